What follows belongs to an exercise in optimizing a design on an open flow for small area, a short achievable clock period and few clock cycles per item; a production flow would make more cautious choices.
Where RTL was checked, it was by simulation tests only, not by an equivalence proof against the original.
The runs stand in the order in which they began. Some may have run side by side, so a run need not build on the results above it, and the first need not be the original design.
Not every run is shown, and edits may drop behaviour that the tests do not exercise.
No functional check of the RTL was part of runs 10 and 12.
No activity file was given, so power comes from the tool's default toggle rates.

==> design.v <==
package cc_pkg;
    localparam int board_dim = 6;
    localparam int cell_count = board_dim * board_dim;
    localparam logic [2:0] red    = 3'd0;
    localparam logic [2:0] blue   = 3'd1;
    localparam logic [2:0] green  = 3'd2;
    localparam logic [2:0] yellow = 3'd3;
    localparam logic [2:0] orange = 3'd4;
    localparam logic [2:0] purple = 3'd5;
    localparam logic [2:0] empty  = 3'd7;
    localparam logic [1:0] up    = 2'd0;
    localparam logic [1:0] down  = 2'd1;
    localparam logic [1:0] left  = 2'd2;
    localparam logic [1:0] right = 2'd3;
    localparam logic [2:0] idle         = 3'd0;
    localparam logic [2:0] load_actions = 3'd1;
    localparam logic [2:0] scan         = 3'd2;
    localparam logic [2:0] clear        = 3'd3;
    localparam logic [2:0] next_action  = 3'd4;
    localparam logic [2:0] report       = 3'd5;
endpackage
`timescale 1ns/1ns
module line_match (
    input  logic [3*cc_pkg::board_dim-1:0] cells,
    output logic [cc_pkg::board_dim-3:0]   hits,
    output logic [cc_pkg::board_dim-1:0]   covered
);
    always_comb begin
        covered = '0;
        for (int w = 0; w < cc_pkg::board_dim - 2; w++) begin
            hits[w] = (cells[3*w +: 3] != cc_pkg::empty)
                   && (cells[3*w +: 3] == cells[3*(w+1) +: 3])
                   && (cells[3*(w+1) +: 3] == cells[3*(w+2) +: 3]);
            if (hits[w]) begin
                covered[w +: 3] = 3'b111;
            end
        end
    end
endmodule
`timescale 1ns/1ns
module board_store (
    input  logic                         clk,
    input  logic                         rst_n,
    input  logic                         color_valid,
    input  logic [2:0]                   color,
    input  logic                         swap_en,
    input  logic [5:0]                   swap_a,
    input  logic [5:0]                   swap_b,
    input  logic                         clear_en,
    input  logic [cc_pkg::cell_count-1:0] clear_mask,
    input  logic                         game_end,
    output logic [3*cc_pkg::cell_count-1:0] board
);
    logic [3*cc_pkg::cell_count-1:0] cells;
    logic [5:0]                      load_ptr;
    logic                            load_ok;
    assign load_ok = color_valid && (load_ptr < cc_pkg::cell_count);
    always_ff @(posedge clk or negedge rst_n) begin
        if (!rst_n) begin
            for (int k = 0; k < cc_pkg::cell_count; k++) begin
                cells[3*k +: 3] <= cc_pkg::red;
            end
            load_ptr <= '0;
        end else if (game_end) begin
            for (int k = 0; k < cc_pkg::cell_count; k++) begin
                cells[3*k +: 3] <= cc_pkg::red;
            end
            load_ptr <= '0;
        end else if (clear_en) begin
            for (int k = 0; k < cc_pkg::cell_count; k++) begin
                if (clear_mask[k]) begin
                    cells[3*k +: 3] <= cc_pkg::empty;
                end
            end
        end else if (swap_en) begin
            for (int k = 0; k < cc_pkg::cell_count; k++) begin
                if (6'(k) == swap_b) begin
                    cells[3*k +: 3] <= cells[3*swap_a +: 3];
                end else if (6'(k) == swap_a) begin
                    cells[3*k +: 3] <= cells[3*swap_b +: 3];
                end
            end
        end else if (load_ok) begin
            for (int k = 0; k < cc_pkg::cell_count; k++) begin
                if (6'(k) == load_ptr) begin
                    cells[3*k +: 3] <= color;
                end
            end
            load_ptr <= load_ptr + 6'd1;
        end
    end
    assign board = cells;
endmodule
`timescale 1ns/1ns
module action_queue #(
    parameter int max_actions = 10
) (
    input  logic       clk,
    input  logic       rst_n,
    input  logic       action_valid,
    input  logic [7:0] action,
    input  logic       pop,
    input  logic       game_end,
    output logic [7:0] head,
    output logic       action_left,
    output logic       started
);
    localparam int ptr_w = $clog2(max_actions + 1);
    logic [7:0]       entries [max_actions];
    logic [ptr_w-1:0] fill_ptr;
    logic [ptr_w-1:0] rd_ptr;
    logic             sealed;
    logic             append;
    assign append = action_valid && !sealed && (fill_ptr < max_actions);
    always_ff @(posedge clk) begin
        if (append) begin
            entries[fill_ptr] <= action;
        end
    end
    always_ff @(posedge clk or negedge rst_n) begin
        if (!rst_n) begin
            fill_ptr <= '0;
            rd_ptr   <= '0;
            started  <= 1'b0;
            sealed   <= 1'b0;
        end else if (game_end) begin
            fill_ptr <= '0;
            rd_ptr   <= '0;
            started  <= 1'b0;
            sealed   <= 1'b0;
        end else begin
            if (append) begin
                fill_ptr <= fill_ptr + 1'b1;
                started  <= 1'b1;
            end
            if (started && !action_valid) begin
                sealed <= 1'b1;
            end
            if (pop && action_left) begin
                rd_ptr <= rd_ptr + 1'b1;
            end
        end
    end
    assign action_left = rd_ptr < fill_ptr;
    assign head = action_left ? entries[rd_ptr] : '0;
endmodule
`timescale 1ns/1ns
module match_scan (
    input  logic                            clk,
    input  logic                            rst_n,
    input  logic [3*cc_pkg::cell_count-1:0] board,
    input  logic                            scan_start,
    input  logic                            game_end,
    output logic                            scan_done,
    output logic [cc_pkg::cell_count-1:0]   clear_mask,
    output logic [6:0]                      total
);
    localparam int dim = cc_pkg::board_dim;
    logic [3*dim-1:0]              row_cells;
    logic [3*dim-1:0]              col_cells;
    logic [dim-3:0]                row_hits;
    logic [dim-3:0]                col_hits;
    logic [dim-1:0]                row_cov;
    logic [dim-1:0]                col_cov;
    logic [cc_pkg::cell_count-1:0] line_mask;
    logic [2:0]                    line;
    logic                          busy;
    always_comb begin
        line_mask = '0;
        for (int j = 0; j < dim; j++) begin
            row_cells[3*j +: 3] = board[3*(int'(line) * dim + j) +: 3];
            col_cells[3*j +: 3] = board[3*(j * dim + int'(line)) +: 3];
            if (row_cov[j]) begin
                line_mask[int'(line) * dim + j] = 1'b1;
            end
            if (col_cov[j]) begin
                line_mask[j * dim + int'(line)] = 1'b1;
            end
        end
    end
    line_match row_match_inst (
        .cells   (row_cells),
        .hits    (row_hits),
        .covered (row_cov)
    );
    line_match col_match_inst (
        .cells   (col_cells),
        .hits    (col_hits),
        .covered (col_cov)
    );
    always_ff @(posedge clk or negedge rst_n) begin
        if (!rst_n) begin
            busy       <= 1'b0;
            line       <= '0;
            clear_mask <= '0;
            total      <= '0;
        end else if (game_end) begin
            busy       <= 1'b0;
            line       <= '0;
            clear_mask <= '0;
            total      <= '0;
        end else if (scan_start) begin
            busy       <= 1'b1;
            line       <= '0;
            clear_mask <= '0;
        end else if (busy) begin
            clear_mask <= clear_mask | line_mask;
            total <= total + 7'($countones(row_hits) + $countones(col_hits));
            if (scan_done) begin
                busy <= 1'b0;
                line <= '0;
            end else begin
                line <= line + 3'd1;
            end
        end
    end
    assign scan_done = busy && (line == 3'(dim - 1));
endmodule
`timescale 1ns/1ns
module cc_ctrl #(
    parameter int max_actions = 10
) (
    input  logic                            clk,
    input  logic                            rst_n,
    input  logic [3*cc_pkg::cell_count-1:0] board,
    input  logic                            started,
    input  logic                            action_left,
    input  logic [7:0]                      head,
    input  logic                            scan_done,
    input  logic [6:0]                      total,
    input  logic                            action_valid,
    output logic                            scan_start,
    output logic                            clear_en,
    output logic                            swap_en,
    output logic [5:0]                      swap_a,
    output logic [5:0]                      swap_b,
    output logic                            pop,
    output logic                            game_end,
    output logic                            out_valid,
    output logic [6:0]                      score
);
    localparam int cnt_w = $clog2(max_actions + 1);
    logic [2:0]       state;
    logic [2:0]       state_nxt;
    logic [cnt_w-1:0] act_cnt;
    logic [1:0]       head_dir;
    logic [2:0]       head_row;
    logic [2:0]       head_col;
    logic [2:0]       nb_row;
    logic [2:0]       nb_col;
    logic             src_ok;
    logic             nb_ok;
    logic             legal;
    assign head_dir = head[7:6];
    assign head_row = head[5:3];
    assign head_col = head[2:0];
    always_comb begin
        nb_row = head_row;
        nb_col = head_col;
        nb_ok  = 1'b0;
        case (head_dir)
            cc_pkg::up: begin
                nb_row = head_row - 3'd1;
                nb_ok  = head_row != 3'd0;
            end
            cc_pkg::down: begin
                nb_row = head_row + 3'd1;
                nb_ok  = head_row < cc_pkg::board_dim - 1;
            end
            cc_pkg::left: begin
                nb_col = head_col - 3'd1;
                nb_ok  = head_col != 3'd0;
            end
            cc_pkg::right: begin
                nb_col = head_col + 3'd1;
                nb_ok  = head_col < cc_pkg::board_dim - 1;
            end
        endcase
    end
    assign swap_a = {3'b000, head_row} * 6'd6 + {3'b000, head_col};
    assign swap_b = {3'b000, nb_row} * 6'd6 + {3'b000, nb_col};
    assign src_ok = (head_row < cc_pkg::board_dim) && (head_col < cc_pkg::board_dim);
    assign legal  = src_ok && nb_ok
                 && (board[3*swap_a +: 3] != cc_pkg::empty)
                 && (board[3*swap_b +: 3] != cc_pkg::empty);
    always_comb begin
        state_nxt  = state;
        scan_start = 1'b0;
        clear_en   = 1'b0;
        swap_en    = 1'b0;
        pop        = 1'b0;
        game_end   = 1'b0;
        case (state)
            cc_pkg::idle: begin
                if (action_valid) begin
                    state_nxt = cc_pkg::load_actions;
                end
            end
            cc_pkg::load_actions: begin
                if (started && !action_valid) begin
                    scan_start = 1'b1;
                    state_nxt  = cc_pkg::scan;
                end
            end
            cc_pkg::scan: begin
                if (scan_done) begin
                    state_nxt = cc_pkg::clear;
                end
            end
            cc_pkg::clear: begin
                clear_en  = 1'b1;
                state_nxt = cc_pkg::next_action;
            end
            cc_pkg::next_action: begin
                if (action_left && (act_cnt < max_actions)) begin
                    pop = 1'b1;
                    if (legal) begin
                        swap_en    = 1'b1;
                        scan_start = 1'b1;
                        state_nxt  = cc_pkg::scan;
                    end
                end else begin
                    state_nxt = cc_pkg::report;
                end
            end
            cc_pkg::report: begin
                game_end  = 1'b1;
                state_nxt = cc_pkg::idle;
            end
            default: begin
                state_nxt = cc_pkg::idle;
            end
        endcase
    end
    always_ff @(posedge clk or negedge rst_n) begin
        if (!rst_n) begin
            state   <= cc_pkg::idle;
            act_cnt <= '0;
        end else begin
            state <= state_nxt;
            if (game_end) begin
                act_cnt <= '0;
            end else if (pop) begin
                act_cnt <= act_cnt + 1'b1;
            end
        end
    end
    always_ff @(posedge clk or negedge rst_n) begin
        if (!rst_n) begin
            out_valid <= 1'b0;
            score     <= '0;
        end else begin
            out_valid <= state == cc_pkg::report;
            score     <= (state == cc_pkg::report) ? total : '0;
        end
    end
endmodule
`timescale 1ns/1ns
module cc_top #(
    parameter int max_actions = 10
) (
    input  logic            clk,
    input  logic            rst_n,
    input  logic            color_valid,
    input  logic [2:0]      color,
    input  logic            action_valid,
    input  logic [7:0]      action,
    output logic            out_valid,
    output logic [6:0]      score
);
    logic [107:0]        board;
    logic [35:0]         clear_mask;
    logic [6:0]          total;
    logic [7:0]          head;
    logic [5:0]          swap_a;
    logic [5:0]          swap_b;
    logic                scan_done;
    logic                action_left;
    logic                started;
    logic                scan_start;
    logic                clear_en;
    logic                swap_en;
    logic                pop;
    logic                game_end;
    board_store board_store_inst (
        .clk         (clk),
        .rst_n       (rst_n),
        .color_valid (color_valid),
        .color       (color),
        .swap_en     (swap_en),
        .swap_a      (swap_a),
        .swap_b      (swap_b),
        .clear_en    (clear_en),
        .clear_mask  (clear_mask),
        .game_end    (game_end),
        .board       (board)
    );
    action_queue #(
        .max_actions (max_actions)
    ) action_queue_inst (
        .clk          (clk),
        .rst_n        (rst_n),
        .action_valid (action_valid),
        .action       (action),
        .pop          (pop),
        .game_end     (game_end),
        .head         (head),
        .action_left  (action_left),
        .started      (started)
    );
    match_scan match_scan_inst (
        .clk        (clk),
        .rst_n      (rst_n),
        .board      (board),
        .scan_start (scan_start),
        .game_end   (game_end),
        .scan_done  (scan_done),
        .clear_mask (clear_mask),
        .total      (total)
    );
    cc_ctrl #(
        .max_actions (max_actions)
    ) cc_ctrl_inst (
        .clk          (clk),
        .rst_n        (rst_n),
        .board        (board),
        .started      (started),
        .action_left  (action_left),
        .head         (head),
        .scan_done    (scan_done),
        .total        (total),
        .action_valid (action_valid),
        .scan_start   (scan_start),
        .clear_en     (clear_en),
        .swap_en      (swap_en),
        .swap_a       (swap_a),
        .swap_b       (swap_b),
        .pop          (pop),
        .game_end     (game_end),
        .out_valid    (out_valid),
        .score        (score)
    );
endmodule
==> run.sh <==
#!/bin/bash
# synth_recipe.tcl (not shown) runs the flow's synth.tcl, then flattens the netlist and writes it again
# the make line also repeats each setting of config.mk as NAME=value (left out here)
make -C /OpenROAD-flow-scripts/flow DESIGN_CONFIG=/design/flow/config.mk WORK_HOME=/design/flow/orfs CLKGATE_MAP_FILE= SYNTH_SCRIPT=/design/flow/synth_recipe.tcl finish
==> config.mk <==
export PLATFORM = sky130hd
export DESIGN_NAME = cc_top
export DESIGN_NICKNAME = cc_top
export VERILOG_FILES = /design/flow/design.v
export SDC_FILE = /design/flow/constraint.sdc
export NUM_CORES = 4
export LEC_CHECK = 0
export CAP_MARGIN = 20
export CORE_MARGIN = 2
export CORE_UTILIZATION = 30
export SLEW_MARGIN = 20
==> constraint.sdc <==
create_clock -name core_clock -period 10.0 [get_ports {clk}]
set_input_delay 2.0000 -clock core_clock [delete_from_list [all_inputs] [get_ports {clk}]]
set_output_delay 2.0000 -clock core_clock [all_outputs]
set_load 0.01 [all_outputs]
==> qor.yml, run 1 <==
die:
  io-pin-count: 23
  dieArea_mm2: 0.113
  chipWidth_um: 336
  dieHeight_um: 336
  rows: 121
  core_mm2: 0.109
  initial_core_util_pct: 30.3
logic_synthesis:
  yosys-top-cells-count: "nand2_1, nor2_1, mux2i_1"
  seq_area_frac_synth_pct: 21.3
  ys_types: 101
  synthTopCellsByArea: "dfrtp_1, mux4_2, mux2i_1"
  synth_nets: 3921
  async_flop_share_pct: 69.9
  synth.most_common_cell: "nand2_1"
  synth-edff-count: 80
  synth_largest_area_cell: "dfrtp_1"
  synth-main-ff-cell: "dfrtp_1"
  netlist.area_leader.share_pct: 14.0
  syn_inst: 3799
  syn_area_mm2: 0.0332
  synth-seq-cells: 266
  syn_avg_cell_area_um2: 8.73
  yosysWarningCount: 5
final_layout:
  drive_gt1_share_pct: 16.3
  nets: 3705
  syn_to_final_growth_pct: 7.71
  fill_cells: 11396
  fin_cells: 5082
global_route:
  grt_pass1_vias: 31749
  grt_usage_pct: 26.9
  grt_pass1_wl_mm: 227
  grt_max_degree: 151
  grt_overflow_total: 0
  antenna_found_initial: 8
clock_tree:
  cts_buffer_depth: 3
  clkSinkCount: 266
  hold_buffers: 0
  ctsResizeCount: 0
  cts_setup_buffers: 0
  root_buffer: "clkbuf_16"
  clock_latency_ns: 0.63
  cts_max_level: 1
  cts_tree: "done"
  clk_pin_slew_ns: 0.07
  cts_made_buffers: 31
sta:
  worstMarginPinSlew_ns: 1.21
  fin_crit_ns: 9.44
  finalClockSkew_ns: 0.0307
  drv_slew: 0
  final_hold_viol_count: 0
  tns_ns: 0
  fin_crit_sh_pct: 94.4
  rsz0062_at_grt: "false"
  max_freq_mhz: 106
  maxSlewHeadroom_pct: 18.9
  setup_viol: 0
placement:
  routabilityCongestion: 1.05
  port-buffer-count: 22
  dp_hpwl_mm: 113
  numPlacedInstances: 5026
worst_setup_path:
  rr_worst_depth: 29
  endpoint_kind: "flip-flop"
  crit_arrival_ns: 9.95
  r2r_slack_ns: 0.56
  crit_slowest_cell: "xnor2_1"
  crit_path_start: "match_scan_inst.line[0]$_DFFE_PN0P_"
  worstSetupPathType: "reg2reg"
  cp-start-kind: "flip-flop"
  r2r_end: "match_scan_inst.total[6]$_DFFE_PN0P_"
  r2r_start: "match_scan_inst.line[0]$_DFFE_PN0P_"
  cpMostUsedCell: "fa_1"
  endpoint: "match_scan_inst.total[6]$_DFFE_PN0P_"
  required_ns: 10.51
  critPathMaxFanout: 12
  slowest_delay_ns: 0.89
worst_hold_path:
  hold_class: "reg2reg"
run_status:
  status: "complete, no violations"
route:
  antenna_left: 0
  drt_iter0_markers: 5375
  dr.pass1.iters: 8
  drt-total-wl_mm: 158
  num_vias: 33922
  routedWlPerCell_um: 31.0
  drc_errors: 0
  via_per_inst: 6.67
job:
  drv_cap: 0
-- routing by layer --
layer	vias up	global-route usage (%)	part of all wire, %
met4	8	14.7	6.9
met3	650	7.44	13
met2	2674	40.5	42
li1	13950	-	-
met1	16640	35.0	37
met5	-	0	0.034
-- stage by stage --
stage               area [um2]  hold WS [ns]  worst slack [ns]  utilization (%)
global placement         34600         0.470             0.956             31.6
finish                   35700         0.486             0.555             32.7
global route             35700         0.504             0.174             32.7
floorplan                33200         0.454            0.0496                -
detailed placement       34600         0.474             0.861             31.7
CTS                      35700         0.493             0.814             32.7
-- cell families (layout without fill, tap and decap cells) --
logic type,after synthesis,after routing,share of synthesized area (%)
simple gates,1127,1127,16.1
buf+inv,493,299,6.01
fa+ha+maj,107,107,4.38
flops,266,266,21.3
xor+xnor,88,88,2.45
compound gates,1032,1032,20.8
other cells,0,1,0
mux,686,686,29.0
-- cells in the final DEF (no fill, tap or decap), types with 19 or more instances in the layout --
cell	instances
o21ai_0	273
o21ai_1	19
mux2_1	33
and2_1	36
or3_1	30
buf_4	109
xor2_1	22
nand2b_1	38
nand4_1	26
a211oi_1	36
o211ai_1	44
nand3_1	84
mux4_2	199
nand2_1	353
nor2_1	295
inv_1	100
o21a_1	24
ha_1	90
edfxtp_1	80
and3_1	39
or2_2	19
a31oi_1	65
xnor2_1	61
a21oi_1	186
nor4_1	20
a221oi_1	31
mux2_2	162
a221o_1	25
clkbuf_16	31
mux2i_1	292
o22ai_1	31
clkdlybuf4s50_1	21
nor3_1	79
a21o_1	38
dfrtp_1	185
o31ai_1	28
nor2b_1	36
-- flip-flops by register name, indices dropped and copies added, names as in the netlist --
register,flops
match_scan_inst.total,7
action_queue_inst.started,1
action_queue_inst.entries,80
board_store_inst.cells,108
cc_ctrl_inst.score,7
cc_ctrl_inst.state,3
match_scan_inst.line,3
cc_ctrl_inst.out_valid,1
cc_ctrl_inst.act_cnt,4
board_store_inst.load_ptr,6
match_scan_inst.clear_mask,36
match_scan_inst.busy,1
action_queue_inst.sealed,1
action_queue_inst.rd_ptr,4
action_queue_inst.fill_ptr,4
-- worst min path at each step --
stage                                         startpoint                                    to  cells after the start
global route        match_scan_inst.total[1]$_DFFE_PN0P_  match_scan_inst.total[1]$_DFFE_PN0P_                      1
floorplan              cc_ctrl_inst.state[0]$_DFFE_PN0P_     cc_ctrl_inst.state[0]$_DFFE_PN0P_                      1
detailed placement  match_scan_inst.total[1]$_DFFE_PN0P_  match_scan_inst.total[1]$_DFFE_PN0P_                      1
global placement    match_scan_inst.total[1]$_DFFE_PN0P_  match_scan_inst.total[1]$_DFFE_PN0P_                      1
CTS                 match_scan_inst.total[1]$_DFFE_PN0P_  match_scan_inst.total[1]$_DFFE_PN0P_                      1
finish              match_scan_inst.total[1]$_DFFE_PN0P_  match_scan_inst.total[1]$_DFFE_PN0P_                      1
-- critical path, delay by kind of cell, from the launching register on --
kind	cells	cell delay (ns)
AOI/OAI and AO/OA	5	1.24
xor gates and xnor gates	4	1.95
adders and majority gates	8	3.28
buffers and inverters	6	1.07
DFF	1	0.44
muxes	1	0.38
and+or+nand+nor	5	0.95
-- cell type report --
| cell class | instances | area (um2) | share of cell area (%) |
|---|---|---|---|
| multi-input cells | 3040 | 24200 | 67.7 |
| flip-flops and latches | 266 | 7060 | 19.8 |
| well taps | 1476 | 1850 | 5.17 |
| repair buffers | 135 | 1120 | 3.14 |
| clock buffers | 39 | 826 | 2.31 |
| inverters | 109 | 410 | 1.15 |
| clock inverters | 16 | 259 | 0.725 |
| diodes | 1 | 2.50 | 0.00701 |
Testbench counts, summed over its fixed seeds: cycles 51,875, games 480.
Power of run 1 is left out: the tool's default activity adds up to more than one toggle a clock period on the data nets, which glitch-free logic cannot reach.
==> run 2, diff against run 1 <==
==> design.v (replaced) <==
package cc_pkg;
    localparam int board_dim = 6;
    localparam int cell_count = board_dim * board_dim;
    localparam logic [2:0] red    = 3'd0;
    localparam logic [2:0] blue   = 3'd1;
    localparam logic [2:0] green  = 3'd2;
    localparam logic [2:0] yellow = 3'd3;
    localparam logic [2:0] orange = 3'd4;
    localparam logic [2:0] purple = 3'd5;
    localparam logic [2:0] empty  = 3'd7;
    localparam logic [1:0] up    = 2'd0;
    localparam logic [1:0] down  = 2'd1;
    localparam logic [1:0] left  = 2'd2;
    localparam logic [1:0] right = 2'd3;
    localparam logic [2:0] idle         = 3'd0;
    localparam logic [2:0] load_actions = 3'd1;
    localparam logic [2:0] scan         = 3'd2;
    localparam logic [2:0] clear        = 3'd3;
    localparam logic [2:0] next_action  = 3'd4;
    localparam logic [2:0] report       = 3'd5;
endpackage
`timescale 1ns/1ns
module line_match (
    input  logic [3*cc_pkg::board_dim-1:0] cells,
    output logic [cc_pkg::board_dim-3:0]   hits,
    output logic [cc_pkg::board_dim-1:0]   covered
);
    logic [cc_pkg::board_dim-2:0] eq;
    always_comb begin
        for (int p = 0; p < cc_pkg::board_dim - 1; p++) begin
            eq[p] = cells[3*p +: 3] == cells[3*(p+1) +: 3];
        end
        for (int w = 0; w < cc_pkg::board_dim - 2; w++) begin
            hits[w] = (cells[3*w +: 3] != cc_pkg::empty) && eq[w] && eq[w+1];
        end
        covered = '0;
        for (int w = 0; w < cc_pkg::board_dim - 2; w++) begin
            covered[w +: 3] = covered[w +: 3] | {3{hits[w]}};
        end
    end
endmodule
`timescale 1ns/1ns
module board_store (
    input  logic                            clk,
    input  logic                            rst_n,
    input  logic                            color_valid,
    input  logic [2:0]                      color,
    input  logic                            commit,
    input  logic [3*cc_pkg::cell_count-1:0] next_board,
    input  logic                            game_end,
    output logic [3*cc_pkg::cell_count-1:0] board,
    output logic                            stale
);
    localparam int dim = cc_pkg::board_dim;
    logic [2:0] load_row;
    logic [2:0] load_col;
    logic       load_ok;
    logic       wipe;
    assign load_ok = color_valid && (load_row != 3'(dim));
    assign wipe    = game_end || (stale && color_valid);
    always_ff @(posedge clk or negedge rst_n) begin
        if (!rst_n) begin
            load_row <= '0;
            load_col <= '0;
            stale    <= 1'b1;
        end else if (game_end) begin
            load_row <= '0;
            load_col <= '0;
            stale    <= 1'b0;
        end else begin
            if (color_valid || commit) begin
                stale <= 1'b0;
            end
            if (load_ok) begin
                if (load_col == 3'(dim - 1)) begin
                    load_col <= '0;
                    load_row <= load_row + 3'd1;
                end else begin
                    load_col <= load_col + 3'd1;
                end
            end
        end
    end
    always_ff @(posedge clk) begin
        for (int r = 0; r < dim; r++) begin
            for (int c = 0; c < dim; c++) begin
                if (load_ok && load_row == 3'(r) && load_col == 3'(c)) begin
                    board[3*(r*dim + c) +: 3] <= color;
                end else if (wipe) begin
                    board[3*(r*dim + c) +: 3] <= cc_pkg::red;
                end else if (commit) begin
                    board[3*(r*dim + c) +: 3] <= next_board[3*(r*dim + c) +: 3];
                end
            end
        end
    end
endmodule
`timescale 1ns/1ns
module action_queue #(
    parameter int max_actions = 10
) (
    input  logic       clk,
    input  logic       rst_n,
    input  logic       action_valid,
    input  logic [7:0] action,
    input  logic       game_end,
    output logic [7:0] head,
    output logic       head_valid,
    output logic       started
);
    localparam int cnt_w = $clog2(max_actions + 1);
    logic [cnt_w-1:0] kept;
    always_ff @(posedge clk) begin
        head <= action;
    end
    always_ff @(posedge clk or negedge rst_n) begin
        if (!rst_n) begin
            kept       <= '0;
            head_valid <= 1'b0;
            started    <= 1'b0;
        end else if (game_end) begin
            kept       <= '0;
            head_valid <= 1'b0;
            started    <= 1'b0;
        end else begin
            head_valid <= action_valid && (kept != cnt_w'(max_actions));
            if (action_valid) begin
                started <= 1'b1;
                if (kept != cnt_w'(max_actions)) begin
                    kept <= kept + 1'b1;
                end
            end
        end
    end
endmodule
`timescale 1ns/1ns
module match_scan (
    input  logic [3*cc_pkg::cell_count-1:0] board,
    output logic [cc_pkg::cell_count-1:0]   clear_mask,
    output logic [5:0]                      hits
);
    localparam int dim = cc_pkg::board_dim;
    logic [3*dim-1:0] row_cells [dim];
    logic [3*dim-1:0] col_cells [dim];
    logic [dim-3:0]   row_hits  [dim];
    logic [dim-3:0]   col_hits  [dim];
    logic [dim-1:0]   row_cov   [dim];
    logic [dim-1:0]   col_cov   [dim];
    logic [4*dim-1:0] all_row_hits;
    logic [4*dim-1:0] all_col_hits;
    always_comb begin
        for (int i = 0; i < dim; i++) begin
            for (int j = 0; j < dim; j++) begin
                row_cells[i][3*j +: 3] = board[3*(i*dim + j) +: 3];
                col_cells[i][3*j +: 3] = board[3*(j*dim + i) +: 3];
            end
        end
    end
    for (genvar i = 0; i < dim; i++) begin : g_line
        line_match row_inst (
            .cells   (row_cells[i]),
            .hits    (row_hits[i]),
            .covered (row_cov[i])
        );
        line_match col_inst (
            .cells   (col_cells[i]),
            .hits    (col_hits[i]),
            .covered (col_cov[i])
        );
    end
    always_comb begin
        for (int i = 0; i < dim; i++) begin
            all_row_hits[4*i +: 4] = row_hits[i];
            all_col_hits[4*i +: 4] = col_hits[i];
            for (int j = 0; j < dim; j++) begin
                clear_mask[i*dim + j] = row_cov[i][j] | col_cov[j][i];
            end
        end
    end
    assign hits = 6'($countones(all_row_hits)) + 6'($countones(all_col_hits));
endmodule
`timescale 1ns/1ns
module cc_ctrl (
    input  logic                            clk,
    input  logic                            rst_n,
    input  logic [3*cc_pkg::cell_count-1:0] board,
    input  logic                            stale,
    input  logic                            started,
    input  logic [7:0]                      head,
    input  logic                            head_valid,
    input  logic                            action_valid,
    output logic [3*cc_pkg::cell_count-1:0] scan_board,
    input  logic [cc_pkg::cell_count-1:0]   clear_mask,
    input  logic [5:0]                      hits,
    output logic [3*cc_pkg::cell_count-1:0] next_board,
    output logic                            commit,
    output logic                            game_end,
    output logic                            out_valid,
    output logic [6:0]                      score
);
    localparam int dim = cc_pkg::board_dim;
    localparam int n   = cc_pkg::cell_count;
    logic [1:0]   head_dir;
    logic [2:0]   head_row;
    logic [2:0]   head_col;
    logic [3:0]   dir_hot;
    logic [dim-1:0] row_hot;
    logic [dim-1:0] col_hot;
    logic [n-1:0] sel;
    logic [n-1:0] full;
    logic [n-1:0] can;
    logic [n-1:0] from_up;
    logic [n-1:0] from_dn;
    logic [n-1:0] from_lf;
    logic [n-1:0] from_rt;
    logic         legal;
    logic         first;
    logic         apply;
    logic [6:0]   total;
    logic [6:0]   total_nxt;
    assign head_dir = head[7:6];
    assign head_row = head[5:3];
    assign head_col = head[2:0];
    always_comb begin
        for (int d = 0; d < 4; d++) begin
            dir_hot[d] = head_dir == 2'(d);
        end
        for (int i = 0; i < dim; i++) begin
            row_hot[i] = head_valid && (head_row == 3'(i));
            col_hot[i] = head_col == 3'(i);
        end
    end
    always_comb begin
        for (int k = 0; k < n; k++) begin
            sel[k]  = row_hot[k / dim] && col_hot[k % dim];
            full[k] = board[3*k +: 3] != cc_pkg::empty;
        end
        for (int k = 0; k < n; k++) begin
            can[k] = 1'b0;
            if (k / dim > 0)       can[k] = can[k] | (dir_hot[cc_pkg::up]    && full[k - dim]);
            if (k / dim < dim - 1) can[k] = can[k] | (dir_hot[cc_pkg::down]  && full[k + dim]);
            if (k % dim > 0)       can[k] = can[k] | (dir_hot[cc_pkg::left]  && full[k - 1]);
            if (k % dim < dim - 1) can[k] = can[k] | (dir_hot[cc_pkg::right] && full[k + 1]);
            can[k] = can[k] && full[k] && sel[k];
        end
    end
    assign legal = |can;
    always_comb begin
        for (int k = 0; k < n; k++) begin
            from_up[k] = sel[k] && dir_hot[cc_pkg::up];
            from_dn[k] = sel[k] && dir_hot[cc_pkg::down];
            from_lf[k] = sel[k] && dir_hot[cc_pkg::left];
            from_rt[k] = sel[k] && dir_hot[cc_pkg::right];
            if (k / dim > 0)       from_up[k] = from_up[k] | (sel[k - dim] && dir_hot[cc_pkg::down]);
            if (k / dim < dim - 1) from_dn[k] = from_dn[k] | (sel[k + dim] && dir_hot[cc_pkg::up]);
            if (k % dim > 0)       from_lf[k] = from_lf[k] | (sel[k - 1] && dir_hot[cc_pkg::right]);
            if (k % dim < dim - 1) from_rt[k] = from_rt[k] | (sel[k + 1] && dir_hot[cc_pkg::left]);
        end
        for (int k = 0; k < n; k++) begin
            scan_board[3*k +: 3] = board[3*k +: 3];
            if (k / dim > 0       && from_up[k]) scan_board[3*k +: 3] = board[3*(k - dim) +: 3];
            if (k / dim < dim - 1 && from_dn[k]) scan_board[3*k +: 3] = board[3*(k + dim) +: 3];
            if (k % dim > 0       && from_lf[k]) scan_board[3*k +: 3] = board[3*(k - 1) +: 3];
            if (k % dim < dim - 1 && from_rt[k]) scan_board[3*k +: 3] = board[3*(k + 1) +: 3];
        end
    end
    always_comb begin
        for (int k = 0; k < n; k++) begin
            next_board[3*k +: 3] = scan_board[3*k +: 3] | {3{clear_mask[k] | stale}};
        end
    end
    assign first     = action_valid && !started;
    assign apply     = head_valid && legal;
    assign commit    = first || apply;
    assign game_end  = started && !action_valid;
    assign total_nxt = total + (apply ? 7'(hits) : 7'd0);
    always_ff @(posedge clk) begin
        if (first) begin
            total <= stale ? 7'd48 : 7'(hits);
        end else begin
            total <= total_nxt;
        end
    end
    always_ff @(posedge clk or negedge rst_n) begin
        if (!rst_n) begin
            out_valid <= 1'b0;
            score     <= '0;
        end else begin
            out_valid <= game_end;
            score     <= game_end ? total_nxt : '0;
        end
    end
endmodule
`timescale 1ns/1ns
module cc_top #(
    parameter int max_actions = 10
) (
    input  logic            clk,
    input  logic            rst_n,
    input  logic            color_valid,
    input  logic [2:0]      color,
    input  logic            action_valid,
    input  logic [7:0]      action,
    output logic            out_valid,
    output logic [6:0]      score
);
    logic [107:0] board;
    logic [107:0] scan_board;
    logic [107:0] next_board;
    logic [35:0]  clear_mask;
    logic [5:0]   hits;
    logic [7:0]   head;
    logic         head_valid;
    logic         started;
    logic         stale;
    logic         commit;
    logic         game_end;
    board_store board_store_inst (
        .clk         (clk),
        .rst_n       (rst_n),
        .color_valid (color_valid),
        .color       (color),
        .commit      (commit),
        .next_board  (next_board),
        .game_end    (game_end),
        .board       (board),
        .stale       (stale)
    );
    action_queue #(
        .max_actions (max_actions)
    ) action_queue_inst (
        .clk          (clk),
        .rst_n        (rst_n),
        .action_valid (action_valid),
        .action       (action),
        .game_end     (game_end),
        .head         (head),
        .head_valid   (head_valid),
        .started      (started)
    );
    match_scan match_scan_inst (
        .board      (scan_board),
        .clear_mask (clear_mask),
        .hits       (hits)
    );
    cc_ctrl cc_ctrl_inst (
        .clk          (clk),
        .rst_n        (rst_n),
        .board        (board),
        .stale        (stale),
        .started      (started),
        .head         (head),
        .head_valid   (head_valid),
        .action_valid (action_valid),
        .scan_board   (scan_board),
        .clear_mask   (clear_mask),
        .hits         (hits),
        .next_board   (next_board),
        .commit       (commit),
        .game_end     (game_end),
        .out_valid    (out_valid),
        .score        (score)
    );
endmodule
==> qor.yml, run 2 <==
run_status:
  status: "complete, no violations"  # unchanged
logic_synthesis:
  syn_inst: 2257  # was 3799
  netlist.area_leader.share_pct: 17.5  # was 14.0%
  synthTopCellsByArea: "edfxtp_1, xnor2_1, a21oi_1"  # was dfrtp_1, mux4_2, mux2i_1
  syn_area_mm2: 0.0185  # was 0.0332 mm2
  synth_largest_area_cell: "edfxtp_1"  # was dfrtp_1
  ys_types: 105  # was 101
  synthSimpleGateAreaFrac_pct: 22.3  # was 16.1%
  muxShareOfSynthArea_pct: 2.88  # was 29.0%
  synth-xor-area-share_pct: 9.03  # was 2.45%
  synth_nets: 2342  # was 3921
  synth_fa_ha_area_share_pct: 6.36  # was 4.38%
  synth-edff-count: 108  # was 80
  synth_compound_gate_area_share_pct: 31.1  # was 20.8%
  synth-main-ff-cell: "edfxtp_1"  # was dfrtp_1
  syn_avg_cell_area_um2: 8.19  # was 8.73 um2
  synth_comb_area_leader: "compound AO/OA/AOI/OAI gates"  # was multiplexers
  seq_area_frac_synth_pct: 22.0  # was 21.3%
  yosys-top-cells-count: "a21oi_1, nor2_1, nand2_1"  # was nand2_1, nor2_1, mux2i_1
  synth-seq-cells: 144  # was 266
  async_flop_share_pct: 14.6  # was 69.9%
  yosysWarningCount: 27  # was 5
route:
  drt_iter0_markers: 3715  # was 5375
  drc_errors: 0  # unchanged
  dr.pass1.iters: 6  # was 8
  via_per_inst: 6.88  # was 6.67
  num_vias: 21446  # was 33922
  antenna_left: 0  # unchanged
  drt-total-wl_mm: 96.4  # was 158 mm
  routedWlPerCell_um: 30.9  # was 31.0 um
final_layout:
  largest_register: "board_store_inst.board"  # was board_store_inst.cells
  largest_reg_flops: 108  # unchanged
  layout_common_cells: "buf_4, a21oi_1, nor2_1"  # was nand2_1, nor2_1, mux2i_1
  nets: 2396  # was 3705
  syn_to_final_growth_pct: 14.4  # was 7.71%
  fin_cells: 3116  # was 5082
  drive_gt1_share_pct: 16.1  # was 16.3%
  final_common_cell: "buf_4"  # was nand2_1
  reg_top3: "board_store_inst.board: 108 flops, action_queue_inst.head: 8 flops"  # was board_store_inst.cells: 108 flops, action_queue_inst.entries: 80 flops, match_scan_inst.clear_mask: 36 flops
placement:
  numPlacedInstances: 3069  # was 5026
  routabilityCongestion: 1.02  # was 1.05
  dp_hpwl_mm: 71.2  # was 113 mm
  port-buffer-count: 22  # unchanged
die:
  dieArea_mm2: 0.0636  # was 0.113 mm2
  dieHeight_um: 252  # was 336 um
  rows: 91  # was 121
  chipWidth_um: 252  # was 336 um
  core_mm2: 0.0614  # was 0.109 mm2
  io-pin-count: 23  # unchanged
  initial_core_util_pct: 30.1  # was 30.3%
worst_setup_path:
  crit_path_start: "action_queue_inst.head[1]$_DFF_P_"  # was match_scan_inst.line[0]$_DFFE_PN0P_
  endpoint_kind: "flip-flop"  # unchanged
  cp-start-kind: "flip-flop"  # unchanged
  crit_arrival_ns: 10.11  # was 9.95 ns
  worstSetupPathType: "reg2reg"  # unchanged
  critPathMaxFanout: 13  # was 12
  r2r_start: "action_queue_inst.head[1]$_DFF_P_"  # was match_scan_inst.line[0]$_DFFE_PN0P_
  required_ns: 10.38  # was 10.51 ns
clock_tree:
  clock_latency_ns: 0.51  # was 0.63 ns
  root_buffer: "clkbuf_16"  # unchanged
  clk_pin_slew_ns: 0.08  # was 0.07 ns
  cts_made_buffers: 17  # was 31
  hold_buffers: 0  # unchanged
  clkSinkCount: 144  # was 266
  cts_max_level: 4  # was 1
  cts_tree: "done"  # unchanged
  cts_buffer_depth: 2  # was 3
global_route:
  antenna_found_initial: 2  # was 8
  grt_pass1_wl_mm: 135  # was 227 mm
  grt_usage_pct: 29.1  # was 26.9%
  grt_pass1_vias: 19880  # was 31749
  grt_overflow_total: 0  # unchanged
  grt_max_degree: 48  # was 151
worst_hold_path:
  hold_class: "reg2reg"  # unchanged
  holdCritStartpoint: "cc_ctrl_inst.total[6]$_SDFF_PP0_"  # was match_scan_inst.total[1]$_DFFE_PN0P_
sta:
  max_freq_mhz: 103  # was 106 MHz
  setup_viol: 0  # unchanged
  fin_crit_sh_pct: 97.3  # was 94.4%
  drv_slew: 0  # unchanged
  finalClockSkew_ns: 0.0164  # was 0.0307 ns
  final_hold_viol_count: 0  # unchanged
  worstMarginPinSlew_ns: 1.18  # was 1.21 ns
  maxSlewHeadroom_pct: 21.3  # was 18.9%
  fin_crit_ns: 9.73  # was 9.44 ns
pwr:
  power_w: 0.00565
  p_switching_w: 0.00299
  power_switching_share_pct: 52.9
  vdd_drop_max_mv: 0.179
  power_leakage_nw: 7.37
  power_density_mw_per_mm2: 267
  combPwrFrac_pct: 59.9
  clkPwrFrac_pct: 12.1
  p_seq_share_pct: 28.0
  p_int_w: 0.00266
job:
  drv_cap: 0  # unchanged
[run 2: changes by cell type after synthesis, sizes merged, moves of 39 or more]
cell / before / now
nand2: 354 / 130
dfrtp: 186 / 20
clkbuf: 271 / 81
mux2: 195 / 6
ha: 92 / 30
mux4: 199 / 6
nor2: 297 / 163
o21ai: 293 / 98
xor2: 22 / 61
o211ai: 47 / 7
xnor2: 63 / 128
a22o: 8 / 56
mux2i: 292 / 33
[run 2: worst paths after layout]
| check | endpoint | slack [ns] | cells past startpoint |
|---|---|---|---|
| setup / recovery | cc_ctrl_inst.total[5]$_DFF_P_ | 0.27 | 27 |
| setup reg to reg | cc_ctrl_inst.total[5]$_DFF_P_ | 0.27 | 27 |
| min in group asynchronous | cc_ctrl_inst.score[2]$_DFF_PN0_ | 1.50 | 1 |
| max in group asynchronous | action_queue_inst.kept[1]$_DFFE_PN0P_ | 8.11 | 1 |
| hold reg to reg | cc_ctrl_inst.total[6]$_SDFF_PP0_ | 0.52 | 2 |
| hold / removal | cc_ctrl_inst.total[6]$_SDFF_PP0_ | 0.52 | 2 |
[run 2: cell families (layout without fill, tap and decap cells)]
kind of cell | after synthesis | count (layout)
AO/OA/AOI/OAI | 787 | 787
XOR/XNOR | 189 | 190
adder cells (fa/ha/maj) | 70 | 70
buffers and inverters | 269 | 334
flip-flops | 144 | 144
multiplexers | 45 | 45
other | 0 | 2
AND/OR/NAND/NOR | 753 | 754
[run 2: final cells by class]
type | instances | area (um2)
antenna | 2 | 5.00
clock buffer | 17 | 425
clock inverter | 15 | 161
fill | 6228 | 40200
inverter | 98 | 368
multi-input combinational | 1846 | 13500
sequential | 144 | 4080
tap | 790 | 988
timing repair buffer | 204 | 1650
[run 2: through the flow]
stage / util, % / hold WS (ns) / worst slack [ns] / setup TNS [ns] / instance area (um2)
2_1_floorplan: - / 0.472 / 0.877 / 0 / 18500
3_3_place_gp: 33.0 / 0.504 / 0.106 / 0 / 20300
3_5_place_dp: 33.0 / 0.491 / -0.0470 / -0.104 / 20300
4_1_cts: 34.0 / 0.516 / 0.00111 / 0 / 20800
5_1_grt: 34.5 / 0.586 / -0.00809 / -0.0123 / 21200
6_report: 34.5 / 0.517 / 0.265 / 0 / 21200
[run 2: power groups by stage]
stage | Combinational [W] | Sequential (W) | Clock (W)
global route | 0.00359 | 0.00155 | 0.000705
finish | 0.00338 | 0.00159 | 0.000685
CTS | 0.00321 | 0.00151 | 0.000684
floorplan | 0.00220 | 0.00116 | 0
detailed placement | 0.00317 | 0.00152 | 0
global placement | 0.00312 | 0.00152 | 0
[run 2: routing by layer]
metal	global-route usage, %	up-vias	routed length (um)
met5	0	-	0
met4	18.4	0	6930
met3	8.71	438	13700
met2	42.5	1900	40000
met1	37.3	10300	35700
li1	-	8808	-
[run 2: critical path: stages (launching register included)]
cell       delay (ns)
dfxtp_2          0.47
or4b_1           0.66
nor4_2           0.58
a2bb2oi_1        0.25
o2bb2ai_1        0.33
o211ai_1         0.18
a211o_1          0.35
or2_2            0.35
inv_1            0.20
fa_1             0.43
inv_1            0.08
fa_1             0.43
fa_1             0.52
fa_1             0.53
fa_1             0.54
fa_1             0.54
fa_1             0.52
fa_1             0.48
fa_1             0.47
or2_2            0.32
inv_1            0.07
ha_1             0.22
a21o_1           0.18
a21oi_1          0.24
o21bai_1         0.09
a21oi_1          0.20
xor2_1           0.22
a22oi_1          0.12
[run 2: timing repair]
item,CTS,global route
gates resized for setup,1,36
cloned,0,2
setup buffers,0,11
setup endpoints to repair,6,10
pin swaps,0,5
Testbench counts for the RTL of run 2, summed over its fixed seeds: cycles 22,560, games 480.
==> run 3, diff against run 2 <==
==> design.v (replaced) <==
package cc_pkg;
    localparam int board_dim = 6;
    localparam int cell_count = board_dim * board_dim;
    localparam logic [2:0] red    = 3'd0;
    localparam logic [2:0] blue   = 3'd1;
    localparam logic [2:0] green  = 3'd2;
    localparam logic [2:0] yellow = 3'd3;
    localparam logic [2:0] orange = 3'd4;
    localparam logic [2:0] purple = 3'd5;
    localparam logic [2:0] empty  = 3'd7;
    localparam logic [1:0] up    = 2'd0;
    localparam logic [1:0] down  = 2'd1;
    localparam logic [1:0] left  = 2'd2;
    localparam logic [1:0] right = 2'd3;
    localparam logic [2:0] idle         = 3'd0;
    localparam logic [2:0] load_actions = 3'd1;
    localparam logic [2:0] scan         = 3'd2;
    localparam logic [2:0] clear        = 3'd3;
    localparam logic [2:0] next_action  = 3'd4;
    localparam logic [2:0] report       = 3'd5;
endpackage
`timescale 1ns/1ns
module line_match (
    input  logic [3*cc_pkg::board_dim-1:0] cells,
    output logic [cc_pkg::board_dim-3:0]   hits,
    output logic [cc_pkg::board_dim-1:0]   covered,
    output logic [2:0]                     count
);
    logic [cc_pkg::board_dim-2:0] eq;
    always_comb begin
        for (int p = 0; p < cc_pkg::board_dim - 1; p++) begin
            eq[p] = cells[3*p +: 3] == cells[3*(p+1) +: 3];
        end
        for (int w = 0; w < cc_pkg::board_dim - 2; w++) begin
            hits[w] = (cells[3*w +: 3] != cc_pkg::empty) && eq[w] && eq[w+1];
        end
        covered = '0;
        for (int w = 0; w < cc_pkg::board_dim - 2; w++) begin
            covered[w +: 3] = covered[w +: 3] | {3{hits[w]}};
        end
    end
    assign count = {2'b00, hits[0]} + {2'b00, hits[1]} + {2'b00, hits[2]} + {2'b00, hits[3]};
endmodule
`timescale 1ns/1ns
module board_store (
    input  logic                            clk,
    input  logic                            rst_n,
    input  logic                            color_valid,
    input  logic [2:0]                      color,
    input  logic                            action_valid,
    input  logic [cc_pkg::board_dim-2:0]    vrows,
    input  logic [cc_pkg::board_dim-1:0]    hrows,
    input  logic [cc_pkg::board_dim-1:0]    cols,
    input  logic                            wipe,
    input  logic                            game_end,
    input  logic [cc_pkg::cell_count-1:0]   clear_mask,
    output logic [3*cc_pkg::cell_count-1:0] scan_board
);
    localparam int dim = cc_pkg::board_dim;
    localparam int n   = cc_pkg::cell_count;
    logic [3*n-1:0] board;
    logic [n-1:0]   full;
    logic [n-1:0]   swap_v;
    logic [n-1:0]   swap_h;
    logic [n-1:0]   keep;
    logic [n-1:0]   load;
    logic [n-1:0]   clear;
    logic [2:0]     load_row;
    logic [2:0]     load_col;
    logic           stale;
    logic           blank;
    always_ff @(posedge clk or negedge rst_n) begin
        if (!rst_n) begin
            load_row <= '0;
            load_col <= '0;
            stale    <= 1'b1;
        end else if (game_end) begin
            load_row <= '0;
            load_col <= '0;
        end else begin
            if (color_valid || action_valid) begin
                stale <= 1'b0;
            end
            if (color_valid && load_row != 3'(dim)) begin
                if (load_col == 3'(dim - 1)) begin
                    load_col <= '0;
                    load_row <= load_row + 3'd1;
                end else begin
                    load_col <= load_col + 3'd1;
                end
            end
        end
    end
    assign blank = wipe || stale;
    always_comb begin
        for (int k = 0; k < n; k++) begin
            full[k] = board[3*k +: 3] != cc_pkg::empty;
        end
        for (int k = 0; k < n; k++) begin
            swap_v[k] = 1'b0;
            swap_h[k] = 1'b0;
            if (k / dim < dim - 1) begin
                swap_v[k] = vrows[k / dim] && cols[k % dim] && full[k] && full[k + dim];
            end
            if (k % dim < dim - 1) begin
                swap_h[k] = hrows[k / dim] && cols[k % dim] && full[k] && full[k + 1];
            end
        end
        for (int k = 0; k < n; k++) begin
            keep[k] = !(blank || swap_v[k] || swap_h[k]);
            if (k / dim > 0) keep[k] = keep[k] && !swap_v[k - dim];
            if (k % dim > 0) keep[k] = keep[k] && !swap_h[k - 1];
            load[k]  = color_valid && load_row == 3'(k / dim) && load_col == 3'(k % dim);
            clear[k] = clear_mask[k] && action_valid;
        end
    end
    always_comb begin
        for (int k = 0; k < n; k++) begin
            scan_board[3*k +: 3] = board[3*k +: 3] & {3{keep[k]}};
            if (k / dim > 0) begin
                scan_board[3*k +: 3] = scan_board[3*k +: 3] | (board[3*(k - dim) +: 3] & {3{swap_v[k - dim]}});
            end
            if (k / dim < dim - 1) begin
                scan_board[3*k +: 3] = scan_board[3*k +: 3] | (board[3*(k + dim) +: 3] & {3{swap_v[k]}});
            end
            if (k % dim > 0) begin
                scan_board[3*k +: 3] = scan_board[3*k +: 3] | (board[3*(k - 1) +: 3] & {3{swap_h[k - 1]}});
            end
            if (k % dim < dim - 1) begin
                scan_board[3*k +: 3] = scan_board[3*k +: 3] | (board[3*(k + 1) +: 3] & {3{swap_h[k]}});
            end
        end
    end
    always_ff @(posedge clk) begin
        for (int k = 0; k < n; k++) begin
            board[3*k +: 3] <= scan_board[3*k +: 3] | {3{clear[k]}} | (color & {3{load[k]}});
        end
    end
endmodule
`timescale 1ns/1ns
module action_queue #(
    parameter int max_actions = 10
) (
    input  logic                         clk,
    input  logic                         rst_n,
    input  logic                         action_valid,
    input  logic [7:0]                   action,
    input  logic                         game_end,
    output logic [cc_pkg::board_dim-2:0] vrows,
    output logic [cc_pkg::board_dim-1:0] hrows,
    output logic [cc_pkg::board_dim-1:0] cols,
    output logic                         started
);
    localparam int dim   = cc_pkg::board_dim;
    localparam int cnt_w = $clog2(max_actions + 1);
    logic [cnt_w-1:0] kept;
    logic             more;
    logic [1:0]       dir;
    logic [2:0]       row;
    logic [2:0]       col;
    logic             take;
    logic [dim-1:0]   row_is;
    logic [dim-1:0]   col_is;
    assign dir  = action[7:6];
    assign row  = action[5:3];
    assign col  = action[2:0];
    assign take = action_valid && more;
    always_comb begin
        for (int i = 0; i < dim; i++) begin
            row_is[i] = row == 3'(i);
            col_is[i] = col == 3'(i);
        end
    end
    always_ff @(posedge clk or negedge rst_n) begin
        if (!rst_n) begin
            vrows <= '0;
            hrows <= '0;
        end else begin
            for (int i = 0; i < dim - 1; i++) begin
                vrows[i] <= take && (col < 3'(dim))
                         && ((dir == cc_pkg::up && row_is[i + 1]) || (dir == cc_pkg::down && row_is[i]));
            end
            for (int i = 0; i < dim; i++) begin
                hrows[i] <= take && row_is[i]
                         && ((dir == cc_pkg::left && col != 3'd0 && col < 3'(dim))
                          || (dir == cc_pkg::right && col < 3'(dim - 1)));
            end
        end
    end
    always_ff @(posedge clk) begin
        for (int i = 0; i < dim; i++) begin
            if (i < dim - 1) begin
                cols[i] <= dir == cc_pkg::left ? col_is[i + 1] : col_is[i];
            end else begin
                cols[i] <= dir != cc_pkg::left && col_is[i];
            end
        end
    end
    always_ff @(posedge clk or negedge rst_n) begin
        if (!rst_n) begin
            kept    <= '0;
            more    <= 1'b1;
            started <= 1'b0;
        end else if (game_end) begin
            kept    <= '0;
            more    <= 1'b1;
            started <= 1'b0;
        end else if (action_valid) begin
            started <= 1'b1;
            if (take) begin
                kept <= kept + 1'b1;
                more <= kept != cnt_w'(max_actions - 1);
            end
        end
    end
endmodule
`timescale 1ns/1ns
module match_scan (
    input  logic [3*cc_pkg::cell_count-1:0] board,
    output logic [cc_pkg::cell_count-1:0]   clear_mask,
    output logic [3*2*cc_pkg::board_dim-1:0] line_counts
);
    localparam int dim = cc_pkg::board_dim;
    logic [3*dim-1:0] row_cells [dim];
    logic [3*dim-1:0] col_cells [dim];
    logic [dim-3:0]   row_hits  [dim];
    logic [dim-3:0]   col_hits  [dim];
    logic [dim-1:0]   row_cov   [dim];
    logic [dim-1:0]   col_cov   [dim];
    always_comb begin
        for (int i = 0; i < dim; i++) begin
            for (int j = 0; j < dim; j++) begin
                row_cells[i][3*j +: 3] = board[3*(i*dim + j) +: 3];
                col_cells[i][3*j +: 3] = board[3*(j*dim + i) +: 3];
            end
        end
    end
    for (genvar i = 0; i < dim; i++) begin : g_line
        line_match row_inst (
            .cells   (row_cells[i]),
            .hits    (row_hits[i]),
            .covered (row_cov[i]),
            .count   (line_counts[3*i +: 3])
        );
        line_match col_inst (
            .cells   (col_cells[i]),
            .hits    (col_hits[i]),
            .covered (col_cov[i]),
            .count   (line_counts[3*(dim + i) +: 3])
        );
    end
    always_comb begin
        for (int i = 0; i < dim; i++) begin
            for (int j = 0; j < dim; j++) begin
                clear_mask[i*dim + j] = row_cov[i][j] | col_cov[j][i];
            end
        end
    end
endmodule
`timescale 1ns/1ns
module cc_ctrl (
    input  logic                             clk,
    input  logic                             rst_n,
    input  logic                             started,
    input  logic                             action_valid,
    input  logic [3*2*cc_pkg::board_dim-1:0] line_counts,
    output logic                             game_end,
    output logic                             wipe,
    output logic                             out_valid,
    output logic [6:0]                       score
);
    localparam int lines = 2 * cc_pkg::board_dim;
    logic [3*lines-1:0] cnt_l;
    logic               act_l;
    logic               end_l;
    logic [5:0]         row_a;
    logic [5:0]         row_b;
    logic [5:0]         sum_a;
    logic [5:0]         sum_b;
    logic               act_q;
    logic               end_q;
    logic [6:0]         total;
    logic [6:0]         total_nxt;
    assign game_end = started && !action_valid;
    assign wipe     = end_l;
    sum12 sum12_inst (
        .in_0  (cnt_l[0 +: 3]),
        .in_1  (cnt_l[3 +: 3]),
        .in_2  (cnt_l[6 +: 3]),
        .in_3  (cnt_l[9 +: 3]),
        .in_4  (cnt_l[12 +: 3]),
        .in_5  (cnt_l[15 +: 3]),
        .in_6  (cnt_l[18 +: 3]),
        .in_7  (cnt_l[21 +: 3]),
        .in_8  (cnt_l[24 +: 3]),
        .in_9  (cnt_l[27 +: 3]),
        .in_10 (cnt_l[30 +: 3]),
        .in_11 (cnt_l[33 +: 3]),
        .row_a (row_a),
        .row_b (row_b)
    );
    always_ff @(posedge clk) begin
        cnt_l <= line_counts;
        sum_a <= row_a;
        sum_b <= row_b;
    end
    always_ff @(posedge clk or negedge rst_n) begin
        if (!rst_n) begin
            act_l <= 1'b0;
            end_l <= 1'b0;
            act_q <= 1'b0;
            end_q <= 1'b0;
        end else begin
            act_l <= action_valid || started;
            end_l <= game_end;
            act_q <= act_l;
            end_q <= end_l;
        end
    end
    assign total_nxt = total + (act_q ? 7'(sum_a) + 7'(sum_b) : 7'd0);
    always_ff @(posedge clk or negedge rst_n) begin
        if (!rst_n) begin
            total     <= '0;
            out_valid <= 1'b0;
            score     <= '0;
        end else begin
            total     <= end_q ? 7'd0 : total_nxt;
            out_valid <= end_q;
            score     <= end_q ? total_nxt : '0;
        end
    end
endmodule
module sum12 (
    input  logic [2:0] in_0,
    input  logic [2:0] in_1,
    input  logic [2:0] in_2,
    input  logic [2:0] in_3,
    input  logic [2:0] in_4,
    input  logic [2:0] in_5,
    input  logic [2:0] in_6,
    input  logic [2:0] in_7,
    input  logic [2:0] in_8,
    input  logic [2:0] in_9,
    input  logic [2:0] in_10,
    input  logic [2:0] in_11,
    output logic [5:0] row_a,
    output logic [5:0] row_b
);
    logic t1, t2, t3, t4, t5, t6, t7, t8, t9, t10, t11, t12, t13, t14, t15, t16, t17, t18, t19, t20, t21, t22, t23, t24, t25, t26, t27, t28, t29, t30, t31, t32, t33, t34, t35, t36, t37, t38, t39, t40, t41, t42, t43, t44, t45, t46, t47, t48, t49, t50, t51, t52, t53, t54;
    assign t1 = in_0[0] ^ in_1[0] ^ in_2[0];
    assign t2 = (in_0[0] & in_1[0]) | (in_0[0] & in_2[0]) | (in_1[0] & in_2[0]);
    assign t3 = in_3[0] ^ in_4[0] ^ in_5[0];
    assign t4 = (in_3[0] & in_4[0]) | (in_3[0] & in_5[0]) | (in_4[0] & in_5[0]);
    assign t5 = in_6[0] ^ in_7[0] ^ in_8[0];
    assign t6 = (in_6[0] & in_7[0]) | (in_6[0] & in_8[0]) | (in_7[0] & in_8[0]);
    assign t7 = in_9[0] ^ in_10[0] ^ in_11[0];
    assign t8 = (in_9[0] & in_10[0]) | (in_9[0] & in_11[0]) | (in_10[0] & in_11[0]);
    assign t9 = in_0[1] ^ in_1[1] ^ in_2[1];
    assign t10 = (in_0[1] & in_1[1]) | (in_0[1] & in_2[1]) | (in_1[1] & in_2[1]);
    assign t11 = in_3[1] ^ in_4[1] ^ in_5[1];
    assign t12 = (in_3[1] & in_4[1]) | (in_3[1] & in_5[1]) | (in_4[1] & in_5[1]);
    assign t13 = in_6[1] ^ in_7[1] ^ in_8[1];
    assign t14 = (in_6[1] & in_7[1]) | (in_6[1] & in_8[1]) | (in_7[1] & in_8[1]);
    assign t15 = in_9[1] ^ in_10[1] ^ in_11[1];
    assign t16 = (in_9[1] & in_10[1]) | (in_9[1] & in_11[1]) | (in_10[1] & in_11[1]);
    assign t17 = in_0[2] ^ in_1[2] ^ in_2[2];
    assign t18 = (in_0[2] & in_1[2]) | (in_0[2] & in_2[2]) | (in_1[2] & in_2[2]);
    assign t19 = in_3[2] ^ in_4[2] ^ in_5[2];
    assign t20 = (in_3[2] & in_4[2]) | (in_3[2] & in_5[2]) | (in_4[2] & in_5[2]);
    assign t21 = in_6[2] ^ in_7[2] ^ in_8[2];
    assign t22 = (in_6[2] & in_7[2]) | (in_6[2] & in_8[2]) | (in_7[2] & in_8[2]);
    assign t23 = in_9[2] ^ in_10[2] ^ in_11[2];
    assign t24 = (in_9[2] & in_10[2]) | (in_9[2] & in_11[2]) | (in_10[2] & in_11[2]);
    assign t25 = t1 ^ t3 ^ t5;
    assign t26 = (t1 & t3) | (t1 & t5) | (t3 & t5);
    assign t27 = t2 ^ t4 ^ t6;
    assign t28 = (t2 & t4) | (t2 & t6) | (t4 & t6);
    assign t29 = t8 ^ t9 ^ t11;
    assign t30 = (t8 & t9) | (t8 & t11) | (t9 & t11);
    assign t31 = t10 ^ t12 ^ t14;
    assign t32 = (t10 & t12) | (t10 & t14) | (t12 & t14);
    assign t33 = t16 ^ t17 ^ t19;
    assign t34 = (t16 & t17) | (t16 & t19) | (t17 & t19);
    assign t35 = t18 ^ t20 ^ t22;
    assign t36 = (t18 & t20) | (t18 & t22) | (t20 & t22);
    assign t37 = t26 ^ t27 ^ t29;
    assign t38 = (t26 & t27) | (t26 & t29) | (t27 & t29);
    assign t39 = t28 ^ t30 ^ t31;
    assign t40 = (t28 & t30) | (t28 & t31) | (t30 & t31);
    assign t41 = t33 ^ t21 ^ t23;
    assign t42 = (t33 & t21) | (t33 & t23) | (t21 & t23);
    assign t43 = t32 ^ t34 ^ t35;
    assign t44 = (t32 & t34) | (t32 & t35) | (t34 & t35);
    assign t45 = t37 ^ t13 ^ t15;
    assign t46 = (t37 & t13) | (t37 & t15) | (t13 & t15);
    assign t47 = t38 ^ t39 ^ t41;
    assign t48 = (t38 & t39) | (t38 & t41) | (t39 & t41);
    assign t49 = t40 ^ t42 ^ t43;
    assign t50 = (t40 & t42) | (t40 & t43) | (t42 & t43);
    assign t51 = t48 ^ t49 ^ t24;
    assign t52 = (t48 & t49) | (t48 & t24) | (t49 & t24);
    assign t53 = t50 ^ t44 ^ t36;
    assign t54 = (t50 & t44) | (t50 & t36) | (t44 & t36);
    assign row_a[0] = t25;
    assign row_b[0] = t7;
    assign row_a[1] = t45;
    assign row_b[1] = 1'b0;
    assign row_a[2] = t46;
    assign row_b[2] = t47;
    assign row_a[3] = t51;
    assign row_b[3] = 1'b0;
    assign row_a[4] = t52;
    assign row_b[4] = t53;
    assign row_a[5] = t54;
    assign row_b[5] = 1'b0;
endmodule
`timescale 1ns/1ns
module cc_top #(
    parameter int max_actions = 10
) (
    input  logic            clk,
    input  logic            rst_n,
    input  logic            color_valid,
    input  logic [2:0]      color,
    input  logic            action_valid,
    input  logic [7:0]      action,
    output logic            out_valid,
    output logic [6:0]      score
);
    logic [107:0] scan_board;
    logic [35:0]  clear_mask;
    logic [35:0]  line_counts;
    logic [4:0]   vrows;
    logic [5:0]   hrows;
    logic [5:0]   cols;
    logic         started;
    logic         game_end;
    logic         wipe;
    board_store board_store_inst (
        .clk          (clk),
        .rst_n        (rst_n),
        .color_valid  (color_valid),
        .color        (color),
        .action_valid (action_valid),
        .vrows        (vrows),
        .hrows        (hrows),
        .cols         (cols),
        .wipe         (wipe),
        .game_end     (game_end),
        .clear_mask   (clear_mask),
        .scan_board   (scan_board)
    );
    action_queue #(
        .max_actions (max_actions)
    ) action_queue_inst (
        .clk          (clk),
        .rst_n        (rst_n),
        .action_valid (action_valid),
        .action       (action),
        .game_end     (game_end),
        .vrows        (vrows),
        .hrows        (hrows),
        .cols         (cols),
        .started      (started)
    );
    match_scan match_scan_inst (
        .board       (scan_board),
        .clear_mask  (clear_mask),
        .line_counts (line_counts)
    );
    cc_ctrl cc_ctrl_inst (
        .clk          (clk),
        .rst_n        (rst_n),
        .started      (started),
        .action_valid (action_valid),
        .line_counts  (line_counts),
        .game_end     (game_end),
        .wipe         (wipe),
        .out_valid    (out_valid),
        .score        (score)
    );
endmodule
==> qor.yml, run 3 <==
run_status:
  status: "complete, no violations"  # unchanged
worst_setup_path:
  required_ns: 10.45  # was 10.38 ns
  r2r_start: "board_store_inst.board[49]$_DFF_P_"  # was action_queue_inst.head[1]$_DFF_P_
  worstSetupPathType: "reg2reg"  # unchanged
  slowest_delay_ns: 1.00  # was 0.66 ns
  path_delay_family: "simple AND/OR/NAND/NOR gates"  # was adder cells
  rr_worst_depth: 11  # was 27
  path_cells: "nand3_1, nand2_1, a21oi_1, a2111oi_1, a211o_1, xnor2_1, nand3_1, nor3b_1, fa_1, ha_1, ha_1"
  endpoint_kind: "flip-flop"  # unchanged
  crit_arrival_ns: 5.57  # was 10.11 ns
  r2r_slack_ns: 4.88  # was 0.27 ns
  cp-start-kind: "flip-flop"  # unchanged
  r2r_end: "cc_ctrl_inst.cnt_l[28]$_DFF_P_"  # was cc_ctrl_inst.total[5]$_DFF_P_
  critical_path_buf_inv_count: 0  # was 3
  critPathMaxFanout: 11  # was 13
  crit_slowest_cell: "nor3b_1"  # was or4b_1
  crit_path_start: "board_store_inst.board[49]$_DFF_P_"  # was action_queue_inst.head[1]$_DFF_P_
final_layout:
  final_common_cell: "nand2_1"  # was buf_4
  drive_gt1_share_pct: 7.29  # was 16.1%
  nets: 1929  # was 2396
  syn_to_final_growth_pct: 9.93  # was 14.4%
  diodes: 0  # was 2
  reg_top3: "board_store_inst.board: 108 flops, cc_ctrl_inst.cnt_l: 36 flops"  # was board_store_inst.board: 108 flops, action_queue_inst.head: 8 flops
  largest_reg_flops: 108  # unchanged
  largest_register: "board_store_inst.board"  # unchanged
  layout_common_cells: "nand2_1, nand3_1, dfxtp_1"  # was buf_4, a21oi_1, nor2_1
logic_synthesis:
  synth-edff-count: 0  # was 108
  syn_area_mm2: 0.0155  # was 0.0185 mm2
  synth.most_common_cell: "nand2_1"
  async_flop_share_pct: 21.3  # was 14.6%
  synth_nets: 1978  # was 2342
  syn_avg_cell_area_um2: 8.29  # was 8.19 um2
  synth-main-ff-cell: "dfxtp_1"  # was edfxtp_1
  synth_compound_gate_area_share_pct: 25.0  # was 31.1%
  synth-seq-cells: 202  # was 144
  synth_comb_area_leader: "compound AO/OA/AOI/OAI gates"  # unchanged
  seq_area_frac_synth_pct: 27.5  # was 22.0%
  ys_types: 93  # was 105
  yosys-top-cells-count: "nand2_1, nand3_1, dfxtp_1"  # was a21oi_1, nor2_1, nand2_1
  synthTopCellsByArea: "dfxtp_1, dfrtp_1, nand3_1"  # was edfxtp_1, xnor2_1, a21oi_1
  netlist.area_leader.share_pct: 20.5  # was 17.5%
  synth_fa_ha_area_share_pct: 9.44  # was 6.36%
  synthSimpleGateAreaFrac_pct: 22.0  # was 22.3%
  yosysWarningCount: 13  # was 27
  synth-xor-area-share_pct: 10.3  # was 9.03%
  muxShareOfSynthArea_pct: 0.0726  # was 2.88%
  syn_inst: 1870  # was 2257
  synth_largest_area_cell: "dfxtp_1"  # was edfxtp_1
clock_tree:
  clkSinkCount: 202  # was 144
  clk_pin_slew_ns: 0.07  # was 0.08 ns
  cts_made_buffers: 24  # was 17
  clock_latency_ns: 0.56  # was 0.51 ns
  hold_buffers: 0  # unchanged
  cts_tree: "done"  # unchanged
  cts_max_level: 1  # was 4
  root_buffer: "clkbuf_16"  # unchanged
  cts_setup_buffers: 0  # unchanged
  cts_buffer_depth: 3  # was 2
  ctsResizeCount: 0  # was 1
die:
  core_mm2: 0.0512  # was 0.0614 mm2
  chipWidth_um: 231  # was 252 um
  rows: 83  # was 91
  dieHeight_um: 231  # was 252 um
  io-pin-count: 23  # unchanged
  initial_core_util_pct: 30.3  # was 30.1%
  dieArea_mm2: 0.0535  # was 0.0636 mm2
route:
  drc_errors: 0  # unchanged
  via_per_inst: 6.08  # was 6.88
  routedWlPerCell_um: 23.5  # was 30.9 um
  antenna_left: 0  # unchanged
  num_vias: 15318  # was 21446
  drt-total-wl_mm: 59.3  # was 96.4 mm
  dr.pass1.iters: 9  # was 6
  drt_iter0_markers: 2143  # was 3715
sta:
  hold_ws_ns: 0.358  # was 0.517 ns
  max_freq_mhz: 195  # was 103 MHz
  fin_crit_sh_pct: 51.2  # was 97.3%
  tns_ns: 0  # unchanged
  worstMarginPinSlew_ns: 1.19  # was 1.18 ns
  rsz0062_at_grt: "false"
  setup_viol: 0  # unchanged
  drv_slew: 0  # unchanged
  final_hold_viol_count: 0  # unchanged
  maxSlewHeadroom_pct: 20.4  # was 21.3%
  fin_crit_ns: 5.12  # was 9.73 ns
  finalClockSkew_ns: 0.0287  # was 0.0164 ns
pwr:
  vdd_drop_max_mv: 0.128  # was 0.179 mV
  power_w: 0.00507  # was 0.00565 W
  power_density_mw_per_mm2: 297  # was 267 mW/mm2
  power_leakage_nw: 6.46  # was 7.37 nW
worst_hold_path:
  holdPathStages: 0  # was 2
  holdCritStartpoint: "cc_ctrl_inst.act_l$_DFF_PN0_"  # was cc_ctrl_inst.total[6]$_SDFF_PP0_
  whs_endpoint: "cc_ctrl_inst.act_q$_DFF_PN0_"  # was cc_ctrl_inst.total[6]$_SDFF_PP0_
  hold_class: "reg2reg"  # unchanged
placement:
  port-buffer-count: 22  # unchanged
  dp_hpwl_mm: 45.3  # was 71.2 mm
  routabilityCongestion: 0.986  # was 1.02
global_route:
  grt_usage_pct: 21.6  # was 29.1%
  antenna_found_initial: 0  # was 2
  grt_pass1_vias: 14789  # was 19880
  grt_pass1_wl_mm: 89.3  # was 135 mm
  grt_max_degree: 44  # was 48
  grt_overflow_total: 0  # unchanged
job:
  drv_cap: 0  # unchanged
[run 3: changes by cell type after synthesis, sizes merged, moves of 52 or more]
cell / before / now
o211ai: 7 / 71
nor2: 163 / 103
a211oi: 66 / 11
nand3: 117 / 169
o21ai: 98 / 31
nor3: 102 / 46
nand2: 130 / 184
buf: 90 / 32
dfxtp: 15 / 159
a21oi: 164 / 80
edfxtp: 108 / 0
[run 3: worst max path at each step]
stage | slack, ns | depth (start not counted) | to
4_1_cts | 5.14 | 11 | cc_ctrl_inst.cnt_l[28]$_DFF_P_
3_5_place_dp | 5.17 | 11 | cc_ctrl_inst.cnt_l[28]$_DFF_P_
5_1_grt | 4.76 | 11 | cc_ctrl_inst.cnt_l[28]$_DFF_P_
6_report | 4.88 | 11 | cc_ctrl_inst.cnt_l[28]$_DFF_P_
2_1_floorplan | 6.36 | 12 | cc_ctrl_inst.cnt_l[13]$_DFF_P_
3_3_place_gp | 5.19 | 11 | cc_ctrl_inst.cnt_l[28]$_DFF_P_
[run 3: area by class of cell]
type / count / area [um2]
tap: 680 / 851
inverter: 103 / 387
timing repair buffer: 39 / 340
fill: 5342 / 34100
sequential: 202 / 4260
clock buffer: 25 / 614
clock inverter: 18 / 216
multi-input combinational: 1451 / 10400
[run 3: per-layer routing]
layer	vias to the layer above	global-route usage (%)	share of wire, %
met4	0	10.5	5.8
met5	-	0	0
met1	7360	27.9	40
li1	6859	-	-
met2	888	34.4	44
met3	211	4.28	10
[run 3: worst reg2reg max path, stage by stage (launching register included)]
cell       delay (ns)
dfxtp_1          0.53
nand3_1          0.47
nand2_1          0.45
a21oi_1          0.14
a2111oi_1        0.59
a211o_1          0.44
xnor2_1          0.16
nand3_1          0.17
nor3b_1          1.00
fa_1             0.58
ha_1             0.21
ha_1             0.26
[run 3: per-stage QoR]
step | area (um2) | util (%) | cells | setup WS (ns)
2_1_floorplan | 15500 | - | 1870 | 6.36
3_3_place_gp | 16200 | 31.7 | 2475 | 5.19
3_5_place_dp | 16200 | 31.7 | 2475 | 5.17
4_1_cts | 17000 | 33.3 | 2518 | 5.14
5_1_grt | 17000 | 33.3 | 2518 | 4.76
6_report | 17000 | 33.3 | 2518 | 4.88
[run 3: cell families after synthesis]
family | Yosys count
fa+ha+maj | 93
flops | 202
buf+inv | 217
compound gates | 496
simple gates | 678
xor+xnor | 183
mux | 1
[run 3: where the power goes]
| part | total, W | leakage [nW] | internal [W] | switching, W |
|---|---|---|---|---|
| logic | 0.00250 | 4.18 | 0.000949 | 0.00155 |
| clock network | 0.000930 | 0.397 | 0.000534 | 0.000396 |
| registers | 0.00164 | 1.89 | 0.00112 | 0.000520 |
Testbench counts for the RTL of run 3, summed over its fixed seeds: cycles 23,520, games 480.
==> run 4, diff against run 3 <==
==> flow/run.sh (new file) <==
#!/bin/bash
# The standard layout, with plain buffers (not delay buffers) on the ports.
set -euo pipefail
cp standard.sh standard_copy.sh.txt
bash standard.sh BUFFER_PORTS_ARGS="-buffer_cell sky130_fd_sc_hd__buf_4" finish > orfs_make.log 2>&1
==> standard.sh (new file) <==
#!/bin/bash
# synth_recipe.tcl (not shown) runs the flow's synth.tcl, then flattens the netlist and writes it again
# the make line also repeats each setting of config.mk as NAME=value (left out here)
make -C /OpenROAD-flow-scripts/flow DESIGN_CONFIG=/design/flow/config.mk WORK_HOME=/design/flow/orfs CLKGATE_MAP_FILE= SYNTH_SCRIPT=/design/flow/synth_recipe.tcl "${@:-finish}"
--- a/config.mk
+++ b/config.mk
@@ -7,5 +7,5 @@
 export LEC_CHECK = 0
 export CAP_MARGIN = 20
 export CORE_MARGIN = 2
-export CORE_UTILIZATION = 30
+export CORE_UTILIZATION = 50
 export SLEW_MARGIN = 20
removed: run.sh
==> qor.yml, run 4 <==
route:
  drc_errors: 0  # unchanged
  dr.pass1.iters: 10  # was 9
  routedWlPerCell_um: 26.4  # was 23.5 um
  via_per_inst: 6.86  # was 6.08
  num_vias: 15272  # was 15318
  antenna_left: 0  # unchanged
  drt-total-wl_mm: 58.9  # was 59.3 mm
  drt_iter0_markers: 1916  # was 2143
sta:
  fin_crit_sh_pct: 50.3  # was 51.2%
  rsz0062_at_grt: "false"  # unchanged
  maxSlewHeadroom_pct: 30.1  # was 20.4%
  worstMarginPinSlew_ns: 1.04  # was 1.19 ns
  fin_crit_ns: 5.03  # was 5.12 ns
  finalClockSkew_ns: 0.0269  # was 0.0287 ns
  setup_viol: 0  # unchanged
  drv_slew: 0  # unchanged
  final_hold_viol_count: 0  # unchanged
  tns_ns: 0  # unchanged
  max_freq_mhz: 199  # was 195 MHz
clock_tree:
  clock_latency_ns: 0.56  # about the same
  clkSinkCount: 202  # unchanged
  hold_buffers: 0  # unchanged
  cts_made_buffers: 24  # unchanged
  root_buffer: "clkbuf_16"  # unchanged
  cts_buffer_depth: 3  # unchanged
  cts_tree: "done"  # unchanged
  cts_setup_buffers: 0  # unchanged
  cts_max_level: 1  # unchanged
  clk_pin_slew_ns: 0.06  # was 0.07 ns
  ctsResizeCount: 0  # unchanged
logic_synthesis:
  syn_inst: 1870  # unchanged
  synth_largest_area_cell: "dfxtp_1"  # unchanged
  syn_area_mm2: 0.0155  # unchanged
  yosysWarningCount: 13  # unchanged
  synth_nets: 1978  # unchanged
  synth-main-ff-cell: "dfxtp_1"  # unchanged
  synth-edff-count: 0  # unchanged
  seq_area_frac_synth_pct: 27.5  # unchanged
  async_flop_share_pct: 21.3  # unchanged
  ys_types: 93  # unchanged
  syn_avg_cell_area_um2: 8.29  # unchanged
  synth-seq-cells: 202  # unchanged
  yosys-top-cells-count: "nand2_1, nand3_1, dfxtp_1"  # unchanged
  synthTopCellsByArea: "dfxtp_1, dfrtp_1, nand3_1"  # unchanged
  netlist.area_leader.share_pct: 20.5  # unchanged
  synth.most_common_cell: "nand2_1"  # unchanged
global_route:
  grt_pass1_wl_mm: 90.0  # was 89.3 mm
  grt_pass1_vias: 14713  # was 14789
  grt_max_degree: 44  # unchanged
  grt_usage_pct: 35.5  # was 21.6%
  grt_overflow_total: 0  # unchanged
  antenna_found_initial: 1  # was 0
worst_setup_path:
  crit_arrival_ns: 5.46  # was 5.57 ns
  endpoint_kind: "flip-flop"  # unchanged
  rr_worst_depth: 12  # was 11
  required_ns: 10.44  # was 10.45 ns
  worst-path-stages: 12  # was 11
  slowest_delay_ns: 0.97  # was 1.00 ns
  cp-start-kind: "flip-flop"  # unchanged
  critical_path_buf_inv_count: 2  # was 0
  crit_slowest_cell: "dfxtp_1"  # was nor3b_1
  path_delay_family: "simple AND/OR/NAND/NOR gates"  # unchanged
  worstSetupPathType: "reg2reg"  # unchanged
  critPathMaxFanout: 22  # was 11
  path_cells: "nand2_1, nor2_1, nor3_2, a21oi_1, xnor2_1, nand3_1, nor4_1, inv_1, fa_1, inv_1, ha_1, ha_1"  # was nand3_1, nand2_1, a21oi_1, a2111oi_1, a211o_1, xnor2_1, nand3_1, nor3b_1, fa_1, ha_1, ha_1
placement:
  dp_hpwl_mm: 45.0  # was 45.3 mm
  routabilityCongestion: 0.978  # was 0.986
  numPlacedInstances: 2184  # was 2475
  port-buffer-count: 22  # unchanged
final_layout:
  drive_gt1_share_pct: 7.87  # was 7.29%
  fin_cells: 2227  # was 2518
  reg_top3: "board_store_inst.board: 108 flops, cc_ctrl_inst.cnt_l: 36 flops"  # unchanged
  final_common_cell: "nand2_1"  # unchanged
  syn_to_final_growth_pct: 7.33  # was 9.93%
  layout_common_cells: "nand2_1, nand3_1, dfxtp_1"  # unchanged
  largest_reg_flops: 108  # unchanged
  largest_register: "board_store_inst.board"  # unchanged
  nets: 1923  # was 1929
run_status:
  status: "complete, no violations"  # unchanged
die:
  rows: 64  # was 83
  io-pin-count: 23  # unchanged
  dieHeight_um: 180  # was 231 um
  dieArea_mm2: 0.0324  # was 0.0535 mm2
  initial_core_util_pct: 50.7  # was 30.3%
  chipWidth_um: 180  # was 231 um
  core_mm2: 0.0306  # was 0.0512 mm2
worst_hold_path:
  hold_class: "reg2reg"  # unchanged
  holdPathStages: 0  # unchanged
pwr:
  power_density_mw_per_mm2: 308  # was 297 mW/mm2
  power_leakage_nw: 6.50  # was 6.46 nW
  vdd_drop_max_mv: 0.152  # was 0.128 mV
job:
  drv_cap: 0  # unchanged
==> run 4: layer usage <==
layer	track usage, %	up-vias	wire (um)
met2	56.1	892	26100
met3	4.69	220	5660
li1	-	6853	-
met4	17.0	0	3400
met5	0	-	0
met1	48.1	7307	23700
==> run 4: metrics by stage <==
stage	total power, W	cell area, um2	util (%)	hold slack (ns)	worst slack [ns]
CTS	0.00506	16600	54.4	0.356	5.05
global placement	0.00402	15700	51.5	0.333	5.13
finish	0.00513	16600	54.4	0.353	4.97
floorplan	0.00320	15500	-	0.331	6.36
detailed placement	0.00404	15800	51.5	0.342	5.08
global route	0.00544	16600	54.4	0.369	4.75
==> run 4: cell families after synthesis <==
logic type | after synthesis | share of synthesized area (%)
multiplexers | 1 | 0.0726
AND/OR/NAND/NOR | 678 | 22.0
buffers and inverters | 217 | 5.66
AO/OA/AOI/OAI | 496 | 25.0
XOR/XNOR | 183 | 10.3
adder cells (fa/ha/maj) | 93 | 9.44
flip-flops | 202 | 27.5
==> run 4: cell type report <==
cell class | instances | area [um2]
fill | 2973 | 13900
multi-input combinational | 1451 | 10400
sequential | 202 | 4260
clock buffer | 29 | 671
tap | 396 | 495
inverter | 103 | 387
timing repair buffer | 33 | 243
clock inverter | 12 | 214
antenna | 1 | 2.50
==> run 4: power breakdown <==
group / switching, W / total, W / internal (W)
Combinational: 0.00154 / 0.00248 / 0.000944
Clock: 0.000381 / 0.00101 / 0.000628
Sequential: 0.000517 / 0.00164 / 0.00112
==> run 4: worst register-to-register path, delay by kind of cell, from the launching register on <==
kind	cells	cell delay (ns)
buffers and inverters	2	0.25
and+or+nand+nor	5	1.77
adders and majority gates	3	1.05
DFF	1	0.97
AOI/OAI and AO/OA	1	0.70
xor gates and xnor gates	1	0.19
==> run 4: final timing paths <==
| check | from | end | slack (ns) |
|---|---|---|---|
| worst max-delay path | action_queue_inst.cols[2]$_DFF_P_ | cc_ctrl_inst.cnt_l[7]$_DFF_P_ | 4.97 |
| worst min-delay path | cc_ctrl_inst.act_l$_DFF_PN0_ | cc_ctrl_inst.act_q$_DFF_PN0_ | 0.35 |
| worst max register to register | action_queue_inst.cols[2]$_DFF_P_ | cc_ctrl_inst.cnt_l[7]$_DFF_P_ | 4.97 |
| worst min register to register | cc_ctrl_inst.act_l$_DFF_PN0_ | cc_ctrl_inst.act_q$_DFF_PN0_ | 0.35 |
| max in group asynchronous | rst_n | action_queue_inst.more$_DFFE_PN1P_ | 8.15 |
| min in group asynchronous | rst_n | cc_ctrl_inst.score[3]$_DFF_PN0_ | 1.46 |
==> run 5, diff against run 4 <==
--- a/design.v
+++ b/design.v
@@ -39,7 +39,9 @@
             covered[w +: 3] = covered[w +: 3] | {3{hits[w]}};
         end
     end
-    assign count = {2'b00, hits[0]} + {2'b00, hits[1]} + {2'b00, hits[2]} + {2'b00, hits[3]};
+    assign count[2] = &hits;
+    assign count[1] = (hits[0] | hits[2]) & (hits[1] | hits[3]) & !count[2];
+    assign count[0] = (hits[0] ^ hits[1]) ^ (hits[2] ^ hits[3]);
 endmodule
 `timescale 1ns/1ns
 module board_store (
==> flow/run.sh (replaced) <==
#!/bin/bash
# The standard layout with two changes: ABC's default mapping script in
# synthesis (flow/synth.tcl), and plain buffers (not delay buffers) on the
# ports. Each tool's output is kept in the ORFS logs; make's in orfs_make.log.
set -euo pipefail
here=$(pwd)
bash standard.sh SYNTH_SCRIPT="$here/flow/synth.tcl" \
  BUFFER_PORTS_ARGS="-buffer_cell sky130_fd_sc_hd__buf_4" SETUP_SLACK_MARGIN=6.0 finish > orfs_make.log 2>&1
==> flow/synth.tcl (new file) <==
# synth_recipe.tcl (the standard synthesis), except that ABC maps the logic
# with its default script for a liberty library instead of ORFS's speed
# script. Registers are mapped before ABC runs, so they are the standard
# synthesis's, with the same names and cells.
proc synth {args} { yosys synth -nofsm -noshare {*}$args }
proc abc {args} {
  set i [lsearch -exact $args -script]
  if {$i >= 0} {
    set args [lreplace $args $i [expr {$i + 1}]]
  }
  puts "OWN-FLOW abc $args"
  yosys abc {*}$args
}
source $::env(SCRIPTS_DIR)/synth.tcl
# left out here: clear keep_hierarchy, flatten, clean up, hide names made inside functions, write 1_2_yosys.v
==> qor.yml, run 5 <==
logic_synthesis:
  synth-edff-count: 0  # unchanged
  synthTopCellsByArea: "dfxtp_1, xnor2_1, dfrtp_1"  # was dfxtp_1, dfrtp_1, nand3_1
  synth_nets: 1851  # was 1978
  synth-main-ff-cell: "dfxtp_1"  # unchanged
  synth_largest_area_cell: "dfxtp_1"  # unchanged
  netlist.area_leader.share_pct: 21.2  # was 20.5%
  syn_area_mm2: 0.0150  # was 0.0155 mm2
  ys_types: 76  # was 93
  yosysWarningCount: 13  # unchanged
  synth-seq-cells: 202  # unchanged
  yosys-top-cells-count: "nand2_1, dfxtp_1, inv_1"  # was nand2_1, nand3_1, dfxtp_1
  seq_area_frac_synth_pct: 28.4  # was 27.5%
  async_flop_share_pct: 21.3  # unchanged
  syn_inst: 1758  # was 1870
  synth.most_common_cell: "nand2_1"  # unchanged
  syn_avg_cell_area_um2: 8.55  # was 8.29 um2
clock_tree:
  cts_buffer_depth: 3  # unchanged
  clk_pin_slew_ns: 0.07  # was 0.06 ns
  cts_max_level: 1  # unchanged
  cts_made_buffers: 24  # unchanged
  clock_latency_ns: 0.55  # was 0.56 ns
  root_buffer: "clkbuf_16"  # unchanged
  clkSinkCount: 202  # unchanged
  cts_tree: "done"  # unchanged
  hold_buffers: 0  # unchanged
pwr:
  power_density_mw_per_mm2: 327  # was 308 mW/mm2
  vdd_drop_max_mv: 0.146  # was 0.152 mV
  power_leakage_nw: 6.83  # was 6.50 nW
route:
  routedWlPerCell_um: 26.5  # was 26.4 um
  antenna_left: 0  # unchanged
  drt_iter0_markers: 2186  # was 1916
  num_vias: 14750  # was 15272
  dr.pass1.iters: 9  # was 10
  via_per_inst: 6.88  # was 6.86
  drc_errors: 0  # unchanged
  drt-total-wl_mm: 56.8  # was 58.9 mm
final_layout:
  final_area_mm2: 0.0165  # was 0.0166 mm2
  diodes: 0  # was 1
  syn_to_final_growth_pct: 9.85  # was 7.33%
  drive_gt1_share_pct: 10.8  # was 7.87%
  fill_cells: 2753  # was 2973
  reg_top3: "board_store_inst.board: 108 flops, cc_ctrl_inst.cnt_l: 36 flops"  # unchanged
  nets: 1829  # was 1923
  largest_reg_flops: 108  # unchanged
  largest_register: "board_store_inst.board"  # unchanged
  final_common_cell: "nand2_1"  # unchanged
  layout_common_cells: "nand2_1, dfxtp_1, inv_1"  # was nand2_1, nand3_1, dfxtp_1
worst_setup_path:
  cpMostUsedCell: "nand3_1"
  worstSetupPathType: "reg2reg"  # unchanged
  path_delay_family: "simple AND/OR/NAND/NOR gates"  # unchanged
  slowest_delay_ns: 0.60  # was 0.97 ns
  endpoint_kind: "flip-flop"  # unchanged
  critPathMaxFanout: 8  # was 22
  critical_path_buf_inv_count: 1  # was 2
  crit_arrival_ns: 4.38  # was 5.46 ns
  cp-start-kind: "flip-flop"  # unchanged
  path_cells: "nand3_1, and4_1, or4b_4, o211ai_2, xnor2_1, nand3_1, a311oi_2, inv_1, ha_1, xor2_1"  # was nand2_1, nor2_1, nor3_2, a21oi_1, xnor2_1, nand3_1, nor4_1, inv_1, fa_1, inv_1, ha_1, ha_1
  crit_slowest_cell: "or4b_4"  # was dfxtp_1
  required_ns: 10.39  # was 10.44 ns
sta:
  setup_viol: 0  # unchanged
  tns_ns: 0  # unchanged
  drv_slew: 0  # unchanged
  rsz0062_at_grt: "true"  # was false
  maxSlewHeadroom_pct: 40.5  # was 30.1%
  fin_crit_sh_pct: 39.9  # was 50.3%
  finalClockSkew_ns: 0.0146  # was 0.0269 ns
  fin_crit_ns: 3.99  # was 5.03 ns
  worstMarginPinSlew_ns: 0.893  # was 1.04 ns
  timing.final.ws_setup_ns: 6.01  # was 4.97 ns
  max_freq_mhz: 251  # was 199 MHz
  final_hold_viol_count: 0  # unchanged
global_route:
  grt_pass1_vias: 14044  # was 14713
  grt_max_degree: 46  # was 44
  grt_use_met2_pct: 55.6  # was 56.1%
  grt_usage_pct: 35.4  # was 35.5%
  met3_usage_pct: 7.09  # was 4.69%
  grt_overflow_total: 0  # unchanged
  grt_pass1_wl_mm: 85.5  # was 90.0 mm
  busiest_layer: "met2"  # unchanged
  grtUsageMet1_pct: 46.6  # was 48.1%
  antenna_found_initial: 3  # was 1
placement:
  dp_slack_ns: 5.90  # was 5.08 ns
  routabilityCongestion: 0.957  # was 0.978
  port-buffer-count: 22  # unchanged
  dp_hpwl_mm: 41.8  # was 45.0 mm
  place_area_mm2: 0.0154  # was 0.0158 mm2
die:
  initial_core_util_pct: 50.7  # about the same
  dieHeight_um: 177  # was 180 um
  core_mm2: 0.0296  # was 0.0306 mm2
  dieArea_mm2: 0.0315  # was 0.0324 mm2
  chipWidth_um: 177  # was 180 um
  rows: 63  # was 64
  io-pin-count: 23  # unchanged
job:
  drv_cap: 0  # unchanged
run_status:
  status: "complete, no violations"  # unchanged
worst_hold_path:
  hold_class: "reg2reg"  # unchanged
[run 5: cell types whose count changed in the layout (fill, tap and decap cells not counted), sizes merged, moves of 33 or more]
cell | previous run | this run
inv | 103 | 149
nand4 | 17 | 72
xnor2 | 88 | 124
nand3 | 169 | 104
nand2 | 184 | 219
a31oi | 51 | 18
nor2 | 103 | 64
and4 | 16 | 63
a222oi | 20 | 79
[run 5: repair_timing]
action / in CTS / in global routing
hold endpoints to repair: 0 / 0
resized for setup: 4 / 34
setup buffers: 0 / 1
endpoints found under the setup margin: 8 / 32
pin swaps: 0 / 1
[run 5: cell families after synthesis]
logic type	Yosys count	share of synthesized area, %
and+or+nand+nor	654	24.0
AOI/OAI and AO/OA	412	22.9
buffers and inverters	219	5.65
DFF	202	28.4
xor gates and xnor gates	191	11.1
adders and majority gates	78	7.89
muxes	2	0.133
[run 5: path summary, 6_finish.rpt]
check                                                   startpoint                              endpoint  slack (ns)  cells past startpoint
min in group asynchronous                                    rst_n       cc_ctrl_inst.score[2]$_DFF_PN0_        1.44                      1
worst max register to register  board_store_inst.board[81]$_DFF_P_        cc_ctrl_inst.cnt_l[12]$_DFF_P_        6.01                     10
worst min register to register        cc_ctrl_inst.act_l$_DFF_PN0_          cc_ctrl_inst.act_q$_DFF_PN0_        0.35                      0
max in group asynchronous                                    rst_n  action_queue_inst.hrows[5]$_DFF_PN0_        8.13                      1
worst max-delay path            board_store_inst.board[81]$_DFF_P_        cc_ctrl_inst.cnt_l[12]$_DFF_P_        6.01                     10
worst min-delay path                  cc_ctrl_inst.act_l$_DFF_PN0_          cc_ctrl_inst.act_q$_DFF_PN0_        0.35                      0
[run 5: worst register-to-register path: stages (launching register included)]
cell and delay (ns):
dfxtp_1 0.53, nand3_1 0.30, and4_1 0.40, or4b_4 0.60
o211ai_2 0.38, xnor2_1 0.17, nand3_1 0.22, a311oi_2 0.37
inv_1 0.13, ha_1 0.31, xor2_1 0.42
[run 5: layout make-up]
type	instances	area, um2	area share [%]
multi-input combinational	1337	10200	61.7
inverter	146	548	3.32
clock buffer	27	622	3.77
tap	390	488	2.96
sequential	202	4260	25.8
timing repair buffer	25	188	1.14
clock inverter	16	215	1.30
[run 5: metrics by stage]
stage | hold slack, ns | util, % | std cells | power [W]
2_1_floorplan | 0.331 | - | 1758 | 0.00329
3_3_place_gp | 0.340 | 52.0 | 2099 | 0.00423
3_5_place_dp | 0.340 | 52.0 | 2099 | 0.00426
4_1_cts | 0.353 | 54.9 | 2142 | 0.00523
5_1_grt | 0.363 | 55.7 | 2143 | 0.00568
6_report | 0.351 | 55.7 | 2143 | 0.00539
[run 5: metal layers]
layer | up-vias | wire (um)
met3 | 217 | 6350
met1 | 7064 | 22500
met4 | 2 | 2900
met5 | - | 18
li1 | 6551 | -
met2 | 916 | 25000
[run 5: report_power, final]
group,leakage (nW),internal (W),switching (W)
sequential,1.88,0.00112,0.000526
combinational,4.54,0.00102,0.00178
clock,0.412,0.000557,0.000388
total,6.83,0.00270,0.00269
Testbench counts for the RTL of run 5, summed over its fixed seeds: cycles 23,520, games 480.
==> run 6, diff against run 5 <==
--- a/flow/run.sh
+++ b/flow/run.sh
@@ -5,4 +5,4 @@
 set -euo pipefail
 here=$(pwd)
 bash standard.sh SYNTH_SCRIPT="$here/flow/synth.tcl" \
-  BUFFER_PORTS_ARGS="-buffer_cell sky130_fd_sc_hd__buf_4" SETUP_SLACK_MARGIN=6.0 finish > orfs_make.log 2>&1
+  BUFFER_PORTS_ARGS="-buffer_cell sky130_fd_sc_hd__buf_4" SETUP_SLACK_MARGIN=6.5 finish > orfs_make.log 2>&1
==> qor.yml, run 6 <==
run_status:
  status: "complete, no violations"  # unchanged
sta:
  fin_crit_ns: 3.58  # was 3.99 ns
  finalClockSkew_ns: 0.0173  # was 0.0146 ns
  worstMarginPinSlew_ns: 0.885  # was 0.893 ns
  final_hold_viol_count: 0  # unchanged
  max_freq_mhz: 279  # was 251 MHz
  setup_viol: 0  # unchanged
  tns_ns: 0  # unchanged
  drv_slew: 0  # unchanged
  rsz0062_at_grt: "true"  # unchanged
  maxSlewHeadroom_pct: 41.0  # was 40.5%
  fin_crit_sh_pct: 35.8  # was 39.9%
clock_tree:
  cts_tree: "done"  # unchanged
  cts_buffer_depth: 3  # unchanged
  hold_buffers: 0  # unchanged
  clock_latency_ns: 0.56  # was 0.55 ns
  cts_made_buffers: 24  # unchanged
  clk_pin_slew_ns: 0.07  # about the same
  cts_max_level: 1  # unchanged
  root_buffer: "clkbuf_16"  # unchanged
  clkSinkCount: 202  # unchanged
pwr:
  power_density_mw_per_mm2: 328  # was 327 mW/mm2
  power_leakage_nw: 7.51  # was 6.83 nW
  vdd_drop_max_mv: 0.169  # was 0.146 mV
job:
  drv_cap: 0  # unchanged
route:
  num_vias: 15680  # was 14750
  routedWlPerCell_um: 26.4  # was 26.5 um
  drc_errors: 0  # unchanged
  via_per_inst: 6.93  # was 6.88
  antenna_left: 0  # unchanged
  drt-total-wl_mm: 59.7  # was 56.8 mm
  dr.pass1.iters: 11  # was 9
  drt_iter0_markers: 2402  # was 2186
worst_setup_path:
  required_ns: 10.47  # was 10.39 ns
  critPathMaxFanout: 7  # was 8
  cp-start-kind: "flip-flop"  # unchanged
  endpoint_kind: "flip-flop"  # unchanged
  worstSetupPathType: "reg2reg"  # unchanged
  rr_worst_depth: 11  # was 10
  crit_arrival_ns: 4.05  # was 4.38 ns
final_layout:
  syn_to_final_growth_pct: 22.5  # was 9.85%
  diodes: 0  # unchanged
  final_area_mm2: 0.0184  # was 0.0165 mm2
  fill_cells: 2540  # was 2753
  largest_reg_flops: 108  # unchanged
  nets: 1947  # was 1829
  final_common_cell: "nand2_1"  # unchanged
  reg_top3: "board_store_inst.board: 108 flops, cc_ctrl_inst.cnt_l: 36 flops"  # unchanged
  largest_register: "board_store_inst.board"  # unchanged
  layout_common_cells: "nand2_1, inv_1, buf_4"  # was nand2_1, dfxtp_1, inv_1
  drive_gt1_share_pct: 24.7  # was 10.8%
  fin_util_pct: 62.1  # was 55.7%
logic_synthesis:
  syn_inst: 1758  # unchanged
  async_flop_share_pct: 21.3  # unchanged
  syn_avg_cell_area_um2: 8.55  # unchanged
  synth_largest_area_cell: "dfxtp_1"  # unchanged
  synth-main-ff-cell: "dfxtp_1"  # unchanged
  yosysWarningCount: 13  # unchanged
  seq_area_frac_synth_pct: 28.4  # unchanged
  ys_types: 76  # unchanged
  synthTopCellsByArea: "dfxtp_1, xnor2_1, dfrtp_1"  # unchanged
  netlist.area_leader.share_pct: 21.2  # unchanged
  syn_area_mm2: 0.0150  # unchanged
  synth-seq-cells: 202  # unchanged
  synth-edff-count: 0  # unchanged
  synth.most_common_cell: "nand2_1"  # unchanged
  synth_nets: 1851  # unchanged
  yosys-top-cells-count: "nand2_1, dfxtp_1, inv_1"  # unchanged
die:
  core_mm2: 0.0296  # unchanged
  initial_core_util_pct: 50.7  # unchanged
  dieHeight_um: 177  # unchanged
  chipWidth_um: 177  # unchanged
  rows: 63  # unchanged
  io-pin-count: 23  # unchanged
  dieArea_mm2: 0.0315  # unchanged
worst_hold_path:
  holdPathStages: 0  # unchanged
  hold_class: "reg2reg"  # unchanged
global_route:
  grt_usage_pct: 36.7  # was 35.4%
  grt_pass1_vias: 14556  # was 14044
  grt_overflow_total: 0  # unchanged
  grt_max_degree: 46  # unchanged
  antenna_found_initial: 3  # unchanged
  grt_pass1_wl_mm: 88.7  # was 85.5 mm
placement:
  routabilityCongestion: 0.957  # unchanged
  port-buffer-count: 22  # unchanged
  dp_hpwl_mm: 41.8  # unchanged
  place_area_mm2: 0.0154  # unchanged
-- run 6: cell counts after synthesis --
No cell type changed its count.
-- run 6: area by class of cell --
cell class	count	area (um2)	share of cell area, %
timing repair buffer	143	1130	6.16
inverter	146	548	2.98
tap	390	488	2.65
clock buffer	27	622	3.38
sequential	202	4340	23.6
multi-input combinational	1337	11100	60.1
clock inverter	16	215	1.17
-- run 6: per-layer routing --
| layer | track usage, % | up-vias | wire length (um) |
|---|---|---|---|
| met3 | 7.84 | 271 | 7010 |
| li1 | - | 6797 | - |
| met5 | 0 | - | 0 |
| met4 | 17.3 | 0 | 3230 |
| met1 | 48.0 | 7489 | 22900 |
| met2 | 57.6 | 1123 | 26600 |
-- run 6: cells by family after synthesis --
group / Yosys count / synth area share (%)
muxes: 2 / 0.133
buffers and inverters: 219 / 5.65
xor gates and xnor gates: 191 / 11.1
and+or+nand+nor: 654 / 24.0
AOI/OAI and AO/OA: 412 / 22.9
DFF: 202 / 28.4
adders and majority gates: 78 / 7.89
-- run 6: power by group --
| part | leakage (nW) | total [W] | internal, W | switching (W) |
|---|---|---|---|---|
| Sequential | 1.89 | 0.00171 | 0.00115 | 0.000562 |
| Combinational | 5.21 | 0.00337 | 0.00135 | 0.00202 |
| Clock | 0.412 | 0.000951 | 0.000557 | 0.000395 |
| Total | 7.51 | 0.00604 | 0.00306 | 0.00298 |
-- run 6: what timing repair did --
item                                    in CTS  in global routing
hold endpoints to repair                     0                  0
resized for setup                          131                134
pin swaps                                   25                 63
setup buffers                               39                 80
endpoints found under the setup margin     109                110
-- run 6: worst paths after layout --
kind / slack (ns) / startpoint / endpoint
setup / recovery: 6.42 / board_store_inst.board[69]$_DFF_P_ / cc_ctrl_inst.cnt_l[10]$_DFF_P_
hold / removal: 0.35 / cc_ctrl_inst.act_l$_DFF_PN0_ / cc_ctrl_inst.act_q$_DFF_PN0_
setup reg to reg: 6.42 / board_store_inst.board[69]$_DFF_P_ / cc_ctrl_inst.cnt_l[10]$_DFF_P_
hold reg to reg: 0.35 / cc_ctrl_inst.act_l$_DFF_PN0_ / cc_ctrl_inst.act_q$_DFF_PN0_
max in group asynchronous: 8.11 / rst_n / action_queue_inst.vrows[0]$_DFF_PN0_
min in group asynchronous: 1.44 / rst_n / cc_ctrl_inst.score[2]$_DFF_PN0_
-- run 6: per-stage QoR --
step	setup WS (ns)	hold WS [ns]	instances	total power (W)
4_1_cts	6.49	0.353	2181	0.00555
6_report	6.42	0.350	2261	0.00604
2_1_floorplan	6.63	0.331	1758	0.00329
3_5_place_dp	5.90	0.340	2099	0.00426
5_1_grt	6.40	0.363	2261	0.00630
3_3_place_gp	5.91	0.340	2099	0.00423
-- run 6: worst max-delay path: stages, from the launching register on --
cell      delay (ns)
dfxtp_1         0.50
nand3_2         0.19
and4_2          0.35
or4b_4          0.60
o211ai_4        0.29
buf_4           0.17
xnor2_1         0.14
nand4_1         0.24
buf_4           0.22
o22ai_1         0.33
o21ai_0         0.30
nor2_1          0.18
==> run 7, diff against run 6 <==
--- a/config.mk
+++ b/config.mk
@@ -7,5 +7,5 @@
 export LEC_CHECK = 0
 export CAP_MARGIN = 20
 export CORE_MARGIN = 2
-export CORE_UTILIZATION = 50
+export CORE_UTILIZATION = 65
 export SLEW_MARGIN = 20
==> qor.yml, run 7 <==
logic_synthesis:
  syn_avg_cell_area_um2: 8.55  # unchanged
  async_flop_share_pct: 21.3  # unchanged
  netlist.area_leader.share_pct: 21.2  # unchanged
  seq_area_frac_synth_pct: 28.4  # unchanged
  ys_types: 76  # unchanged
  synthTopCellsByArea: "dfxtp_1, xnor2_1, dfrtp_1"  # unchanged
  syn_area_mm2: 0.0150  # unchanged
  synth_largest_area_cell: "dfxtp_1"  # unchanged
  synth.most_common_cell: "nand2_1"  # unchanged
  synth-edff-count: 0  # unchanged
  synth-seq-cells: 202  # unchanged
  yosys-top-cells-count: "nand2_1, dfxtp_1, inv_1"  # unchanged
  yosysWarningCount: 13  # unchanged
  syn_inst: 1758  # unchanged
  synth-main-ff-cell: "dfxtp_1"  # unchanged
  synth_nets: 1851  # unchanged
worst_setup_path:
  critPathMaxFanout: 8  # was 7
  r2r_start: "board_store_inst.board[67]$_DFF_P_"  # was board_store_inst.board[69]$_DFF_P_
  required_ns: 10.40  # was 10.47 ns
  path_cells: "nand3_2, and4_2, or4b_4, o211ai_4, buf_4, xnor2_1, nand3_2, a311oi_4, buf_4, and3_1, a221oi_2"  # was nand3_2, and4_2, or4b_4, o211ai_4, buf_4, xnor2_1, nand4_1, buf_4, o22ai_1, o21ai_0, nor2_1
  endpoint_kind: "flip-flop"  # unchanged
  critical_path_buf_inv_count: 2  # unchanged
  slowest_delay_ns: 0.59  # was 0.60 ns
  crit_slowest_cell: "or4b_4"  # unchanged
  path_delay_family: "simple AND/OR/NAND/NOR gates"  # unchanged
  worstSetupPathType: "reg2reg"  # unchanged
  cp-start-kind: "flip-flop"  # unchanged
  r2r_slack_ns: 6.43  # was 6.42 ns
  rr_worst_depth: 11  # unchanged
  crit_arrival_ns: 3.97  # was 4.05 ns
  r2r_end: "cc_ctrl_inst.cnt_l[13]$_DFF_P_"  # was cc_ctrl_inst.cnt_l[10]$_DFF_P_
clock_tree:
  clock_latency_ns: 0.54  # was 0.56 ns
  clk_pin_slew_ns: 0.06  # was 0.07 ns
  cts_buffer_depth: 3  # unchanged
  cts_tree: "done"  # unchanged
  cts_max_level: 1  # unchanged
  hold_buffers: 0  # unchanged
  root_buffer: "clkbuf_16"  # unchanged
  clkSinkCount: 202  # unchanged
  cts_made_buffers: 24  # unchanged
final_layout:
  drive_gt1_share_pct: 22.4  # was 24.7%
  final_common_cell: "nand2_1"  # unchanged
  layout_common_cells: "nand2_1, inv_1, xnor2_1"  # was nand2_1, inv_1, buf_4
  diodes: 0  # unchanged
  nets: 1905  # was 1947
  largest_register: "board_store_inst.board"  # unchanged
  largest_reg_flops: 108  # unchanged
  syn_to_final_growth_pct: 18.3  # was 22.5%
  reg_top3: "board_store_inst.board: 108 flops, cc_ctrl_inst.cnt_l: 36 flops"  # unchanged
route:
  antenna_left: 0  # unchanged
  drt-total-wl_mm: 55.1  # was 59.7 mm
  num_vias: 15531  # was 15680
  via_per_inst: 7.35  # was 6.93
  drc_errors: 0  # unchanged
  dr.pass1.iters: 9  # was 11
  routedWlPerCell_um: 26.1  # was 26.4 um
  drt_iter0_markers: 2547  # was 2402
worst_hold_path:
  holdPathStages: 0  # unchanged
  whs_endpoint: "cc_ctrl_inst.act_q$_DFF_PN0_"  # unchanged
  holdCritStartpoint: "cc_ctrl_inst.act_l$_DFF_PN0_"  # unchanged
  hold_class: "reg2reg"  # unchanged
die:
  core_mm2: 0.0226  # was 0.0296 mm2
  rows: 55  # was 63
  dieArea_mm2: 0.0244  # was 0.0315 mm2
  io-pin-count: 23  # unchanged
  initial_core_util_pct: 66.4  # was 50.7%
  chipWidth_um: 156  # was 177 um
  dieHeight_um: 156  # was 177 um
pwr:
  combPwrFrac_pct: 54.7  # was 55.9%
  p_int_w: 0.00297  # was 0.00306 W
  power_density_mw_per_mm2: 325  # was 328 mW/mm2
  clkPwrFrac_pct: 15.9  # was 15.8%
  power_switching_share_pct: 48.7  # was 49.3%
  power_leakage_nw: 7.27  # was 7.51 nW
  p_switching_w: 0.00282  # was 0.00298 W
  p_seq_share_pct: 29.4  # was 28.3%
  vdd_drop_max_mv: 0.208  # was 0.169 mV
sta:
  drv_slew: 0  # unchanged
  final_hold_viol_count: 0  # unchanged
  finalClockSkew_ns: 0.0175  # was 0.0173 ns
  rsz0062_at_grt: "true"  # unchanged
  fin_crit_ns: 3.57  # was 3.58 ns
  worstMarginPinSlew_ns: 0.874  # was 0.885 ns
  timing.final.ws_setup_ns: 6.43  # was 6.42 ns
  max_freq_mhz: 280  # was 279 MHz
  setup_viol: 0  # unchanged
  maxSlewHeadroom_pct: 41.7  # was 41.0%
  tns_ns: 0  # unchanged
  fin_crit_sh_pct: 35.7  # was 35.8%
placement:
  port-buffer-count: 22  # unchanged
  routabilityCongestion: 0.986  # was 0.957
  dp_hpwl_mm: 39.3  # was 41.8 mm
  dp_slack_ns: 5.99  # was 5.90 ns
global_route:
  grt_overflow_total: 0  # unchanged
  antenna_found_initial: 1  # was 3
  grt_usage_pct: 43.5  # was 36.7%
  grt_pass1_wl_mm: 82.2  # was 88.7 mm
  grt_max_degree: 46  # unchanged
  grt_pass1_vias: 14547  # was 14556
run_status:
  status: "complete, no violations"  # unchanged
job:
  drv_cap: 0  # unchanged
## run 7: cell counts after synthesis
No cell type changed its count.
## run 7: power by group through the flow
stage               sequential, W  clock [W]  combinational [W]
floorplan                 0.00138          0            0.00191
global placement          0.00161          0            0.00250
detailed placement        0.00161          0            0.00257
CTS                       0.00161   0.000916            0.00279
global route              0.00170   0.000948            0.00339
finish                    0.00170   0.000917            0.00317
## run 7: how the worst max path moves through the flow
stage	start	end	cells after the start
detailed placement	action_valid	board_store_inst.load_row[1]$_DFFE_PN0P_	7
CTS	board_store_inst.stale$_DFFE_PN1P_	board_store_inst.board[21]$_DFF_P_	13
finish	board_store_inst.board[67]$_DFF_P_	cc_ctrl_inst.cnt_l[13]$_DFF_P_	11
global placement	board_store_inst.board[46]$_DFF_P_	board_store_inst.board[81]$_DFF_P_	11
floorplan	action_valid	board_store_inst.load_row[1]$_DFFE_PN0P_	7
global route	board_store_inst.board[67]$_DFF_P_	cc_ctrl_inst.cnt_l[13]$_DFF_P_	11
## run 7: cell type report
class	instances	area [um2]
well taps	285	357
inverters	146	548
fillers	1553	4860
flip-flops and latches	202	4340
multi-input cells	1337	10900
clock inverters	11	136
clock buffers	32	682
repair buffers	101	806
## run 7: through the flow
stage          power, W  hold slack [ns]  cells  area [um2]  util [%]
2_1_floorplan   0.00329            0.331   1758       15000         -
3_3_place_gp    0.00412            0.336   1995       15300      67.5
3_5_place_dp    0.00417            0.337   1995       15300      67.5
4_1_cts         0.00532            0.351   2060       16900      74.4
5_1_grt         0.00603            0.363   2114       17800      78.5
6_report        0.00579            0.363   2114       17800      78.5
## run 7: kinds of logic after synthesis
logic type | after synthesis | share of synthesized area [%]
AOI/OAI and AO/OA | 412 | 22.9
xor gates and xnor gates | 191 | 11.1
adders and majority gates | 78 | 7.89
buffers and inverters | 219 | 5.65
DFF | 202 | 28.4
muxes | 2 | 0.133
and+or+nand+nor | 654 | 24.0
## run 7: routing by layer
metal / GRT usage (%) / vias to the layer above / part of all wire [%]
met5: 0 / - / 0.024
met4: 24.6 / 2 / 7.5
met3: 11.3 / 367 / 14
met2: 66.9 / 1299 / 43
met1: 55.5 / 7168 / 36
li1: - / 6695 / -
## run 7: worst register-to-register path, stage by stage (launching register included)
cell	delay [ns]
dfxtp_2	0.45
nand3_2	0.22
and4_2	0.36
or4b_4	0.60
o211ai_4	0.28
buf_4	0.18
xnor2_1	0.14
nand3_2	0.20
a311oi_4	0.42
buf_4	0.19
and3_1	0.30
a221oi_2	0.10
## run 7: timing repair
action                                 in CTS  in global routing
resized for setup                          99                142
setup buffers                              22                 54
setup endpoints to repair                  96                107
endpoints found under the hold margin       0                  0
pin swaps                                  14                 33
==> run 8, diff against run 7 <==
--- a/design.v
+++ b/design.v
@@ -56,7 +56,8 @@
     input  logic                            wipe,
     input  logic                            game_end,
     input  logic [cc_pkg::cell_count-1:0]   clear_mask,
-    output logic [3*cc_pkg::cell_count-1:0] scan_board
+    output logic [3*cc_pkg::cell_count-1:0] scan_board,
+    output logic                            illegal
 );
     localparam int dim = cc_pkg::board_dim;
     localparam int n   = cc_pkg::cell_count;
@@ -64,6 +65,8 @@
     logic [n-1:0]   full;
     logic [n-1:0]   swap_v;
     logic [n-1:0]   swap_h;
+    logic [n-1:0]   touched;
+    logic [n-1:0]   hold;
     logic [n-1:0]   keep;
     logic [n-1:0]   load;
     logic [n-1:0]   clear;
@@ -101,19 +104,22 @@
         for (int k = 0; k < n; k++) begin
             swap_v[k] = 1'b0;
             swap_h[k] = 1'b0;
-            if (k / dim < dim - 1) begin
-                swap_v[k] = vrows[k / dim] && cols[k % dim] && full[k] && full[k + dim];
-            end
-            if (k % dim < dim - 1) begin
-                swap_h[k] = hrows[k / dim] && cols[k % dim] && full[k] && full[k + 1];
-            end
+            if (k / dim < dim - 1) swap_v[k] = vrows[k / dim] && cols[k % dim];
+            if (k % dim < dim - 1) swap_h[k] = hrows[k / dim] && cols[k % dim];
         end
         for (int k = 0; k < n; k++) begin
-            keep[k] = !(blank || swap_v[k] || swap_h[k]);
-            if (k / dim > 0) keep[k] = keep[k] && !swap_v[k - dim];
-            if (k % dim > 0) keep[k] = keep[k] && !swap_h[k - 1];
-            load[k]  = color_valid && load_row == 3'(k / dim) && load_col == 3'(k % dim);
-            clear[k] = clear_mask[k] && action_valid;
+            touched[k] = swap_v[k] || swap_h[k];
+            if (k / dim > 0) touched[k] = touched[k] || swap_v[k - dim];
+            if (k % dim > 0) touched[k] = touched[k] || swap_h[k - 1];
+            keep[k] = !(blank || touched[k]);
+            load[k] = color_valid && load_row == 3'(k / dim) && load_col == 3'(k % dim);
+        end
+    end
+    assign illegal = |(touched & ~full);
+    always_comb begin
+        for (int k = 0; k < n; k++) begin
+            hold[k]  = touched[k] && illegal;
+            clear[k] = clear_mask[k] && action_valid && !illegal;
         end
     end
     always_comb begin
@@ -135,7 +141,8 @@
     end
     always_ff @(posedge clk) begin
         for (int k = 0; k < n; k++) begin
-            board[3*k +: 3] <= scan_board[3*k +: 3] | {3{clear[k]}} | (color & {3{load[k]}});
+            board[3*k +: 3] <= (hold[k] ? board[3*k +: 3] : scan_board[3*k +: 3])
+                             | {3{clear[k]}} | (color & {3{load[k]}});
         end
     end
 endmodule
@@ -265,6 +272,7 @@
     input  logic                             rst_n,
     input  logic                             started,
     input  logic                             action_valid,
+    input  logic                             illegal,
     input  logic [3*2*cc_pkg::board_dim-1:0] line_counts,
     output logic                             game_end,
     output logic                             wipe,
@@ -313,7 +321,7 @@
             act_q <= 1'b0;
             end_q <= 1'b0;
         end else begin
-            act_l <= action_valid || started;
+            act_l <= (action_valid || started) && !illegal;
             end_l <= game_end;
             act_q <= act_l;
             end_q <= end_l;
@@ -438,6 +446,7 @@
     logic         started;
     logic         game_end;
     logic         wipe;
+    logic         illegal;
     board_store board_store_inst (
         .clk          (clk),
         .rst_n        (rst_n),
@@ -450,7 +459,8 @@
         .wipe         (wipe),
         .game_end     (game_end),
         .clear_mask   (clear_mask),
-        .scan_board   (scan_board)
+        .scan_board   (scan_board),
+        .illegal      (illegal)
     );
     action_queue #(
         .max_actions (max_actions)
@@ -475,6 +485,7 @@
         .rst_n        (rst_n),
         .started      (started),
         .action_valid (action_valid),
+        .illegal      (illegal),
         .line_counts  (line_counts),
         .game_end     (game_end),
         .wipe         (wipe),
--- a/config.mk
+++ b/config.mk
@@ -7,5 +7,5 @@
 export LEC_CHECK = 0
 export CAP_MARGIN = 20
 export CORE_MARGIN = 2
-export CORE_UTILIZATION = 65
+export CORE_UTILIZATION = 50
 export SLEW_MARGIN = 20
==> qor.yml, run 8 <==
die:
  dieArea_mm2: 0.0330  # was 0.0244 mm2
  initial_core_util_pct: 50.5  # was 66.4%
  core_mm2: 0.0313  # was 0.0226 mm2
  chipWidth_um: 182  # was 156 um
  rows: 65  # was 55
  io-pin-count: 23  # unchanged
  dieHeight_um: 182  # was 156 um
global_route:
  grt_pass1_vias: 15383  # was 14547
  met3_usage_pct: 6.76  # was 11.3%
  antenna_found_initial: 0  # was 1
  grt_overflow_total: 0  # unchanged
  grt_pass1_wl_mm: 94.6  # was 82.2 mm
  busiest_layer: "met2"  # unchanged
  grt_use_met2_pct: 55.1  # was 66.9%
  grtUsageMet1_pct: 50.7  # was 55.5%
  grt_usage_pct: 37.1  # was 43.5%
  grt_max_degree: 53  # was 46
clock_tree:
  root_buffer: "clkbuf_16"  # unchanged
  cts_buffer_depth: 3  # unchanged
  cts_tree: "done"  # unchanged
  clock_latency_ns: 0.55  # was 0.54 ns
  hold_buffers: 0  # unchanged
  clkSinkCount: 202  # unchanged
  cts_made_buffers: 26  # was 24
  clk_pin_slew_ns: 0.06  # about the same
  cts_max_level: 1  # unchanged
logic_synthesis:
  synth-main-ff-cell: "dfxtp_1"  # unchanged
  syn_inst: 1991  # was 1758
  syn_avg_cell_area_um2: 7.94  # was 8.55 um2
  synth-edff-count: 0  # unchanged
  synth_nets: 2084  # was 1851
  syn_area_mm2: 0.0158  # was 0.0150 mm2
  synth_comb_area_leader: "simple AND/OR/NAND/NOR gates"  # unchanged
  synthSimpleGateAreaFrac_pct: 27.9  # was 24.0%
  synth-seq-cells: 202  # unchanged
  synth_fa_ha_area_share_pct: 7.51  # was 7.89%
  muxShareOfSynthArea_pct: 5.38  # was 0.133%
  yosysWarningCount: 13  # unchanged
  synth_largest_area_cell: "dfxtp_1"  # unchanged
  synth_compound_gate_area_share_pct: 17.6  # was 22.9%
  ys_types: 65  # was 76
  seq_area_frac_synth_pct: 27.0  # was 28.4%
  netlist.area_leader.share_pct: 20.1  # was 21.2%
  synth.most_common_cell: "nand3_1"  # was nand2_1
  yosys-top-cells-count: "nand3_1, nand2_1, dfxtp_1"  # was nand2_1, dfxtp_1, inv_1
  synth-xor-area-share_pct: 10.5  # was 11.1%
  synthTopCellsByArea: "dfxtp_1, nand3_1, dfrtp_1"  # was dfxtp_1, xnor2_1, dfrtp_1
  async_flop_share_pct: 21.3  # unchanged
route:
  via_per_inst: 6.82  # was 7.35
  drc_errors: 0  # unchanged
  num_vias: 16663  # was 15531
  dr.pass1.iters: 10  # was 9
  routedWlPerCell_um: 26.2  # was 26.1 um
  drt_iter0_markers: 2591  # was 2547
  antenna_left: 0  # unchanged
  drt-total-wl_mm: 64.1  # was 55.1 mm
worst_setup_path:
  critPathMaxFanout: 20  # was 8
  crit_slowest_cell: "ha_1"  # was or4b_4
  required_ns: 10.42  # was 10.40 ns
  endpoint_kind: "flip-flop"  # unchanged
  path_delay_family: "simple AND/OR/NAND/NOR gates"  # unchanged
  slowest_delay_ns: 0.48  # was 0.59 ns
  worstSetupPathType: "reg2reg"  # unchanged
  crit_arrival_ns: 3.89  # was 3.97 ns
  cp-start-kind: "flip-flop"  # unchanged
  critical_path_buf_inv_count: 1  # was 2
  path_cells: "buf_4, and2_0, a222oi_1, o211ai_1, xor2_1, nor3_2, nand3_2, ha_1, xor2_1"  # was nand3_2, and4_2, or4b_4, o211ai_4, buf_4, xnor2_1, nand3_2, a311oi_4, buf_4, and3_1, a221oi_2
  cpMostUsedCell: "xor2_1"
sta:
  max_freq_mhz: 288  # was 280 MHz
  fin_crit_sh_pct: 34.7  # was 35.7%
  finalClockSkew_ns: 0.0122  # was 0.0175 ns
  worstMarginPinSlew_ns: 0.942  # was 0.874 ns
  final_hold_viol_count: 0  # unchanged
  setup_viol: 0  # unchanged
  fin_crit_ns: 3.47  # was 3.57 ns
  rsz0062_at_grt: "true"  # unchanged
  drv_slew: 0  # unchanged
  maxSlewHeadroom_pct: 36.5  # was 41.7%
  timing.final.ws_setup_ns: 6.53  # was 6.43 ns
  tns_ns: 0  # unchanged
placement:
  dp_hpwl_mm: 45.4  # was 39.3 mm
  dp_slack_ns: 5.50  # was 5.99 ns
  routabilityCongestion: 0.931  # was 0.986
  port-buffer-count: 22  # unchanged
  place_area_mm2: 0.0162  # was 0.0153 mm2
  numPlacedInstances: 2345  # was 1995
pwr:
  clkPwrFrac_pct: 18.3  # was 15.9%
  power_switching_share_pct: 48.8  # was 48.7%
  p_seq_share_pct: 31.3  # was 29.4%
  power_leakage_nw: 7.18  # was 7.27 nW
  p_switching_w: 0.00263  # was 0.00282 W
  power_density_mw_per_mm2: 297  # was 325 mW/mm2
  vdd_drop_max_mv: 0.163  # was 0.208 mV
  combPwrFrac_pct: 50.4  # was 54.7%
  p_int_w: 0.00276  # was 0.00297 W
job:
  drv_cap: 0  # unchanged
final_layout:
  final_area_mm2: 0.0181  # was 0.0178 mm2
  largest_register: "board_store_inst.board"  # unchanged
  largest_reg_flops: 108  # unchanged
  fin_util_pct: 57.9  # was 78.5%
  diodes: 0  # unchanged
  fin_cells: 2443  # was 2114
  drive_gt1_share_pct: 10.2  # was 22.4%
  final_common_cell: "nand3_1"  # was nand2_1
  nets: 2116  # was 1905
  layout_common_cells: "nand3_1, nand2_1, dfxtp_1"  # was nand2_1, inv_1, xnor2_1
  syn_to_final_growth_pct: 14.7  # was 18.3%
  reg_top3: "board_store_inst.board: 108 flops, cc_ctrl_inst.cnt_l: 36 flops"  # unchanged
run_status:
  status: "complete, no violations"  # unchanged
worst_hold_path:
  hold_class: "reg2reg"  # unchanged
run 8: cell count changes after synthesis, sizes merged, moves of 25 or more:
cell / previous run / this run
and4: 63 / 3
inv: 146 / 86
a21oi: 104 / 44
xnor2: 124 / 88
and2: 19 / 79
nand3: 104 / 275
o21ai: 35 / 78
mux2i: 2 / 85
a22oi: 33 / 86
nor2: 64 / 89
o211ai: 45 / 18
xor2: 67 / 102
a222oi: 79 / 49
run 8: layout make-up:
type	instances	area (um2)
clock buffer	35	766
clock inverter	11	133
fill	2924	13200
inverter	86	323
multi-input combinational	1623	11300
sequential	202	4290
tap	402	503
timing repair buffer	84	810
run 8: path summary, 6_finish.rpt:
path / start / to / slack (ns) / cells past startpoint
setup / recovery: action_queue_inst.hrows[4]$_DFF_PN0_ / cc_ctrl_inst.cnt_l[12]$_DFF_P_ / 6.53 / 9
hold / removal: cc_ctrl_inst.act_l$_DFF_PN0_ / cc_ctrl_inst.act_q$_DFF_PN0_ / 0.35 / 0
setup reg to reg: action_queue_inst.hrows[4]$_DFF_PN0_ / cc_ctrl_inst.cnt_l[12]$_DFF_P_ / 6.53 / 9
hold reg to reg: cc_ctrl_inst.act_l$_DFF_PN0_ / cc_ctrl_inst.act_q$_DFF_PN0_ / 0.35 / 0
max in group asynchronous: rst_n / action_queue_inst.vrows[1]$_DFF_PN0_ / 8.13 / 1
min in group asynchronous: rst_n / action_queue_inst.vrows[0]$_DFF_PN0_ / 1.44 / 1
run 8: logic make-up (layout without fill, tap and decap cells):
kind of cell	count (synthesis)	after routing
simple gates	887	887
xor+xnor	190	190
fa+ha+maj	78	78
flops	202	202
buf+inv	166	216
compound gates	383	383
mux	85	85
run 8: power groups by stage:
stage	Sequential, W	Clock (W)	Combinational (W)
floorplan	0.00140	0	0.00176
global placement	0.00166	0	0.00241
detailed placement	0.00165	0	0.00245
CTS	0.00164	0.000995	0.00255
global route	0.00169	0.00103	0.00293
finish	0.00169	0.000987	0.00271
run 8: layer usage:
metal / part of all wire (%) / up-vias / routed length (um)
li1: - / 7461 / -
met5: 0 / - / 0
met3: 12 / 244 / 7920
met2: 42 / 1164 / 27000
met4: 6.3 / 0 / 4070
met1: 39 / 7794 / 25200
run 8: timing repair:
action,4_1_cts,5_1_grt
gates cloned,1,4
hold endpoints to repair,0,0
pin swaps,14,13
setup buffers,27,20
setup endpoints to repair,140,128
resized for setup,51,79
run 8: per-stage QoR:
step	hold slack, ns	power [W]
after detailed placement	0.336	0.00410
after global routing	0.355	0.00565
after global placement	0.332	0.00407
after CTS	0.349	0.00519
after floorplan	0.331	0.00316
final	0.347	0.00539
Testbench counts for the RTL of run 8, summed over its fixed seeds: cycles 23,520, games 480.
==> run 9, diff against run 8 <==
--- a/flow/run.sh
+++ b/flow/run.sh
@@ -5,4 +5,4 @@
 set -euo pipefail
 here=$(pwd)
 bash standard.sh SYNTH_SCRIPT="$here/flow/synth.tcl" \
-  BUFFER_PORTS_ARGS="-buffer_cell sky130_fd_sc_hd__buf_4" SETUP_SLACK_MARGIN=6.5 finish > orfs_make.log 2>&1
+  BUFFER_PORTS_ARGS="-buffer_cell sky130_fd_sc_hd__buf_4" SETUP_SLACK_MARGIN=7.0 finish > orfs_make.log 2>&1
==> qor.yml, run 9 <==
placement:
  place_area_mm2: 0.0162  # about the same
  numPlacedInstances: 2346  # was 2345
  port-buffer-count: 22  # unchanged
  dp_hpwl_mm: 45.9  # was 45.4 mm
  routabilityCongestion: 0.972  # was 0.931
  dp_slack_ns: 5.60  # was 5.50 ns
pwr:
  power_density_mw_per_mm2: 299  # was 297 mW/mm2
  vdd_drop_max_mv: 0.179  # was 0.163 mV
  power_leakage_nw: 8.99  # was 7.18 nW
logic_synthesis:
  synth-seq-cells: 202  # unchanged
  synth-xor-area-share_pct: 10.5  # unchanged
  synth_fa_ha_area_share_pct: 7.51  # unchanged
  synth_compound_gate_area_share_pct: 17.6  # unchanged
  syn_inst: 1991  # unchanged
  syn_area_mm2: 0.0158  # unchanged
  syn_avg_cell_area_um2: 7.94  # unchanged
  ys_types: 65  # unchanged
  synth_nets: 2084  # unchanged
  synth_comb_area_leader: "simple AND/OR/NAND/NOR gates"  # unchanged
  yosysWarningCount: 13  # unchanged
  seq_area_frac_synth_pct: 27.0  # unchanged
  synthSimpleGateAreaFrac_pct: 27.9  # unchanged
  synth.most_common_cell: "nand3_1"  # unchanged
  muxShareOfSynthArea_pct: 5.38  # unchanged
  synth_largest_area_cell: "dfxtp_1"  # unchanged
  yosys-top-cells-count: "nand3_1, nand2_1, dfxtp_1"  # unchanged
  async_flop_share_pct: 21.3  # unchanged
  synth-edff-count: 0  # unchanged
  netlist.area_leader.share_pct: 20.1  # unchanged
  synth-main-ff-cell: "dfxtp_1"  # unchanged
  synthTopCellsByArea: "dfxtp_1, nand3_1, dfrtp_1"  # unchanged
sta:
  finalClockSkew_ns: 0.0234  # was 0.0122 ns
  worstMarginPinSlew_ns: 0.813  # was 0.942 ns
  final_hold_viol_count: 0  # unchanged
  fin_crit_sh_pct: 35.5  # was 34.7%
  rsz0062_at_grt: "true"  # unchanged
  max_freq_mhz: 282  # was 288 MHz
  drv_slew: 0  # unchanged
  timing.final.ws_setup_ns: 6.45  # was 6.53 ns
  fin_crit_ns: 3.55  # was 3.47 ns
  maxSlewHeadroom_pct: 45.2  # was 36.5%
  setup_viol: 0  # unchanged
  tns_ns: 0  # unchanged
route:
  drt_iter0_markers: 3183  # was 2591
  drt-total-wl_mm: 74.0  # was 64.1 mm
  num_vias: 18680  # was 16663
  routedWlPerCell_um: 28.0  # was 26.2 um
  drc_errors: 0  # unchanged
  via_per_inst: 7.07  # was 6.82
  dr.pass1.iters: 13  # was 10
  antenna_left: 0  # unchanged
worst_setup_path:
  worstSetupPathType: "reg2reg"  # unchanged
  crit_path_start: "action_queue_inst.vrows[1]$_DFF_PN0_"  # was action_queue_inst.hrows[4]$_DFF_PN0_
  endpoint_kind: "flip-flop"  # unchanged
  r2r_slack_ns: 6.45  # was 6.53 ns
  critPathMaxFanout: 10  # was 20
  r2r_start: "action_queue_inst.vrows[1]$_DFF_PN0_"  # was action_queue_inst.hrows[4]$_DFF_PN0_
  required_ns: 10.42  # about the same
  cp-start-kind: "flip-flop"  # unchanged
  crit_arrival_ns: 3.97  # was 3.89 ns
global_route:
  grt_usage_pct: 41.0  # was 37.1%
  grt_overflow_total: 0  # unchanged
  grt_max_degree: 44  # was 53
  grt_pass1_vias: 16960  # was 15383
  grt_pass1_wl_mm: 104  # was 94.6 mm
  antenna_found_initial: 1  # was 0
clock_tree:
  cts_max_level: 1  # unchanged
  cts_made_buffers: 24  # was 26
  cts_buffer_depth: 3  # unchanged
  clkSinkCount: 202  # unchanged
  root_buffer: "clkbuf_16"  # unchanged
  cts_tree: "done"  # unchanged
  clk_pin_slew_ns: 0.06  # about the same
  clock_latency_ns: 0.56  # was 0.55 ns
  hold_buffers: 0  # unchanged
final_layout:
  final_common_cell: "nand2_1"  # was nand3_1
  final_area_mm2: 0.0221  # was 0.0181 mm2
  drive_gt1_share_pct: 31.3  # was 10.2%
  nets: 2314  # was 2116
  layout_common_cells: "nand2_1, buf_4, nand3_1"  # was nand3_1, nand2_1, dfxtp_1
  largest_reg_flops: 108  # unchanged
  fill_cells: 2414  # was 2924
  diodes: 0  # unchanged
  syn_to_final_growth_pct: 40.1  # was 14.7%
  fin_cells: 2641  # was 2443
  largest_register: "board_store_inst.board"  # unchanged
  fin_util_pct: 70.7  # was 57.9%
  reg_top3: "board_store_inst.board: 108 flops, cc_ctrl_inst.cnt_l: 36 flops"  # unchanged
die:
  dieHeight_um: 182  # unchanged
  rows: 65  # unchanged
  io-pin-count: 23  # unchanged
  chipWidth_um: 182  # unchanged
  core_mm2: 0.0313  # unchanged
  dieArea_mm2: 0.0330  # unchanged
  initial_core_util_pct: 50.5  # unchanged
worst_hold_path:
  holdCritStartpoint: "cc_ctrl_inst.act_l$_DFF_PN0_"  # unchanged
  hold_class: "reg2reg"  # unchanged
job:
  drv_cap: 0  # unchanged
run_status:
  status: "complete, no violations"  # unchanged
-- run 9: cell counts after synthesis --
No cell type changed its count.
-- run 9: final cells by class --
class                      instances  area (um2)  area share (%)
clock inverter                    13         199           0.899
timing repair buffer             284        2870            13.0
clock buffer                      31         667            3.01
inverter                          86         325            1.47
tap                              402         503            2.27
multi-input combinational       1623       13300            60.0
sequential                       202        4290            19.4
-- run 9: worst paths after layout --
path,endpoint,cells after the start
setup / recovery,board_store_inst.board[83]$_DFF_P_,13
hold / removal,cc_ctrl_inst.act_q$_DFF_PN0_,0
setup reg to reg,board_store_inst.board[83]$_DFF_P_,13
hold reg to reg,cc_ctrl_inst.act_q$_DFF_PN0_,0
max in group asynchronous,action_queue_inst.vrows[0]$_DFF_PN0_,1
min in group asynchronous,action_queue_inst.kept[2]$_DFFE_PN0P_,1
-- run 9: cells by family (layout without fill, tap and decap cells) --
kind of cell / Yosys count / after routing
muxes: 85 / 85
and+or+nand+nor: 887 / 887
DFF: 202 / 202
AOI/OAI and AO/OA: 383 / 383
buffers and inverters: 166 / 414
adders and majority gates: 78 / 78
xor gates and xnor gates: 190 / 190
-- run 9: power breakdown --
group	internal, W	switching (W)	total [W]	leakage (nW)
registers	0.00111	0.000611	0.00173	1.87
logic	0.00171	0.00221	0.00393	6.71
clock network	0.000578	0.000390	0.000968	0.412
total	0.00341	0.00321	0.00662	8.99
-- run 9: repair_timing --
item                                   4_1_cts  5_1_grt
pin swaps                                  129      171
cloned                                      12        3
endpoints found under the hold margin        0        0
setup buffers                              135      101
setup endpoints to repair                  160      158
resized for setup                          323      290
-- run 9: through the flow --
stage	power (W)	hold WS [ns]
detailed placement	0.00414	0.344
CTS	0.00568	0.359
global placement	0.00410	0.334
global route	0.00683	0.361
finish	0.00662	0.356
floorplan	0.00316	0.331
-- run 9: routing by layer --
metal  vias up  share of wire (%)  global-route usage, %
met2      1593                 42                   61.1
met3       449                 14                   10.6
met1      8797                 35                   53.3
li1       7839                  -                      -
met4         2                8.4                   25.1
met5         -              0.014                      0
-- run 9: worst max-delay path, cell delays in order, from the launching register on --
cell and delay (ns):
dfrtp_4 0.54, buf_6 0.16, nand2_2 0.21, a21oi_2 0.16, a41oi_2 0.24, nand4_1 0.43, or4_4 0.58, nor3_4 0.19
buf_12 0.19, buf_12 0.13, buf_16 0.16, a31oi_4 0.06, mux2i_1 0.23, nand3_1 0.11
==> run 10, diff against run 9 <==
--- a/design.v
+++ b/design.v
@@ -70,28 +70,26 @@
     logic [n-1:0]   keep;
     logic [n-1:0]   load;
     logic [n-1:0]   clear;
-    logic [2:0]     load_row;
-    logic [2:0]     load_col;
+    logic [dim:0]   load_row;    
+    logic [dim-1:0] load_col;    
     logic           stale;
     logic           blank;
     always_ff @(posedge clk or negedge rst_n) begin
         if (!rst_n) begin
-            load_row <= '0;
-            load_col <= '0;
+            load_row <= 7'd1;
+            load_col <= 6'd1;
             stale    <= 1'b1;
         end else if (game_end) begin
-            load_row <= '0;
-            load_col <= '0;
+            load_row <= 7'd1;
+            load_col <= 6'd1;
         end else begin
             if (color_valid || action_valid) begin
                 stale <= 1'b0;
             end
-            if (color_valid && load_row != 3'(dim)) begin
-                if (load_col == 3'(dim - 1)) begin
-                    load_col <= '0;
-                    load_row <= load_row + 3'd1;
-                end else begin
-                    load_col <= load_col + 3'd1;
+            if (color_valid && !load_row[dim]) begin
+                load_col <= {load_col[dim-2:0], load_col[dim-1]};
+                if (load_col[dim-1]) begin
+                    load_row <= {load_row[dim-1:0], 1'b0};
                 end
             end
         end
@@ -112,7 +110,7 @@
             if (k / dim > 0) touched[k] = touched[k] || swap_v[k - dim];
             if (k % dim > 0) touched[k] = touched[k] || swap_h[k - 1];
             keep[k] = !(blank || touched[k]);
-            load[k] = color_valid && load_row == 3'(k / dim) && load_col == 3'(k % dim);
+            load[k] = color_valid && load_row[k / dim] && load_col[k % dim];
         end
     end
     assign illegal = |(touched & ~full);
@@ -283,10 +281,14 @@
     logic [3*lines-1:0] cnt_l;
     logic               act_l;
     logic               end_l;
-    logic [5:0]         row_a;
-    logic [5:0]         row_b;
-    logic [5:0]         sum_a;
-    logic [5:0]         sum_b;
+    logic [5:0]         row_0;
+    logic [5:0]         row_1;
+    logic [5:0]         row_2;
+    logic [5:0]         sum_0;
+    logic [5:0]         sum_1;
+    logic [5:0]         sum_2;
+    logic [6:0]         acc_a;
+    logic [6:0]         acc_b;
     logic               act_q;
     logic               end_q;
     logic [6:0]         total;
@@ -306,13 +308,15 @@
         .in_9  (cnt_l[27 +: 3]),
         .in_10 (cnt_l[30 +: 3]),
         .in_11 (cnt_l[33 +: 3]),
-        .row_a (row_a),
-        .row_b (row_b)
+        .row_0 (row_0),
+        .row_1 (row_1),
+        .row_2 (row_2)
     );
     always_ff @(posedge clk) begin
         cnt_l <= line_counts;
-        sum_a <= row_a;
-        sum_b <= row_b;
+        sum_0 <= row_0;
+        sum_1 <= row_1;
+        sum_2 <= row_2;
     end
     always_ff @(posedge clk or negedge rst_n) begin
         if (!rst_n) begin
@@ -327,7 +331,15 @@
             end_q <= end_l;
         end
     end
-    assign total_nxt = total + (act_q ? 7'(sum_a) + 7'(sum_b) : 7'd0);
+    sum4 sum4_inst (
+        .in_0  (total),
+        .in_1  (act_q ? 7'(sum_0) : 7'd0),
+        .in_2  (act_q ? 7'(sum_1) : 7'd0),
+        .in_3  (act_q ? 7'(sum_2) : 7'd0),
+        .row_0 (acc_a),
+        .row_1 (acc_b)
+    );
+    assign total_nxt = acc_a + acc_b;
     always_ff @(posedge clk or negedge rst_n) begin
         if (!rst_n) begin
             total     <= '0;
@@ -353,10 +365,11 @@
     input  logic [2:0] in_9,
     input  logic [2:0] in_10,
     input  logic [2:0] in_11,
-    output logic [5:0] row_a,
-    output logic [5:0] row_b
+    output logic [5:0] row_0,
+    output logic [5:0] row_1,
+    output logic [5:0] row_2
 );
-    logic t1, t2, t3, t4, t5, t6, t7, t8, t9, t10, t11, t12, t13, t14, t15, t16, t17, t18, t19, t20, t21, t22, t23, t24, t25, t26, t27, t28, t29, t30, t31, t32, t33, t34, t35, t36, t37, t38, t39, t40, t41, t42, t43, t44, t45, t46, t47, t48, t49, t50, t51, t52, t53, t54;
+    logic t1, t2, t3, t4, t5, t6, t7, t8, t9, t10, t11, t12, t13, t14, t15, t16, t17, t18, t19, t20, t21, t22, t23, t24, t25, t26, t27, t28, t29, t30, t31, t32, t33, t34, t35, t36, t37, t38, t39, t40, t41, t42, t43, t44, t45, t46, t47, t48, t49, t50;
     assign t1 = in_0[0] ^ in_1[0] ^ in_2[0];
     assign t2 = (in_0[0] & in_1[0]) | (in_0[0] & in_2[0]) | (in_1[0] & in_2[0]);
     assign t3 = in_3[0] ^ in_4[0] ^ in_5[0];
@@ -407,22 +420,74 @@
     assign t48 = (t38 & t39) | (t38 & t41) | (t39 & t41);
     assign t49 = t40 ^ t42 ^ t43;
     assign t50 = (t40 & t42) | (t40 & t43) | (t42 & t43);
-    assign t51 = t48 ^ t49 ^ t24;
-    assign t52 = (t48 & t49) | (t48 & t24) | (t49 & t24);
-    assign t53 = t50 ^ t44 ^ t36;
-    assign t54 = (t50 & t44) | (t50 & t36) | (t44 & t36);
-    assign row_a[0] = t25;
-    assign row_b[0] = t7;
-    assign row_a[1] = t45;
-    assign row_b[1] = 1'b0;
-    assign row_a[2] = t46;
-    assign row_b[2] = t47;
-    assign row_a[3] = t51;
-    assign row_b[3] = 1'b0;
-    assign row_a[4] = t52;
-    assign row_b[4] = t53;
-    assign row_a[5] = t54;
-    assign row_b[5] = 1'b0;
+    assign row_0[0] = t25;
+    assign row_1[0] = t7;
+    assign row_2[0] = 1'b0;
+    assign row_0[1] = t45;
+    assign row_1[1] = 1'b0;
+    assign row_2[1] = 1'b0;
+    assign row_0[2] = t46;
+    assign row_1[2] = t47;
+    assign row_2[2] = 1'b0;
+    assign row_0[3] = t48;
+    assign row_1[3] = t49;
+    assign row_2[3] = t24;
+    assign row_0[4] = t50;
+    assign row_1[4] = t44;
+    assign row_2[4] = t36;
+    assign row_0[5] = 1'b0;
+    assign row_1[5] = 1'b0;
+    assign row_2[5] = 1'b0;
+endmodule
+module sum4 (
+    input  logic [6:0] in_0,
+    input  logic [6:0] in_1,
+    input  logic [6:0] in_2,
+    input  logic [6:0] in_3,
+    output logic [6:0] row_0,
+    output logic [6:0] row_1
+);
+    logic t1, t2, t3, t4, t5, t6, t7, t8, t9, t10, t11, t12, t13, t14, t15, t16, t17, t18, t19, t20, t21, t22, t23, t24, t25, t26;
+    assign t1 = in_0[0] ^ in_1[0] ^ in_2[0];
+    assign t2 = (in_0[0] & in_1[0]) | (in_0[0] & in_2[0]) | (in_1[0] & in_2[0]);
+    assign t3 = in_0[1] ^ in_1[1] ^ in_2[1];
+    assign t4 = (in_0[1] & in_1[1]) | (in_0[1] & in_2[1]) | (in_1[1] & in_2[1]);
+    assign t5 = in_0[2] ^ in_1[2] ^ in_2[2];
+    assign t6 = (in_0[2] & in_1[2]) | (in_0[2] & in_2[2]) | (in_1[2] & in_2[2]);
+    assign t7 = in_0[3] ^ in_1[3] ^ in_2[3];
+    assign t8 = (in_0[3] & in_1[3]) | (in_0[3] & in_2[3]) | (in_1[3] & in_2[3]);
+    assign t9 = in_0[4] ^ in_1[4] ^ in_2[4];
+    assign t10 = (in_0[4] & in_1[4]) | (in_0[4] & in_2[4]) | (in_1[4] & in_2[4]);
+    assign t11 = in_0[5] ^ in_1[5] ^ in_2[5];
+    assign t12 = (in_0[5] & in_1[5]) | (in_0[5] & in_2[5]) | (in_1[5] & in_2[5]);
+    assign t13 = in_0[6] ^ in_1[6] ^ in_2[6];
+    assign t14 = (in_0[6] & in_1[6]) | (in_0[6] & in_2[6]) | (in_1[6] & in_2[6]);
+    assign t15 = t2 ^ t3 ^ in_3[1];
+    assign t16 = (t2 & t3) | (t2 & in_3[1]) | (t3 & in_3[1]);
+    assign t17 = t4 ^ t5 ^ in_3[2];
+    assign t18 = (t4 & t5) | (t4 & in_3[2]) | (t5 & in_3[2]);
+    assign t19 = t6 ^ t7 ^ in_3[3];
+    assign t20 = (t6 & t7) | (t6 & in_3[3]) | (t7 & in_3[3]);
+    assign t21 = t8 ^ t9 ^ in_3[4];
+    assign t22 = (t8 & t9) | (t8 & in_3[4]) | (t9 & in_3[4]);
+    assign t23 = t10 ^ t11 ^ in_3[5];
+    assign t24 = (t10 & t11) | (t10 & in_3[5]) | (t11 & in_3[5]);
+    assign t25 = t12 ^ t13 ^ in_3[6];
+    assign t26 = (t12 & t13) | (t12 & in_3[6]) | (t13 & in_3[6]);
+    assign row_0[0] = t1;
+    assign row_1[0] = in_3[0];
+    assign row_0[1] = t15;
+    assign row_1[1] = 1'b0;
+    assign row_0[2] = t16;
+    assign row_1[2] = t17;
+    assign row_0[3] = t18;
+    assign row_1[3] = t19;
+    assign row_0[4] = t20;
+    assign row_1[4] = t21;
+    assign row_0[5] = t22;
+    assign row_1[5] = t23;
+    assign row_0[6] = t24;
+    assign row_1[6] = t25;
 endmodule
 `timescale 1ns/1ns
 module cc_top #(
--- a/flow/run.sh
+++ b/flow/run.sh
@@ -5,4 +5,4 @@
 set -euo pipefail
 here=$(pwd)
 bash standard.sh SYNTH_SCRIPT="$here/flow/synth.tcl" \
-  BUFFER_PORTS_ARGS="-buffer_cell sky130_fd_sc_hd__buf_4" SETUP_SLACK_MARGIN=7.0 finish > orfs_make.log 2>&1
+  BUFFER_PORTS_ARGS="-buffer_cell sky130_fd_sc_hd__buf_4" SETUP_SLACK_MARGIN=6.5 finish > orfs_make.log 2>&1
==> qor.yml, run 10 <==
logic_synthesis:
  async_flop_share_pct: 23.7  # was 21.3%
  synth_largest_area_cell: "dfxtp_1"  # unchanged
  yosysWarningCount: 13  # unchanged
  ys_types: 68  # was 65
  synth.most_common_cell: "nand3_1"  # unchanged
  netlist.area_leader.share_pct: 20.0  # was 20.1%
  syn_avg_cell_area_um2: 8.17  # was 7.94 um2
  yosys-top-cells-count: "nand3_1, nand2_1, dfxtp_1"  # unchanged
  synth-main-ff-cell: "dfxtp_1"  # unchanged
  synth-edff-count: 0  # unchanged
  synthTopCellsByArea: "dfxtp_1, nand3_1, dfrtp_1"  # unchanged
  seq_area_frac_synth_pct: 27.8  # was 27.0%
  synth_nets: 2064  # was 2084
  syn_area_mm2: 0.0161  # was 0.0158 mm2
  syn_inst: 1975  # was 1991
  synth-seq-cells: 211  # was 202
worst_setup_path:
  critical_path_buf_inv_count: 2  # was 4
  crit_slowest_cell: "dfrtp_2"  # was or4_4
  critPathMaxFanout: 56  # was 10
  path_cells: "a22oi_1, a21oi_1, nor4_1, nand4_1, nor3_4, buf_12, nand2_1, buf_4, a31oi_2, a211o_1"  # was buf_6, nand2_2, a21oi_2, a41oi_2, nand4_1, or4_4, nor3_4, buf_12, buf_12, buf_16, a31oi_4, mux2i_1, nand3_1
  endpoint_kind: "flip-flop"  # unchanged
  crit_arrival_ns: 4.04  # was 3.97 ns
  worstSetupPathType: "reg2reg"  # unchanged
  cp-start-kind: "flip-flop"  # unchanged
  required_ns: 10.52  # was 10.42 ns
  slowest_delay_ns: 0.56  # was 0.58 ns
  path_delay_family: "compound AO/OA/AOI/OAI gates"  # was simple AND/OR/NAND/NOR gates
sta:
  setup_viol: 0  # unchanged
  max_freq_mhz: 284  # was 282 MHz
  rsz0062_at_grt: "true"  # unchanged
  fin_crit_sh_pct: 35.2  # was 35.5%
  finalClockSkew_ns: 0.0234  # about the same
  tns_ns: 0  # unchanged
  fin_crit_ns: 3.52  # was 3.55 ns
  maxSlewHeadroom_pct: 50.7  # was 45.2%
  final_hold_viol_count: 0  # unchanged
  worstMarginPinSlew_ns: 0.739  # was 0.813 ns
  drv_slew: 0  # unchanged
route:
  dr_wl_met2_mm: 28.3  # was 30.9 mm
  routed.top_layer: "met5"  # unchanged
  via_per_inst: 7.03  # was 7.07
  antenna_left: 0  # unchanged
  drt_iter0_markers: 2272  # was 3183
  met1_length_mm: 25.5  # was 26.3 mm
  drt-total-wl_mm: 65.0  # was 74.0 mm
  dr.pass1.iters: 8  # was 13
  drc_errors: 0  # unchanged
  num_vias: 16832  # was 18680
  dr_wl_met3_mm: 7.47  # was 10.6 mm
  routedWlPerCell_um: 27.1  # was 28.0 um
clock_tree:
  cts_max_level: 1  # unchanged
  clock_latency_ns: 0.58  # was 0.56 ns
  root_buffer: "clkbuf_16"  # unchanged
  clk_pin_slew_ns: 0.06  # about the same
  cts_buffer_depth: 3  # unchanged
  clkSinkCount: 211  # was 202
  hold_buffers: 0  # unchanged
  cts_made_buffers: 27  # was 24
  cts_tree: "done"  # unchanged
final_layout:
  diodes: 0  # unchanged
  multi_input_area_mm2: 0.0112  # was 0.0133 mm2
  largest_reg_flops: 108  # unchanged
  reg_top3: "board_store_inst.board: 108 flops, cc_ctrl_inst.cnt_l: 36 flops"  # unchanged
  ff_latch_area_mm2: 0.00450  # was 0.00429 mm2
  layout_common_cells: "nand3_1, nand2_1, dfxtp_1"  # was nand2_1, buf_4, nand3_1
  final_common_cell: "nand3_1"  # was nand2_1
  drive_gt1_share_pct: 9.79  # was 31.3%
  final_area_mm2: 0.0179  # was 0.0221 mm2
  nets: 2060  # was 2314
  syn_to_final_growth_pct: 10.9  # was 40.1%
  largest_register: "board_store_inst.board"  # unchanged
  fill_cells: 2983  # was 2414
global_route:
  grt_overflow_total: 0  # unchanged
  antenna_found_initial: 3  # was 1
  grt_max_degree: 98  # was 44
  grt_usage_pct: 37.8  # was 41.0%
  grt_pass1_vias: 15866  # was 16960
  grt_pass1_wl_mm: 97.2  # was 104 mm
placement:
  place_area_mm2: 0.0166  # was 0.0162 mm2
  dp_hpwl_mm: 46.7  # was 45.9 mm
  port-buffer-count: 22  # unchanged
  routabilityCongestion: 1.03  # was 0.972
die:
  dieArea_mm2: 0.0337  # was 0.0330 mm2
  io-pin-count: 23  # unchanged
  chipWidth_um: 184  # was 182 um
  core_mm2: 0.0316  # was 0.0313 mm2
  initial_core_util_pct: 51.0  # was 50.5%
  rows: 65  # unchanged
  dieHeight_um: 184  # was 182 um
pwr:
  power_leakage_nw: 7.23  # was 8.99 nW
  p_seq_share_pct: 32.4  # was 26.1%
  p_int_w: 0.00277  # was 0.00341 W
  vdd_drop_max_mv: 0.222  # was 0.179 mV
  power_switching_share_pct: 48.3  # was 48.6%
  power_density_mw_per_mm2: 300  # was 299 mW/mm2
  combPwrFrac_pct: 48.6  # was 59.3%
  clkPwrFrac_pct: 19.0  # was 14.6%
  power_w: 0.00536  # was 0.00662 W
  p_switching_w: 0.00259  # was 0.00321 W
job:
  drv_cap: 0  # unchanged
worst_hold_path:
  hold_class: "reg2reg"  # unchanged
run_status:
  status: "complete, no violations"  # unchanged
==> run 10: cell count changes in the layout (fill, tap and decap cells not counted), sizes merged, moves of 15 or more <==
cell   change
and3      +37
buf      -232
mux2      +18
mux2i     -20
nand2     -15
nand3     -24
nor2      -37
xnor2     +20
xor2      -18
==> run 10: cells by family (layout without fill, tap and decap cells) <==
logic type / Yosys count / after routing / synth area share, %
AO/OA/AOI/OAI: 387 / 387 / 17.8
XOR/XNOR: 192 / 192 / 10.4
adder cells (fa/ha/maj): 74 / 74 / 7.23
buffers and inverters: 177 / 194 / 4.26
flip-flops: 211 / 211 / 27.8
multiplexers: 83 / 83 / 5.29
AND/OR/NAND/NOR: 851 / 851 / 27.3
==> run 10: timing repair <==
action / CTS / global route
setup buffers: 2 / 13
gates resized for setup: 37 / 44
pin swaps: 1 / 9
setup endpoints to repair: 130 / 116
==> run 10: per-stage QoR <==
step | utilization (%) | cells | hold WS (ns) | setup WS, ns
CTS | 55.7 | 2381 | 0.374 | 6.47
global route | 56.5 | 2394 | 0.374 | 6.39
floorplan | - | 1975 | 0.331 | 7.06
detailed placement | 52.3 | 2329 | 0.361 | 5.87
finish | 56.5 | 2394 | 0.371 | 6.48
global placement | 52.3 | 2329 | 0.335 | 5.91
==> run 10: metal layers <==
metal,vias up,GRT usage [%]
li1,7344,-
met1,8076,50.0
met5,-,0
met2,1168,58.4
met3,242,7.63
met4,2,19.7
==> run 10: final cells by class <==
class / instances / area share [%]
Sequential cell: 211 / 25.1
Clock buffer: 37 / 4.21
Multi-Input combinational cell: 1587 / 62.8
Clock inverter: 13 / 0.895
Timing Repair Buffer: 46 / 2.07
Tap cell: 402 / 2.81
Inverter: 98 / 2.06
==> run 10: worst paths after layout <==
kind | cells past startpoint | end | from | slack [ns]
worst max-delay path | 10 | board_store_inst.board[53]$_DFF_P_ | action_queue_inst.vrows[1]$_DFF_PN0_ | 6.48
worst min-delay path | 0 | cc_ctrl_inst.act_q$_DFF_PN0_ | cc_ctrl_inst.act_l$_DFF_PN0_ | 0.37
worst max register to register | 10 | board_store_inst.board[53]$_DFF_P_ | action_queue_inst.vrows[1]$_DFF_PN0_ | 6.48
worst min register to register | 0 | cc_ctrl_inst.act_q$_DFF_PN0_ | cc_ctrl_inst.act_l$_DFF_PN0_ | 0.37
max in group asynchronous | 1 | action_queue_inst.vrows[1]$_DFF_PN0_ | rst_n | 7.95
min in group asynchronous | 1 | cc_ctrl_inst.total[3]$_DFF_PN0_ | rst_n | 1.47
==> run 10: power by group through the flow <==
stage	clock, W	sequential [W]	combinational (W)
2_1_floorplan	0	0.00143	0.00177
3_3_place_gp	0	0.00171	0.00241
3_5_place_dp	0	0.00171	0.00244
4_1_cts	0.00102	0.00169	0.00250
5_1_grt	0.00106	0.00174	0.00282
6_report	0.00102	0.00173	0.00261
==> run 11, diff against run 10 <==
==> design.v: back to that of run 8 <==
--- a/config.mk
+++ b/config.mk
@@ -7,5 +7,6 @@
 export LEC_CHECK = 0
 export CAP_MARGIN = 20
 export CORE_MARGIN = 2
-export CORE_UTILIZATION = 50
+export CORE_UTILIZATION = 58
+export CTS_BUF_LIST = sky130_fd_sc_hd__clkbuf_8
 export SLEW_MARGIN = 20
==> qor.yml, run 11 <==
logic_synthesis:
  synth_largest_area_cell: "dfxtp_1"  # unchanged
  syn_inst: 1991  # was 1975
  synth.most_common_cell: "nand3_1"  # unchanged
  yosys-top-cells-count: "nand3_1, nand2_1, dfxtp_1"  # unchanged
  netlist.area_leader.share_pct: 20.1  # was 20.0%
  yosysWarningCount: 13  # unchanged
  syn_avg_cell_area_um2: 7.94  # was 8.17 um2
  ys_types: 65  # was 68
  async_flop_share_pct: 21.3  # was 23.7%
  synth-seq-cells: 202  # was 211
  synth_nets: 2084  # was 2064
  synthTopCellsByArea: "dfxtp_1, nand3_1, dfrtp_1"  # unchanged
  synth-edff-count: 0  # unchanged
  synth-main-ff-cell: "dfxtp_1"  # unchanged
  seq_area_frac_synth_pct: 27.0  # was 27.8%
  syn_area_mm2: 0.0158  # was 0.0161 mm2
die:
  chipWidth_um: 169  # was 184 um
  core_mm2: 0.0269  # was 0.0316 mm2
  dieArea_mm2: 0.0286  # was 0.0337 mm2
  dieHeight_um: 169  # was 184 um
  io-pin-count: 23  # unchanged
  rows: 60  # was 65
  initial_core_util_pct: 58.8  # was 51.0%
final_layout:
  layout_common_cells: "nand3_1, nand2_1, dfxtp_1"  # unchanged
  syn_to_final_growth_pct: 12.7  # was 10.9%
  nets: 2133  # was 2060
  final_common_cell: "nand3_1"  # unchanged
  reg_top3: "board_store_inst.board: 108 flops, cc_ctrl_inst.cnt_l: 36 flops"  # unchanged
  final_area_mm2: 0.0178  # was 0.0179 mm2
  diodes: 0  # unchanged
  largest_register: "board_store_inst.board"  # unchanged
  fin_util_pct: 66.2  # was 56.5%
  drive_gt1_share_pct: 10.8  # was 9.79%
  largest_reg_flops: 108  # unchanged
sta:
  worstMarginPinSlew_ns: 0.778  # was 0.739 ns
  timing.final.ws_setup_ns: 6.47  # was 6.48 ns
  drv_slew: 0  # unchanged
  maxSlewHeadroom_pct: 47.6  # was 50.7%
  fin_crit_ns: 3.53  # was 3.52 ns
  final_hold_viol_count: 0  # unchanged
  setup_viol: 0  # unchanged
  rsz0062_at_grt: "true"  # unchanged
  fin_crit_sh_pct: 35.3  # was 35.2%
  finalClockSkew_ns: 0.0161  # was 0.0234 ns
  tns_ns: 0  # unchanged
  max_freq_mhz: 284  # about the same
global_route:
  grt_usage_pct: 42.3  # was 37.8%
  grt_overflow_total: 0  # unchanged
  grt_max_degree: 63  # was 98
  antenna_found_initial: 2  # was 3
  grt_pass1_vias: 15791  # was 15866
  grt_pass1_wl_mm: 93.9  # was 97.2 mm
pwr:
  p_int_w: 0.00259  # was 0.00277 W
  vdd_drop_max_mv: 0.199  # was 0.222 mV
  clkPwrFrac_pct: 15.3  # was 19.0%
  power_density_mw_per_mm2: 293  # was 300 mW/mm2
  combPwrFrac_pct: 52.3  # was 48.6%
  p_switching_w: 0.00263  # was 0.00259 W
  p_seq_share_pct: 32.4  # about the same
  power_switching_share_pct: 50.4  # was 48.3%
  power_leakage_nw: 7.14  # was 7.23 nW
worst_setup_path:
  crit_path_start: "cc_ctrl_inst.end_l$_DFF_PN0_"  # was action_queue_inst.vrows[1]$_DFF_PN0_
  worst-path-stages: 9  # was 10
  rr_worst_depth: 9  # was 10
  path_delay_family: "simple AND/OR/NAND/NOR gates"  # was compound AO/OA/AOI/OAI gates
  critPathMaxFanout: 62  # was 56
  r2r_end: "cc_ctrl_inst.cnt_l[28]$_DFF_P_"  # was board_store_inst.board[53]$_DFF_P_
  r2r_slack_ns: 6.47  # was 6.48 ns
  crit_arrival_ns: 3.93  # was 4.04 ns
  required_ns: 10.40  # was 10.52 ns
  critical_path_buf_inv_count: 1  # was 2
  cp-start-kind: "flip-flop"  # unchanged
  worstSetupPathType: "reg2reg"  # unchanged
  path_cells: "nor2_4, buf_12, and3_1, a221o_1, xor2_1, nor3_2, o2111ai_2, nor3_1, a221oi_1"  # was a22oi_1, a21oi_1, nor4_1, nand4_1, nor3_4, buf_12, nand2_1, buf_4, a31oi_2, a211o_1
  crit_slowest_cell: "nor3_1"  # was dfrtp_2
  endpoint: "cc_ctrl_inst.cnt_l[28]$_DFF_P_"  # was board_store_inst.board[53]$_DFF_P_
  r2r_start: "cc_ctrl_inst.end_l$_DFF_PN0_"  # was action_queue_inst.vrows[1]$_DFF_PN0_
  slowest_delay_ns: 0.64  # was 0.56 ns
  endpoint_kind: "flip-flop"  # unchanged
clock_tree:
  clkSinkCount: 202  # was 211
  cts_made_buffers: 37  # was 27
  root_buffer: "clkbuf_8"  # was clkbuf_16
  cts_tree: "done"  # unchanged
  cts_buffer_depth: 3  # unchanged
  clk_pin_slew_ns: 0.06  # about the same
  cts_max_level: 2  # was 1
  clock_latency_ns: 0.56  # was 0.58 ns
route:
  drc_errors: 0  # unchanged
  num_vias: 17029  # was 16832
  dr.pass1.iters: 7  # was 8
  drt_iter0_markers: 2741  # was 2272
  antenna_left: 0  # unchanged
  drt-total-wl_mm: 62.0  # was 65.0 mm
  via_per_inst: 7.07  # was 7.03
  routedWlPerCell_um: 25.7  # was 27.1 um
job:
  drv_cap: 0  # unchanged
placement:
  port-buffer-count: 22  # unchanged
  place_area_mm2: 0.0161  # was 0.0166 mm2
  dp_slack_ns: 5.40  # was 5.87 ns
  routabilityCongestion: 1.01  # was 1.03
  dp_hpwl_mm: 44.0  # was 46.7 mm
worst_hold_path:
  hold_class: "reg2reg"  # unchanged
run_status:
  status: "complete, no violations"  # unchanged
run 11: cell count changes after synthesis, moves of 20 or more:
| cell | delta |
|---|---|
| and3_1 | -37 |
| nor2_1 | +37 |
| o21ai_0 | +27 |
| nand3_1 | +26 |
| o21ai_1 | -21 |
| mux2i_1 | +20 |
| xnor2_1 | -20 |
run 11: cell families after synthesis:
family	synth area share (%)
AND/OR/NAND/NOR	27.9
AO/OA/AOI/OAI	17.6
flip-flops	27.0
XOR/XNOR	10.5
buffers and inverters	4.11
multiplexers	5.38
adder cells (fa/ha/maj)	7.51
run 11: layout make-up:
cell class	count	area (um2)
clock buffers	48	661
well taps	341	427
clock inverters	17	80.1
fillers	2383	9070
inverters	86	323
flip-flops and latches	202	4280
repair buffers	89	754
multi-input cells	1624	11300
run 11: worst min-delay path by stage:
stage                                  from                           end  slack (ns)  cells past startpoint
2_1_floorplan  cc_ctrl_inst.act_l$_DFF_PN0_  cc_ctrl_inst.act_q$_DFF_PN0_        0.33                      0
3_3_place_gp   cc_ctrl_inst.act_l$_DFF_PN0_  cc_ctrl_inst.act_q$_DFF_PN0_        0.33                      0
3_5_place_dp   cc_ctrl_inst.act_l$_DFF_PN0_  cc_ctrl_inst.act_q$_DFF_PN0_        0.34                      0
4_1_cts        cc_ctrl_inst.act_l$_DFF_PN0_  cc_ctrl_inst.act_q$_DFF_PN0_        0.36                      0
5_1_grt        cc_ctrl_inst.act_l$_DFF_PN0_  cc_ctrl_inst.act_q$_DFF_PN0_        0.38                      0
6_report       cc_ctrl_inst.act_l$_DFF_PN0_  cc_ctrl_inst.act_q$_DFF_PN0_        0.35                      0
run 11: worst register-to-register path: cells and delay by family (launching register included):
kind / cells / cell delay [ns]
flops: 1 / 0.52
simple gates: 4 / 1.63
compound gates: 3 / 0.77
xor+xnor: 1 / 0.14
buf+inv: 1 / 0.32
run 11: through the flow:
step	power (W)	instances	hold WS, ns
after global placement	0.00404	2283	0.334
after CTS	0.00496	2376	0.356
final	0.00522	2407	0.354
after detailed placement	0.00408	2283	0.343
after floorplan	0.00316	1991	0.331
after global routing	0.00546	2407	0.376
run 11: routing by layer:
| layer | global-route usage, % | wire [um] | vias to the layer above |
|---|---|---|---|
| li1 | - | - | 7490 |
| met4 | 24.1 | 4410 | 0 |
| met1 | 57.6 | 23600 | 7893 |
| met5 | 0 | 0 | - |
| met3 | 9.66 | 8420 | 294 |
| met2 | 61.9 | 25600 | 1352 |
run 11: repair_timing:
item	CTS	global route
endpoints found under the setup margin	145	128
cloned	2	0
setup buffers	26	31
pin swaps	9	14
gates resized for setup	61	54
hold buffers	0	0
run 11: power groups by stage:
stage	sequential (W)	combinational (W)	clock, W
after detailed placement	0.00165	0.00243	0
after global routing	0.00169	0.00294	0.000836
final	0.00169	0.00273	0.000800
after CTS	0.00164	0.00251	0.000805
after global placement	0.00165	0.00239	0
after floorplan	0.00140	0.00176	0
Testbench counts for the RTL of run 11, summed over its fixed seeds: cycles 23,520, games 480.
==> run 12, diff against run 11 <==
==> design.v: back to that of run 10 <==
--- a/flow/run.sh
+++ b/flow/run.sh
@@ -5,4 +5,4 @@
 set -euo pipefail
 here=$(pwd)
 bash standard.sh SYNTH_SCRIPT="$here/flow/synth.tcl" \
-  BUFFER_PORTS_ARGS="-buffer_cell sky130_fd_sc_hd__buf_4" SETUP_SLACK_MARGIN=6.5 finish > orfs_make.log 2>&1
+  BUFFER_PORTS_ARGS="-buffer_cell sky130_fd_sc_hd__buf_4" SETUP_SLACK_MARGIN=6.7 finish > orfs_make.log 2>&1
==> qor.yml, run 12 <==
clock_tree:
  cts_tree: "done"  # unchanged
  clkSinkCount: 211  # was 202
  cts_buffer_depth: 3  # unchanged
  clk_pin_slew_ns: 0.06  # about the same
  root_buffer: "clkbuf_8"  # unchanged
  cts_max_level: 2  # unchanged
  clock_latency_ns: 0.58  # was 0.56 ns
  cts_made_buffers: 39  # was 37
die:
  io-pin-count: 23  # unchanged
  core_mm2: 0.0276  # was 0.0269 mm2
  initial_core_util_pct: 58.5  # was 58.8%
  dieHeight_um: 171  # was 169 um
  rows: 61  # was 60
  chipWidth_um: 171  # was 169 um
  dieArea_mm2: 0.0292  # was 0.0286 mm2
sta:
  final_hold_viol_count: 0  # unchanged
  max_freq_mhz: 296  # was 284 MHz
  fin_crit_sh_pct: 33.8  # was 35.3%
  fin_crit_ns: 3.38  # was 3.53 ns
  finalClockSkew_ns: 0.0229  # was 0.0161 ns
  hold_ws_ns: 0.364  # was 0.354 ns
  rsz0062_at_grt: "true"  # unchanged
  drv_slew: 0  # unchanged
  worstMarginPinSlew_ns: 0.972  # was 0.778 ns
  tns_ns: 0  # unchanged
  setup_viol: 0  # unchanged
  maxSlewHeadroom_pct: 35.1  # was 47.6%
route:
  via_per_inst: 7.09  # was 7.07
  antenna_left: 0  # unchanged
  drc_errors: 0  # unchanged
  dr.pass1.iters: 12  # was 7
  routedWlPerCell_um: 26.3  # was 25.7 um
  drt-total-wl_mm: 64.5  # was 62.0 mm
  drt_iter0_markers: 2930  # was 2741
  num_vias: 17387  # was 17029
final_layout:
  largest_register: "board_store_inst.board"  # unchanged
  syn_to_final_growth_pct: 16.3  # was 12.7%
  reg_top3: "board_store_inst.board: 108 flops, cc_ctrl_inst.cnt_l: 36 flops"  # unchanged
  fin_cells: 2453  # was 2407
  final_common_cell: "nand2_1"  # was nand3_1
  drive_gt1_share_pct: 16.2  # was 10.8%
  final_area_mm2: 0.0188  # was 0.0178 mm2
  nets: 2132  # was 2133
  layout_common_cells: "nand2_1, nand3_1, dfxtp_1"  # was nand3_1, nand2_1, dfxtp_1
  largest_reg_flops: 108  # unchanged
  fin_util_pct: 68.1  # was 66.2%
  fill_cells: 2369  # was 2383
logic_synthesis:
  yosys-top-cells-count: "nand3_1, nand2_1, dfxtp_1"  # unchanged
  synth_nets: 2064  # was 2084
  synth-main-ff-cell: "dfxtp_1"  # unchanged
  netlist.area_leader.share_pct: 20.0  # was 20.1%
  async_flop_share_pct: 23.7  # was 21.3%
  ys_types: 68  # was 65
  syn_inst: 1975  # was 1991
  synthTopCellsByArea: "dfxtp_1, nand3_1, dfrtp_1"  # unchanged
  syn_area_mm2: 0.0161  # was 0.0158 mm2
  synth_largest_area_cell: "dfxtp_1"  # unchanged
  synth-seq-cells: 211  # was 202
  yosysWarningCount: 13  # unchanged
  synth.most_common_cell: "nand3_1"  # unchanged
  seq_area_frac_synth_pct: 27.8  # was 27.0%
  syn_avg_cell_area_um2: 8.17  # was 7.94 um2
  synth-edff-count: 0  # unchanged
worst_setup_path:
  crit_arrival_ns: 3.84  # was 3.93 ns
  path_delay_family: "compound AO/OA/AOI/OAI gates"  # was simple AND/OR/NAND/NOR gates
  r2r_start: "action_queue_inst.vrows[3]$_DFF_PN0_"  # was cc_ctrl_inst.end_l$_DFF_PN0_
  path_cells: "a22oi_2, a21oi_1, a41o_1, or4_1, nor3_4, buf_12, buf_12, a21oi_1, mux2_1, a211o_1"  # was nor2_4, buf_12, and3_1, a221o_1, xor2_1, nor3_2, o2111ai_2, nor3_1, a221oi_1
  crit_slowest_cell: "dfrtp_2"  # was nor3_1
  worstSetupPathType: "reg2reg"  # unchanged
  slowest_delay_ns: 0.57  # was 0.64 ns
  crit_path_start: "action_queue_inst.vrows[3]$_DFF_PN0_"  # was cc_ctrl_inst.end_l$_DFF_PN0_
  endpoint_kind: "flip-flop"  # unchanged
  cp-start-kind: "flip-flop"  # unchanged
  required_ns: 10.46  # was 10.40 ns
  critPathMaxFanout: 24  # was 62
  critical_path_buf_inv_count: 2  # was 1
global_route:
  grt_max_degree: 62  # was 63
  grt_pass1_wl_mm: 96.6  # was 93.9 mm
  grt_usage_pct: 43.2  # was 42.3%
  antenna_found_initial: 0  # was 2
  grt_pass1_vias: 16300  # was 15791
  grt_overflow_total: 0  # unchanged
placement:
  dp_hpwl_mm: 44.8  # was 44.0 mm
  port-buffer-count: 22  # unchanged
  routabilityCongestion: 1.01  # about the same
  numPlacedInstances: 2303  # was 2283
  place_area_mm2: 0.0165  # was 0.0161 mm2
worst_hold_path:
  holdCritStartpoint: "cc_ctrl_inst.act_l$_DFF_PN0_"  # unchanged
  hold_class: "reg2reg"  # unchanged
job:
  drv_cap: 0  # unchanged
run_status:
  status: "complete, no violations"  # unchanged
pwr:
  power_leakage_nw: 7.83  # was 7.14 nW
  power_density_mw_per_mm2: 289  # was 293 mW/mm2
  vdd_drop_max_mv: 0.151  # was 0.199 mV
==> run 12: stage by stage <==
stage | setup slack (ns) | power [W]
detailed placement | 5.54 | 0.00409
CTS | 6.68 | 0.00504
finish | 6.62 | 0.00542
floorplan | 7.06 | 0.00319
global placement | 5.57 | 0.00404
global route | 6.56 | 0.00568
==> run 12: per-layer routing <==
metal	vias up	track usage, %	share of wire [%]
li1	7506	-	-
met1	8185	55.2	37
met2	1337	66.2	43
met3	359	11.0	13
met4	0	24.3	7.2
met5	-	2.61	0
==> run 12: kinds of logic (layout without fill, tap and decap cells) <==
family	Yosys count	count (layout)	synth area share (%)
AOI/OAI and AO/OA	387	387	17.8
xor gates and xnor gates	192	192	10.4
adders and majority gates	74	74	7.23
buffers and inverters	177	275	4.26
DFF	211	211	27.8
muxes	83	83	5.29
other	0	1	0
and+or+nand+nor	851	852	27.3
==> run 12: final timing paths <==
path,to,slack (ns),cells after the start
max,board_store_inst.board[57]$_DFF_P_,6.62,10
min,cc_ctrl_inst.act_q$_DFF_PN0_,0.36,0
max reg2reg,board_store_inst.board[57]$_DFF_P_,6.62,10
min reg2reg,cc_ctrl_inst.act_q$_DFF_PN0_,0.36,0
max in group asynchronous,cc_ctrl_inst.total[0]$_DFF_PN0_,7.95,1
min in group asynchronous,action_queue_inst.hrows[5]$_DFF_PN0_,1.47,1
==> run 12: timing repair <==
action / in CTS / in global routing
setup buffers: 21 / 53
hold buffers: 0 / 0
gates cloned: 2 / 1
pin swaps: 17 / 39
resized for setup: 77 / 105
setup endpoints to repair: 144 / 118
==> run 12: area by class of cell <==
| class | count | area, um2 | share of cell area, % |
|---|---|---|---|
| antenna | 1 | 2.50 | 0.0133 |
| inverter | 98 | 368 | 1.96 |
| clock inverter | 22 | 103 | 0.547 |
| sequential | 211 | 4510 | 24.1 |
| clock buffer | 50 | 688 | 3.67 |
| timing repair buffer | 105 | 905 | 4.82 |
| tap | 378 | 473 | 2.52 |
| multi-input combinational | 1588 | 11700 | 62.4 |
==> run 12: where the power goes <==
part	internal, W	switching [W]	leakage, nW
Sequential	0.00115	0.000587	1.98
Clock	0.000450	0.000392	0.450
Combinational	0.00116	0.00168	5.40

afterwards: timing with drivers on the ports:
The flow's constraints put no driver on any port. The routed layouts listed below were extracted and timed again, unchanged, in two steps. Step 1, drivers: a clkbuf_16 drives clk and a buf_2 each remaining input, both assumed. Step 2 moves the port delays by t, midway between the first and last clock arrival at a register: inputs arrive t later, outputs are due t later. That takes back most of the time a late clock gives input paths. a / b / c = no drivers / after step 1 / after step 2; a / b = the first two.
run	shift t [ns]	setup WS [ns]	clock arrival spread, ns
run 1	0.673	0.555 / 0.555 / 0.555	0.031 / 0.031
run 2	0.554	0.265 / 0.265 / 0.265	0.016 / 0.016
run 3	0.601	4.883 / 4.883 / 4.883	0.029 / 0.029
run 4	0.597	4.975 / 4.975 / 4.975	0.027 / 0.027
run 5	0.599	6.011 / 6.011 / 5.937	0.015 / 0.015
run 6	0.606	6.420 / 6.420 / 6.102	0.019 / 0.018
run 7	0.585	6.429 / 6.429 / 6.076	0.018 / 0.018
run 8	0.596	6.530 / 6.530 / 6.128	0.012 / 0.012
run 9	0.605	6.454 / 6.454 / 6.346	0.024 / 0.024
run 10	0.620	6.478 / 6.478 / 6.221	0.024 / 0.024
run 11	0.605	6.473 / 6.473 / 6.009	0.016 / 0.016
run 12	0.615	6.622 / 6.622 / 6.404	0.025 / 0.024
After both steps every run listed still meets setup and hold. The setup slack of run 11, which loses most, moves by 0.000 ns with the drivers and by -0.464 ns with both steps.
